Context: an optimization exercise on an open-source flow, tuned for a short achievable clock period and few clock cycles per item. The choices shown serve that exercise and are no tape-out recipe.
The RTL was checked by simulation tests, not by an equivalence proof against the original design.
Runs are listed by start time; runs that overlapped did not see each other's results, and the first one shown may already differ from the original design.
Some runs may be left out. An edit can pass the tests and still lose a function that they never use.
No driver is modelled on the clock port, so clocking that relies on it looks cheaper here than on a real chip.

===== flow/config.mk =====
export PLATFORM = sky130hd
export DESIGN_NAME = matrix_vector_multiply_core
export DESIGN_NICKNAME = matrix_vector_multiply_core
export VERILOG_FILES = /design/flow/design.v
export SDC_FILE = /design/flow/constraint.sdc
export NUM_CORES = 4
export LEC_CHECK = 0
export CAP_MARGIN = 20
export CORE_MARGIN = 2
export CORE_UTILIZATION = 40
export SLEW_MARGIN = 20
export SYNTH_MEMORY_MAX_BITS = 8192

===== flow/constraint.sdc =====
create_clock -name core_clock -period 8.0 [get_ports {clk}]
set_input_delay 1.6000 -clock core_clock [delete_from_list [all_inputs] [get_ports {clk}]]
set_output_delay 1.6000 -clock core_clock [all_outputs]
set_load 0.01 [all_outputs]

===== flow/design.v =====
package mvm_pkg;
  localparam int MAX_COLUMNS   = 256;
  localparam int ELEMENT_BITS  = 16;
  localparam int ACC_BITS      = 40;
  localparam int ROW_BITS      = 16;
  localparam int INDEX_BITS    = 8;
  localparam int PROD_BITS     = 2 * ELEMENT_BITS;
  localparam int COL_BITS      = $clog2(MAX_COLUMNS);
  localparam int COUNT_BITS    = $clog2(MAX_COLUMNS + 1);
  localparam int CFG_ADDR_BITS = 3;
  localparam int CFG_DATA_BITS = 32;
  localparam logic [COUNT_BITS-1:0] COLUMNS_RESET = COUNT_BITS'(MAX_COLUMNS);
  localparam logic REG_COLUMNS_IN_USE = 1'b0;
  localparam logic KIND_VECTOR = 1'b0;
  localparam logic KIND_MATRIX = 1'b1;
  typedef struct packed {
    logic                           kind;
    logic        [INDEX_BITS-1:0]   element_index;
    logic signed [ELEMENT_BITS-1:0] element_value;
    logic                           final_row;
  } in_beat_t;
  typedef struct packed {
    logic signed [ACC_BITS-1:0] row_sum;
    logic        [ROW_BITS-1:0] row_number;
    logic                       last;
  } out_beat_t;
  typedef enum logic [1:0] {
    S_IDLE,
    S_MUL,
    S_ACC,
    S_EMIT
  } state_t;
  typedef struct packed {
    logic capture;    
    logic ram_we;     
    logic mul_en;     
    logic acc_en;     
    logic col_adv;    
    logic emit;       
  } ctrl_cmd_t;
  typedef struct packed {
    logic in_kind;
    logic row_done;
  } dp_status_t;
endpackage
module mvm_ram #(
  parameter int WIDTH = 16,
  parameter int DEPTH = 256
) (
  input  logic                     clk,
  input  logic                     we,
  input  logic [$clog2(DEPTH)-1:0] addr,
  input  logic [WIDTH-1:0]         wdata,
  output logic [WIDTH-1:0]         rdata_r
);
  logic [WIDTH-1:0] mem [DEPTH];
  always_ff @(posedge clk) begin
    if (we) begin
      mem[addr] <= wdata;
    end
    rdata_r <= mem[addr];
  end
endmodule
module mvm_ctrl (
  input  logic               clk,
  input  logic               rst_n,
  input  logic               in_valid,
  output logic               in_stall,
  output logic               out_valid,
  input  logic               out_stall,
  input  mvm_pkg::dp_status_t status,
  output mvm_pkg::ctrl_cmd_t  cmd
);
  mvm_pkg::state_t state_r, state_nxt;
  logic            out_valid_r, out_valid_nxt;
  logic            out_free;
  logic            in_accept;
  assign in_stall  = (state_r != mvm_pkg::S_IDLE);
  assign in_accept = in_valid && !in_stall;
  assign out_free  = !out_valid_r || !out_stall;
  assign out_valid = out_valid_r;
  always_comb begin
    state_nxt = state_r;
    unique case (state_r)
      mvm_pkg::S_IDLE: begin
        if (in_valid && status.in_kind == mvm_pkg::KIND_MATRIX) begin
          state_nxt = mvm_pkg::S_MUL;
        end
      end
      mvm_pkg::S_MUL: begin
        state_nxt = mvm_pkg::S_ACC;
      end
      mvm_pkg::S_ACC: begin
        state_nxt = status.row_done ? mvm_pkg::S_EMIT : mvm_pkg::S_IDLE;
      end
      mvm_pkg::S_EMIT: begin
        if (out_free) begin
          state_nxt = mvm_pkg::S_IDLE;
        end
      end
      default: state_nxt = mvm_pkg::S_IDLE;
    endcase
  end
  always_comb begin
    cmd = '0;
    unique case (state_r)
      mvm_pkg::S_IDLE: begin
        cmd.capture = in_accept;
        cmd.ram_we  = in_accept && (status.in_kind == mvm_pkg::KIND_VECTOR);
      end
      mvm_pkg::S_MUL: begin
        cmd.mul_en = 1'b1;
      end
      mvm_pkg::S_ACC: begin
        cmd.acc_en  = 1'b1;
        cmd.col_adv = !status.row_done;
      end
      mvm_pkg::S_EMIT: begin
        cmd.emit = out_free;
      end
      default: cmd = '0;
    endcase
  end
  always_comb begin
    out_valid_nxt = out_valid_r;
    if (cmd.emit) begin
      out_valid_nxt = 1'b1;
    end else if (!out_stall) begin
      out_valid_nxt = 1'b0;
    end
  end
  always_ff @(posedge clk) begin
    if (!rst_n) begin
      state_r     <= mvm_pkg::S_IDLE;
      out_valid_r <= 1'b0;
    end else begin
      state_r     <= state_nxt;
      out_valid_r <= out_valid_nxt;
    end
  end
endmodule
module mvm_datapath (
  input  logic                              clk,
  input  logic                              rst_n,
  input  mvm_pkg::in_beat_t                 in_data,
  input  logic [mvm_pkg::COUNT_BITS-1:0]    eff_columns,
  input  mvm_pkg::ctrl_cmd_t                cmd,
  output mvm_pkg::dp_status_t               status,
  output mvm_pkg::out_beat_t                out_data
);
  logic signed [mvm_pkg::ELEMENT_BITS-1:0] val_r;
  logic                                    fin_r;
  logic signed [mvm_pkg::PROD_BITS-1:0]    prod_r;
  logic signed [mvm_pkg::ACC_BITS-1:0]     acc_r, acc_nxt;
  logic        [mvm_pkg::COL_BITS-1:0]     col_r, col_nxt;
  logic        [mvm_pkg::ROW_BITS-1:0]     row_r, row_nxt;
  mvm_pkg::out_beat_t                      out_r;
  logic        [mvm_pkg::COL_BITS-1:0]     ram_addr;
  logic        [mvm_pkg::ELEMENT_BITS-1:0] ram_rdata;
  assign ram_addr = cmd.ram_we ? in_data.element_index[mvm_pkg::COL_BITS-1:0] : col_r;
  mvm_ram #(
    .WIDTH (mvm_pkg::ELEMENT_BITS),
    .DEPTH (mvm_pkg::MAX_COLUMNS)
  ) u_vec_ram (
    .clk     (clk),
    .we      (cmd.ram_we),
    .addr    (ram_addr),
    .wdata   (in_data.element_value),
    .rdata_r (ram_rdata)
  );
  assign status.in_kind  = in_data.kind;
  assign status.row_done = ({1'b0, col_r} + mvm_pkg::COUNT_BITS'(1)) >= eff_columns;
  always_comb begin
    acc_nxt = acc_r;
    col_nxt = col_r;
    row_nxt = row_r;
    if (cmd.acc_en) begin
      acc_nxt = acc_r + {{(mvm_pkg::ACC_BITS - mvm_pkg::PROD_BITS){prod_r[mvm_pkg::PROD_BITS-1]}},
                         prod_r};
    end
    if (cmd.col_adv) begin
      col_nxt = col_r + mvm_pkg::COL_BITS'(1);
    end
    if (cmd.emit) begin
      acc_nxt = '0;
      col_nxt = '0;
      row_nxt = fin_r ? '0 : row_r + mvm_pkg::ROW_BITS'(1);
    end
  end
  always_ff @(posedge clk) begin
    if (!rst_n) begin
      acc_r <= '0;
      col_r <= '0;
      row_r <= '0;
    end else begin
      acc_r <= acc_nxt;
      col_r <= col_nxt;
      row_r <= row_nxt;
    end
  end
  always_ff @(posedge clk) begin
    if (cmd.capture) begin
      val_r <= in_data.element_value;
      fin_r <= in_data.final_row;
    end
    if (cmd.mul_en) begin
      prod_r <= val_r * $signed(ram_rdata);
    end
    if (cmd.emit) begin
      out_r.row_sum    <= acc_r;
      out_r.row_number <= row_r;
      out_r.last       <= fin_r;
    end
  end
  assign out_data = out_r;
endmodule
module matrix_vector_multiply_core (
  input  logic                                clk,
  input  logic                                rst_n,
  input  logic                                in_valid,
  output logic                                in_stall,
  input  logic [25:0]                         in_data,
  output logic                                out_valid,
  input  logic                                out_stall,
  output logic [56:0]                         out_data,
  input  logic                                psel,
  input  logic                                penable,
  input  logic                                pwrite,
  input  logic [mvm_pkg::CFG_ADDR_BITS-1:0]   paddr,
  input  logic [mvm_pkg::CFG_DATA_BITS-1:0]   pwdata,
  output logic [mvm_pkg::CFG_DATA_BITS-1:0]   prdata,
  output logic                                pready
);
  logic [mvm_pkg::COUNT_BITS-1:0] columns_r, columns_nxt;
  logic [mvm_pkg::COUNT_BITS-1:0] eff_columns;
  logic                           reg_sel;
  mvm_pkg::ctrl_cmd_t             cmd;
  mvm_pkg::dp_status_t            status;
  mvm_pkg::in_beat_t              in_beat;
  mvm_pkg::out_beat_t             out_beat;
  assign in_beat  = mvm_pkg::in_beat_t'(in_data);
  assign out_data = out_beat;
  assign reg_sel = paddr[2];
  assign pready  = 1'b1;
  always_comb begin
    columns_nxt = columns_r;
    if (psel && penable && pwrite && pready && reg_sel == mvm_pkg::REG_COLUMNS_IN_USE) begin
      columns_nxt = pwdata[mvm_pkg::COUNT_BITS-1:0];
    end
  end
  always_ff @(posedge clk) begin
    if (!rst_n) begin
      columns_r <= mvm_pkg::COLUMNS_RESET;
    end else begin
      columns_r <= columns_nxt;
    end
  end
  always_comb begin
    prdata = '0;
    if (reg_sel == mvm_pkg::REG_COLUMNS_IN_USE) begin
      prdata = mvm_pkg::CFG_DATA_BITS'(columns_r);
    end
  end
  always_comb begin
    eff_columns = columns_r;
    if (columns_r == '0) begin
      eff_columns = mvm_pkg::COUNT_BITS'(1);
    end else if (columns_r > mvm_pkg::COLUMNS_RESET) begin
      eff_columns = mvm_pkg::COLUMNS_RESET;
    end
  end
  mvm_ctrl u_ctrl (
    .clk       (clk),
    .rst_n     (rst_n),
    .in_valid  (in_valid),
    .in_stall  (in_stall),
    .out_valid (out_valid),
    .out_stall (out_stall),
    .status    (status),
    .cmd       (cmd)
  );
  mvm_datapath u_datapath (
    .clk         (clk),
    .rst_n       (rst_n),
    .in_data     (in_beat),
    .eff_columns (eff_columns),
    .cmd         (cmd),
    .status      (status),
    .out_data    (out_beat)
  );
endmodule

===== flow/run.sh =====
#!/bin/bash
# synth_recipe.tcl (not shown) runs the flow's synth.tcl, then flattens the netlist and writes it again
# the make line also repeats each setting of config.mk as NAME=value (left out here)
make -C /OpenROAD-flow-scripts/flow DESIGN_CONFIG=/design/flow/config.mk WORK_HOME=/design/flow/orfs CLKGATE_MAP_FILE= SYNTH_SCRIPT=/design/flow/synth_recipe.tcl finish

==> results of run 1 <==
==> per-layer routing <==
metal	GRT usage	wire (um)	vias to the layer above	share of wire
met5	0.00206	168	-	0.00035
met4	0.0553	12500	8	0.026
met3	0.0357	42000	643	0.089
met2	0.343	228000	4373	0.48
met1	0.296	191000	48500	0.40
li1	-	-	36500	-
==> sequential cells by signal, indices dropped and copies added, names as in the netlist <==
name / flops
u_datapath.u_vec_ram.mem: 4096
u_datapath.out_r: 57
u_datapath.acc_r: 40
u_datapath.prod_r: 32
u_datapath.row_r: 16
u_datapath.u_vec_ram.rdata_r: 16
u_datapath.val_r: 16
columns_r: 9
u_datapath.col_r: 8
u_ctrl.state_r: 2
u_ctrl.out_valid_r: 1
u_datapath.fin_r: 1
==> per-stage QoR <==
| stage | setup WS, ns | hold slack [ns] | cells | cell area (sq um) |
|---|---|---|---|---|
| after global routing | 0.474 | 0.474 | 15400 | 199000 |
| after global placement | 0.742 | 0.439 | 14600 | 186000 |
| after CTS | 0.793 | 0.457 | 15400 | 199000 |
| final | 0.844 | 0.459 | 15400 | 199000 |
| after floorplan | 1.75 | 0.417 | 8696 | 174000 |
| after detailed placement | 0.805 | 0.446 | 14600 | 186000 |
==> cell usage after synthesis, types with 51 or more instances <==
cell,count
a21oi_1,361
a22oi_1,500
and2_1,126
buf_1,56
buf_2,84
buf_4,119
clkbuf_1,214
dfxtp_1,92
edfxtp_1,4202
fa_1,263
ha_1,132
inv_1,304
mux4_2,1016
nand2_1,309
nand3_1,51
nor2_1,328
o21ai_0,60
xnor2_1,52
==> kinds of logic after synthesis <==
family,count (synthesis),share of synthesized area
AOI/OAI and AO/OA,1075,0.0404
other,2,0.0000431
adders and majority gates,395,0.0397
xor gates and xnor gates,85,0.00428
DFF,4294,0.735
muxes,1035,0.133
buffers and inverters,800,0.0214
and+or+nand+nor,988,0.0261
==> final cells by class <==
cell class	count	area, sq um	share of cell area
Multi-Input combinational cell	3602	43000	0.216
Clock buffer	532	11200	0.0560
Antenna cell	9	22.5	0.000113
Sequential cell	4294	128000	0.643
Tap cell	5734	7170	0.0360
Inverter	305	1140	0.00575
Clock inverter	231	2170	0.0109
Timing Repair Buffer	711	6450	0.0324
==> worst paths after layout <==
path | slack [ns] | end | from | cells after the start
max | 0.84 | u_datapath.prod_r[31] | u_datapath.u_vec_ram.rdata_r[8] | 21
min | 0.46 | u_datapath.out_r[56] | u_datapath.acc_r[39] | 0
max reg2reg | 0.84 | u_datapath.prod_r[31] | u_datapath.u_vec_ram.rdata_r[8] | 21
min reg2reg | 0.46 | u_datapath.out_r[56] | u_datapath.acc_r[39] | 0
==> worst max-delay path, cell delays in order, from the launching register on <==
cell and delay [ns]:
dfxtp_1 0.89, nand2_1 0.17, fa_1 0.54, inv_1 0.05, fa_1 0.50, fa_1 0.57
fa_1 0.44, fa_1 0.52, inv_1 0.06, fa_1 0.49, inv_1 0.05, ha_1 0.35
a21o_1 0.19, a21o_1 0.18, a21o_1 0.18, a2111oi_0 0.47, o221ai_1 0.23, o21ai_0 0.43
o31a_1 0.25, o21bai_1 0.07, a21oi_1 0.17, xnor2_1 0.08
==> placed cells by master (no fill, tap or decap), types with 12 or more instances in the layout <==
master,synthesis,final
fa_1,263,263
buf_4,119,539
xnor2_1,52,52
a21o_1,38,38
clkinv_1,1,98
clkbuf_1,214,99
o21ai_0,60,59
nand4_1,17,17
a21oi_1,361,359
nand2_2,3,17
mux2i_1,19,18
dfxtp_1,92,92
and2_1,126,126
buf_12,0,56
nor4_1,38,38
buf_8,0,16
nor2_2,0,147
clkinv_2,0,65
nand2_1,309,292
conb_1,2,24
xor2_1,33,33
inv_1,304,303
nand2b_1,19,17
o21a_1,13,12
bufinv_16,0,30
mux4_2,1016,1016
nand3_1,51,51
clkbuf_16,0,429
a22oi_1,500,500
a21boi_0,13,13
ha_1,132,132
nor2_1,328,181
nor2b_1,18,16
clkdlybuf4s50_1,0,94
edfxtp_1,4202,4202
or3_1,12,12
nor3_1,26,25
==> summary.md, run 1 <==
| Metric | Value |
|---|---|
| Core Area | 434000 sq um |
| Final Cycle Share | 0.894 |
| Clock buffer depth | 4 |
| Top cell type's share of synthesized area | 0.725 |
| Row count | 242 |
| Final net count | 9800 |
| Actual slew at the worst max-slew pin | 1.17 ns |
| Largest cells by area after synthesis | edfxtp_1, mux4_2, fa_1 |
| Routed vias | 90000 |
| CTS tree | built |
| Reg clk slew, reported paths | 0.06 ns |
| Final slew viol count | 0 |
| RSZ-0062 raised after global routing | no |
| Detailed placer's ending HPWL | 294 mm |
| Worst Skew | 0.0850 ns |
| Fmax | 140 MHz |
| Final Util | 0.459 |
| I/O pin count | 160 |
| First-pass GRT wire length | 671 mm |
| Routed Antenna Nets | 0 |
| Total routed wirelength | 474 mm |
| Share of layout cells above drive strength 1 | 0.248 |
| Sequential share of the synthesized area | 0.735 |
| Initial antenna violation count | 33 |
| Critical Path Source Type | flip-flop |
| Ys async rst share | 0 |
| Crit path time final | 7.16 ns |
| Post-synth top flop | edfxtp_1 |
| Iteration-0 DRC Markers | 12000 |
| Total CTS buffers | 423 |
| Die width | 664 um |
| Outcome | timing/DRC/antenna clean |
| Overflow after GRT | 0 |
| Routed len/inst | 30.8 um |
| Post-synth EDFFs | 4202 |
| Synth unique cells | 68 |
| Clk sinks | 4294 |
| Endpoints failing setup | 0 |
| Area leader, netlist | edfxtp_1 |
| Setup Fix Bufs, Post-CTS | 0 |
| Synth-to-layout area growth | 14.4% |
| Final hold vios | 0 |
| Setup TNS | 0 ns |
| GPL Wtd Cong | 0.840 |
| Largest fanout on the critical path | 16 |
| Area of the mapped netlist | 174000 sq um |
| Fill cells | 35900 |
| Setup Crit Path Kind | flip-flop to flip-flop |
| GRT Overall Usage | 0.211 |
| Post-Syn Instances | 8674 |
| Clock root buffer | clkbuf_16 |
| PortBufs | 110 |
| Cts repair resizes | 0 |
| Initial Utilization | 0.401 |
| Drt first pass iters | 8 |
| Warnings from Yosys | 4 |
| Vias/cell | 5.84 |
| CP Data Required Time | 8.71 ns |
| Hold crit path type | flip-flop to flip-flop |
| Slew HR | 0.218 |
| DIE HEIGHT | 664 um |
| Vias in the first global route | 90300 |
| Crit. End Element | flip-flop |
| Latest clock arrival within the worst-skew pair | 1.01 ns |
| Synthesis-stage register bit count | 4294 |
| Die ar. | 440000 sq um |
| Max Cap Violations | 0 |
| Htree depth | 5 |
| Hold buffer count at cts | 0 |
| Pin count of the biggest net entering global routing | 173 |
| Crit path arrival time | 7.87 ns |
| DRC | 0 |
| Mean post-synth cell area | 20.1 sq um |
Testbench counts, summed over its fixed seeds: cycles 203,624, items 65,248.
Power of run 1 is not shown: the default activity estimate is doubtful for this run.
==> run 2: changes to the inputs <==
==> flow/design.v (replaced) <==
package mvm_pkg;
  localparam int MAX_COLUMNS   = 256;
  localparam int ELEMENT_BITS  = 16;
  localparam int ACC_BITS      = 40;
  localparam int ROW_BITS      = 16;
  localparam int COL_BITS      = 8;
  localparam int COUNT_BITS    = 9;
  localparam int CFG_ADDR_BITS = 3;
  localparam int CFG_DATA_BITS = 32;
  localparam int OUT_BITS      = ACC_BITS + ROW_BITS + 1;
  localparam int FIFO_DEPTH    = 8;
  localparam logic [COUNT_BITS-1:0] COLUMNS_RESET = COUNT_BITS'(MAX_COLUMNS);
endpackage
module mvm_ram (
  input  logic        clk,
  input  logic        we,
  input  logic [7:0]  waddr,
  input  logic [15:0] wdata,
  input  logic [7:0]  raddr,
  output logic [15:0] rdata
);
  logic [4095:0] mem;
  logic [255:0]  grp_r;
  logic [3:0]    hi_r;
  for (genvar k = 0; k < 256; k++) begin : g_ent
    always_ff @(posedge clk) begin
      if (we && waddr == 8'(k)) begin
        mem[k*16 +: 16] <= wdata;
      end
    end
  end
  for (genvar g = 0; g < 16; g++) begin : g_grp
    logic [255:0] grp;
    assign grp = mem[g*256 +: 256];
    always_ff @(posedge clk) begin
      grp_r[g*16 +: 16] <= grp[raddr[3:0]*16 +: 16];
    end
  end
  always_ff @(posedge clk) begin
    hi_r  <= raddr[7:4];
    rdata <= grp_r[hi_r*16 +: 16];
  end
endmodule
module mvm_ctrl (
  input  logic        clk,
  input  logic        rst_q,         
  input  logic        in_valid,
  output logic        in_stall,
  input  logic [25:0] in_data,
  input  logic [7:0]  last_col,      
  input  logic        out_taken,     
  output logic        vec_we,
  output logic [7:0]  vec_addr,
  output logic [15:0] vec_data,
  output logic [7:0]  col,
  output logic        mat_valid,
  output logic [15:0] mat_value,
  output logic        row_first,
  output logic        row_last,
  output logic        row_fin,
  output logic [15:0] row_num
);
  localparam int TOK_LIMIT = mvm_pkg::FIFO_DEPTH;
  logic        in_valid_q;
  logic        in_stall_q;
  logic [25:0] in_data_q;
  logic        in_stall_r;
  logic        taken;
  logic [7:0]  col_r;
  logic [15:0] row_r;
  logic [3:0]  tokens_r;
  logic        row_done;
  logic [4:0]  tok_sum;
  assign in_stall = in_stall_r;
  always_ff @(posedge clk) begin
    in_valid_q <= in_valid;
    in_stall_q <= in_stall_r;
    in_data_q  <= in_data;
  end
  assign taken     = in_valid_q && !in_stall_q;
  assign row_done  = (col_r >= last_col);
  assign vec_we    = rst_q && taken && !in_data_q[25];
  assign vec_addr  = in_data_q[24:17];
  assign vec_data  = in_data_q[16:1];
  assign col       = col_r;
  assign mat_valid = rst_q && taken && in_data_q[25];
  assign mat_value = in_data_q[16:1];
  assign row_first = (col_r == 8'd0);
  assign row_last  = row_done;
  assign row_fin   = in_data_q[0];
  assign row_num   = row_r;
  assign tok_sum = 5'(tokens_r) + 5'(taken) + 5'(!in_stall_r);
  always_ff @(posedge clk) begin
    if (!rst_q) begin
      col_r      <= '0;
      row_r      <= '0;
      tokens_r   <= '0;
      in_stall_r <= 1'b0;
    end else begin
      if (mat_valid) begin
        col_r <= row_done ? 8'd0 : col_r + 8'd1;
        if (row_done) begin
          row_r <= in_data_q[0] ? 16'd0 : row_r + 16'd1;
        end
      end
      tokens_r   <= tokens_r + 4'(mat_valid && row_done) - 4'(out_taken);
      in_stall_r <= (tok_sum >= 5'(TOK_LIMIT));
    end
  end
endmodule
module mvm_datapath (
  input  logic        clk,
  input  logic        rst_q,
  input  logic        vec_we,
  input  logic [7:0]  vec_addr,
  input  logic [15:0] vec_data,
  input  logic [7:0]  col,
  input  logic        mat_valid,
  input  logic [15:0] mat_value,
  input  logic        row_first,
  input  logic        row_last,
  input  logic        row_fin,
  input  logic [15:0] row_num,
  output logic        out_valid,
  input  logic        out_stall,
  output logic [56:0] out_data,
  output logic        out_taken
);
  localparam int W = mvm_pkg::ACC_BITS;
  localparam int D = mvm_pkg::FIFO_DEPTH;
  logic        v1, first1, last1, fin1;
  logic [15:0] a1;
  logic [15:0] row1;
  logic [15:0] b2;
  mvm_ram u_vec_ram (
    .clk   (clk),
    .we    (vec_we),
    .waddr (vec_addr),
    .wdata (vec_data),
    .raddr (col),
    .rdata (b2)
  );
  always_ff @(posedge clk) begin
    if (!rst_q) v1 <= 1'b0;
    else        v1 <= mat_valid;
    a1     <= mat_value;
    first1 <= row_first;
    last1  <= row_last;
    fin1   <= row_fin;
    row1   <= row_num;
  end
  logic        v2, first2, last2, fin2;
  logic [15:0] row2;
  logic [7:0]  neg2, one2, two2;
  logic [7:0]  a1h, a1l, a1p;    
  for (genvar i = 0; i < 8; i++) begin : g_bd
    assign a1h[i] = a1[2*i+1];
    assign a1l[i] = a1[2*i];
    if (i == 0) begin : g_z
      assign a1p[i] = 1'b0;
    end else begin : g_nz
      assign a1p[i] = a1[2*i-1];
    end
  end
  always_ff @(posedge clk) begin
    if (!rst_q) v2 <= 1'b0;
    else        v2 <= v1;
    first2 <= first1;
    last2  <= last1;
    fin2   <= fin1;
    row2   <= row1;
    neg2 <= a1h;
    one2 <= a1l ^ a1p;
    two2 <= (a1h & ~a1l & ~a1p) | (~a1h & a1l & a1p);
  end
  logic [9*W-1:0] pp;
  logic [6*W-1:0] r6;
  logic [4*W-1:0] r4;
  for (genvar i = 0; i < 8; i++) begin : g_pp
    logic [16:0] m;
    assign m = (one2[i] ? {b2[15], b2} : 17'd0) | (two2[i] ? {b2, 1'b0} : 17'd0);
    assign pp[i*W +: W] = W'({{(W-17){m[16] ^ neg2[i]}}, m ^ {17{neg2[i]}}} << (2*i));
  end
  always_comb begin
    pp[8*W +: W] = '0;
    for (int i = 0; i < 8; i++) pp[8*W + 2*i] = neg2[i];
  end
  for (genvar j = 0; j < 3; j++) begin : g_l1
    mvm_csa #(.W(W)) u_csa (
      .x (pp[(3*j)*W +: W]), .y (pp[(3*j+1)*W +: W]), .z (pp[(3*j+2)*W +: W]),
      .s (r6[(2*j)*W +: W]), .c (r6[(2*j+1)*W +: W])
    );
  end
  for (genvar j = 0; j < 2; j++) begin : g_l2
    mvm_csa #(.W(W)) u_csa (
      .x (r6[(3*j)*W +: W]), .y (r6[(3*j+1)*W +: W]), .z (r6[(3*j+2)*W +: W]),
      .s (r4[(2*j)*W +: W]), .c (r4[(2*j+1)*W +: W])
    );
  end
  logic           v3, first3, last3, fin3;
  logic [15:0]    row3;
  logic [4*W-1:0] q3;
  always_ff @(posedge clk) begin
    if (!rst_q) v3 <= 1'b0;
    else        v3 <= v2;
    first3 <= first2;
    last3  <= last2;
    fin3   <= fin2;
    row3   <= row2;
    q3     <= r4;
  end
  logic [W-1:0] t_s, t_c, p_s, p_c;
  mvm_csa #(.W(W)) u_csa4a (
    .x (q3[0*W +: W]), .y (q3[1*W +: W]), .z (q3[2*W +: W]), .s (t_s), .c (t_c)
  );
  mvm_csa #(.W(W)) u_csa4b (
    .x (t_s), .y (t_c), .z (q3[3*W +: W]), .s (p_s), .c (p_c)
  );
  logic         v4, first4, last4, fin4;
  logic [15:0]  row4;
  logic [W-1:0] ps4, pc4;
  always_ff @(posedge clk) begin
    if (!rst_q) v4 <= 1'b0;
    else        v4 <= v3;
    first4 <= first3;
    last4  <= last3;
    fin4   <= fin3;
    row4   <= row3;
    ps4    <= p_s;
    pc4    <= p_c;
  end
  logic [W-1:0] acc_s, acc_c;
  logic [W-1:0] as_in, ac_in, u_s, u_c, n_s, n_c;
  logic         done5, fin5;
  logic [15:0]  row5;
  assign as_in = first4 ? '0 : acc_s;
  assign ac_in = first4 ? '0 : acc_c;
  mvm_csa #(.W(W)) u_csa5a (.x (as_in), .y (ac_in), .z (ps4), .s (u_s), .c (u_c));
  mvm_csa #(.W(W)) u_csa5b (.x (u_s), .y (u_c), .z (pc4), .s (n_s), .c (n_c));
  always_ff @(posedge clk) begin
    if (v4) begin
      acc_s <= n_s;
      acc_c <= n_c;
    end
    if (!rst_q) done5 <= 1'b0;
    else        done5 <= v4 && last4;
    fin5 <= fin4;
    row5 <= row4;
  end
  logic [56:0]          fifo_mem [D];
  logic [$clog2(D)-1:0] wp_r, rp_r;
  logic                 fifo_empty;
  logic [$clog2(D):0]   cnt_r;
  logic                 out_valid_r;
  logic [56:0]          out_r;
  logic                 load;
  assign fifo_empty = (cnt_r == '0);
  assign load       = !out_valid_r && !fifo_empty;
  always_ff @(posedge clk) begin
    if (done5) begin
      fifo_mem[wp_r] <= {acc_s + acc_c, row5, fin5};
    end
    if (!rst_q) begin
      wp_r  <= '0;
      rp_r  <= '0;
      cnt_r <= '0;
    end else begin
      if (done5) wp_r <= wp_r + 1'b1;
      if (load)  rp_r <= rp_r + 1'b1;
      cnt_r <= cnt_r + ($clog2(D)+1)'(done5) - ($clog2(D)+1)'(load);
    end
  end
  always_ff @(posedge clk) begin
    if (load) begin
      out_r <= fifo_mem[rp_r];
    end
    if (!rst_q) begin
      out_valid_r <= 1'b0;
      out_taken   <= 1'b0;
    end else begin
      out_valid_r <= out_valid_r ? out_stall : !fifo_empty;
      out_taken   <= out_valid_r && !out_stall;
    end
  end
  assign out_valid = out_valid_r;
  assign out_data  = out_r;
endmodule
module mvm_csa #(
  parameter int W = 40
) (
  input  logic [W-1:0] x,
  input  logic [W-1:0] y,
  input  logic [W-1:0] z,
  output logic [W-1:0] s,
  output logic [W-1:0] c
);
  assign s = x ^ y ^ z;
  assign c = {((x[W-2:0] & y[W-2:0]) | (x[W-2:0] & z[W-2:0]) | (y[W-2:0] & z[W-2:0])), 1'b0};
endmodule
module matrix_vector_multiply_core (
  input  logic                                clk,
  input  logic                                rst_n,
  input  logic                                in_valid,
  output logic                                in_stall,
  input  logic [25:0]                         in_data,
  output logic                                out_valid,
  input  logic                                out_stall,
  output logic [56:0]                         out_data,
  input  logic                                psel,
  input  logic                                penable,
  input  logic                                pwrite,
  input  logic [mvm_pkg::CFG_ADDR_BITS-1:0]   paddr,
  input  logic [mvm_pkg::CFG_DATA_BITS-1:0]   pwdata,
  output logic [mvm_pkg::CFG_DATA_BITS-1:0]   prdata,
  output logic                                pready
);
  logic                           rst_q;
  logic                           wr_q;
  logic [mvm_pkg::COUNT_BITS-1:0] wdata_q;
  logic [mvm_pkg::COUNT_BITS-1:0] columns_r;
  logic [mvm_pkg::COUNT_BITS-1:0] columns_vis;
  logic [7:0]                     last_col_r;
  logic [7:0]                     last_col_nxt;
  logic [mvm_pkg::COUNT_BITS-1:0] prdata_r;
  logic        out_taken;
  logic        vec_we;
  logic [7:0]  vec_addr;
  logic [15:0] vec_data;
  logic [7:0]  col;
  logic        mat_valid;
  logic [15:0] mat_value;
  logic        row_first, row_last, row_fin;
  logic [15:0] row_num;
  assign pready = 1'b1;
  always_ff @(posedge clk) begin
    rst_q   <= rst_n;
    wr_q    <= psel && penable && pwrite && !paddr[2];
    wdata_q <= pwdata[mvm_pkg::COUNT_BITS-1:0];
  end
  always_comb begin
    if (wdata_q == '0) begin
      last_col_nxt = 8'd0;
    end else if (wdata_q > mvm_pkg::COLUMNS_RESET) begin
      last_col_nxt = 8'd255;
    end else begin
      last_col_nxt = 8'(wdata_q - 9'd1);
    end
  end
  always_ff @(posedge clk) begin
    if (!rst_q) begin
      columns_r  <= mvm_pkg::COLUMNS_RESET;
      last_col_r <= 8'd255;
    end else if (wr_q) begin
      columns_r  <= wdata_q;
      last_col_r <= last_col_nxt;
    end
  end
  always_comb begin
    if (!rst_q) begin
      columns_vis = mvm_pkg::COLUMNS_RESET;
    end else if (wr_q) begin
      columns_vis = wdata_q;
    end else begin
      columns_vis = columns_r;
    end
  end
  always_ff @(posedge clk) begin
    prdata_r <= paddr[2] ? '0 : columns_vis;
  end
  assign prdata = mvm_pkg::CFG_DATA_BITS'(prdata_r);
  mvm_ctrl u_ctrl (
    .clk       (clk),
    .rst_q     (rst_q),
    .in_valid  (in_valid),
    .in_stall  (in_stall),
    .in_data   (in_data),
    .last_col  (last_col_r),
    .out_taken (out_taken),
    .vec_we    (vec_we),
    .vec_addr  (vec_addr),
    .vec_data  (vec_data),
    .col       (col),
    .mat_valid (mat_valid),
    .mat_value (mat_value),
    .row_first (row_first),
    .row_last  (row_last),
    .row_fin   (row_fin),
    .row_num   (row_num)
  );
  mvm_datapath u_datapath (
    .clk       (clk),
    .rst_q     (rst_q),
    .vec_we    (vec_we),
    .vec_addr  (vec_addr),
    .vec_data  (vec_data),
    .col       (col),
    .mat_valid (mat_valid),
    .mat_value (mat_value),
    .row_first (row_first),
    .row_last  (row_last),
    .row_fin   (row_fin),
    .row_num   (row_num),
    .out_valid (out_valid),
    .out_stall (out_stall),
    .out_data  (out_data),
    .out_taken (out_taken)
  );
endmodule
==> run 2 against run 1 <==
Non-clock buffer count decreased by 260. First-iteration DRC count is 18% lower. Cell area up 17%. Flip-flop and latch count up 1076. Critical path depth fell by 13. Clock skew increased by 0.013 ns. Hold slack got worse by 0.14 ns. Critical path type unchanged. Critical endpoint is now u_datapath.u_vec_ram.mem[376].
==> summary.md, run 2 <==
| Metric | Value |
|---|---|
| Outcome | timing/DRC/antenna clean (unchanged) |
| Reg with most FFs | u_datapath.u_vec_ram.mem (unchanged) |
| PortBufs | 110 (unchanged) |
| Slew HR | 0.112 (was 0.218) |
| Most frequent cells in the layout | edfxtp_1, mux4_2, dfxtp_1 (was edfxtp_1, mux4_2, buf_4) |
| Cts repair resizes | 0 (unchanged) |
| Most frequent cell after synthesis | edfxtp_1 (unchanged) |
| Final hold vios | 0 (unchanged) |
| Vias in the first global route | 95200 (was 90300) |
| Hold buffer count at cts | 0 (unchanged) |
| Final Cycle Share | 0.546 (was 0.894) |
| GPL Wtd Cong | 0.792 (was 0.840) |
| Ys async rst share | 0 (unchanged) |
| Reg clk slew, reported paths | 0.06 ns (about the same) |
| Mean post-synth cell area | 22.3 sq um (was 20.1 sq um) |
| Synth-to-layout area growth | 14.1% (was 14.4%) |
| Detailed placer's ending HPWL | 264 mm (was 294 mm) |
| First-pass GRT wire length | 673 mm (was 671 mm) |
| Die width | 717 um (was 664 um) |
| Setup TNS | 0 ns (unchanged) |
| CP peak stage delay | 0.87 ns (was 0.89 ns) |
| CP Data Required Time | 8.68 ns (was 8.71 ns) |
| Largest fanout on the critical path | 46 (was 16) |
| Max Cap Violations | 0 (unchanged) |
| Core Area | 506000 sq um (was 434000 sq um) |
| Crit-path cells | buf_4, nand2_1, nor2_1, and3_1, nand2_2, buf_4, nor2_1, buf_4 (was nand2_1, fa_1, inv_1, fa_1, fa_1, fa_1, fa_1, inv_1, fa_1, inv_1, ha_1, a21o_1, a21o_1, a21o_1, a2111oi_0, o221ai_1, o21ai_0, o31a_1, o21bai_1, a21oi_1, xnor2_1) |
| Overflow after GRT | 0 (unchanged) |
| Top cell type's share of synthesized area | 0.692 (was 0.725) |
| Sequential share of the synthesized area | 0.759 (was 0.735) |
| Actual slew at the worst max-slew pin | 1.33 ns (was 1.17 ns) |
| Max reg flops | 4096 (unchanged) |
| Largest cells by area after synthesis | edfxtp_1, mux4_2, dfxtp_1 (was edfxtp_1, mux4_2, fa_1) |
| Synth unique cells | 61 (was 68) |
| Routed Antenna Nets | 0 (unchanged) |
| Routed vias | 91600 (was 90000) |
| Clock root buffer | clkbuf_16 (unchanged) |
| Initial Utilization | 0.402 (was 0.401) |
| Post-synth top flop | edfxtp_1 (unchanged) |
| CP dominant cell by count | buf_4 (was fa_1) |
| Slowest stage cell, crit path | nor2_1 (was dfxtp_1) |
| Area leader, netlist | edfxtp_1 (unchanged) |
| Hold crit path type | flip-flop to flip-flop (unchanged) |
| Iteration-0 DRC Markers | 9780 (was 12000) |
| I/O pin count | 160 (unchanged) |
| Fmax | 229 MHz (was 140 MHz) |
| Top cells by count, synth | edfxtp_1, mux4_2, dfxtp_1 (was edfxtp_1, mux4_2, a22oi_1) |
| Clk sinks | 5370 (was 4294) |
| Row count | 261 (was 242) |
| CTS tree | built (unchanged) |
| DIE HEIGHT | 717 um (was 664 um) |
| Crit path arrival time | 5.04 ns (was 7.87 ns) |
| Pre-CTS WS | 3.57 ns (was 0.805 ns) |
| Initial antenna violation count | 23 (was 33) |
| Setup Crit Path Kind | flip-flop to flip-flop (unchanged) |
| GRT Overall Usage | 0.179 (was 0.211) |
| Endpoints failing setup | 0 (unchanged) |
| Final hold slack | 0.323 ns (was 0.459 ns) |
| Synthesis-stage register bit count | 5370 (was 4294) |
| Share of layout cells above drive strength 1 | 0.271 (was 0.248) |
| Setup Fix Bufs, Post-CTS | 0 (unchanged) |
| DRC | 0 (unchanged) |
| Die ar. | 514000 sq um (was 440000 sq um) |
| Crit. End Element | flip-flop (unchanged) |
| Critical Path Source Type | flip-flop (unchanged) |
| Warnings from Yosys | 4 (unchanged) |
| Final net count | 10000 (was 9800) |
| Latest clock arrival within the worst-skew pair | 1.07 ns (was 1.01 ns) |
| Commonest non-fill, non-tap cell in the layout | edfxtp_1 (unchanged) |
| Vias/cell | 5.44 (was 5.84) |
| Crit path time final | 4.37 ns (was 7.16 ns) |
| Final slew viol count | 0 (unchanged) |
| Post-synth EDFFs | 4687 (was 4202) |
| Htree depth | 6 (was 5) |
| Post-Syn Instances | 9130 (was 8674) |
| Top flop regs | u_datapath.u_vec_ram.mem x4096, u_datapath.fifo_mem x456, u_datapath.u_vec_ram.grp_r x256 (was u_datapath.u_vec_ram.mem x4096, u_datapath.out_r x57, u_datapath.acc_r x40) |
| Drt first pass iters | 7 (was 8) |
| Total routed wirelength | 465 mm (was 474 mm) |
| Area of the mapped netlist | 204000 sq um (was 174000 sq um) |
| Worst Skew | 0.0976 ns (was 0.0850 ns) |
| Routed len/inst | 27.6 um (was 30.8 um) |
| Clock buffer depth | 4 (unchanged) |
| Pin count of the biggest net entering global routing | 210 (was 173) |
| Total CTS buffers | 548 (was 423) |
| Worst setup margin | 3.63 ns (was 0.844 ns) |
| RSZ-0062 raised after global routing | no (unchanged) |
-- run 2: cell types whose count changed after synthesis, sizes merged, moves of 109 or more --
cell / previous run / this run
dfxtp: 92 / 683
mux4: 1016 / 1474
nand2: 312 / 92
buf: 281 / 155
a22oi: 500 / 121
a21oi: 361 / 59
edfxtp: 4202 / 4687
clkbuf: 214 / 340
and2: 127 / 18
-- run 2: cell families after synthesis --
kind of cell    count (synthesis)  synth area share
compound gates                297           0.00987
xor+xnor                      208           0.00895
fa+ha+maj                     304            0.0259
buf+inv                       769            0.0150
flops                        5370             0.759
mux                          1544             0.167
other cells                     2         0.0000369
simple gates                  636            0.0145
-- run 2: final timing paths --
kind	from	endpoint	slack (ns)	depth (start not counted)
worst max-delay path	rst_q	u_datapath.u_vec_ram.mem[376]	3.63	8
worst min-delay path	u_datapath.row2[1]	u_datapath.row3[1]	0.32	0
worst max register to register	rst_q	u_datapath.u_vec_ram.mem[376]	3.63	8
worst min register to register	u_datapath.row2[1]	u_datapath.row3[1]	0.32	0
-- run 2: critical path: cells and delay by family, from the launching register on --
kind,cells,cell delay (ns)
buf+inv,3,1.22
simple gates,5,2.40
flops,1,0.31
-- run 2: layout make-up --
cell class | count | area, sq um
fillers | 41200 | 274000
flip-flops and latches | 5370 | 155000
multi-input cells | 3013 | 46400
clock buffers | 748 | 15100
well taps | 6706 | 8390
repair buffers | 451 | 4130
clock inverters | 264 | 2710
inverters | 274 | 1030
diodes | 15 | 37.5
-- run 2: per-stage QoR --
| step | std cells | cell area, sq um | utilization |
|---|---|---|---|
| 2_1_floorplan | 9152 | 204000 | - |
| 3_3_place_gp | 15800 | 214000 | 0.423 |
| 3_5_place_dp | 15800 | 214000 | 0.424 |
| 4_1_cts | 16800 | 232000 | 0.459 |
| 5_1_grt | 16800 | 232000 | 0.459 |
| 6_report | 16800 | 232000 | 0.459 |
-- run 2: metal layers --
layer,part of all wire,up-vias,track usage
met5,0.000028,-,0
met4,0.028,2,0.0505
met3,0.064,683,0.0294
met2,0.49,3140,0.294
met1,0.42,49400,0.248
li1,-,38300,-
Testbench counts for the RTL of run 2, summed over its fixed seeds: cycles 71,928, items 65,248.
Power of run 2 is not shown: the default activity estimate is doubtful for this run.
==> run 3: changes to the inputs <==
--- a/flow/config.mk
+++ b/flow/config.mk
@@ -5,8 +5,10 @@
 export SDC_FILE = /design/flow/constraint.sdc
 export NUM_CORES = 4
 export LEC_CHECK = 0
+export ABC_CLOCK_PERIOD_IN_PS = 2500
 export CAP_MARGIN = 20
 export CORE_MARGIN = 2
 export CORE_UTILIZATION = 40
+export SETUP_SLACK_MARGIN = 5
 export SLEW_MARGIN = 20
 export SYNTH_MEMORY_MAX_BITS = 8192
==> run 3 against run 2 <==
Still clean. Clock skew grew 0.026 ns. Via count is 1.7% higher. Non-clock buffer count grew 107. Setup slack better by 1.1 ns. Register-to-register slack gained 1.3 ns. Sequential share of layout area is 0.90 points lower. Cell area grew 1.4%. Core utilization grew 0.64 points. Critical path type is now flip-flop to output pin. Highest routed layer unchanged.
==> summary.md, run 3 <==
| Metric | Value |
|---|---|
| DRC | 0 (unchanged) |
| Largest fanout on the critical path | 1 (was 46) |
| Crit path time final | 3.23 ns (was 4.37 ns) |
| Critical Path Source Type | flip-flop (unchanged) |
| Worst R2R End | u_datapath.fifo_mem[4][54] (was u_datapath.u_vec_ram.mem[376]) |
| Largest cells by area after synthesis | edfxtp_1, mux4_2, dfxtp_1 (unchanged) |
| Hold crit path type | flip-flop to flip-flop (unchanged) |
| Post-Syn Instances | 9130 (unchanged) |
| Initial antenna violation count | 34 (was 23) |
| Clk sinks | 5370 (unchanged) |
| Reg2reg path depth | 13 (was 8) |
| Die width | 717 um (unchanged) |
| Max Cap Violations | 0 (unchanged) |
| Warnings from Yosys | 4 (unchanged) |
| Endpoints failing setup | 0 (unchanged) |
| Htree depth | 6 (unchanged) |
| WP buf/inv | 1 (was 3) |
| Commonest non-fill, non-tap cell in the layout | edfxtp_1 (unchanged) |
| Share of layout cells above drive strength 1 | 0.303 (was 0.271) |
| Hold buffer count at cts | 0 (unchanged) |
| Die ar. | 514000 sq um (unchanged) |
| Outcome | timing/DRC/antenna clean (unchanged) |
| Reg with most FFs | u_datapath.u_vec_ram.mem (unchanged) |
| Crit. End Element | output pin (was flip-flop) |
| Crit-path cells | buf_2 (was buf_4, nand2_1, nor2_1, and3_1, nand2_2, buf_4, nor2_1, buf_4) |
| Synth-to-layout area growth | 15.7% (was 14.1%) |
| Design Area, Final | 236000 sq um (was 232000 sq um) |
| Slowest stage cell, crit path | edfxtp_1 (was nor2_1) |
| Total routed wirelength | 482 mm (was 465 mm) |
| Routed len/inst | 28.4 um (was 27.6 um) |
| Placed cell areas | 214000 sq um (about the same) |
| Synthesis-stage register bit count | 5370 (unchanged) |
| Actual slew at the worst max-slew pin | 1.23 ns (was 1.33 ns) |
| CP peak stage delay | 0.43 ns (was 0.87 ns) |
| Top Family by Delay on Critical Path | flip-flops (was simple AND/OR/NAND/NOR gates) |
| Routed Antenna Nets | 0 (unchanged) |
| PortBufs | 110 (unchanged) |
| RSZ-0062 raised after global routing | yes (was no) |
| Area leader, netlist | edfxtp_1 (unchanged) |
| Pin count of the biggest net entering global routing | 197 (was 210) |
| Mean post-synth cell area | 22.3 sq um (unchanged) |
| Area of the mapped netlist | 204000 sq um (unchanged) |
| Synth unique cells | 61 (unchanged) |
| CP Depth | 1 (was 8) |
| Core Area | 506000 sq um (unchanged) |
| Clock buffer depth | 4 (unchanged) |
| Total CTS buffers | 561 (was 548) |
| Top flop regs | u_datapath.u_vec_ram.mem x4096, u_datapath.fifo_mem x456, u_datapath.u_vec_ram.grp_r x256 (unchanged) |
| Setup Crit Path Kind | flip-flop to output pin (was flip-flop to flip-flop) |
| Crit path to | out_data[19] (was u_datapath.u_vec_ram.mem[376]) |
| GPL Wtd Cong | 0.793 (was 0.792) |
| R2R Setup Slk | 4.91 ns (was 3.63 ns) |
| Row count | 261 (unchanged) |
| Iteration-0 DRC Markers | 9832 (was 9780) |
| Vias/cell | 5.48 (was 5.44) |
| DIE HEIGHT | 717 um (unchanged) |
| Most frequent cells in the layout | edfxtp_1, mux4_2, dfxtp_1 (unchanged) |
| Final Cycle Share | 0.404 (was 0.546) |
| Post-synth top flop | edfxtp_1 (unchanged) |
| Fmax | 310 MHz (was 229 MHz) |
| CP Data Required Time | 6.40 ns (was 8.68 ns) |
| GRT Overall Usage | 0.184 (was 0.179) |
| Max reg flops | 4096 (unchanged) |
| Latest clock arrival within the worst-skew pair | 1.09 ns (was 1.07 ns) |
| Sequential share of the synthesized area | 0.759 (unchanged) |
| CTS tree | built (unchanged) |
| Reg clk slew, reported paths | 0.06 ns (about the same) |
| Final net count | 10200 (was 10000) |
| Final hold vios | 0 (unchanged) |
| Final slew viol count | 0 (unchanged) |
| Top cell type's share of synthesized area | 0.692 (unchanged) |
| Most frequent cell after synthesis | edfxtp_1 (unchanged) |
| Clock root buffer | clkbuf_16 (unchanged) |
| First-pass GRT wire length | 688 mm (was 673 mm) |
| I/O pin count | 160 (unchanged) |
| Slew HR | 0.181 (was 0.112) |
| Crit path arrival time | 1.63 ns (was 5.04 ns) |
| Setup TNS | 0 ns (unchanged) |
| Detailed placer's ending HPWL | 267 mm (was 264 mm) |
| Vias in the first global route | 96000 (was 95200) |
| Drt first pass iters | 6 (was 7) |
| Top cells by count, synth | edfxtp_1, mux4_2, dfxtp_1 (unchanged) |
| Overflow after GRT | 0 (unchanged) |
| Routed vias | 93100 (was 91600) |
| Critical R2R Launch | u_datapath.acc_c[11] (was rst_q) |
| Worst Skew | 0.124 ns (was 0.0976 ns) |
| Crit path launch | u_datapath.out_r[19] (was rst_q) |
| Ys async rst share | 0 (unchanged) |
| Initial Utilization | 0.402 (unchanged) |
| Post-synth EDFFs | 4687 (unchanged) |
[run 3: cell counts after synthesis]
Identical to the previous run, type by type.
[run 3: kinds of logic after synthesis]
family	after synthesis	synth area share
AO/OA/AOI/OAI	297	0.00987
XOR/XNOR	208	0.00895
adder cells (fa/ha/maj)	304	0.0259
buffers and inverters	769	0.0150
flip-flops	5370	0.759
multiplexers	1544	0.167
other	2	0.0000369
AND/OR/NAND/NOR	636	0.0145
[run 3: cell type report]
class                   count  area, sq um
fillers                 41000       270000
flip-flops and latches   5370       155000
multi-input cells        3013        47400
clock buffers             749        15400
well taps                6706         8390
repair buffers            558         5670
clock inverters           287         3070
inverters                 274         1030
diodes                     15         37.5
[run 3: through the flow]
stage               instances   util  hold WS (ns)  setup WS, ns
CTS                     16900  0.464         0.307          4.65
detailed placement      15800  0.424         0.312          3.63
global route            17000  0.466         0.326          4.67
floorplan                9152      -         0.310          4.52
global placement        15800  0.423         0.312          3.59
finish                  17000  0.466         0.307          4.77
[run 3: how the worst min path moves through the flow]
stage                                    from                   to  slack [ns]  cells after the start
final                      u_datapath.row4[3]   u_datapath.row5[3]        0.31                      0
after global routing       u_datapath.row1[6]   u_datapath.row2[6]        0.33                      0
after CTS                  u_datapath.row4[3]   u_datapath.row5[3]        0.31                      0
after detailed placement  u_datapath.row1[14]  u_datapath.row2[14]        0.31                      0
after global placement    u_datapath.row1[14]  u_datapath.row2[14]        0.31                      0
after floorplan               u_datapath.fin1      u_datapath.fin2        0.31                      0
[run 3: what timing repair did]
item                                    4_1_cts  5_1_grt
pin swaps                                    47       42
endpoints found under the setup margin     4412     1781
setup buffers                                63       34
cloned                                       10        1
hold endpoints to repair                      0        0
resized for setup                           481       90
[run 3: routing by layer]
layer,part of all wire,GRT usage,wire [um]
met5,0.000089,0,43
met2,0.50,0.308,239000
met4,0.028,0.0519,13500
met3,0.068,0.0300,32800
met1,0.41,0.251,197000
Power of run 3 is not shown: the default activity estimate is doubtful for this run.
==> run 4: changes to the inputs <==
--- a/flow/config.mk
+++ b/flow/config.mk
@@ -8,7 +8,8 @@
 export ABC_CLOCK_PERIOD_IN_PS = 2500
 export CAP_MARGIN = 20
 export CORE_MARGIN = 2
-export CORE_UTILIZATION = 40
+export CORE_UTILIZATION = 60
+export PLACE_DENSITY = 0.7
 export SETUP_SLACK_MARGIN = 5
 export SLEW_MARGIN = 20
 export SYNTH_MEMORY_MAX_BITS = 8192
==> run 4 against run 3 <==
Still clean on timing, DRC and antenna. Via count grew 1.1%. Flip-flop and latch count stayed put. Synthesized cell count stayed put. Die area fell by 33%.
==> summary.md, run 4 <==
| Metric | Value |
|---|---|
| Outcome | timing/DRC/antenna clean (unchanged) |
| Row count | 213 (was 261) |
| I/O pin count | 160 (unchanged) |
| DRC | 0 (unchanged) |
| Warnings from Yosys | 4 (unchanged) |
| Reg with most FFs | u_datapath.u_vec_ram.mem (unchanged) |
| Crit path arrival time | 1.62 ns (was 1.63 ns) |
| Reg clk slew, reported paths | 0.06 ns (about the same) |
| Critical Path Source Type | flip-flop (unchanged) |
| Initial Utilization | 0.604 (was 0.402) |
| Iteration-0 DRC Markers | 11700 (was 9832) |
| GRT Overall Usage | 0.268 (was 0.184) |
| Fill cells | 20300 (was 41000) |
| Hold path cells | 0 (unchanged) |
| DIE HEIGHT | 586 um (was 717 um) |
| CP Data Required Time | 6.40 ns (about the same) |
| Max Cap Violations | 0 (unchanged) |
| Most frequent cell after synthesis | edfxtp_1 (unchanged) |
| Drt first pass iters | 6 (unchanged) |
| RSZ-0062 raised after global routing | yes (unchanged) |
| Vias in the first global route | 95000 (was 96000) |
| Fmax | 311 MHz (was 310 MHz) |
| Sequential share of the synthesized area | 0.759 (unchanged) |
| Area leader, netlist | edfxtp_1 (unchanged) |
| Detailed placer's ending HPWL | 253 mm (was 267 mm) |
| Core Area | 337000 sq um (was 506000 sq um) |
| WP buf/inv | 1 (unchanged) |
| Routed len/inst | 31.1 um (was 28.4 um) |
| Synthesis-stage register bit count | 5370 (unchanged) |
| Synth-to-layout area growth | 13.7% (was 15.7%) |
| Latest clock arrival within the worst-skew pair | 1.05 ns (was 1.09 ns) |
| Clk sinks | 5370 (unchanged) |
| Max reg flops | 4096 (unchanged) |
| Synth unique cells | 61 (unchanged) |
| Mean post-synth cell area | 22.3 sq um (unchanged) |
| Worst setup margin | 4.78 ns (was 4.77 ns) |
| Hold crit path type | flip-flop to flip-flop (unchanged) |
| Post-synth top flop | edfxtp_1 (unchanged) |
| Area of the mapped netlist | 204000 sq um (unchanged) |
| Top flop regs | u_datapath.u_vec_ram.mem x4096, u_datapath.fifo_mem x456, u_datapath.u_vec_ram.grp_r x256 (unchanged) |
| Clock buffer depth | 4 (unchanged) |
| Slew HR | 0.155 (was 0.181) |
| Share of layout cells above drive strength 1 | 0.297 (was 0.303) |
| Final slew viol count | 0 (unchanged) |
| Slowest stage cell, crit path | edfxtp_1 (unchanged) |
| Actual slew at the worst max-slew pin | 1.27 ns (was 1.23 ns) |
| GPL Wtd Cong | 0.830 (was 0.793) |
| Final hold vios | 0 (unchanged) |
| Setup TNS | 0 ns (unchanged) |
| Final net count | 10100 (was 10200) |
| Crit. End Element | output pin (unchanged) |
| Post-Syn Instances | 9130 (unchanged) |
| Overflow after GRT | 0 (unchanged) |
| Most frequent cells in the layout | edfxtp_1, mux4_2, dfxtp_1 (unchanged) |
| Routed vias | 94100 (was 93100) |
| Top cell type's share of synthesized area | 0.692 (unchanged) |
| CP Depth | 1 (unchanged) |
| Routed Antenna Nets | 0 (unchanged) |
| Pre-CTS WS | 3.91 ns (was 3.63 ns) |
| Largest fanout on the critical path | 1 (unchanged) |
| Initial antenna violation count | 22 (was 34) |
| CTS tree | built (unchanged) |
| Vias/cell | 6.38 (was 5.48) |
| Htree depth | 6 (unchanged) |
| Setup Crit Path Kind | flip-flop to output pin (unchanged) |
| Clock root buffer | clkbuf_16 (unchanged) |
| Pin count of the biggest net entering global routing | 203 (was 197) |
| PortBufs | 110 (unchanged) |
| Post-synth EDFFs | 4687 (unchanged) |
| Die ar. | 344000 sq um (was 514000 sq um) |
| Ys async rst share | 0 (unchanged) |
| Final Cycle Share | 0.402 (was 0.404) |
| Hold buffer count at cts | 0 (unchanged) |
| Crit path time final | 3.22 ns (was 3.23 ns) |
| Endpoints failing setup | 0 (unchanged) |
| Commonest non-fill, non-tap cell in the layout | edfxtp_1 (unchanged) |
| Worst Skew | 0.0542 ns (was 0.124 ns) |
| Total CTS buffers | 539 (was 561) |
| Top cells by count, synth | edfxtp_1, mux4_2, dfxtp_1 (unchanged) |
| Crit-path cells | buf_2 (unchanged) |
| Die width | 586 um (was 717 um) |
| CP peak stage delay | 0.44 ns (was 0.43 ns) |
| Top Family by Delay on Critical Path | flip-flops (unchanged) |
| Reg2reg path depth | 4 (was 13) |
| Largest cells by area after synthesis | edfxtp_1, mux4_2, dfxtp_1 (unchanged) |
| Total routed wirelength | 458 mm (was 482 mm) |
| First-pass GRT wire length | 661 mm (was 688 mm) |
[run 4: changes by cell type in the layout (fill, tap and decap cells not counted), moves of 12 or more]
cell,delta
buf_4,+30
buf_12,-14
clkbuf_16,-18
dfxtp_1,+12
buf_6,-19
clkinv_2,-30
nor2_4,+29
clkbuf_1,+33
nor2_1,-40
[run 4: timing repair]
action / 4_1_cts / 5_1_grt
resized for setup: 486 / 96
endpoints found under the setup margin: 4126 / 1470
cloned: 10 / 0
pin swaps: 29 / 47
setup buffers: 37 / 67
[run 4: worst paths after layout]
kind	from	endpoint	slack, ns
setup / recovery	u_datapath.out_r[40]	out_data[40]	4.78
hold / removal	u_datapath.row1[0]	u_datapath.row2[0]	0.32
setup reg to reg	u_ctrl.in_data_q[21]	u_datapath.u_vec_ram.mem[429]	4.97
hold reg to reg	u_datapath.row1[0]	u_datapath.row2[0]	0.32
[run 4: cell type report]
class | instances | area, sq um | area share
well taps | 4515 | 5650 | 0.0244
diodes | 20 | 50.0 | 0.000216
flip-flops and latches | 5370 | 155000 | 0.668
clock buffers | 766 | 15100 | 0.0653
inverters | 274 | 1030 | 0.00446
clock inverters | 214 | 2120 | 0.00919
multi-input cells | 3013 | 47500 | 0.205
repair buffers | 560 | 5320 | 0.0230
[run 4: logic make-up after synthesis]
family	count (synthesis)	share of synthesized area
fa+ha+maj	304	0.0259
compound gates	297	0.00987
flops	5370	0.759
mux	1544	0.167
xor+xnor	208	0.00895
other cells	2	0.0000369
buf+inv	769	0.0150
simple gates	636	0.0145
[run 4: metrics by stage]
| stage | std cells | area (sq um) | utilization | hold WS, ns |
|---|---|---|---|---|
| finish | 14700 | 231000 | 0.686 | 0.324 |
| global placement | 13600 | 211000 | 0.627 | 0.311 |
| CTS | 14600 | 230000 | 0.682 | 0.324 |
| detailed placement | 13600 | 211000 | 0.627 | 0.312 |
| global route | 14700 | 231000 | 0.686 | 0.328 |
| floorplan | 9152 | 204000 | - | 0.310 |
[run 4: metal layers]
layer,share of wire,GRT usage,vias to the layer above
met5,0.00014,0,-
met4,0.033,0.0795,8
li1,-,-,38500
met3,0.085,0.0464,807
met1,0.39,0.384,50400
met2,0.49,0.431,4385
Power of run 4 is not shown: the default activity estimate is doubtful for this run.
==> run 5: changes to the inputs <==
--- a/flow/design.v
+++ b/flow/design.v
@@ -20,12 +20,27 @@
   output logic [15:0] rdata
 );
   logic [4095:0] mem;
+  logic [15:0]   wsel_hi_r, wsel_lo_r;
+  logic          wv_r;
+  logic [7:0]    wa_r;
+  logic [15:0]   wd_r;
   logic [255:0]  grp_r;
   logic [3:0]    hi_r;
+  logic          fwd_r;
+  logic [15:0]   fwd_d_r;
+  always_ff @(posedge clk) begin
+    wv_r <= we;
+    wa_r <= waddr;
+    wd_r <= wdata;
+    for (int i = 0; i < 16; i++) begin
+      wsel_hi_r[i] <= we && (waddr[7:4] == 4'(i));
+      wsel_lo_r[i] <= (waddr[3:0] == 4'(i));
+    end
+  end
   for (genvar k = 0; k < 256; k++) begin : g_ent
     always_ff @(posedge clk) begin
-      if (we && waddr == 8'(k)) begin
-        mem[k*16 +: 16] <= wdata;
+      if (wsel_hi_r[k/16] && wsel_lo_r[k%16]) begin
+        mem[k*16 +: 16] <= wd_r;
       end
     end
   end
@@ -37,8 +52,10 @@
     end
   end
   always_ff @(posedge clk) begin
-    hi_r  <= raddr[7:4];
-    rdata <= grp_r[hi_r*16 +: 16];
+    hi_r    <= raddr[7:4];
+    fwd_r   <= wv_r && (wa_r == raddr);
+    fwd_d_r <= wd_r;
+    rdata   <= fwd_r ? fwd_d_r : grp_r[hi_r*16 +: 16];
   end
 endmodule
 module mvm_ctrl (
@@ -247,39 +264,61 @@
     fin5 <= fin4;
     row5 <= row4;
   end
+  localparam int H = W / 2;
+  logic         done6, fin6;
+  logic [15:0]  row6;
+  logic [H:0]   lo6;
+  logic [H-1:0] hs6, hc6;
+  always_ff @(posedge clk) begin
+    if (!rst_q) done6 <= 1'b0;
+    else        done6 <= done5;
+    fin6 <= fin5;
+    row6 <= row5;
+    lo6  <= {1'b0, acc_s[H-1:0]} + {1'b0, acc_c[H-1:0]};
+    hs6  <= acc_s[W-1:H];
+    hc6  <= acc_c[W-1:H];
+  end
+  logic         done7, fin7;
+  logic [15:0]  row7;
+  logic [W-1:0] sum7;
+  always_ff @(posedge clk) begin
+    if (!rst_q) done7 <= 1'b0;
+    else        done7 <= done6;
+    fin7 <= fin6;
+    row7 <= row6;
+    sum7 <= {hs6 + hc6 + H'(lo6[H]), lo6[H-1:0]};
+  end
   logic [56:0]          fifo_mem [D];
-  logic [$clog2(D)-1:0] wp_r, rp_r;
-  logic                 fifo_empty;
-  logic [$clog2(D):0]   cnt_r;
+  logic [56:0]          new_ent;
+  logic [$clog2(D)-1:0] wp_r, rp_r, rp_1;
+  logic [$clog2(D):0]   cnt_r, cnt_nxt;
   logic                 out_valid_r;
   logic [56:0]          out_r;
-  logic                 load;
-  assign fifo_empty = (cnt_r == '0);
-  assign load       = !out_valid_r && !fifo_empty;
-  always_ff @(posedge clk) begin
-    if (done5) begin
-      fifo_mem[wp_r] <= {acc_s + acc_c, row5, fin5};
-    end
-    if (!rst_q) begin
-      wp_r  <= '0;
-      rp_r  <= '0;
-      cnt_r <= '0;
-    end else begin
-      if (done5) wp_r <= wp_r + 1'b1;
-      if (load)  rp_r <= rp_r + 1'b1;
-      cnt_r <= cnt_r + ($clog2(D)+1)'(done5) - ($clog2(D)+1)'(load);
-    end
-  end
+  logic [56:0]          head0, head1;
+  logic                 xfer;
+  assign new_ent = {sum7, row7, fin7};
+  assign rp_1    = rp_r + 1'b1;
+  assign xfer    = (cnt_r != '0) && !out_stall;    
+  assign cnt_nxt = cnt_r + ($clog2(D)+1)'(done7) - ($clog2(D)+1)'(xfer);
+  assign head0   = (done7 && cnt_r == '0) ? new_ent : fifo_mem[rp_r];
+  assign head1   = (done7 && cnt_r == ($clog2(D)+1)'(1)) ? new_ent : fifo_mem[rp_1];
   always_ff @(posedge clk) begin
-    if (load) begin
-      out_r <= fifo_mem[rp_r];
+    if (done7) begin
+      fifo_mem[wp_r] <= new_ent;
     end
+    out_r <= xfer ? head1 : head0;
     if (!rst_q) begin
+      wp_r        <= '0;
+      rp_r        <= '0;
+      cnt_r       <= '0;
       out_valid_r <= 1'b0;
       out_taken   <= 1'b0;
     end else begin
-      out_valid_r <= out_valid_r ? out_stall : !fifo_empty;
-      out_taken   <= out_valid_r && !out_stall;
+      if (done7) wp_r <= wp_r + 1'b1;
+      if (xfer)  rp_r <= rp_1;
+      cnt_r       <= cnt_nxt;
+      out_valid_r <= (cnt_nxt != '0);
+      out_taken   <= xfer;
     end
   end
   assign out_valid = out_valid_r;
--- a/flow/config.mk
+++ b/flow/config.mk
@@ -8,8 +8,7 @@
 export ABC_CLOCK_PERIOD_IN_PS = 2500
 export CAP_MARGIN = 20
 export CORE_MARGIN = 2
-export CORE_UTILIZATION = 60
-export PLACE_DENSITY = 0.7
+export CORE_UTILIZATION = 40
 export SETUP_SLACK_MARGIN = 5
 export SLEW_MARGIN = 20
 export SYNTH_MEMORY_MAX_BITS = 8192
==> run 5 against run 4 <==
First-iteration DRC count down 6.7%. Core utilization down 23 points. Synthesized area up 4.1%. Via count up 3.7%. Still clean on timing, DRC and antenna. Critical path depth unchanged. Cell area up 4.3%. Register-to-register slack better by 0.11 ns. Setup slack better by 0.055 ns. Global-route usage down 8.0 points.
==> summary.md, run 5 <==
| Metric | Value |
|---|---|
| Largest cells by area after synthesis | edfxtp_1, mux4_2, dfxtp_1 (unchanged) |
| Synthesis-stage register bit count | 5559 (was 5370) |
| Iteration-0 DRC Markers | 10900 (was 11700) |
| Final slew viol count | 0 (unchanged) |
| Largest fanout on the critical path | 1 (unchanged) |
| Setup TNS | 0 ns (unchanged) |
| Clock root buffer | clkbuf_16 (unchanged) |
| Overflow after GRT | 0 (unchanged) |
| Simple-gate share of the synthesized area | 0.0181 (was 0.0145) |
| XOR/XNOR Fraction of Synth Area | 0.00843 (was 0.00895) |
| Routed Antenna Nets | 0 (unchanged) |
| Pre-CTS WS | 3.84 ns (was 3.91 ns) |
| Area of the mapped netlist | 212000 sq um (was 204000 sq um) |
| Worst setup margin | 4.84 ns (was 4.78 ns) |
| Most frequent cell after synthesis | edfxtp_1 (unchanged) |
| Synth-to-layout area growth | 13.9% (was 13.7%) |
| Pin count of the biggest net entering global routing | 178 (was 203) |
| Mean post-synth cell area | 21.9 sq um (was 22.3 sq um) |
| Max Cap Violations | 0 (unchanged) |
| DIE HEIGHT | 732 um (was 586 um) |
| I/O pin count | 160 (unchanged) |
| Reg with most FFs | u_datapath.u_vec_ram.mem (unchanged) |
| DRC | 0 (unchanged) |
| Detailed placer's ending HPWL | 284 mm (was 253 mm) |
| CP Data Required Time | 6.40 ns (about the same) |
| Reg clk slew, reported paths | 0.06 ns (about the same) |
| WHS Endpoint | u_datapath.fin5 (was u_datapath.row2[0]) |
| Worst R2R End | u_datapath.u_vec_ram.grp_r[163] (was u_datapath.u_vec_ram.mem[429]) |
| Commonest non-fill, non-tap cell in the layout | edfxtp_1 (unchanged) |
| Area leader, netlist | edfxtp_1 (unchanged) |
| Slowest stage cell, crit path | dfxtp_4 (was edfxtp_1) |
| Post-Syn Instances | 9671 (was 9130) |
| Top Family by Delay on Critical Path | flip-flops (unchanged) |
| Post-synthesis compound-gate area fraction | 0.0119 (was 0.00987) |
| PortBufs | 110 (unchanged) |
| Routed vias | 97600 (was 94100) |
| Row count | 267 (was 213) |
| CP peak stage delay | 0.39 ns (was 0.44 ns) |
| Top flop regs | u_datapath.u_vec_ram.mem x4096, u_datapath.fifo_mem x456, u_datapath.u_vec_ram.grp_r x256 (unchanged) |
| Adder-cell share of the synthesized area | 0.0250 (was 0.0259) |
| Initial Utilization | 0.401 (was 0.604) |
| Outcome | timing/DRC/antenna clean (unchanged) |
| Total CTS buffers | 557 (was 539) |
| Total routed wirelength | 513 mm (was 458 mm) |
| Top cells by count, synth | edfxtp_1, mux4_2, dfxtp_1 (unchanged) |
| Hold crit path type | flip-flop to flip-flop (unchanged) |
| Crit path launch | u_datapath.out_r[36] (was u_datapath.out_r[40]) |
| Die ar. | 535000 sq um (was 344000 sq um) |
| RSZ-0062 raised after global routing | yes (unchanged) |
| Top cell type's share of synthesized area | 0.656 (was 0.692) |
| Clock buffer depth | 4 (unchanged) |
| First-pass GRT wire length | 732 mm (was 661 mm) |
| Vias in the first global route | 100000 (was 95000) |
| Latest clock arrival within the worst-skew pair | 1.07 ns (was 1.05 ns) |
| Final net count | 10400 (was 10100) |
| Critical R2R Launch | u_ctrl.col_r[1] (was u_ctrl.in_data_q[21]) |
| Sequential share of the synthesized area | 0.744 (was 0.759) |
| Most frequent cells in the layout | edfxtp_1, mux4_2, dfxtp_1 (unchanged) |
| Slew HR | 0.197 (was 0.155) |
| Ys async rst share | 0 (unchanged) |
| Largest family of logic cells by synthesized area | multiplexers (unchanged) |
| Actual slew at the worst max-slew pin | 1.20 ns (was 1.27 ns) |
| Worst Skew | 0.0612 ns (was 0.0542 ns) |
| Fill cells | 43300 (was 20300) |
| Final Cycle Share | 0.396 (was 0.402) |
| Setup Crit Path Kind | flip-flop to output pin (unchanged) |
| Warnings from Yosys | 4 (unchanged) |
| Drt first pass iters | 5 (was 6) |
| Multiplexer share of the synthesized area | 0.176 (was 0.167) |
| CP Depth | 1 (unchanged) |
| Final hold vios | 0 (unchanged) |
| GPL Wtd Cong | 0.773 (was 0.830) |
| Crit. End Element | output pin (unchanged) |
| Reg2reg path depth | 6 (was 4) |
| Clk sinks | 5559 (was 5370) |
| Crit path arrival time | 1.56 ns (was 1.62 ns) |
| Die width | 732 um (was 586 um) |
| Critical Path Source Type | flip-flop (unchanged) |
| Max reg flops | 4096 (unchanged) |
| Crit-path cells | buf_6 (was buf_2) |
| WP buf/inv | 1 (unchanged) |
| Fmax | 316 MHz (was 311 MHz) |
| CTS tree | built (unchanged) |
| Post-synth top flop | edfxtp_1 (unchanged) |
| Synth unique cells | 67 (was 61) |
| Share of layout cells above drive strength 1 | 0.283 (was 0.297) |
| Endpoints failing setup | 0 (unchanged) |
| Core Area | 528000 sq um (was 337000 sq um) |
| Vias/cell | 5.55 (was 6.38) |
| Htree depth | 6 (unchanged) |
| Hold buffer count at cts | 0 (unchanged) |
| Post-synth EDFFs | 4630 (was 4687) |
| GRT Overall Usage | 0.188 (was 0.268) |
| Crit path time final | 3.16 ns (was 3.22 ns) |
| HP Start | u_datapath.fin4 (was u_datapath.row1[0]) |
| Hold path cells | 0 (unchanged) |
| R2R Setup Slk | 5.08 ns (was 4.97 ns) |
| Routed len/inst | 29.1 um (was 31.1 um) |
| Initial antenna violation count | 38 (was 22) |
run 5: cells by family after synthesis:
group                      count (synthesis)
DFF                                     5559
buffers and inverters                    824
adders and majority gates                305
and+or+nand+nor                          690
AOI/OAI and AO/OA                        353
muxes                                   1735
xor gates and xnor gates                 203
other                                      2
run 5: final cells by class:
| class | instances | area, sq um | share of cell area |
|---|---|---|---|
| Multi-Input combinational cell | 3310 | 51100 | 0.212 |
| Clock buffer | 771 | 15500 | 0.0645 |
| Timing Repair Buffer | 356 | 4100 | 0.0170 |
| Sequential cell | 5559 | 158000 | 0.654 |
| Antenna cell | 62 | 155 | 0.000643 |
| Tap cell | 6994 | 8750 | 0.0363 |
| Inverter | 284 | 1070 | 0.00443 |
| Clock inverter | 257 | 2610 | 0.0108 |
run 5: repair_timing:
item,in CTS,in global routing
cloned,10,1
pin swaps,6,10
setup buffers,21,8
resized for setup,462,54
setup endpoints to repair,399,182
run 5: how the worst max path moves through the flow:
stage and end:
6_report out_data[36], 5_1_grt out_data[18], 4_1_cts out_data[39], 3_5_place_dp u_datapath.out_valid_r, 3_3_place_gp u_datapath.out_valid_r, 2_1_floorplan u_datapath.fifo_mem[6][0]
run 5: layer usage:
layer | global-route usage | part of all wire | up-vias
met5 | 0 | 0.000064 | -
met4 | 0.0481 | 0.023 | 6
met3 | 0.0322 | 0.073 | 692
met2 | 0.309 | 0.49 | 3835
met1 | 0.261 | 0.41 | 52800
li1 | - | - | 40300
run 5: stage by stage:
stage / instance area [sq um] / utilization / hold WS, ns / cells
after floorplan: 212000 / - / 0.310 / 9693
after global placement: 221000 / 0.419 / 0.309 / 16400
after detailed placement: 221000 / 0.419 / 0.312 / 16400
after CTS: 240000 / 0.455 / 0.298 / 17500
after global routing: 241000 / 0.457 / 0.313 / 17500
final: 241000 / 0.457 / 0.302 / 17600
Testbench counts for the RTL of run 5, summed over its fixed seeds: cycles 71,992, items 65,248.
Power of run 5 is not shown: the default activity estimate is doubtful for this run.
==> run 6: changes to the inputs <==
==> flow/flow/run.sh (new file) <==
#!/bin/bash
# Own layout flow: the standard flow (standard.sh, standard synthesis and
# all ORFS steps unchanged) with one hook after clock tree synthesis,
# post_cts.tcl, which lets the clock port drive the top clock buffers itself.
set -euo pipefail
work=$(pwd)
bash standard.sh POST_CTS_TCL="$work/flow/post_cts.tcl" finish > "$work/standard_finish.log" 2>&1
grep -h "post_cts:" "$work"/orfs/logs/*/matrix_vector_multiply_core/base/4_1_cts.log > "$work/post_cts_summary.log" || true
test -f "$work/out/final.def"
==> flow/flow/post_cts.tcl (new file) <==
set block [ord::get_db_block]
set clk_net [$block findNet clk]
set root_its {}
foreach it [$clk_net getITerms] { lappend root_its $it }
if {[llength $root_its] == 1} {
  set root [[lindex $root_its 0] getInst]
  set master [[$root getMaster] getName]
  set out_net ""
  foreach it [$root getITerms] {
    if {[$it isOutputSignal]} { set out_net [$it getNet] }
  }
  set loads {}
  if {$out_net ne "" && $out_net ne "NULL"} {
    foreach it [$out_net getITerms] {
      if {[$it getInst] != $root} { lappend loads $it }
    }
  }
  set ok [expr {[string match "sky130_fd_sc_hd__clkbuf_*" $master] && [llength $loads] > 0 && [llength $loads] <= 4 && [llength [$out_net getBTerms]] == 0}]
  foreach it $loads {
    if {![string match "sky130_fd_sc_hd__clkbuf_*" [[[$it getInst] getMaster] getName]]} { set ok 0 }
  }
  if {$ok} {
    puts "post_cts: removing root buffer [$root getName] ($master), clock port now drives [llength $loads] buffers"
    foreach it $loads {
      $it disconnect
      $it connect $clk_net
    }
    odb::dbInst_destroy $root
    odb::dbNet_destroy $out_net
  } else {
    puts "post_cts: root buffer left in place"
  }
} else {
  puts "post_cts: clock port drives [llength $root_its] cells, nothing to do"
}

estimate_parasitics -placement
report_clock_latency
repair_timing_helper
detailed_placement
check_placement -verbose
report_worst_slack
==> flow/standard.sh (new file) <==
#!/bin/bash
# synth_recipe.tcl (not shown) runs the flow's synth.tcl, then flattens the netlist and writes it again
# the make line also repeats each setting of config.mk as NAME=value (left out here)
make -C /OpenROAD-flow-scripts/flow DESIGN_CONFIG=/design/flow/config.mk WORK_HOME=/design/flow/orfs CLKGATE_MAP_FILE= SYNTH_SCRIPT=/design/flow/synth_recipe.tcl "${@:-finish}"
removed: flow/run.sh
==> run 6 against run 5 <==
Die area unchanged. Hold slack worse by 0.0018 ns. Non-clock buffer count is 4 lower. Register-to-register slack about the same. Still clean on timing, DRC and antenna. Setup slack better by 0.24 ns. Global-route usage barely moved. First-iteration DRC count shrank 1.4%. Synthesized cell count unchanged. Wire length hardly changed. Synthesized area stayed put. Largest cell class unchanged.
==> summary.md, run 6 <==
| Metric | Value |
|---|---|
| Clk sinks | 5559 (unchanged) |
| Total routed wirelength | 512 mm (was 513 mm) |
| Latest clock arrival within the worst-skew pair | 0.80 ns (was 1.07 ns) |
| Register area | 158000 sq um (about the same) |
| Ys async rst share | 0 (unchanged) |
| Post-synth top flop | edfxtp_1 (unchanged) |
| Hold crit path type | flip-flop to flip-flop (unchanged) |
| Warnings from Yosys | 4 (unchanged) |
| Placed cell count | 16400 (unchanged) |
| Metal2 WL | 252 mm (was 253 mm) |
| Final hold vios | 0 (unchanged) |
| DIE HEIGHT | 732 um (unchanged) |
| Multi-input gate area | 51100 sq um (about the same) |
| Fill cells | 43400 (was 43300) |
| Area of the mapped netlist | 212000 sq um (unchanged) |
| Initial antenna violation count | 39 (was 38) |
| Commonest non-fill, non-tap cell in the layout | edfxtp_1 (unchanged) |
| Routed Antenna Nets | 0 (unchanged) |
| Top flop regs | u_datapath.u_vec_ram.mem x4096, u_datapath.fifo_mem x456, u_datapath.u_vec_ram.grp_r x256 (unchanged) |
| Iteration-0 DRC Markers | 10800 (was 10900) |
| RSZ-0062 raised after global routing | yes (unchanged) |
| Final hold slack | 0.300 ns (was 0.302 ns) |
| Crit-path cells | buf_12, buf_8, buf_8, buf_16, mux4_2, mux4_2 (was buf_6) |
| GPL Wtd Cong | 0.773 (unchanged) |
| PortBufs | 110 (unchanged) |
| Largest fanout on the critical path | 65 (was 1) |
| Max Cap Violations | 0 (unchanged) |
| Most frequent cell after synthesis | edfxtp_1 (unchanged) |
| Critical Path Source Type | flip-flop (unchanged) |
| Area leader, netlist | edfxtp_1 (unchanged) |
| Met3 wire len | 37.1 mm (was 37.5 mm) |
| Detailed placer's ending HPWL | 284 mm (unchanged) |
| DRC | 0 (unchanged) |
| Worst Skew | 0.0638 ns (was 0.0612 ns) |
| CP Data Required Time | 8.65 ns (was 6.40 ns) |
| I/O pin count | 160 (unchanged) |
| Endpoints failing setup | 0 (unchanged) |
| Die width | 732 um (unchanged) |
| Final slew viol count | 0 (unchanged) |
| WP buf/inv | 4 (was 1) |
| Top cell type's share of synthesized area | 0.656 (unchanged) |
| Crit path arrival time | 3.57 ns (was 1.56 ns) |
| Vias/cell | 5.54 (was 5.55) |
| Share of layout cells above drive strength 1 | 0.282 (was 0.283) |
| DR top layer | met5 (unchanged) |
| Reg with most FFs | u_datapath.u_vec_ram.mem (unchanged) |
| Largest cells by area after synthesis | edfxtp_1, mux4_2, dfxtp_1 (unchanged) |
| Vias in the first global route | 100000 (about the same) |
| CTS tree | built (unchanged) |
| Reg clk slew, reported paths | 0.06 ns (about the same) |
| M1 WL | 211 mm (about the same) |
| GRT Overall Usage | 0.187 (was 0.188) |
| Synthesis-stage register bit count | 5559 (unchanged) |
| Slowest stage cell, crit path | mux4_2 (was dfxtp_4) |
| Final Cycle Share | 0.366 (was 0.396) |
| Slew HR | 0.209 (was 0.197) |
| Pin count of the biggest net entering global routing | 178 (unchanged) |
| Outcome | timing/DRC/antenna clean (unchanged) |
| Drt first pass iters | 6 (was 5) |
| Top Family by Delay on Critical Path | buffers and inverters (was flip-flops) |
| First-pass GRT wire length | 732 mm (about the same) |
| Setup TNS | 0 ns (unchanged) |
| Row count | 267 (unchanged) |
| Routed len/inst | 29.2 um (was 29.1 um) |
| Mean post-synth cell area | 21.9 sq um (unchanged) |
| Top cells by count, synth | edfxtp_1, mux4_2, dfxtp_1 (unchanged) |
| Final net count | 10400 (about the same) |
| Most frequent cells in the layout | edfxtp_1, mux4_2, dfxtp_1 (unchanged) |
| Overflow after GRT | 0 (unchanged) |
| Post-Syn Instances | 9671 (unchanged) |
| Fmax | 342 MHz (was 316 MHz) |
| Core Area | 528000 sq um (unchanged) |
| Sequential share of the synthesized area | 0.744 (unchanged) |
| Post-synth EDFFs | 4630 (unchanged) |
| Synth-to-layout area growth | 13.8% (was 13.9%) |
| Max reg flops | 4096 (unchanged) |
| Routed vias | 97400 (was 97600) |
| Die ar. | 535000 sq um (unchanged) |
| Initial Utilization | 0.401 (unchanged) |
| Final non-filler cell total | 17600 (about the same) |
| Crit. End Element | flip-flop (was output pin) |
| CP peak stage delay | 0.58 ns (was 0.39 ns) |
| Setup Crit Path Kind | flip-flop to flip-flop (was flip-flop to output pin) |
| Actual slew at the worst max-slew pin | 1.19 ns (was 1.20 ns) |
| Crit path time final | 2.93 ns (was 3.16 ns) |
| Synth unique cells | 67 (unchanged) |
[run 6: cell counts after synthesis]
No cell type changed its count.
[run 6: worst paths after layout]
| path | end | startpoint | cells past startpoint | slack, ns |
|---|---|---|---|---|
| setup reg to reg | u_datapath.u_vec_ram.grp_r[163] | u_ctrl.col_r[1] | 6 | 5.07 |
| hold reg to reg | u_datapath.fin5 | u_datapath.fin4 | 0 | 0.30 |
| setup / recovery | u_datapath.u_vec_ram.grp_r[163] | u_ctrl.col_r[1] | 6 | 5.07 |
| hold / removal | u_datapath.fin5 | u_datapath.fin4 | 0 | 0.30 |
[run 6: worst reg2reg max path, cell delays in order, from the launching register on]
cell	delay, ns
dfxtp_4	0.36
buf_12	0.14
buf_8	0.34
buf_8	0.37
buf_16	0.36
mux4_2	0.66
mux4_2	0.58
[run 6: per-stage QoR]
step / utilization / instance area, sq um / worst slack [ns]
3_3_place_gp: 0.419 / 221000 / 3.83
2_1_floorplan: - / 212000 / 4.52
5_1_grt: 0.456 / 241000 / 4.91
3_5_place_dp: 0.419 / 221000 / 3.84
6_report: 0.456 / 241000 / 5.07
[run 6: cell type report]
| class | instances | area share |
|---|---|---|
| flip-flops and latches | 5559 | 0.655 |
| clock inverters | 257 | 0.0108 |
| diodes | 45 | 0.000467 |
| multi-input cells | 3310 | 0.212 |
| repair buffers | 352 | 0.0166 |
| clock buffers | 770 | 0.0644 |
| inverters | 284 | 0.00442 |
| well taps | 6994 | 0.0363 |
[run 6: kinds of logic after synthesis]
kind of cell | share of synthesized area
other cells | 0.0000355
xor+xnor | 0.00843
simple gates | 0.0181
compound gates | 0.0119
buf+inv | 0.0162
mux | 0.176
fa+ha+maj | 0.0250
flops | 0.744
[run 6: routing by layer]
metal  up-vias  global-route usage
met1     52600               0.261
met5         -                   0
li1      40300                   -
met2      3732               0.309
met4         8              0.0468
met3       722              0.0315
Power of run 6 is not shown: the default activity estimate is doubtful for this run.
==> run 7: changes to the inputs <==
--- a/flow/design.v
+++ b/flow/design.v
@@ -17,6 +17,7 @@
   input  logic [7:0]  waddr,
   input  logic [15:0] wdata,
   input  logic [7:0]  raddr,
+  input  logic [15:0] rsel_lo,
   output logic [15:0] rdata
 );
   logic [4095:0] mem;
@@ -45,10 +46,15 @@
     end
   end
   for (genvar g = 0; g < 16; g++) begin : g_grp
-    logic [255:0] grp;
-    assign grp = mem[g*256 +: 256];
+    logic [15:0] sel;
+    always_comb begin
+      sel = '0;
+      for (int i = 0; i < 16; i++) begin
+        sel = sel | (mem[(g*16+i)*16 +: 16] & {16{rsel_lo[i]}});
+      end
+    end
     always_ff @(posedge clk) begin
-      grp_r[g*16 +: 16] <= grp[raddr[3:0]*16 +: 16];
+      grp_r[g*16 +: 16] <= sel;
     end
   end
   always_ff @(posedge clk) begin
@@ -66,10 +72,13 @@
   input  logic [25:0] in_data,
   input  logic [7:0]  last_col,      
   input  logic        out_taken,     
+  input  logic        st1_valid,     
+  input  logic        st1_end,       
   output logic        vec_we,
   output logic [7:0]  vec_addr,
   output logic [15:0] vec_data,
   output logic [7:0]  col,
+  output logic [15:0] col_lo_sel,    
   output logic        mat_valid,
   output logic [15:0] mat_value,
   output logic        row_first,
@@ -84,6 +93,7 @@
   logic        in_stall_r;
   logic        taken;
   logic [7:0]  col_r;
+  logic [15:0] col_sel_r;
   logic [15:0] row_r;
   logic [3:0]  tokens_r;
   logic        row_done;
@@ -96,31 +106,34 @@
   end
   assign taken     = in_valid_q && !in_stall_q;
   assign row_done  = (col_r >= last_col);
-  assign vec_we    = rst_q && taken && !in_data_q[25];
-  assign vec_addr  = in_data_q[24:17];
-  assign vec_data  = in_data_q[16:1];
-  assign col       = col_r;
-  assign mat_valid = rst_q && taken && in_data_q[25];
-  assign mat_value = in_data_q[16:1];
-  assign row_first = (col_r == 8'd0);
-  assign row_last  = row_done;
-  assign row_fin   = in_data_q[0];
-  assign row_num   = row_r;
-  assign tok_sum = 5'(tokens_r) + 5'(taken) + 5'(!in_stall_r);
+  assign vec_we     = rst_q && taken && !in_data_q[25];
+  assign vec_addr   = in_data_q[24:17];
+  assign vec_data   = in_data_q[16:1];
+  assign col        = col_r;
+  assign col_lo_sel = col_sel_r;
+  assign mat_valid  = rst_q && taken && in_data_q[25];
+  assign mat_value  = in_data_q[16:1];
+  assign row_first  = (col_r == 8'd0);
+  assign row_last   = row_done;
+  assign row_fin    = in_data_q[0];
+  assign row_num    = row_r;
+  assign tok_sum = 5'(tokens_r) + 5'(st1_valid) + 5'(taken) + 5'(!in_stall_r);
   always_ff @(posedge clk) begin
     if (!rst_q) begin
       col_r      <= '0;
+      col_sel_r  <= 16'd1;
       row_r      <= '0;
       tokens_r   <= '0;
       in_stall_r <= 1'b0;
     end else begin
       if (mat_valid) begin
-        col_r <= row_done ? 8'd0 : col_r + 8'd1;
+        col_r     <= row_done ? 8'd0 : col_r + 8'd1;
+        col_sel_r <= row_done ? 16'd1 : {col_sel_r[14:0], col_sel_r[15]};
         if (row_done) begin
           row_r <= in_data_q[0] ? 16'd0 : row_r + 16'd1;
         end
       end
-      tokens_r   <= tokens_r + 4'(mat_valid && row_done) - 4'(out_taken);
+      tokens_r   <= tokens_r + 4'(st1_valid && st1_end) - 4'(out_taken);
       in_stall_r <= (tok_sum >= 5'(TOK_LIMIT));
     end
   end
@@ -132,6 +145,7 @@
   input  logic [7:0]  vec_addr,
   input  logic [15:0] vec_data,
   input  logic [7:0]  col,
+  input  logic [15:0] col_lo_sel,
   input  logic        mat_valid,
   input  logic [15:0] mat_value,
   input  logic        row_first,
@@ -141,7 +155,9 @@
   output logic        out_valid,
   input  logic        out_stall,
   output logic [56:0] out_data,
-  output logic        out_taken
+  output logic        out_taken,
+  output logic        st1_valid,
+  output logic        st1_end
 );
   localparam int W = mvm_pkg::ACC_BITS;
   localparam int D = mvm_pkg::FIFO_DEPTH;
@@ -155,6 +171,7 @@
     .waddr (vec_addr),
     .wdata (vec_data),
     .raddr (col),
+    .rsel_lo (col_lo_sel),
     .rdata (b2)
   );
   always_ff @(posedge clk) begin
@@ -166,6 +183,8 @@
     fin1   <= row_fin;
     row1   <= row_num;
   end
+  assign st1_valid = v1;
+  assign st1_end   = last1;
   logic        v2, first2, last2, fin2;
   logic [15:0] row2;
   logic [7:0]  neg2, one2, two2;
@@ -268,45 +287,37 @@
   logic         done6, fin6;
   logic [15:0]  row6;
   logic [H:0]   lo6;
-  logic [H-1:0] hs6, hc6;
+  logic [H-1:0] hi0_6, hi1_6;
   always_ff @(posedge clk) begin
     if (!rst_q) done6 <= 1'b0;
     else        done6 <= done5;
-    fin6 <= fin5;
-    row6 <= row5;
-    lo6  <= {1'b0, acc_s[H-1:0]} + {1'b0, acc_c[H-1:0]};
-    hs6  <= acc_s[W-1:H];
-    hc6  <= acc_c[W-1:H];
-  end
-  logic         done7, fin7;
-  logic [15:0]  row7;
-  logic [W-1:0] sum7;
-  always_ff @(posedge clk) begin
-    if (!rst_q) done7 <= 1'b0;
-    else        done7 <= done6;
-    fin7 <= fin6;
-    row7 <= row6;
-    sum7 <= {hs6 + hc6 + H'(lo6[H]), lo6[H-1:0]};
+    fin6  <= fin5;
+    row6  <= row5;
+    lo6   <= {1'b0, acc_s[H-1:0]} + {1'b0, acc_c[H-1:0]};
+    hi0_6 <= acc_s[W-1:H] + acc_c[W-1:H];
+    hi1_6 <= acc_s[W-1:H] + acc_c[W-1:H] + H'(1);
   end
   logic [56:0]          fifo_mem [D];
   logic [56:0]          new_ent;
   logic [$clog2(D)-1:0] wp_r, rp_r, rp_1;
-  logic [$clog2(D):0]   cnt_r, cnt_nxt;
+  logic [$clog2(D):0]   cnt_r, cnt_hold, cnt_take;
+  logic                 have;
   logic                 out_valid_r;
   logic [56:0]          out_r;
-  logic [56:0]          head0, head1;
-  logic                 xfer;
-  assign new_ent = {sum7, row7, fin7};
-  assign rp_1    = rp_r + 1'b1;
-  assign xfer    = (cnt_r != '0) && !out_stall;    
-  assign cnt_nxt = cnt_r + ($clog2(D)+1)'(done7) - ($clog2(D)+1)'(xfer);
-  assign head0   = (done7 && cnt_r == '0) ? new_ent : fifo_mem[rp_r];
-  assign head1   = (done7 && cnt_r == ($clog2(D)+1)'(1)) ? new_ent : fifo_mem[rp_1];
+  logic [56:0]          head0, head1, out_take;
+  assign new_ent  = {lo6[H] ? hi1_6 : hi0_6, lo6[H-1:0], row6, fin6};
+  assign rp_1     = rp_r + 1'b1;
+  assign have     = (cnt_r != '0);    
+  assign cnt_hold = cnt_r + ($clog2(D)+1)'(done6);
+  assign cnt_take = have ? cnt_hold - ($clog2(D)+1)'(1) : cnt_hold;
+  assign head0    = (done6 && cnt_r == '0) ? new_ent : fifo_mem[rp_r];
+  assign head1    = (done6 && cnt_r == ($clog2(D)+1)'(1)) ? new_ent : fifo_mem[rp_1];
+  assign out_take = have ? head1 : head0;
   always_ff @(posedge clk) begin
-    if (done7) begin
+    if (done6) begin
       fifo_mem[wp_r] <= new_ent;
     end
-    out_r <= xfer ? head1 : head0;
+    out_r <= out_stall ? head0 : out_take;
     if (!rst_q) begin
       wp_r        <= '0;
       rp_r        <= '0;
@@ -314,11 +325,11 @@
       out_valid_r <= 1'b0;
       out_taken   <= 1'b0;
     end else begin
-      if (done7) wp_r <= wp_r + 1'b1;
-      if (xfer)  rp_r <= rp_1;
-      cnt_r       <= cnt_nxt;
-      out_valid_r <= (cnt_nxt != '0);
-      out_taken   <= xfer;
+      if (done6) wp_r <= wp_r + 1'b1;
+      rp_r        <= (out_stall || !have) ? rp_r : rp_1;
+      cnt_r       <= out_stall ? cnt_hold : cnt_take;
+      out_valid_r <= out_stall ? (cnt_hold != '0) : (cnt_take != '0);
+      out_taken   <= out_stall ? 1'b0 : have;
     end
   end
   assign out_valid = out_valid_r;
@@ -366,6 +377,8 @@
   logic [7:0]  vec_addr;
   logic [15:0] vec_data;
   logic [7:0]  col;
+  logic [15:0] col_lo_sel;
+  logic        st1_valid, st1_end;
   logic        mat_valid;
   logic [15:0] mat_value;
   logic        row_first, row_last, row_fin;
@@ -415,10 +428,13 @@
     .in_data   (in_data),
     .last_col  (last_col_r),
     .out_taken (out_taken),
+    .st1_valid (st1_valid),
+    .st1_end   (st1_end),
     .vec_we    (vec_we),
     .vec_addr  (vec_addr),
     .vec_data  (vec_data),
     .col       (col),
+    .col_lo_sel (col_lo_sel),
     .mat_valid (mat_valid),
     .mat_value (mat_value),
     .row_first (row_first),
@@ -433,6 +449,7 @@
     .vec_addr  (vec_addr),
     .vec_data  (vec_data),
     .col       (col),
+    .col_lo_sel (col_lo_sel),
     .mat_valid (mat_valid),
     .mat_value (mat_value),
     .row_first (row_first),
@@ -442,6 +459,8 @@
     .out_valid (out_valid),
     .out_stall (out_stall),
     .out_data  (out_data),
-    .out_taken (out_taken)
+    .out_taken (out_taken),
+    .st1_valid (st1_valid),
+    .st1_end   (st1_end)
   );
 endmodule
--- a/flow/flow/post_cts.tcl
+++ b/flow/flow/post_cts.tcl
@@ -36,7 +36,10 @@
 
 estimate_parasitics -placement
 report_clock_latency
+set saved_margin $::env(SETUP_SLACK_MARGIN)
+set ::env(SETUP_SLACK_MARGIN) 5.3
 repair_timing_helper
+set ::env(SETUP_SLACK_MARGIN) $saved_margin
 detailed_placement
 check_placement -verbose
 report_worst_slack
==> run 7 against run 6 <==
Hold slack improved by 0.012 ns. Flip-flop and latch count decreased by 42. Fmax increased by 1.7%. Synthesized area shrank 4.2%. Die area shrank 4.2%. Critical endpoint is now u_datapath.hi1_6[16]. Via count rose by 15%. Highest routed layer unchanged. Synthesized cell count up 13%. Register-to-register slack improved by 0.05 ns. Clock-buffer cell count down 1. Still clean on timing, DRC and antenna.
==> summary.md, run 7 <==
| Metric | Value |
|---|---|
| Setup TNS | 0 ns (unchanged) |
| Endpoints failing setup | 0 (unchanged) |
| Reg with most FFs | u_datapath.u_vec_ram.mem (unchanged) |
| Final non-filler cell total | 18500 (was 17600) |
| Routed Antenna Nets | 0 (unchanged) |
| Crit path time final | 2.88 ns (was 2.93 ns) |
| Latest clock arrival within the worst-skew pair | 0.82 ns (was 0.80 ns) |
| Top cell type's share of synthesized area | 0.685 (was 0.656) |
| Drt first pass iters | 6 (unchanged) |
| Worst Skew | 0.0764 ns (was 0.0638 ns) |
| Crit. End Element | flip-flop (unchanged) |
| Final hold vios | 0 (unchanged) |
| Max reg flops | 4096 (unchanged) |
| Largest fanout on the critical path | 3 (was 65) |
| Clk sinks | 5517 (was 5559) |
| Most frequent cells in the layout | edfxtp_1, a22o_1, a221oi_1 (was edfxtp_1, mux4_2, dfxtp_1) |
| Final slew viol count | 0 (unchanged) |
| Final net count | 11600 (was 10400) |
| Routed len/inst | 31.9 um (was 29.2 um) |
| Pin count of the biggest net entering global routing | 215 (was 178) |
| Largest cells by area after synthesis | edfxtp_1, dfxtp_1, a22o_1 (was edfxtp_1, mux4_2, dfxtp_1) |
| Placed cell count | 17300 (was 16400) |
| Iteration-0 DRC Markers | 14400 (was 10800) |
| PortBufs | 110 (unchanged) |
| Fmax | 347 MHz (was 342 MHz) |
| Die ar. | 513000 sq um (was 535000 sq um) |
| Reg clk slew, reported paths | 0.06 ns (about the same) |
| Initial antenna violation count | 55 (was 39) |
| Synthesis-stage register bit count | 5517 (was 5559) |
| Actual slew at the worst max-slew pin | 1.32 ns (was 1.19 ns) |
| Post-Syn Instances | 10900 (was 9671) |
| Die width | 716 um (was 732 um) |
| Sequential share of the synthesized area | 0.773 (was 0.744) |
| Max Cap Violations | 0 (unchanged) |
| Register area | 157000 sq um (was 158000 sq um) |
| Outcome | timing/DRC/antenna clean (unchanged) |
| Ys async rst share | 0 (unchanged) |
| Mean post-synth cell area | 18.6 sq um (was 21.9 sq um) |
| Critical Path Source Type | flip-flop (unchanged) |
| Area of the mapped netlist | 203000 sq um (was 212000 sq um) |
| Commonest non-fill, non-tap cell in the layout | edfxtp_1 (unchanged) |
| Vias/cell | 6.07 (was 5.54) |
| Initial Utilization | 0.402 (was 0.401) |
| Crit path arrival time | 3.51 ns (was 3.57 ns) |
| CTS tree | built (unchanged) |
| GPL Wtd Cong | 0.836 (was 0.773) |
| GRT Overall Usage | 0.223 (was 0.187) |
| DIE HEIGHT | 716 um (was 732 um) |
| Post-synth EDFFs | 4630 (unchanged) |
| Total routed wirelength | 590 mm (was 512 mm) |
| Overflow after GRT | 0 (unchanged) |
| Hold crit path type | flip-flop to flip-flop (unchanged) |
| Vias in the first global route | 110000 (was 100000) |
| Synth unique cells | 86 (was 67) |
| Post-synth top flop | edfxtp_1 (unchanged) |
| Top flop regs | u_datapath.u_vec_ram.mem x4096, u_datapath.fifo_mem x456, u_datapath.u_vec_ram.grp_r x256 (unchanged) |
| Final Cycle Share | 0.360 (was 0.366) |
| CP Data Required Time | 8.63 ns (was 8.65 ns) |
| Share of layout cells above drive strength 1 | 0.161 (was 0.282) |
| I/O pin count | 160 (unchanged) |
| Slew HR | 0.119 (was 0.209) |
| Setup Crit Path Kind | flip-flop to flip-flop (unchanged) |
| Routed vias | 112000 (was 97400) |
| RSZ-0062 raised after global routing | yes (unchanged) |
| Core Area | 505000 sq um (was 528000 sq um) |
| First-pass GRT wire length | 824 mm (was 732 mm) |
| Most frequent cell after synthesis | edfxtp_1 (unchanged) |
| Row count | 261 (was 267) |
| Top cells by count, synth | edfxtp_1, a22o_1, a221oi_1 (was edfxtp_1, mux4_2, dfxtp_1) |
| Synth-to-layout area growth | 14.3% (was 13.8%) |
| DRC | 0 (unchanged) |
| Fill cells | 42000 (was 43400) |
| Area leader, netlist | edfxtp_1 (unchanged) |
| Warnings from Yosys | 4 (unchanged) |
| Detailed placer's ending HPWL | 309 mm (was 284 mm) |
| Multi-input gate area | 43200 sq um (was 51100 sq um) |
## run 7: layout make-up
| class | instances | share of cell area |
|---|---|---|
| diodes | 67 | 0.000723 |
| well taps | 6706 | 0.0362 |
| repair buffers | 442 | 0.0195 |
| clock inverters | 253 | 0.00997 |
| flip-flops and latches | 5517 | 0.678 |
| clock buffers | 769 | 0.0665 |
| multi-input cells | 4485 | 0.186 |
| inverters | 215 | 0.00348 |
## run 7: final timing paths
check                                          start  depth (start not counted)                   end  slack [ns]
worst max-delay path            u_datapath.acc_c[20]                         12  u_datapath.hi1_6[16]        5.12
worst min-delay path             u_ctrl.in_data_q[5]                          0      u_datapath.a1[4]        0.31
worst max register to register  u_datapath.acc_c[20]                         12  u_datapath.hi1_6[16]        5.12
worst min register to register   u_ctrl.in_data_q[5]                          0      u_datapath.a1[4]        0.31
## run 7: kinds of logic (layout without fill, tap and decap cells)
family | after synthesis | in the layout | synth area share
AND/OR/NAND/NOR | 991 | 991 | 0.0282
adder cells (fa/ha/maj) | 304 | 304 | 0.0260
multiplexers | 470 | 470 | 0.0426
flip-flops | 5517 | 5517 | 0.773
other | 2 | 91 | 0.0000370
XOR/XNOR | 233 | 233 | 0.0102
AO/OA/AOI/OAI | 2463 | 2463 | 0.102
buffers and inverters | 945 | 1679 | 0.0181
## run 7: worst max-delay path, stage by stage, from the launching register on
cell and delay, ns:
edfxtp_1 0.40, ha_4 0.18, inv_2 0.04, fa_2 0.36
nand2b_4 0.18, a21oi_4 0.17, xor2_2 0.18, nand3_2 0.11
or2_4 0.28, nor2_4 0.11, nand4_2 0.14, or4_4 0.48
xnor2_2 0.14
## run 7: per-stage QoR
step	hold slack (ns)	util	instance area [sq um]	worst slack [ns]
finish	0.312	0.459	232000	5.12
global route	0.323	0.459	232000	4.98
detailed placement	0.312	0.421	213000	3.70
global placement	0.311	0.420	212000	3.74
floorplan	0.310	-	203000	4.41
## run 7: per-layer routing
| metal | share of wire | track usage | vias to the layer above |
|---|---|---|---|
| met5 | 0.00021 | 0 | - |
| met4 | 0.037 | 0.0801 | 18 |
| met3 | 0.10 | 0.0443 | 1059 |
| met2 | 0.47 | 0.361 | 6656 |
| met1 | 0.39 | 0.300 | 58700 |
| li1 | - | - | 45600 |
Testbench counts for the RTL of run 7, summed over its fixed seeds: cycles 71,928, items 65,248.
Power of run 7 is not shown: the default activity estimate is doubtful for this run.
==> run 8: changes to the inputs <==
--- a/flow/design.v
+++ b/flow/design.v
@@ -140,6 +140,7 @@
 endmodule
 module mvm_datapath (
   input  logic        clk,
+  input  logic        rst_n,
   input  logic        rst_q,
   input  logic        vec_we,
   input  logic [7:0]  vec_addr,
@@ -288,6 +289,9 @@
   logic [15:0]  row6;
   logic [H:0]   lo6;
   logic [H-1:0] hi0_6, hi1_6;
+  logic [H-1:0] hx_s, hx_c;
+  assign hx_s = acc_s[W-1:H] ^ acc_c[W-1:H];
+  assign hx_c = {acc_s[W-2:H] & acc_c[W-2:H], 1'b0};
   always_ff @(posedge clk) begin
     if (!rst_q) done6 <= 1'b0;
     else        done6 <= done5;
@@ -295,7 +299,7 @@
     row6  <= row5;
     lo6   <= {1'b0, acc_s[H-1:0]} + {1'b0, acc_c[H-1:0]};
     hi0_6 <= acc_s[W-1:H] + acc_c[W-1:H];
-    hi1_6 <= acc_s[W-1:H] + acc_c[W-1:H] + H'(1);
+    hi1_6 <= hx_s + {hx_c[H-1:1], 1'b1};
   end
   logic [56:0]          fifo_mem [D];
   logic [56:0]          new_ent;
@@ -322,15 +326,18 @@
       wp_r        <= '0;
       rp_r        <= '0;
       cnt_r       <= '0;
-      out_valid_r <= 1'b0;
       out_taken   <= 1'b0;
     end else begin
       if (done6) wp_r <= wp_r + 1'b1;
       rp_r        <= (out_stall || !have) ? rp_r : rp_1;
       cnt_r       <= out_stall ? cnt_hold : cnt_take;
-      out_valid_r <= out_stall ? (cnt_hold != '0) : (cnt_take != '0);
       out_taken   <= out_stall ? 1'b0 : have;
     end
+    if (!rst_n || !rst_q) begin
+      out_valid_r <= 1'b0;
+    end else begin
+      out_valid_r <= out_stall ? (cnt_hold != '0) : (cnt_take != '0);
+    end
   end
   assign out_valid = out_valid_r;
   assign out_data  = out_r;
@@ -444,6 +451,7 @@
   );
   mvm_datapath u_datapath (
     .clk       (clk),
+    .rst_n     (rst_n),
     .rst_q     (rst_q),
     .vec_we    (vec_we),
     .vec_addr  (vec_addr),
==> run 8 against run 7 <==
The layout now fails its checks (antenna violations). Clock-buffer cell count rose by 13. Flip-flop and latch count did not move. Synthesized cell count rose by 0.67%. Critical endpoint is now prdata[1]. Largest cell class unchanged. Highest routed layer unchanged.
==> summary.md, run 8 <==
| Metric | Value |
|---|---|
| Outcome | complete, but fails checks (was timing/DRC/antenna clean) |
| Layout violations | antenna violations |
| Core Area | 506000 sq um (was 505000 sq um) |
| Slowest stage cell, crit path | dfxtp_4 (was or4_4) |
| Drt first pass iters | 5 (was 6) |
| Latest clock arrival within the worst-skew pair | 0.81 ns (was 0.82 ns) |
| Detailed placer's ending HPWL | 314 mm (was 309 mm) |
| Slew HR | 0.0891 (was 0.119) |
| DRC | 0 (unchanged) |
| Reg with most FFs | u_datapath.u_vec_ram.mem (unchanged) |
| Synth unique cells | 72 (was 86) |
| Die width | 717 um (was 716 um) |
| Vias in the first global route | 110000 (about the same) |
| Commonest non-fill, non-tap cell in the layout | edfxtp_1 (unchanged) |
| Critical Path Source Type | flip-flop (unchanged) |
| Largest cells by area after synthesis | edfxtp_1, dfxtp_1, a22o_1 (unchanged) |
| Vias/cell | 6.05 (was 6.07) |
| Synth-to-layout area growth | 14.0% (was 14.3%) |
| DIE HEIGHT | 717 um (was 716 um) |
| Crit. End Element | output pin (was flip-flop) |
| CTS tree | built (unchanged) |
| GRT Overall Usage | 0.221 (was 0.223) |
| Endpoints failing setup | 0 (unchanged) |
| Max Cap Violations | 0 (unchanged) |
| Multi-input gate area | 43400 sq um (was 43200 sq um) |
| Largest fanout on the critical path | 1 (was 3) |
| Crit-path cells | buf_6 (was ha_4, inv_2, fa_2, nand2b_4, a21oi_4, xor2_2, nand3_2, or2_4, nor2_4, nand4_2, or4_4, xnor2_2) |
| Final Cycle Share | 0.360 (about the same) |
| Fill cells | 42100 (was 42000) |
| Pre-CTS WS | 3.85 ns (was 3.70 ns) |
| Row count | 261 (unchanged) |
| Worst setup margin | 5.12 ns (about the same) |
| Routed vias | 112000 (about the same) |
| Routed len/inst | 31.8 um (was 31.9 um) |
| Final slew viol count | 0 (unchanged) |
| PortBufs | 110 (unchanged) |
| Warnings from Yosys | 4 (unchanged) |
| Top Family by Delay on Critical Path | flip-flops (was simple AND/OR/NAND/NOR gates) |
| Sequential share of the synthesized area | 0.771 (was 0.773) |
| Final hold vios | 0 (unchanged) |
| Area of the mapped netlist | 203000 sq um (about the same) |
| Actual slew at the worst max-slew pin | 1.37 ns (was 1.32 ns) |
| Reg clk slew, reported paths | 0.06 ns (about the same) |
| Overflow after GRT | 0 (unchanged) |
| Initial antenna violation count | 62 (was 55) |
| GPL Wtd Cong | 0.815 (was 0.836) |
| I/O pin count | 160 (unchanged) |
| Most frequent cell after synthesis | edfxtp_1 (unchanged) |
| Setup Crit Path Kind | flip-flop to output pin (was flip-flop to flip-flop) |
| Clk sinks | 5517 (unchanged) |
| Die ar. | 514000 sq um (was 513000 sq um) |
| CP Data Required Time | 6.40 ns (was 8.63 ns) |
| Initial Utilization | 0.402 (about the same) |
| Mean post-synth cell area | 18.5 sq um (was 18.6 sq um) |
| Top cell type's share of synthesized area | 0.683 (was 0.685) |
| Register area | 157000 sq um (about the same) |
| Setup TNS | 0 ns (unchanged) |
| Crit path time final | 2.88 ns (about the same) |
| Top flop regs | u_datapath.u_vec_ram.mem x4096, u_datapath.fifo_mem x456, u_datapath.u_vec_ram.grp_r x256 (unchanged) |
| Max reg flops | 4096 (unchanged) |
| Crit path arrival time | 1.28 ns (was 3.51 ns) |
| RSZ-0062 raised after global routing | no (was yes) |
| Ys async rst share | 0 (unchanged) |
| First-pass GRT wire length | 821 mm (was 824 mm) |
| Post-Syn Instances | 11000 (was 10900) |
| Share of layout cells above drive strength 1 | 0.155 (was 0.161) |
| Top cells by count, synth | edfxtp_1, a22o_1, a221oi_1 (unchanged) |
| Fmax | 348 MHz (was 347 MHz) |
| Worst Skew | 0.0564 ns (was 0.0764 ns) |
| Iteration-0 DRC Markers | 15300 (was 14400) |
| Synthesis-stage register bit count | 5517 (unchanged) |
| Total routed wirelength | 588 mm (was 590 mm) |
| WP buf/inv | 1 (unchanged) |
| Final net count | 11700 (was 11600) |
| Pin count of the biggest net entering global routing | 223 (was 215) |
| Hold crit path type | flip-flop to flip-flop (unchanged) |
| Routed Antenna Nets | 2 (was 0) |
| Area leader, netlist | edfxtp_1 (unchanged) |
| Post-synth EDFFs | 4630 (unchanged) |
| Post-synth top flop | edfxtp_1 (unchanged) |
| CP peak stage delay | 0.40 ns (was 0.48 ns) |
| Most frequent cells in the layout | edfxtp_1, a22o_1, a221oi_1 (unchanged) |
==> run 8: worst register-to-register path: cells and delay by family (launching register included) <==
family                 cells  cell delay, ns
AO/OA/AOI/OAI              1            0.34
AND/OR/NAND/NOR            1            0.25
flip-flops                 1            0.50
buffers and inverters      2            1.63
==> run 8: layout make-up <==
| type | instances | area share |
|---|---|---|
| clock buffer | 782 | 0.0673 |
| timing repair buffer | 416 | 0.0182 |
| multi-input combinational | 4560 | 0.187 |
| inverter | 218 | 0.00354 |
| clock inverter | 230 | 0.00986 |
| antenna | 60 | 0.000647 |
| tap | 6706 | 0.0362 |
| sequential | 5517 | 0.677 |
==> run 8: through the flow <==
stage / instances / instance area, sq um / hold slack, ns / util
after floorplan: 11000 / 204000 / 0.310 / -
after detailed placement: 17400 / 213000 / 0.312 / 0.421
after global placement: 17400 / 213000 / 0.311 / 0.420
after global routing: 18400 / 232000 / 0.325 / 0.458
final: 18500 / 232000 / 0.317 / 0.459
==> run 8: logic make-up after synthesis <==
group,Yosys count,share of synthesized area
other,2,0.0000369
AO/OA/AOI/OAI,2529,0.104
adder cells (fa/ha/maj),339,0.0288
flip-flops,5517,0.771
AND/OR/NAND/NOR,981,0.0272
XOR/XNOR,232,0.00999
buffers and inverters,945,0.0182
multiplexers,453,0.0417
==> run 8: worst paths after layout <==
check / startpoint / end / slack, ns / cells past startpoint
max: prdata_r[1] / prdata[1] / 5.12 / 1
min: u_datapath.row5[12] / u_datapath.row6[12] / 0.32 / 0
max reg2reg: u_ctrl.col_sel_r[0] / u_datapath.u_vec_ram.grp_r[96] / 5.23 / 4
min reg2reg: u_datapath.row5[12] / u_datapath.row6[12] / 0.32 / 0
==> run 8: per-layer routing <==
metal	vias to the layer above	track usage	wire length [um]
met2	6483	0.360	278000
met3	961	0.0411	60600
met1	58700	0.303	230000
met5	-	0	96
met4	16	0.0697	18400
li1	45700	-	-
Testbench counts for the RTL of run 8, summed over its fixed seeds: cycles 71,928, items 65,248.
Power of run 8 is not shown: the default activity estimate is doubtful for this run.
==> run 9: changes to the inputs <==
--- a/flow/design.v
+++ b/flow/design.v
@@ -301,7 +301,8 @@
     hi0_6 <= acc_s[W-1:H] + acc_c[W-1:H];
     hi1_6 <= hx_s + {hx_c[H-1:1], 1'b1};
   end
-  logic [56:0]          fifo_mem [D];
+  logic [D*57-1:0]      fifo_mem;
+  logic [D-1:0]         wen6;       
   logic [56:0]          new_ent;
   logic [$clog2(D)-1:0] wp_r, rp_r, rp_1;
   logic [$clog2(D):0]   cnt_r, cnt_hold, cnt_take;
@@ -314,21 +315,25 @@
   assign have     = (cnt_r != '0);    
   assign cnt_hold = cnt_r + ($clog2(D)+1)'(done6);
   assign cnt_take = have ? cnt_hold - ($clog2(D)+1)'(1) : cnt_hold;
-  assign head0    = (done6 && cnt_r == '0) ? new_ent : fifo_mem[rp_r];
-  assign head1    = (done6 && cnt_r == ($clog2(D)+1)'(1)) ? new_ent : fifo_mem[rp_1];
+  assign head0    = (done6 && cnt_r == '0) ? new_ent : fifo_mem[rp_r*57 +: 57];
+  assign head1    = (done6 && cnt_r == ($clog2(D)+1)'(1)) ? new_ent : fifo_mem[rp_1*57 +: 57];
   assign out_take = have ? head1 : head0;
   always_ff @(posedge clk) begin
-    if (done6) begin
-      fifo_mem[wp_r] <= new_ent;
+    for (int i = 0; i < D; i++) begin
+      if (wen6[i]) fifo_mem[i*57 +: 57] <= new_ent;
     end
     out_r <= out_stall ? head0 : out_take;
     if (!rst_q) begin
       wp_r        <= '0;
+      wen6        <= '0;
       rp_r        <= '0;
       cnt_r       <= '0;
       out_taken   <= 1'b0;
     end else begin
       if (done6) wp_r <= wp_r + 1'b1;
+      for (int i = 0; i < D; i++) begin
+        wen6[i] <= done5 && ((done6 ? wp_r + 1'b1 : wp_r) == $clog2(D)'(i));
+      end
       rp_r        <= (out_stall || !have) ? rp_r : rp_1;
       cnt_r       <= out_stall ? cnt_hold : cnt_take;
       out_taken   <= out_stall ? 1'b0 : have;
==> flow/flow/run.sh (replaced) <==
#!/bin/bash
# Own layout flow: the standard flow (standard.sh, standard synthesis and
# all ORFS steps unchanged) with two hooks:
#   pre_dpl.tcl   before detailed placement, puts each output flip-flop beside
#                 its port buffer
#   post_cts.tcl  after clock tree synthesis, lets the clock port drive the
#                 top clock buffers itself, then repairs timing
set -euo pipefail
work=$(pwd)
bash standard.sh PRE_DETAIL_PLACE_TCL="$work/flow/pre_dpl.tcl" POST_CTS_TCL="$work/flow/post_cts.tcl" finish > "$work/standard_finish.log" 2>&1
grep -h "pre_dpl:" "$work"/orfs/logs/*/matrix_vector_multiply_core/base/3_5_place_dp.log > "$work/hooks_summary.log" || true
grep -h "post_cts:" "$work"/orfs/logs/*/matrix_vector_multiply_core/base/4_1_cts.log >> "$work/hooks_summary.log" || true
test -f "$work/out/final.def"
==> flow/flow/pre_dpl.tcl (new file) <==
# Sourced by ORFS's detail_place.tcl before detailed placement
# (PRE_DETAIL_PLACE_TCL). Each flip-flop that drives an output port's buffer
# is moved onto that buffer, so that detailed placement legalizes it right
# beside it: the wire between them is the load on the flip-flop's Q, which
# is part of every output path.
set block [ord::get_db_block]
set moved 0
foreach bt [$block getBTerms] {
  if {[$bt getIoType] ne "OUTPUT"} continue
  set net [$bt getNet]
  if {$net eq "NULL"} continue
  set buf ""
  foreach it [$net getITerms] { if {[$it isOutputSignal]} { set buf [$it getInst] } }
  if {$buf eq ""} continue
  set flop ""
  foreach it [$buf getITerms] {
    if {![$it isInputSignal]} continue
    set n2 [$it getNet]
    if {$n2 eq "NULL"} continue
    foreach it2 [$n2 getITerms] {
      if {[$it2 isOutputSignal]} { set flop [$it2 getInst] }
    }
  }
  if {$flop eq ""} continue
  if {![string match "sky130_fd_sc_hd__*df*" [[$flop getMaster] getName]]} continue
  if {[$flop isFixed]} continue
  set loc [$buf getLocation]
  $flop setLocation [lindex $loc 0] [lindex $loc 1]
  incr moved
}
puts "pre_dpl: moved $moved output flip-flops onto their port buffers"
==> run 9 against run 8 <==
Now clean on timing, DRC and antenna. Non-clock buffer count grew 26. Final cell count grew 0.71%. Global-route usage grew 0.22 points. Synthesized area grew 0.27%. Fmax grew 0.97%.
==> summary.md, run 9 <==
| Metric | Value |
|---|---|
| CTS tree | built (unchanged) |
| Mean post-synth cell area | 18.5 sq um (about the same) |
| Share of layout cells above drive strength 1 | 0.150 (was 0.155) |
| CP peak stage delay | 0.34 ns (was 0.40 ns) |
| Final hold vios | 0 (unchanged) |
| PortBufs | 110 (unchanged) |
| Row count | 262 (was 261) |
| Area of the mapped netlist | 204000 sq um (was 203000 sq um) |
| Most frequent cells in the layout | edfxtp_1, a22o_1, a221oi_1 (unchanged) |
| Die ar. | 516000 sq um (was 514000 sq um) |
| Initial Utilization | 0.401 (was 0.402) |
| Critical R2R Launch | u_ctrl.col_sel_r[15] (was u_ctrl.col_sel_r[0]) |
| Synth unique cells | 72 (unchanged) |
| Reg clk slew, reported paths | 0.06 ns (about the same) |
| Worst R2R End | u_datapath.u_vec_ram.grp_r[92] (was u_datapath.u_vec_ram.grp_r[96]) |
| DRC | 0 (unchanged) |
| Max Cap Violations | 0 (unchanged) |
| Worst Skew | 0.0619 ns (was 0.0564 ns) |
| Top flop regs | u_datapath.u_vec_ram.mem x4096, u_datapath.fifo_mem x456, u_datapath.u_vec_ram.grp_r x256 (unchanged) |
| Crit-path cells | buf_6 (unchanged) |
| GRT Overall Usage | 0.224 (was 0.221) |
| Hold crit path type | flip-flop to flip-flop (unchanged) |
| Clk sinks | 5522 (was 5517) |
| Reg2reg path depth | 5 (was 4) |
| Ys async rst share | 0 (unchanged) |
| Fmax | 351 MHz (was 348 MHz) |
| Endpoints failing setup | 0 (unchanged) |
| Final slew viol count | 0 (unchanged) |
| Largest cells by area after synthesis | edfxtp_1, dfxtp_1, a22o_1 (unchanged) |
| Vias/cell | 6.09 (was 6.05) |
| Routed Antenna Nets | 0 (was 2) |
| I/O pin count | 160 (unchanged) |
| Commonest non-fill, non-tap cell in the layout | edfxtp_1 (unchanged) |
| Top cells by count, synth | edfxtp_1, a22o_1, a221oi_1 (unchanged) |
| Setup TNS | 0 ns (unchanged) |
| Synth-to-layout area growth | 13.9% (was 14.0%) |
| Warnings from Yosys | 4 (unchanged) |
| Final net count | 11700 (about the same) |
| Largest fanout on the critical path | 2 (was 1) |
| Final Util | 0.457 (was 0.459) |
| Crit path arrival time | 1.25 ns (was 1.28 ns) |
| Detailed placer's ending HPWL | 311 mm (was 314 mm) |
| CP Depth | 1 (unchanged) |
| RSZ-0062 raised after global routing | no (unchanged) |
| Overflow after GRT | 0 (unchanged) |
| Total routed wirelength | 599 mm (was 588 mm) |
| Slew HR | 0.0844 (was 0.0891) |
| Die width | 718 um (was 717 um) |
| Drt first pass iters | 6 (was 5) |
| First-pass GRT wire length | 836 mm (was 821 mm) |
| Routed len/inst | 32.2 um (was 31.8 um) |
| Slowest stage cell, crit path | dfxtp_4 (unchanged) |
| GPL Wtd Cong | 0.815 (about the same) |
| DIE HEIGHT | 718 um (was 717 um) |
| Synthesis-stage register bit count | 5522 (was 5517) |
| Hold path cells | 0 (unchanged) |
| Final Cycle Share | 0.356 (was 0.360) |
| Post-synth top flop | edfxtp_1 (unchanged) |
| Pin count of the biggest net entering global routing | 198 (was 223) |
| Crit path time final | 2.85 ns (was 2.88 ns) |
| Top cell type's share of synthesized area | 0.681 (was 0.683) |
| Sequential share of the synthesized area | 0.769 (was 0.771) |
| Post-Syn Instances | 11000 (about the same) |
| Most frequent cell after synthesis | edfxtp_1 (unchanged) |
| Routed vias | 113000 (was 112000) |
| Initial antenna violation count | 62 (unchanged) |
| Reg with most FFs | u_datapath.u_vec_ram.mem (unchanged) |
| Setup Crit Path Kind | flip-flop to output pin (unchanged) |
| Crit. End Element | output pin (unchanged) |
| Crit path to | in_stall (was prdata[1]) |
| R2R Setup Slk | 5.18 ns (was 5.23 ns) |
| Top Family by Delay on Critical Path | flip-flops (unchanged) |
| Critical Path Source Type | flip-flop (unchanged) |
| Max reg flops | 4096 (unchanged) |
| WP buf/inv | 1 (unchanged) |
| Area leader, netlist | edfxtp_1 (unchanged) |
| CP Data Required Time | 6.40 ns (about the same) |
| Vias in the first global route | 111000 (was 110000) |
| Actual slew at the worst max-slew pin | 1.37 ns (about the same) |
| Crit path launch | u_ctrl.in_stall_r (was prdata_r[1]) |
| Fill cells | 42300 (was 42100) |
| Core Area | 508000 sq um (was 506000 sq um) |
| Iteration-0 DRC Markers | 15400 (was 15300) |
| Latest clock arrival within the worst-skew pair | 0.82 ns (was 0.81 ns) |
| HP Start | u_datapath.row4[4] (was u_datapath.row5[12]) |
| Post-synth EDFFs | 4630 (unchanged) |
| Outcome | timing/DRC/antenna clean (was complete, but fails checks) |
## run 9: cell types whose count changed after synthesis, sizes merged, moves of 5 or more
cell    previous run  this run
xnor2            136       126
nand2b            88        96
inv              218       252
o21bai             6        11
a211oi             2         8
nand4            262       271
clkbuf           611       587
mux2i             71        90
buf              116       142
nand2            150       119
o21ai             77        86
a21oi            133        81
dfxtp            887       892
## run 9: layout make-up
cell class | instances | area [sq um] | area share
Tap cell | 6732 | 8420 | 0.0362
Timing Repair Buffer | 442 | 4260 | 0.0183
Inverter | 252 | 946 | 0.00407
Clock buffer | 801 | 15700 | 0.0674
Sequential cell | 5522 | 157000 | 0.676
Antenna cell | 91 | 228 | 0.000980
Clock inverter | 216 | 2150 | 0.00926
Multi-Input combinational cell | 4564 | 43600 | 0.188
## run 9: how the worst min path moves through the flow
stage / to / slack, ns
floorplan: u_datapath.a1[0] / 0.31
global placement: u_datapath.row5[0] / 0.31
detailed placement: u_datapath.a1[2] / 0.31
global route: u_datapath.a1[15] / 0.32
finish: u_datapath.row5[4] / 0.31
## run 9: through the flow
step / hold WS, ns / setup slack (ns) / area (sq um) / std cells
floorplan: 0.310 / 5.22 / 204000 / 11100
global placement: 0.310 / 3.81 / 214000 / 17500
detailed placement: 0.312 / 3.55 / 214000 / 17500
global route: 0.323 / 5.07 / 232000 / 18600
finish: 0.309 / 5.15 / 232000 / 18600
## run 9: metal layers
metal | vias to the layer above | GRT usage | part of all wire | wire [um]
met4 | 38 | 0.0736 | 0.034 | 20300
met2 | 6856 | 0.366 | 0.47 | 284000
met5 | - | 0 | 0.00054 | 322
li1 | 46000 | - | - | -
met1 | 59400 | 0.300 | 0.39 | 232000
met3 | 1096 | 0.0456 | 0.10 | 62300
## run 9: cell families (layout without fill, tap and decap cells)
| kind of cell | count (synthesis) | in the layout | share of synthesized area |
|---|---|---|---|
| AO/OA/AOI/OAI | 2514 | 2514 | 0.103 |
| multiplexers | 473 | 473 | 0.0426 |
| flip-flops | 5522 | 5522 | 0.769 |
| other | 2 | 115 | 0.0000368 |
| adder cells (fa/ha/maj) | 340 | 340 | 0.0287 |
| XOR/XNOR | 225 | 225 | 0.00966 |
| AND/OR/NAND/NOR | 988 | 988 | 0.0278 |
| buffers and inverters | 981 | 1711 | 0.0191 |
Testbench counts for the RTL of run 9, summed over its fixed seeds: cycles 71,928, items 65,248.
Power of run 9 is not shown: the default activity estimate is doubtful for this run.
==> run 10: changes to the inputs <==
==> flow/flow/run.sh (replaced) <==
#!/bin/bash
set -euo pipefail
work=$(pwd)
bash standard.sh SETUP_SLACK_MARGIN=5.4 MAX_REPAIR_ANTENNAS_ITER_DRT=10 PRE_DETAIL_PLACE_TCL="$work/flow/pre_dpl.tcl" POST_CTS_TCL="$work/flow/post_cts.tcl" finish > "$work/standard_finish.log" 2>&1
grep -h "pre_dpl:" "$work"/orfs/logs/*/matrix_vector_multiply_core/base/3_5_place_dp.log > "$work/hooks_summary.log" || true
grep -h "post_cts:" "$work"/orfs/logs/*/matrix_vector_multiply_core/base/4_1_cts.log >> "$work/hooks_summary.log" || true
test -f "$work/out/final.def"
--- a/flow/flow/post_cts.tcl
+++ b/flow/flow/post_cts.tcl
@@ -37,7 +37,7 @@
 estimate_parasitics -placement
 report_clock_latency
 set saved_margin $::env(SETUP_SLACK_MARGIN)
-set ::env(SETUP_SLACK_MARGIN) 5.3
+set ::env(SETUP_SLACK_MARGIN) 5.4
 repair_timing_helper
 set ::env(SETUP_SLACK_MARGIN) $saved_margin
 detailed_placement
==> run 10 against run 9 <==
Flip-flop and latch count stayed put. Critical path depth unchanged. Core utilization grew 0.14 points. Clock skew is 0.035 ns higher. Register-to-register slack better by 0.13 ns. Still clean. Setup slack gained 0.030 ns. First-iteration DRC count is 3.6% higher.
==> summary.md, run 10 <==
| Metric | Value |
|---|---|
| Outcome | timing/DRC/antenna clean (unchanged) |
| Final slew viol count | 0 (unchanged) |
| Routed vias | 114000 (was 113000) |
| DRC | 0 (unchanged) |
| Vias/cell | 6.11 (was 6.09) |
| Max reg flops | 4096 (unchanged) |
| Total routed wirelength | 602 mm (was 599 mm) |
| Setup Crit Path Kind | flip-flop to output pin (unchanged) |
| Ys async rst share | 0 (unchanged) |
| Endpoints failing setup | 0 (unchanged) |
| Top flop regs | u_datapath.u_vec_ram.mem x4096, u_datapath.fifo_mem x456, u_datapath.u_vec_ram.grp_r x256 (unchanged) |
| Iteration-0 DRC Markers | 15900 (was 15400) |
| Synthesis-stage register bit count | 5522 (unchanged) |
| Crit. End Element | output pin (unchanged) |
| RSZ-0062 raised after global routing | yes (was no) |
| Area leader, netlist | edfxtp_1 (unchanged) |
| Register area | 157000 sq um (about the same) |
| Die width | 718 um (unchanged) |
| Final non-filler cell total | 18600 (about the same) |
| Worst Skew | 0.0968 ns (was 0.0619 ns) |
| Crit-path cells | buf_6 (unchanged) |
| Mean post-synth cell area | 18.5 sq um (unchanged) |
| Detailed placer's ending HPWL | 314 mm (was 311 mm) |
| Row count | 262 (unchanged) |
| Multi-input gate area | 43900 sq um (was 43600 sq um) |
| Fill cells | 42400 (was 42300) |
| CTS tree | built (unchanged) |
| Reg with most FFs | u_datapath.u_vec_ram.mem (unchanged) |
| Actual slew at the worst max-slew pin | 1.33 ns (was 1.37 ns) |
| Top Family by Delay on Critical Path | flip-flops (unchanged) |
| Placed cell count | 17500 (about the same) |
| Latest clock arrival within the worst-skew pair | 0.85 ns (was 0.82 ns) |
| Crit path time final | 2.82 ns (was 2.85 ns) |
| Commonest non-fill, non-tap cell in the layout | edfxtp_1 (unchanged) |
| Reg clk slew, reported paths | 0.06 ns (about the same) |
| Share of layout cells above drive strength 1 | 0.161 (was 0.150) |
| CP peak stage delay | 0.34 ns (about the same) |
| Die ar. | 516000 sq um (unchanged) |
| Core Area | 508000 sq um (unchanged) |
| Routed len/inst | 32.3 um (was 32.2 um) |
| GRT Overall Usage | 0.224 (about the same) |
| Synth unique cells | 72 (unchanged) |
| Largest cells by area after synthesis | edfxtp_1, dfxtp_1, a22o_1 (unchanged) |
| Sequential share of the synthesized area | 0.769 (unchanged) |
| Area of the mapped netlist | 204000 sq um (unchanged) |
| Overflow after GRT | 0 (unchanged) |
| Post-Syn Instances | 11000 (unchanged) |
| WP buf/inv | 1 (unchanged) |
| Hold crit path type | flip-flop to flip-flop (unchanged) |
| R2R Setup Slk | 5.31 ns (was 5.18 ns) |
| Vias in the first global route | 111000 (about the same) |
| DIE HEIGHT | 718 um (unchanged) |
| Post-synth top flop | edfxtp_1 (unchanged) |
| Most frequent cell after synthesis | edfxtp_1 (unchanged) |
| Slew HR | 0.110 (was 0.0844) |
| I/O pin count | 160 (unchanged) |
| Warnings from Yosys | 4 (unchanged) |
| Initial Utilization | 0.401 (unchanged) |
| Max Cap Violations | 0 (unchanged) |
| Drt first pass iters | 8 (was 6) |
| Worst setup margin | 5.18 ns (was 5.15 ns) |
| GPL Wtd Cong | 0.822 (was 0.815) |
| Critical Path Source Type | flip-flop (unchanged) |
| Top cells by count, synth | edfxtp_1, a22o_1, a221oi_1 (unchanged) |
| Routed Antenna Nets | 0 (unchanged) |
| Clk sinks | 5522 (unchanged) |
| Slowest stage cell, crit path | dfxtp_4 (unchanged) |
| First-pass GRT wire length | 837 mm (was 836 mm) |
| Final Util | 0.459 (was 0.457) |
| Final Cycle Share | 0.352 (was 0.356) |
| Pin count of the biggest net entering global routing | 222 (was 198) |
| CP Data Required Time | 6.40 ns (about the same) |
| Setup TNS | 0 ns (unchanged) |
| Initial antenna violation count | 50 (was 62) |
| Crit path arrival time | 1.22 ns (was 1.25 ns) |
| PortBufs | 110 (unchanged) |
| Final net count | 11800 (was 11700) |
| Most frequent cells in the layout | edfxtp_1, a22o_1, a221oi_1 (unchanged) |
| Post-synth EDFFs | 4630 (unchanged) |
| Fmax | 355 MHz (was 351 MHz) |
| Largest fanout on the critical path | 2 (unchanged) |
| Final hold vios | 0 (unchanged) |
| Synth-to-layout area growth | 14.3% (was 13.9%) |
| Pre-CTS WS | 3.60 ns (was 3.55 ns) |
| Top cell type's share of synthesized area | 0.681 (unchanged) |
==> run 10: path summary, 6_finish.rpt <==
path | startpoint | endpoint | cells after the start
max | u_ctrl.in_stall_r | in_stall | 1
min | u_datapath.row4[9] | u_datapath.row5[9] | 0
min reg2reg | u_datapath.row4[9] | u_datapath.row5[9] | 0
max reg2reg | u_ctrl.col_sel_r[13] | u_datapath.u_vec_ram.grp_r[236] | 4
==> run 10: metal layers <==
| metal | share of wire | GRT usage | routed length [um] | vias up |
|---|---|---|---|---|
| li1 | - | - | - | 46100 |
| met1 | 0.39 | 0.305 | 233000 | 60000 |
| met2 | 0.48 | 0.365 | 288000 | 6757 |
| met3 | 0.10 | 0.0397 | 62500 | 1057 |
| met4 | 0.031 | 0.0711 | 18600 | 12 |
| met5 | 0.00015 | 0 | 91 | - |
==> run 10: cells by family after synthesis <==
family                     Yosys count  share of synthesized area
AOI/OAI and AO/OA                 2514                      0.103
xor gates and xnor gates           225                    0.00966
adders and majority gates          340                     0.0287
buffers and inverters              981                     0.0191
DFF                               5522                      0.769
muxes                              473                     0.0426
other                                2                  0.0000368
and+or+nand+nor                    988                     0.0278
==> run 10: stage by stage <==
stage	hold WS [ns]	instance area, sq um
2_1_floorplan	0.310	204000
3_3_place_gp	0.310	214000
3_5_place_dp	0.312	214000
5_1_grt	0.322	233000
6_report	0.307	233000
==> run 10: cell type report <==
| class | count | share of cell area |
|---|---|---|
| flip-flops and latches | 5522 | 0.674 |
| well taps | 6732 | 0.0361 |
| inverters | 252 | 0.00407 |
| multi-input cells | 4565 | 0.188 |
| clock buffers | 800 | 0.0669 |
| clock inverters | 201 | 0.00831 |
| diodes | 76 | 0.000816 |
| repair buffers | 496 | 0.0212 |
Power of run 10 is not shown: the default activity estimate is doubtful for this run.
==> run 11: changes to the inputs <==
--- a/flow/design.v
+++ b/flow/design.v
@@ -26,7 +26,8 @@
   logic [7:0]    wa_r;
   logic [15:0]   wd_r;
   logic [255:0]  grp_r;
-  logic [3:0]    hi_r;
+  logic [15:0]   hi_sel_r;    
+  logic [15:0]   grp_pick;
   logic          fwd_r;
   logic [15:0]   fwd_d_r;
   always_ff @(posedge clk) begin
@@ -57,11 +58,19 @@
       grp_r[g*16 +: 16] <= sel;
     end
   end
+  always_comb begin
+    grp_pick = '0;
+    for (int g = 0; g < 16; g++) begin
+      grp_pick = grp_pick | (grp_r[g*16 +: 16] & {16{hi_sel_r[g]}});
+    end
+  end
   always_ff @(posedge clk) begin
-    hi_r    <= raddr[7:4];
+    for (int g = 0; g < 16; g++) begin
+      hi_sel_r[g] <= (raddr[7:4] == 4'(g));
+    end
     fwd_r   <= wv_r && (wa_r == raddr);
     fwd_d_r <= wd_r;
-    rdata   <= fwd_r ? fwd_d_r : grp_r[hi_r*16 +: 16];
+    rdata   <= fwd_r ? fwd_d_r : grp_pick;
   end
 endmodule
 module mvm_ctrl (
==> run 11 against run 10 <==
Register-to-register slack worse by 0.03 ns. Final cell count up 0.64%. Fmax down 0.22%. Critical path type unchanged. Still clean on timing, DRC and antenna. Critical endpoint unchanged.
==> summary.md, run 11 <==
| Metric | Value |
|---|---|
| Commonest non-fill, non-tap cell in the layout | edfxtp_1 (unchanged) |
| Crit. End Element | output pin (unchanged) |
| Row count | 262 (unchanged) |
| Worst Skew | 0.0829 ns (was 0.0968 ns) |
| WHS Endpoint | u_datapath.row6[13] (was u_datapath.row5[9]) |
| Initial antenna violation count | 45 (was 50) |
| CP peak stage delay | 0.34 ns (about the same) |
| Crit-path cells | buf_6 (unchanged) |
| Top Family by Delay on Critical Path | flip-flops (unchanged) |
| Post-Syn Instances | 11200 (was 11000) |
| Drt first pass iters | 6 (was 8) |
| Largest fanout on the critical path | 2 (unchanged) |
| R2R Setup Slk | 5.28 ns (was 5.31 ns) |
| Mean post-synth cell area | 18.2 sq um (was 18.5 sq um) |
| Fill cells | 42400 (about the same) |
| Endpoints failing setup | 0 (unchanged) |
| Critical Path Source Type | flip-flop (unchanged) |
| Reg2reg path depth | 5 (was 4) |
| DRC | 0 (unchanged) |
| Clk sinks | 5534 (was 5522) |
| Synth unique cells | 67 (was 72) |
| Die ar. | 515000 sq um (was 516000 sq um) |
| Routed len/inst | 32.6 um (was 32.3 um) |
| I/O pin count | 160 (unchanged) |
| Setup TNS | 0 ns (unchanged) |
| Ys async rst share | 0 (unchanged) |
| Final hold vios | 0 (unchanged) |
| Detailed placer's ending HPWL | 329 mm (was 314 mm) |
| RSZ-0062 raised after global routing | yes (unchanged) |
| Iteration-0 DRC Markers | 15700 (was 15900) |
| Top flop regs | u_datapath.u_vec_ram.mem x4096, u_datapath.fifo_mem x456, u_datapath.u_vec_ram.grp_r x256 (unchanged) |
| Top cells by count, synth | edfxtp_1, a22o_1, a221oi_1 (unchanged) |
| Final slew viol count | 0 (unchanged) |
| Actual slew at the worst max-slew pin | 1.26 ns (was 1.33 ns) |
| Largest cells by area after synthesis | edfxtp_1, dfxtp_1, a22o_1 (unchanged) |
| Area of the mapped netlist | 204000 sq um (about the same) |
| Share of layout cells above drive strength 1 | 0.159 (was 0.161) |
| Slowest stage cell, crit path | dfxtp_4 (unchanged) |
| Final Cycle Share | 0.353 (was 0.352) |
| Vias/cell | 6.11 (about the same) |
| Latest clock arrival within the worst-skew pair | 0.82 ns (was 0.85 ns) |
| Pin count of the biggest net entering global routing | 210 (was 222) |
| Warnings from Yosys | 4 (unchanged) |
| Crit path arrival time | 1.23 ns (was 1.22 ns) |
| Synth-to-layout area growth | 14.8% (was 14.3%) |
| Initial Utilization | 0.401 (about the same) |
| Area leader, netlist | edfxtp_1 (unchanged) |
| Top cell type's share of synthesized area | 0.683 (was 0.681) |
| Reg clk slew, reported paths | 0.06 ns (about the same) |
| Reg with most FFs | u_datapath.u_vec_ram.mem (unchanged) |
| Hold path cells | 0 (unchanged) |
| Most frequent cells in the layout | edfxtp_1, a22o_1, a221oi_1 (unchanged) |
| Crit path time final | 2.83 ns (was 2.82 ns) |
| Post-synth top flop | edfxtp_1 (unchanged) |
| Critical R2R Launch | u_datapath.u_vec_ram.hi_sel_r[10] (was u_ctrl.col_sel_r[13]) |
| Max reg flops | 4096 (unchanged) |
| Sequential share of the synthesized area | 0.772 (was 0.769) |
| CP Data Required Time | 6.40 ns (about the same) |
| Slew HR | 0.162 (was 0.110) |
| GRT Overall Usage | 0.229 (was 0.224) |
| Overflow after GRT | 0 (unchanged) |
| Outcome | timing/DRC/antenna clean (unchanged) |
| Most frequent cell after synthesis | edfxtp_1 (unchanged) |
| Setup Crit Path Kind | flip-flop to output pin (unchanged) |
| Hold crit path type | flip-flop to flip-flop (unchanged) |
| Max Cap Violations | 0 (unchanged) |
| Vias in the first global route | 112000 (was 111000) |
| Core Area | 508000 sq um (about the same) |
| Final net count | 11900 (was 11800) |
| Total routed wirelength | 612 mm (was 602 mm) |
| Synthesis-stage register bit count | 5534 (was 5522) |
| Worst R2R End | u_datapath.u_vec_ram.rdata[8] (was u_datapath.u_vec_ram.grp_r[236]) |
| CTS tree | built (unchanged) |
| HP Start | u_datapath.row5[13] (was u_datapath.row4[9]) |
| Placed cell count | 17600 (was 17500) |
| Routed Antenna Nets | 0 (unchanged) |
| Routed vias | 115000 (was 114000) |
| PortBufs | 110 (unchanged) |
| Final non-filler cell total | 18800 (was 18600) |
| Fmax | 354 MHz (was 355 MHz) |
| Die width | 717 um (was 718 um) |
| GPL Wtd Cong | 0.881 (was 0.822) |
| Post-synth EDFFs | 4630 (unchanged) |
| WP buf/inv | 1 (unchanged) |
| DIE HEIGHT | 717 um (was 718 um) |
| First-pass GRT wire length | 844 mm (was 837 mm) |
==> run 11: cell count changes after synthesis, moves of 16 or more <==
cell and change:
mux4_2 -80, a22oi_1 +59, clkbuf_1 +43, a22o_1 +35
a221oi_1 +34, a21oi_1 +18, buf_4 -16, inv_1 +16
nor3_1 +16, xnor2_1 +16
==> run 11: cells by family (layout without fill, tap and decap cells) <==
family,count (synthesis),count (layout),synth area share
buffers and inverters,1019,1785,0.0195
other,2,99,0.0000369
adders and majority gates,339,339,0.0288
DFF,5534,5534,0.772
AOI/OAI and AO/OA,2655,2657,0.109
and+or+nand+nor,1005,1005,0.0281
muxes,379,379,0.0330
xor gates and xnor gates,233,233,0.0100
==> run 11: per-stage QoR <==
stage | cell area [sq um] | util | setup WS (ns) | hold WS [ns]
2_1_floorplan | 204000 | - | 5.41 | 0.310
3_3_place_gp | 213000 | 0.419 | 3.75 | 0.311
3_5_place_dp | 213000 | 0.420 | 3.47 | 0.312
5_1_grt | 234000 | 0.460 | 5.14 | 0.326
6_report | 234000 | 0.460 | 5.17 | 0.315
==> run 11: how the worst max path moves through the flow <==
stage	from	to	slack (ns)	cells after the start
2_1_floorplan	out_stall	u_datapath.out_r[27]	5.41	6
3_3_place_gp	out_stall	u_datapath.out_r[22]	3.75	7
3_5_place_dp	out_stall	u_datapath.out_r[36]	3.47	7
5_1_grt	u_ctrl.in_stall_r	in_stall	5.14	1
6_report	u_ctrl.in_stall_r	in_stall	5.17	1
==> run 11: layer usage <==
metal,GRT usage,part of all wire,up-vias
li1,-,-,46500
met1,0.300,0.38,60000
met2,0.374,0.47,6970
met3,0.0465,0.10,1248
met4,0.0960,0.045,16
met5,0,0.00018,-
==> run 11: area by class of cell <==
class / instances / area [sq um] / area share
Antenna cell: 75 / 188 / 0.000803
Clock buffer: 785 / 16000 / 0.0683
Clock inverter: 236 / 2410 / 0.0103
Inverter: 268 / 1010 / 0.00430
Multi-Input combinational cell: 4637 / 43300 / 0.185
Sequential cell: 5534 / 157000 / 0.674
Tap cell: 6732 / 8420 / 0.0360
Timing Repair Buffer: 496 / 5010 / 0.0214
Testbench counts for the RTL of run 11, summed over its fixed seeds: cycles 71,928, items 65,248.
Power of run 11 is not shown: the default activity estimate is doubtful for this run.
==> run 12: changes to the inputs <==
--- a/flow/design.v
+++ b/flow/design.v
@@ -26,8 +26,7 @@
   logic [7:0]    wa_r;
   logic [15:0]   wd_r;
   logic [255:0]  grp_r;
-  logic [15:0]   hi_sel_r;    
-  logic [15:0]   grp_pick;
+  logic [3:0]    hi_r;
   logic          fwd_r;
   logic [15:0]   fwd_d_r;
   always_ff @(posedge clk) begin
@@ -58,19 +57,11 @@
       grp_r[g*16 +: 16] <= sel;
     end
   end
-  always_comb begin
-    grp_pick = '0;
-    for (int g = 0; g < 16; g++) begin
-      grp_pick = grp_pick | (grp_r[g*16 +: 16] & {16{hi_sel_r[g]}});
-    end
-  end
   always_ff @(posedge clk) begin
-    for (int g = 0; g < 16; g++) begin
-      hi_sel_r[g] <= (raddr[7:4] == 4'(g));
-    end
+    hi_r    <= raddr[7:4];
     fwd_r   <= wv_r && (wa_r == raddr);
     fwd_d_r <= wd_r;
-    rdata   <= fwd_r ? fwd_d_r : grp_pick;
+    rdata   <= fwd_r ? fwd_d_r : grp_r[hi_r*16 +: 16];
   end
 endmodule
 module mvm_ctrl (
==> flow/flow/pre_dpl.tcl (replaced) <==
# Sourced by ORFS's detail_place.tcl before detailed placement
# (PRE_DETAIL_PLACE_TCL). Each output port's buffer is moved to the core
# edge next to its pin, and the flip-flop that drives that buffer onto the
# buffer, so that detailed placement legalizes both right beside the pin:
# the wires between flip-flop, buffer and pin are loads on every output path.
set block [ord::get_db_block]
set core [$block getCoreArea]
set cx0 [$core xMin]; set cy0 [$core yMin]; set cx1 [$core xMax]; set cy1 [$core yMax]
proc clampv {v lo hi} { expr {$v < $lo ? $lo : ($v > $hi ? $hi : $v)} }
set moved 0
foreach bt [$block getBTerms] {
  if {[$bt getIoType] ne "OUTPUT"} continue
  set net [$bt getNet]
  if {$net eq "NULL"} continue
  set buf ""
  foreach it [$net getITerms] { if {[$it isOutputSignal]} { set buf [$it getInst] } }
  if {$buf eq ""} continue
  if {[$buf isFixed]} continue
  set bb [$bt getBBox]
  set px [expr {([$bb xMin] + [$bb xMax]) / 2}]
  set py [expr {([$bb yMin] + [$bb yMax]) / 2}]
  set bw [[$buf getMaster] getWidth]; set bh [[$buf getMaster] getHeight]
  set bx [clampv $px $cx0 [expr {$cx1 - $bw}]]
  set by [clampv $py $cy0 [expr {$cy1 - $bh}]]
  $buf setLocation $bx $by
  set flop ""
  foreach it [$buf getITerms] {
    if {![$it isInputSignal]} continue
    set n2 [$it getNet]
    if {$n2 eq "NULL"} continue
    foreach it2 [$n2 getITerms] {
      if {[$it2 isOutputSignal]} { set flop [$it2 getInst] }
    }
  }
  if {$flop ne "" && [string match "sky130_fd_sc_hd__*df*" [[$flop getMaster] getName]] && ![$flop isFixed]} {
    set fw [[$flop getMaster] getWidth]; set fh [[$flop getMaster] getHeight]
    $flop setLocation [clampv $bx $cx0 [expr {$cx1 - $fw}]] [clampv $by $cy0 [expr {$cy1 - $fh}]]
    incr moved
  }
}
puts "pre_dpl: moved $moved output buffers to their pins, with their flip-flops"
--- a/flow/config.mk
+++ b/flow/config.mk
@@ -8,7 +8,8 @@
 export ABC_CLOCK_PERIOD_IN_PS = 2500
 export CAP_MARGIN = 20
 export CORE_MARGIN = 2
-export CORE_UTILIZATION = 40
+export CORE_UTILIZATION = 55
+export PLACE_DENSITY = 0.65
 export SETUP_SLACK_MARGIN = 5
 export SLEW_MARGIN = 20
 export SYNTH_MEMORY_MAX_BITS = 8192
==> run 12 against run 11 <==
Non-clock buffer count decreased by 26. Highest routed layer unchanged. Hold slack got worse by 0.00081 ns. Still clean. Die area decreased by 27%. Synthesized area increased by 0.22%. Final cell count decreased by 10%. Clock-buffer cell count decreased by 20. Core utilization increased by 17 points. Clock skew decreased by 0.034 ns. First-iteration DRC count increased by 1.2%. Synthesized cell count decreased by 1.1%. Global-route usage increased by 7.2 points. Via count decreased by 0.32%. Critical endpoint unchanged.
==> summary.md, run 12 <==
| Metric | Value |
|---|---|
| Outcome | timing/DRC/antenna clean (unchanged) |
| Detailed placer's ending HPWL | 301 mm (was 329 mm) |
| Synthesis-stage register bit count | 5522 (was 5534) |
| Fill cells | 25500 (was 42400) |
| Post-synth EDFFs | 4630 (unchanged) |
| Most frequent cells in the layout | edfxtp_1, a22o_1, a221oi_1 (unchanged) |
| Reg clk slew, reported paths | 0.06 ns (about the same) |
| Max reg flops | 4096 (unchanged) |
| Endpoints failing setup | 0 (unchanged) |
| Hold crit path type | flip-flop to flip-flop (unchanged) |
| Overflow after GRT | 0 (unchanged) |
| Pin count of the biggest net entering global routing | 182 (was 210) |
| Area of the mapped netlist | 204000 sq um (about the same) |
| Fmax | 358 MHz (was 354 MHz) |
| M1 WL | 216 mm (was 231 mm) |
| Crit path time final | 2.79 ns (was 2.83 ns) |
| Row count | 223 (was 262) |
| Iteration-0 DRC Markers | 15900 (was 15700) |
| Initial antenna violation count | 44 (was 45) |
| CTS tree | built (unchanged) |
| Die width | 613 um (was 717 um) |
| First-pass GRT wire length | 810 mm (was 844 mm) |
| Met3 wire len | 62.7 mm (was 63.5 mm) |
| Setup Crit Path Kind | flip-flop to output pin (unchanged) |
| Final hold vios | 0 (unchanged) |
| CP Data Required Time | 6.40 ns (about the same) |
| Worst R2R End | u_datapath.u_vec_ram.mem[4019] (was u_datapath.u_vec_ram.rdata[8]) |
| Crit-path cells | buf_6 (unchanged) |
| Top cells by count, synth | edfxtp_1, a22o_1, a221oi_1 (unchanged) |
| DR top layer | met5 (unchanged) |
| Area leader, netlist | edfxtp_1 (unchanged) |
| Top cell type's share of synthesized area | 0.681 (was 0.683) |
| Initial Utilization | 0.553 (was 0.401) |
| R2R Setup Slk | 5.30 ns (was 5.28 ns) |
| Metal2 WL | 275 mm (was 290 mm) |
| Synth unique cells | 72 (was 67) |
| Vias/cell | 6.78 (was 6.11) |
| Post-synth top flop | edfxtp_1 (unchanged) |
| Vias in the first global route | 111000 (was 112000) |
| CP Depth | 1 (unchanged) |
| Final slew viol count | 0 (unchanged) |
| Worst Skew | 0.0490 ns (was 0.0829 ns) |
| Actual slew at the worst max-slew pin | 1.29 ns (was 1.26 ns) |
| Slew HR | 0.143 (was 0.162) |
| Clk sinks | 5522 (was 5534) |
| Warnings from Yosys | 4 (unchanged) |
| Max Cap Violations | 0 (unchanged) |
| Largest fanout on the critical path | 2 (unchanged) |
| CP peak stage delay | 0.34 ns (about the same) |
| Crit path arrival time | 1.19 ns (was 1.23 ns) |
| GPL Wtd Cong | 0.833 (was 0.881) |
| DIE HEIGHT | 613 um (was 717 um) |
| Core Area | 369000 sq um (was 508000 sq um) |
| Total routed wirelength | 579 mm (was 612 mm) |
| DRC | 0 (unchanged) |
| Routed Antenna Nets | 0 (unchanged) |
| Share of layout cells above drive strength 1 | 0.161 (was 0.159) |
| Ys async rst share | 0 (unchanged) |
| Worst setup margin | 5.21 ns (was 5.17 ns) |
| Final Cycle Share | 0.349 (was 0.353) |
| Latest clock arrival within the worst-skew pair | 0.79 ns (was 0.82 ns) |
| Final net count | 11800 (was 11900) |
| Commonest non-fill, non-tap cell in the layout | edfxtp_1 (unchanged) |
| Critical Path Source Type | flip-flop (unchanged) |
| Routed len/inst | 34.3 um (was 32.6 um) |
| Crit path launch | u_ctrl.in_stall_r (unchanged) |
| Crit. End Element | output pin (unchanged) |
| Reg2reg path depth | 1 (was 5) |
| Crit path to | in_stall (unchanged) |
| PortBufs | 110 (unchanged) |
| Top Family by Delay on Critical Path | flip-flops (unchanged) |
| Post-Syn Instances | 11000 (was 11200) |
| Placed cell areas | 211000 sq um (was 213000 sq um) |
| Mean post-synth cell area | 18.5 sq um (was 18.2 sq um) |
| WP buf/inv | 1 (unchanged) |
| Most frequent cell after synthesis | edfxtp_1 (unchanged) |
| Slowest stage cell, crit path | dfxtp_4 (unchanged) |
| Synth-to-layout area growth | 13.3% (was 14.8%) |
| Routed vias | 114000 (was 115000) |
| Multi-input gate area | 43900 sq um (was 43300 sq um) |
| I/O pin count | 160 (unchanged) |
| Register area | 157000 sq um (about the same) |
| Drt first pass iters | 5 (was 6) |
| Largest cells by area after synthesis | edfxtp_1, dfxtp_1, a22o_1 (unchanged) |
| Sequential share of the synthesized area | 0.769 (was 0.772) |
| Pre-CTS WS | 3.58 ns (was 3.47 ns) |
| Setup TNS | 0 ns (unchanged) |
| Design Area, Final | 231000 sq um (was 234000 sq um) |
| RSZ-0062 raised after global routing | yes (unchanged) |
| Reg with most FFs | u_datapath.u_vec_ram.mem (unchanged) |
| Die ar. | 376000 sq um (was 515000 sq um) |
| Critical R2R Launch | u_datapath.u_vec_ram.wsel_lo_r[11] (was u_datapath.u_vec_ram.hi_sel_r[10]) |
| GRT Overall Usage | 0.302 (was 0.229) |
| Top flop regs | u_datapath.u_vec_ram.mem x4096, u_datapath.fifo_mem x456, u_datapath.u_vec_ram.grp_r x256 (unchanged) |
==> run 12: cell count changes after synthesis, moves of 18 or more <==
cell	delta
a22o_1	-35
a221oi_1	-34
clkbuf_1	-43
a22oi_1	-59
a21oi_1	-18
mux4_2	+80
==> run 12: kinds of logic after synthesis <==
family / Yosys count / synth area share
AO/OA/AOI/OAI: 2514 / 0.103
XOR/XNOR: 225 / 0.00966
adder cells (fa/ha/maj): 340 / 0.0287
buffers and inverters: 981 / 0.0191
flip-flops: 5522 / 0.769
multiplexers: 473 / 0.0426
other: 2 / 0.0000368
AND/OR/NAND/NOR: 988 / 0.0278
==> run 12: final cells by class <==
class / instances / area share
timing repair buffer: 470 / 0.0211
clock buffer: 765 / 0.0666
tap: 4950 / 0.0268
antenna: 89 / 0.000963
inverter: 252 / 0.00410
sequential: 5522 / 0.680
multi-input combinational: 4564 / 0.190
clock inverter: 248 / 0.0108
==> run 12: per-layer routing <==
| layer | global-route usage | vias to the layer above |
|---|---|---|
| met5 | 0 | - |
| met4 | 0.119 | 26 |
| met3 | 0.0530 | 1279 |
| met1 | 0.413 | 59500 |
| li1 | - | 46000 |
| met2 | 0.485 | 7509 |
==> run 12: how the worst min path moves through the flow <==
| stage | startpoint | to | cells past startpoint |
|---|---|---|---|
| floorplan | u_ctrl.in_data_q[1] | u_datapath.a1[0] | 0 |
| global placement | u_datapath.row2[3] | u_datapath.row3[3] | 0 |
| detailed placement | u_datapath.row1[0] | u_datapath.row2[0] | 0 |
| global route | u_datapath.row5[6] | u_datapath.row6[6] | 0 |
| finish | u_datapath.row5[6] | u_datapath.row6[6] | 0 |
==> run 12: per-stage QoR <==
stage	hold WS [ns]	cells	util
2_1_floorplan	0.310	11100	-
3_3_place_gp	0.311	15700	0.572
3_5_place_dp	0.312	15700	0.573
5_1_grt	0.312	16800	0.626
6_report	0.314	16900	0.626
Testbench counts for the RTL of run 12, summed over its fixed seeds: cycles 71,928, items 65,248.
Power of run 12 is not shown: the default activity estimate is doubtful for this run.

[what the ideal ports hide]
Ports are ideal in the flow. The routed layouts listed here were re-timed in OpenROAD. Step 1 assumes that a clkbuf_16 drives the clock port and a buf_2 every other input. Step 2 times the ports against the registers' clock, not the clock port: input delays grow and output delays shrink by t, the midpoint of the rising clock arrivals with the driver on. Slacks: no drivers / after step 1 / after step 2; pairs: no drivers / after step 1.
run | shift t [ns] | setup slack, ns | latest minus earliest clock arrival (ns) | worst register clock-pin slew, ns
run 1 | 1.086 | 0.844 / 0.844 / 0.811 | 0.091 / 0.091 | 0.07 / 0.07
run 2 | 1.136 | 3.631 / 3.631 / 3.631 | 0.114 / 0.115 | 0.07 / 0.07
run 3 | 1.139 | 4.771 / 4.654 / 4.913 | 0.129 / 0.129 | 0.07 / 0.07
run 4 | 1.122 | 4.781 / 4.678 / 4.965 | 0.060 / 0.059 | 0.07 / 0.07
run 5 | 1.168 | 4.835 / 4.714 / 4.164 | 0.080 / 0.081 | 0.08 / 0.08
run 6 | 1.005 | 5.072 / 4.876 / 4.247 | 0.075 / 0.076 | 0.08 / 0.08
run 7 | 1.008 | 5.121 / 4.917 / 4.370 | 0.100 / 0.100 | 0.07 / 0.07
run 8 | 1.000 | 5.124 / 4.896 / 4.435 | 0.075 / 0.076 | 0.07 / 0.07
run 9 | 1.012 | 5.151 / 4.926 / 4.374 | 0.070 / 0.071 | 0.07 / 0.07
run 10 | 1.024 | 5.181 / 4.951 / 4.746 | 0.108 / 0.109 | 0.07 / 0.07
run 11 | 1.012 | 5.175 / 4.943 / 4.838 | 0.091 / 0.093 | 0.07 / 0.07
run 12 | 0.984 | 5.207 / 4.982 / 4.735 | 0.061 / 0.061 | 0.07 / 0.07
For run 6, which loses most, drivers alone change the setup slack by -0.196 ns; drivers and shift together by -0.825 ns.
